Source: an optimization exercise on an open RTL-to-GDS flow (aim: small area). Production flows keep margins and buffers that such runs may drop.
Where RTL was checked, it was by simulation tests only, not by an equivalence proof against the original.
Runs are listed by start time; runs that overlapped did not see each other's results, and the first one shown may already differ from the original design.
Not every run is shown, and edits may drop behaviour that the tests do not exercise.
Function not checked in run 3: the RTL went through the layout flow alone.
No activity file was given, so power comes from the tool's default toggle rates.

**flow/run.sh**
```bash
#!/bin/bash
# synth_recipe.tcl (not shown) runs the flow's synth.tcl, then flattens the netlist and writes it again
# the make line also repeats each setting of config.mk as NAME=value (left out here)
make -C /OpenROAD-flow-scripts/flow DESIGN_CONFIG=/design/flow/config.mk WORK_HOME=/design/flow/orfs CLKGATE_MAP_FILE= SYNTH_SCRIPT=/design/flow/synth_recipe.tcl finish
```
**flow/config.mk**
```make
export PLATFORM = sky130hd
export DESIGN_NAME = mips_pipe_top
export DESIGN_NICKNAME = mips_pipe_top
export VERILOG_FILES = /design/flow/design.v
export SDC_FILE = /design/flow/constraint.sdc
export NUM_CORES = 4
export LEC_CHECK = 0
export CAP_MARGIN = 20
export CORE_MARGIN = 2
export CORE_UTILIZATION = 40
export SLEW_MARGIN = 20
```
**flow/constraint.sdc**
```tcl
create_clock -name core_clock -period 6.5 [get_ports {clk}]
set_input_delay 1.3000 -clock core_clock [delete_from_list [all_inputs] [get_ports {clk}]]
set_output_delay 1.3000 -clock core_clock [all_outputs]
set_load 0.01 [all_outputs]
```
**flow/design.v**
```verilog
package mips_pipe_pkg;
   typedef logic [32-1:0] word_t;
   typedef logic [5-1:0] reg_addr_t;
   typedef enum logic [3:0] {
      ALU_ADD,
      ALU_SUB,
      ALU_AND,
      ALU_OR,
      ALU_XOR,
      ALU_SLL,
      ALU_SRL,
      ALU_SRA
   } alu_op_t;
   typedef struct packed {
      logic reg_we;
      logic mem_read;
      logic mem_write;
   } ctrl_t;
   typedef struct packed {
      ctrl_t     ctrl;
      alu_op_t   alu_op;
      logic      use_imm;
      word_t     op_a;
      word_t     op_b;
      word_t     imm;
      reg_addr_t dest;
   } ex_payload_t;
   typedef struct packed {
      ctrl_t     ctrl;
      word_t     alu_result;
      word_t     store_data;
      reg_addr_t dest;
   } mem_payload_t;
   typedef struct packed {
      ctrl_t     ctrl;
      word_t     alu_result;
      word_t     load_data;
      reg_addr_t dest;
   } wb_payload_t;
endpackage
module stage_reg #(
   parameter int width = 1
) (
   input  logic             clk,
   input  logic             rst_b,
   input  logic [width-1:0] d,
   output logic [width-1:0] q
);
   always_ff @(posedge clk or negedge rst_b) begin
      if (!rst_b) begin
         q <= '0;
      end else begin
         q <= d;
      end
   end
endmodule
module decode_unit (
   input  mips_pipe_pkg::word_t     inst,
   output mips_pipe_pkg::ctrl_t     ctrl,
   output mips_pipe_pkg::alu_op_t   alu_op,
   output logic      use_imm,
   output mips_pipe_pkg::word_t     imm,
   output mips_pipe_pkg::reg_addr_t rs,
   output mips_pipe_pkg::reg_addr_t rt,
   output mips_pipe_pkg::reg_addr_t dest
);
   logic [5:0]  opcode;
   logic [5:0]  funct;
   mips_pipe_pkg::reg_addr_t   rd;
   logic [4:0]  shamt;
   logic [15:0] imm16;
   mips_pipe_pkg::word_t       imm_sext;
   mips_pipe_pkg::word_t       imm_zext;
   mips_pipe_pkg::word_t       imm_shamt;
   assign opcode = inst[31:26];
   assign rs     = inst[25:21];
   assign rt     = inst[20:16];
   assign rd     = inst[15:11];
   assign shamt  = inst[10:6];
   assign funct  = inst[5:0];
   assign imm16  = inst[15:0];
   assign imm_sext  = {{(32-16){imm16[15]}}, imm16};
   assign imm_zext  = {{(32-16){1'b0}}, imm16};
   assign imm_shamt = {{(32-5){1'b0}}, shamt};
   assign dest = (opcode == 6'h00) ? rd : rt;
   always_comb begin
      ctrl    = '0;
      alu_op  = mips_pipe_pkg::ALU_ADD;
      use_imm = 1'b0;
      imm     = imm_sext;
      case (opcode)
         6'h00: begin
            ctrl.reg_we = 1'b1;
            case (funct)
               6'h21: alu_op = mips_pipe_pkg::ALU_ADD;
               6'h23: alu_op = mips_pipe_pkg::ALU_SUB;
               6'h24:  alu_op = mips_pipe_pkg::ALU_AND;
               6'h25:   alu_op = mips_pipe_pkg::ALU_OR;
               6'h26:  alu_op = mips_pipe_pkg::ALU_XOR;
               6'h00: begin
                  alu_op = mips_pipe_pkg::ALU_SLL;
                  imm    = imm_shamt;
               end
               6'h02: begin
                  alu_op = mips_pipe_pkg::ALU_SRL;
                  imm    = imm_shamt;
               end
               6'h03: begin
                  alu_op = mips_pipe_pkg::ALU_SRA;
                  imm    = imm_shamt;
               end
               default: ctrl.reg_we = 1'b0;
            endcase
         end
         6'h09: begin
            ctrl.reg_we = 1'b1;
            use_imm     = 1'b1;
         end
         6'h0c: begin
            ctrl.reg_we = 1'b1;
            use_imm     = 1'b1;
            alu_op      = mips_pipe_pkg::ALU_AND;
            imm         = imm_zext;
         end
         6'h0d: begin
            ctrl.reg_we = 1'b1;
            use_imm     = 1'b1;
            alu_op      = mips_pipe_pkg::ALU_OR;
            imm         = imm_zext;
         end
         6'h0e: begin
            ctrl.reg_we = 1'b1;
            use_imm     = 1'b1;
            alu_op      = mips_pipe_pkg::ALU_XOR;
            imm         = imm_zext;
         end
         6'h23: begin
            ctrl.reg_we   = 1'b1;
            ctrl.mem_read = 1'b1;
            use_imm       = 1'b1;
         end
         6'h2b: begin
            ctrl.mem_write = 1'b1;
            use_imm        = 1'b1;
         end
         default: ctrl = '0;
      endcase
   end
endmodule
module reg_file (
   input  logic      clk,
   input  logic      rst_b,
   input  mips_pipe_pkg::reg_addr_t rs,
   input  mips_pipe_pkg::reg_addr_t rt,
   output mips_pipe_pkg::word_t     rs_data,
   output mips_pipe_pkg::word_t     rt_data,
   input  logic      wr_en,
   input  mips_pipe_pkg::reg_addr_t wr_addr,
   input  mips_pipe_pkg::word_t     wr_data
);
   mips_pipe_pkg::word_t regs [1:31];
   always_ff @(posedge clk or negedge rst_b) begin
      if (!rst_b) begin
         for (int i = 1; i < 32; i++) begin
            regs[i] <= '0;
         end
      end else if (wr_en && wr_addr != '0) begin
         regs[wr_addr] <= wr_data;
      end
   end
   function automatic logic [31:0] read_port(input logic [4:0] addr);
      logic [31:0] data;
      if (addr == '0) begin
         data = '0;
      end else if (wr_en && addr == wr_addr) begin
         data = wr_data;
      end else begin
         data = regs[addr];
      end
      read_port = data;
   endfunction
   always_comb begin
      rs_data = read_port(rs);
      rt_data = read_port(rt);
   end
endmodule
module forward_unit (
   input  logic      fwd_ex_we,
   input  mips_pipe_pkg::reg_addr_t fwd_ex_dest,
   input  mips_pipe_pkg::word_t     fwd_ex_result,
   input  logic      fwd_mem_we,
   input  logic      fwd_mem_read,
   input  mips_pipe_pkg::reg_addr_t fwd_mem_dest,
   input  mips_pipe_pkg::word_t     fwd_mem_result,
   input  mips_pipe_pkg::word_t     fwd_load_data,
   input  mips_pipe_pkg::reg_addr_t rs,
   input  mips_pipe_pkg::reg_addr_t rt,
   input  mips_pipe_pkg::word_t     rs_data,
   input  mips_pipe_pkg::word_t     rt_data,
   output mips_pipe_pkg::word_t     op_a,
   output mips_pipe_pkg::word_t     op_b
);
   function automatic logic [31:0] pick(input logic [4:0] src, input logic [31:0] rf_data);
      logic [31:0] value;
      logic  ex_hit;
      logic  mem_hit;
      ex_hit  = fwd_ex_we && fwd_ex_dest == src && src != '0;
      mem_hit = fwd_mem_we && fwd_mem_dest == src && src != '0;
      if (ex_hit) begin
         value = fwd_ex_result;
      end else if (mem_hit && !fwd_mem_read) begin
         value = fwd_mem_result;
      end else if (mem_hit) begin
         value = fwd_load_data;
      end else begin
         value = rf_data;
      end
      pick = value;
   endfunction
   always_comb begin
      op_a = pick(rs, rs_data);
      op_b = pick(rt, rt_data);
   end
endmodule
module alu (
   input  mips_pipe_pkg::alu_op_t    op,
   input  mips_pipe_pkg::word_t      a,
   input  mips_pipe_pkg::word_t      b,
   input  logic [4:0] shamt,
   output mips_pipe_pkg::word_t      result
);
   always_comb begin
      case (op)
         mips_pipe_pkg::ALU_ADD: result = a + b;
         mips_pipe_pkg::ALU_SUB: result = a - b;
         mips_pipe_pkg::ALU_AND: result = a & b;
         mips_pipe_pkg::ALU_OR:  result = a | b;
         mips_pipe_pkg::ALU_XOR: result = a ^ b;
         mips_pipe_pkg::ALU_SLL: result = b << shamt;
         mips_pipe_pkg::ALU_SRL: result = b >> shamt;
         mips_pipe_pkg::ALU_SRA: result = mips_pipe_pkg::word_t'($signed(b) >>> shamt);
         default: result = a + b;
      endcase
   end
endmodule
module mips_pipe_top (
   input  logic        clk,
   input  logic        rst_b,
   output logic [29:0] inst_addr,
   input  mips_pipe_pkg::word_t       inst,
   output logic [29:0] mem_addr,
   output mips_pipe_pkg::word_t       store_data,
   input  mips_pipe_pkg::word_t       load_data,
   output logic [3:0]  mem_write_en
);
   mips_pipe_pkg::word_t        pc;
   mips_pipe_pkg::word_t        id_inst;
   mips_pipe_pkg::ctrl_t        id_ctrl;
   mips_pipe_pkg::alu_op_t      id_alu_op;
   logic         id_use_imm;
   mips_pipe_pkg::word_t        id_imm;
   mips_pipe_pkg::reg_addr_t    id_rs;
   mips_pipe_pkg::reg_addr_t    id_rt;
   mips_pipe_pkg::reg_addr_t    id_dest;
   mips_pipe_pkg::word_t        rs_data;
   mips_pipe_pkg::word_t        rt_data;
   mips_pipe_pkg::word_t        op_a;
   mips_pipe_pkg::word_t        op_b;
   mips_pipe_pkg::ex_payload_t  id_out;
   mips_pipe_pkg::ex_payload_t  ex_in;
   mips_pipe_pkg::word_t        alu_b;
   mips_pipe_pkg::word_t        alu_result;
   mips_pipe_pkg::mem_payload_t ex_out;
   mips_pipe_pkg::mem_payload_t mem_in;
   mips_pipe_pkg::wb_payload_t  mem_out;
   mips_pipe_pkg::wb_payload_t  wb_in;
   mips_pipe_pkg::word_t        wb_data;
   logic         fwd_ex_we;
   mips_pipe_pkg::reg_addr_t    fwd_ex_dest;
   mips_pipe_pkg::word_t        fwd_ex_result;
   logic         fwd_mem_we;
   logic         fwd_mem_read;
   mips_pipe_pkg::reg_addr_t    fwd_mem_dest;
   mips_pipe_pkg::word_t        fwd_mem_result;
   mips_pipe_pkg::word_t        fwd_load_data;
   always_ff @(posedge clk or negedge rst_b) begin
      if (!rst_b) begin
         pc      <= 32'h00400000;
         id_inst <= '0;
      end else begin
         pc      <= pc + 32'd4;
         id_inst <= inst;
      end
   end
   assign inst_addr = pc[31:2];
   decode_unit decode_i (.inst(id_inst), .ctrl(id_ctrl), .alu_op(id_alu_op),
      .use_imm(id_use_imm), .imm(id_imm), .rs(id_rs), .rt(id_rt), .dest(id_dest));
   reg_file reg_file_i (.clk(clk), .rst_b(rst_b), .rs(id_rs), .rt(id_rt),
      .rs_data(rs_data), .rt_data(rt_data), .wr_en(wb_in.ctrl.reg_we),
      .wr_addr(wb_in.dest), .wr_data(wb_data));
   forward_unit forward_i (.fwd_ex_we(fwd_ex_we), .fwd_ex_dest(fwd_ex_dest),
      .fwd_ex_result(fwd_ex_result), .fwd_mem_we(fwd_mem_we), .fwd_mem_read(fwd_mem_read),
      .fwd_mem_dest(fwd_mem_dest), .fwd_mem_result(fwd_mem_result),
      .fwd_load_data(fwd_load_data), .rs(id_rs), .rt(id_rt),
      .rs_data(rs_data), .rt_data(rt_data), .op_a(op_a), .op_b(op_b));
   assign id_out = {id_ctrl, id_alu_op, id_use_imm, op_a, op_b, id_imm, id_dest};
   stage_reg #(.width($bits(id_out))) id_ex_reg (.clk(clk), .rst_b(rst_b),
      .d(id_out), .q(ex_in));
   assign alu_b = ex_in.use_imm ? ex_in.imm : ex_in.op_b;
   alu alu_i (.op(ex_in.alu_op), .a(ex_in.op_a), .b(alu_b), .shamt(ex_in.imm[4:0]),
      .result(alu_result));
   assign ex_out = {ex_in.ctrl, alu_result, ex_in.op_b, ex_in.dest};
   stage_reg #(.width($bits(ex_out))) ex_mem_reg (.clk(clk), .rst_b(rst_b),
      .d(ex_out), .q(mem_in));
   assign mem_addr     = mem_in.alu_result[31:2];
   assign store_data   = mem_in.store_data;
   assign mem_write_en = {4{mem_in.ctrl.mem_write}};
   assign mem_out = {mem_in.ctrl, mem_in.alu_result, load_data, mem_in.dest};
   stage_reg #(.width($bits(mem_out))) mem_wb_reg (.clk(clk), .rst_b(rst_b),
      .d(mem_out), .q(wb_in));
   assign wb_data = wb_in.ctrl.mem_read ? wb_in.load_data : wb_in.alu_result;
   assign fwd_ex_we      = ex_in.ctrl.reg_we && !ex_in.ctrl.mem_read;
   assign fwd_ex_dest    = ex_in.dest;
   assign fwd_ex_result  = alu_result;
   assign fwd_mem_we     = mem_in.ctrl.reg_we;
   assign fwd_mem_read   = mem_in.ctrl.mem_read;
   assign fwd_mem_dest   = mem_in.dest;
   assign fwd_mem_result = mem_in.alu_result;
   assign fwd_load_data  = load_data;
endmodule
```
==> summary.txt, run 1 <==
Synth area leaders: sky130_fd_sc_hd__dfrtp_1 (48%), sky130_fd_sc_hd__a22oi_1 (8.9%), sky130_fd_sc_hd__a21oi_1 (5.6%), sky130_fd_sc_hd__nor2_1 (5.1%), sky130_fd_sc_hd__o21ai_0 (3.6%)
Fin. Hold Viols: 0
peak supply drop: 239 uV
maximum achievable frequency: 0.181 GHz
total global routing track utilization: 40.7%
most common library cells after synthesis: sky130_fd_sc_hd__dfrtp_1 (1289), sky130_fd_sc_hd__nor2_1 (907), sky130_fd_sc_hd__a22oi_1 (797)
sequential share of the synthesized area: 48.0%
Initial Util: 40.2%
Worst setup EP type: flip-flop
clock skew: 0.0572 ns
number of buffer and inverter instances along the worst setup path: 0
synth-to-layout area growth: 14.2%
Routed WL per cell: 37.6 microns
die area: 0.172 sq mm
total congestion overflow: 0
critical path arrival: 6.29 ns
status: finished clean
actual slew at the worst max-slew pin: 1.41 ns
Detailed Place HPWL: 230000 microns
number of buffers inserted to repair setup after CTS: 0
IO buf count: 161
kind of cell adding the most delay to the critical path: compound AO/OA/AOI/OAI gates
number of nets with antenna violations after detailed routing: 0
clock latency reported for the late side of the worst-skew pair: 0.85 ns
vias per std cell: 7.12
critical path fanouts, max: 32
post-synthesis cell area: 0.0673 sq mm
routed vias: 68087
min-delay worst type: reg2reg
final routed DRC violation total: 0
power density of the placed cells: 337 mW/mm^2
fillers: 15773
number of global-route vias before repair: 62493
drt first pass iters: 10
leakage power: 33.3 nW
standard cell with the maximum stage delay on the critical path: sky130_fd_sc_hd__dfrtp_4
buffer levels on the longest clock path: 3
post-synthesis register bit count: 1290
core region area: 0.167 sq mm
Cells after Synth: 7353
ratio of final minimum period to clock period: 85.0%
IO Count: 162
setup TNS: 0 ns
# H-tree levels: 4
RePlAce Congestion: 1.03
number of synthesized flops with an enable pin: 0
most common cell in the netlist: sky130_fd_sc_hd__dfrtp_1
clock tree root buffer cell: sky130_fd_sc_hd__clkbuf_16
antenna violations before repair: 32
cells resized by post-CTS repair: 0
Final Setup Violations: 0
post-synthesis cell type count: 96
Site Rows: 150
largest area contributor in the netlist: sky130_fd_sc_hd__dfrtp_1
crit path kind: reg2reg
placed cell count: 9279
maximum number of pins on one net before global-route repair: 173
Critical Path Max Stage Delay: 0.76 ns
Max Cap Violations: 0
first-pass GRT wire length: 498000 microns
DIE WIDTH: 414 microns
async set-or-reset flop fraction in the synthesized netlist: 100%
setup repair after global routing missed its margin: false
count of synthesis-stage warnings from yosys: 8
final worst path period need: 5.53 ns
number of violations reported at the end of detailed-routing iteration 0: 14164
number of standard cells in the layout, taps in and fillers out: 9567
CTS buffer count: 143
CP startpoint kind: flip-flop
CTS Sinks: 1290
per-instance average area after synthesis: 9.15 sq um
hold bufs inserted after CTS: 0
Clock Pin Slew Worst Setup and Hold Paths: 0.06 ns
Detailed Route WL: 360000 microns
headroom to the max-slew limit: 5.52%
TritonCTS clock tree: done
final slew viol count: 0
Vert. Die Dim: 414 microns
Net count, final: 7390
share of layout cells above drive strength 1: 11.1%
required time of the critical path: 7.26 ns
area fraction of the dominant cell type after synthesis: 47.9%
top flip-flop cell by instance count after synthesis: sky130_fd_sc_hd__dfrtp_1
CP Cell Sequence: nor2b_1, a21oi_1, ha_1, o211ai_1, or3_1, nand3b_4, nor2_2, o2111a_1, nor2_1, xnor2_1, ha_1, nand4_1, nor2_1, nand3_1, a2111oi_0, nor3_1, o31ai_1, mux2_2
stage by stage:
| step | util [%] | worst slack [ns] | total power [mW] | hold slack [ns] | area, sq um |
|---|---|---|---|---|---|
| floorplan | - | 1.77 | 14.2 | 0.331 | 67300 |
| global placement | 42.9 | 1.16 | 17.1 | 0.338 | 71800 |
| detailed placement | 43.0 | 1.05 | 17.2 | 0.337 | 71900 |
| CTS | 45.8 | 1.02 | 25.5 | 0.334 | 76700 |
| global route | 45.9 | 0.615 | 26.7 | 0.347 | 76800 |
| finish | 46.0 | 0.974 | 25.9 | 0.321 | 76900 |
layout by cell type (no fill, tap or decap), types with 28 or more instances in the layout:
cell type                            n
sky130_fd_sc_hd__a21oi_1           749
sky130_fd_sc_hd__clkdlybuf4s50_1   160
sky130_fd_sc_hd__mux2i_1            78
sky130_fd_sc_hd__nand3_1           114
sky130_fd_sc_hd__diode_2            31
sky130_fd_sc_hd__buf_4             250
sky130_fd_sc_hd__nor4_1             37
sky130_fd_sc_hd__nand4_1           158
sky130_fd_sc_hd__ha_1               97
sky130_fd_sc_hd__a2111oi_0          45
sky130_fd_sc_hd__clkinv_2           28
sky130_fd_sc_hd__clkbuf_16         148
sky130_fd_sc_hd__o21ai_0           480
sky130_fd_sc_hd__nor2_1            873
sky130_fd_sc_hd__dfrtp_1          1283
sky130_fd_sc_hd__a21o_1             32
sky130_fd_sc_hd__nand2_1           610
sky130_fd_sc_hd__o221ai_1           54
sky130_fd_sc_hd__mux2_2             48
sky130_fd_sc_hd__a211oi_1           35
sky130_fd_sc_hd__a22oi_1           797
sky130_fd_sc_hd__mux4_2             40
sky130_fd_sc_hd__and3_1            134
sky130_fd_sc_hd__o22ai_1            86
sky130_fd_sc_hd__nor2_4             34
sky130_fd_sc_hd__nor3_1            104
sky130_fd_sc_hd__clkbuf_1           31
sky130_fd_sc_hd__a222oi_1           35
sky130_fd_sc_hd__o211ai_1           29
sky130_fd_sc_hd__inv_1              90
sky130_fd_sc_hd__xnor2_1            79
metal layers:
metal  track usage (%)  routed length (microns)
met1              51.3                   130000
met2              54.7                   140000
met3              19.0                    57100
met4              27.8                    32500
met5             0.306                      169
layout make-up:
cell class,count,area (sq um),share of cell area [%]
antenna,31,77.6,0.101
clock inverter,53,667,0.867
sequential,1290,32300,42.0
inverter,102,383,0.498
clock buffer,198,4050,5.27
tap,2204,2760,3.59
multi-input combinational,5250,32600,42.4
timing repair buffer,439,4060,5.29
cell families (layout without fill, tap and decap cells):
| family | after synthesis | count (layout) | share of synthesized area, % |
|---|---|---|---|
| AND/OR/NAND/NOR | 2273 | 2273 | 15.2 |
| flip-flops | 1290 | 1290 | 48.0 |
| adder cells (fa/ha/maj) | 98 | 98 | 1.83 |
| other | 0 | 31 | 0 |
| multiplexers | 208 | 208 | 4.05 |
| AO/OA/AOI/OAI | 2568 | 2568 | 24.6 |
| buffers and inverters | 813 | 792 | 4.97 |
| XOR/XNOR | 103 | 103 | 1.34 |
final timing paths:
check	from	endpoint	slack (ns)	cells after the start
max	id_ex_reg.q[101]	id_ex_reg.q[98]	0.97	18
min	id_ex_reg.q[106]	ex_mem_reg.q[69]	0.32	0
max reg2reg	id_ex_reg.q[101]	id_ex_reg.q[98]	0.97	18
min reg2reg	id_ex_reg.q[106]	ex_mem_reg.q[69]	0.32	0
max in group asynchronous	rst_b	pc[2]	4.29	3
min in group asynchronous	rst_b	reg_file_i.regs[23][28]	0.42	1
registers in the layout, summed over array words and instances, names as in the netlist:
signal	cells
id_ex_reg.q	93
ex_mem_reg.q	72
mem_wb_reg.q	71
pc	30
reg_file_i.regs	992
id_inst	32
where the power goes:
group          switching, mW  internal (mW)  total, mW
Combinational           4.23           2.18       6.42
Clock                   3.64           4.71       8.35
Sequential              1.68           9.46       11.1
==> inputs of run 2 (changes only) <==
==> flow/design.v (replaced) <==
package mips_pipe_pkg;
   typedef logic [32-1:0] word_t;
   typedef logic [5-1:0] reg_addr_t;
   typedef enum logic [3:0] {
      ALU_ADD,
      ALU_SUB,
      ALU_AND,
      ALU_OR,
      ALU_XOR,
      ALU_SLL,
      ALU_SRL,
      ALU_SRA
   } alu_op_t;
   typedef struct packed {
      logic reg_we;
      logic mem_read;
      logic mem_write;
   } ctrl_t;
   typedef struct packed {
      ctrl_t     ctrl;
      alu_op_t   alu_op;
      logic      use_imm;
      word_t     op_a;
      word_t     op_b;
      word_t     imm;
      reg_addr_t dest;
   } ex_payload_t;
   typedef struct packed {
      ctrl_t     ctrl;
      word_t     alu_result;
      word_t     store_data;
      reg_addr_t dest;
   } mem_payload_t;
   typedef struct packed {
      ctrl_t     ctrl;
      word_t     alu_result;
      word_t     load_data;
      reg_addr_t dest;
   } wb_payload_t;
endpackage
module rd_sel (
   input  logic [31:0] sel,
   input  logic [31:0] d,
   output logic        q
);
   logic [10:0] n;
   for (genvar g = 0; g < 11; g++) begin : g_grp
      if (g < 10) begin : g_full
         aoi222 u (.a(sel[3*g]), .b(d[3*g]), .c(sel[3*g+1]), .d(d[3*g+1]),
            .e(sel[3*g+2]), .f(d[3*g+2]), .y(n[g]));
      end else begin : g_last
         aoi222 u (.a(sel[30]), .b(d[30]), .c(sel[31]), .d(d[31]),
            .e(1'b0), .f(1'b0), .y(n[g]));
      end
   end
   assign q = ~&n;
endmodule
module aoi222 (
   input  logic a,
   input  logic b,
   input  logic c,
   input  logic d,
   input  logic e,
   input  logic f,
   output logic y
);
   assign y = ~((a & b) | (c & d) | (e & f));
endmodule
module alu (
   input  logic [31:0] op_a,
   input  logic [31:0] op_b,
   input  logic [15:0] imm,
   input  logic        use_imm,
   input  logic        sext,
   input  logic        do_sub,
   input  logic        is_logic,
   input  logic [1:0]  lop,
   input  logic        is_shift,
   output logic [31:0] result
);
   logic [31:0] b, sum;
   assign b = !use_imm ? op_b : {{16{sext & imm[15]}}, imm};
   adder add_i (.a(op_a), .b(b ^ {32{do_sub}}), .cin(do_sub), .s(sum));
   logic [31:0] lres;
   always_comb begin
      case (lop)
         2'd0:    lres = op_a & b;
         2'd1:    lres = op_a | b;
         default: lres = op_a ^ b;
      endcase
   end
   logic [31:0] sh_res;
   shifter sh_i (.d(op_b), .shamt(imm[10:6]), .left(!imm[1]), .arith(imm[0]), .q(sh_res));
   assign result = is_shift ? sh_res : (is_logic ? lres : sum);
endmodule
module adder (
   input  logic [31:0] a,
   input  logic [31:0] b,
   input  logic        cin,
   output logic [31:0] s
);
   assign s = a + b + {31'd0, cin};
endmodule
module shifter (
   input  logic [31:0] d,
   input  logic [4:0]  shamt,
   input  logic        left,
   input  logic        arith,
   output logic [31:0] q
);
   logic [31:0] rev, sh_in, sh_out;
   logic        fill;
   assign fill = arith & d[31];
   always_comb begin
      for (int i = 0; i < 32; i++) rev[i] = d[31-i];
   end
   assign sh_in  = left ? rev : d;
   assign sh_out = 32'($signed({fill, sh_in}) >>> shamt);
   always_comb begin
      for (int i = 0; i < 32; i++) q[i] = left ? sh_out[31-i] : sh_out[i];
   end
endmodule
module mips_pipe_top (
   input  logic        clk,
   input  logic        rst_b,
   output logic [29:0] inst_addr,
   input  logic [31:0] inst,
   output logic [29:0] mem_addr,
   output logic [31:0] store_data,
   input  logic [31:0] load_data,
   output logic [3:0]  mem_write_en
);
   localparam logic [2:0] K_NOP   = 3'd0;
   localparam logic [2:0] K_RTYPE = 3'd1;
   localparam logic [2:0] K_LW    = 3'd2;
   localparam logic [2:0] K_SW    = 3'd3;
   localparam logic [2:0] K_ANDI  = 3'd4;
   localparam logic [2:0] K_ORI   = 3'd5;
   localparam logic [2:0] K_XORI  = 3'd6;
   localparam logic [2:0] K_ADDIU = 3'd7;
   logic [29:0] pc;
   always_ff @(posedge clk or negedge rst_b) begin
      if (!rst_b) pc <= 30'h00100000;
      else        pc <= pc + 30'd1;
   end
   assign inst_addr = pc;
   logic [2:0] f_kind;
   always_comb begin
      f_kind = K_NOP;
      case (inst[31:26])
         6'h00:
            case (inst[5:0])
               6'h21, 6'h23, 6'h24, 6'h25,
               6'h26, 6'h00, 6'h02, 6'h03:
                  f_kind = (inst[15:11] != 5'd0) ? K_RTYPE : K_NOP;
               default: f_kind = K_NOP;
            endcase
         6'h09: f_kind = (inst[20:16] != 5'd0) ? K_ADDIU : K_NOP;
         6'h0c:  f_kind = (inst[20:16] != 5'd0) ? K_ANDI : K_NOP;
         6'h0d:   f_kind = (inst[20:16] != 5'd0) ? K_ORI : K_NOP;
         6'h0e:  f_kind = (inst[20:16] != 5'd0) ? K_XORI : K_NOP;
         6'h23:    f_kind = K_LW;
         6'h2b:    f_kind = K_SW;
         default:        f_kind = K_NOP;
      endcase
   end
   logic [2:0]  k1, k2;
   logic [25:0] d1, d2;
   logic        byp_a, byp_b;
   logic [4:0]  dest2;
   always_ff @(posedge clk or negedge rst_b) begin
      if (!rst_b) begin
         k1 <= K_NOP;
         k2 <= K_NOP;
      end else begin
         k1 <= f_kind;
         k2 <= k1;
      end
   end
   always_ff @(posedge clk) begin
      d1    <= inst[25:0];
      d2    <= d1;
      byp_a <= k2 != K_LW && dest2 != 5'd0 && dest2 == d1[25:21];
      byp_b <= k2 != K_LW && dest2 != 5'd0 && dest2 == d1[20:16];
   end
   logic [4:0]  rs, rt, rd;
   logic [15:0] imm;
   assign rs  = d2[25:21];
   assign rt  = d2[20:16];
   assign imm = d2[15:0];
   assign rd  = d2[15:11];
   always_comb begin
      case (k2)
         K_RTYPE: dest2 = rd;
         K_LW, K_ANDI, K_ORI, K_XORI, K_ADDIU: dest2 = rt;
         default: dest2 = 5'd0;
      endcase
   end
   logic [4:0]  m_dest;
   logic        m_load, m_store;
   logic [31:0] m_result, m_sd;
   logic [31:0] wr_data;
   logic [31:1][31:0] rf;
   logic [31:1]       vld;
   genvar gi;
   for (gi = 1; gi < 32; gi++) begin : g_rf
      always_ff @(posedge clk) begin
         if (m_dest == gi) rf[gi] <= wr_data;
      end
   end
   always_ff @(posedge clk or negedge rst_b) begin
      if (!rst_b) vld <= '0;
      else if (m_dest != 5'd0) vld[m_dest] <= 1'b1;
   end
   logic [31:0] op_a, op_b;
   logic [31:0] sel_a, sel_b;
   always_comb begin
      sel_a[0] = byp_a;
      sel_b[0] = byp_b;
      for (int i = 1; i < 32; i++) begin
         sel_a[i] = !byp_a && vld[i] && rs == i;
         sel_b[i] = !byp_b && vld[i] && rt == i;
      end
   end
   for (gi = 0; gi < 32; gi++) begin : g_rd
      logic [31:0] col;
      assign col[0] = m_result[gi];
      for (genvar gj = 1; gj < 32; gj++) begin : g_col
         assign col[gj] = rf[gj][gi];
      end
      rd_sel rd_a (.sel(sel_a), .d(col), .q(op_a[gi]));
      rd_sel rd_b (.sel(sel_b), .d(col), .q(op_b[gi]));
   end
   logic is_r, is_shift, do_sub, is_logic, use_imm, sext;
   logic [1:0] lop;
   assign is_r     = k2 == K_RTYPE;
   assign is_shift = is_r && !imm[5];
   assign do_sub   = is_r && imm[5] && !imm[2] && imm[1];
   assign is_logic = (is_r && imm[5] && imm[2]) || k2 == K_ANDI || k2 == K_ORI || k2 == K_XORI;
   assign lop      = is_r ? imm[1:0] : k2[1:0];
   assign use_imm  = !is_r;
   assign sext     = k2 == K_ADDIU || k2 == K_LW || k2 == K_SW;
   logic [31:0] result;
   alu alu_i (.op_a(op_a), .op_b(op_b), .imm(imm), .use_imm(use_imm), .sext(sext),
      .do_sub(do_sub), .is_logic(is_logic), .lop(lop), .is_shift(is_shift),
      .result(result));
   always_ff @(posedge clk or negedge rst_b) begin
      if (!rst_b) begin
         m_dest  <= 5'd0;
         m_load  <= 1'b0;
         m_store <= 1'b0;
      end else begin
         m_dest  <= dest2;
         m_load  <= k2 == K_LW;
         m_store <= k2 == K_SW;
      end
   end
   always_ff @(posedge clk) begin
      m_result <= result;
      m_sd     <= op_b;
   end
   assign mem_addr     = m_result[31:2];
   assign store_data   = m_sd;
   assign mem_write_en = {4{m_store}};
   assign wr_data = m_load ? load_data : m_result;
endmodule
--- a/flow/config.mk
+++ b/flow/config.mk
@@ -9,3 +9,4 @@
 export CORE_MARGIN = 2
-export CORE_UTILIZATION = 40
+export CORE_UTILIZATION = 60
 export SLEW_MARGIN = 20
+export SYNTH_HIERARCHICAL = 1
==> run 2 against run 1 <==
Effect of this change:
- fmax shrank 11%
- sequential share of layout area rose by 12 points
- clock-buffer cell count fell by 56
- still clean on timing, DRC and antenna
- synthesized area fell by 19%
- sequential cell count down 106
- final cell count shrank 42%
- register-to-register slack got worse by 0.70 ns
- critical endpoint is now m_result[30]
==> summary.txt, run 2 <==
Regs by FF count: rf: 992 flops, m_result: 32 flops, m_sd: 32 flops
cells resized by post-CTS repair: 0
drt first pass iters: 15
leakage power: 22.1 nW
Vert. Die Dim: 306 microns
clock tree root buffer cell: sky130_fd_sc_hd__clkbuf_16
number of global-route vias before repair: 42963
maximum number of pins on one net before global-route repair: 75
peak supply drop: 263 uV
TritonCTS clock tree: done
commonest non-fill, non-tap cell in the layout: sky130_fd_sc_hd__edfxtp_1
clock skew: 0.0892 ns
maximum achievable frequency: 0.161 GHz
die area: 0.0937 sq mm
flip-flop count of the largest register, all copies and words added: 992
required time of the critical path: 7.08 ns
total global routing track utilization: 43.9%
total congestion overflow: 0
most common library cells after synthesis: sky130_fd_sc_hd__edfxtp_1 (992), sky130_fd_sc_hd__a222oi_1 (704), sky130_fd_sc_hd__nand2_1 (163)
critical path fanouts, max: 31
Synth area leaders: sky130_fd_sc_hd__edfxtp_1 (54%), sky130_fd_sc_hd__a222oi_1 (13%), sky130_fd_sc_hd__dfxtp_1 (4.3%), sky130_fd_sc_hd__dfrtp_1 (3.3%), sky130_fd_sc_hd__ha_1 (2.5%)
actual slew at the worst max-slew pin: 1.24 ns
most flop-heavy register: rf
status: finished clean
top flip-flop cell by instance count after synthesis: sky130_fd_sc_hd__edfxtp_1
critical path arrival: 6.80 ns
Fin. Hold Viols: 0
setup repair after global routing missed its margin: false
ratio of final minimum period to clock period: 95.8%
core region area: 0.0903 sq mm
largest area contributor in the netlist: sky130_fd_sc_hd__edfxtp_1
met3 global-route usage: 16.9%
clock latency reported for the late side of the worst-skew pair: 0.76 ns
CP startpoint kind: flip-flop
Max Cap Violations: 0
Final Setup Violations: 0
antenna violations before repair: 12
count of synthesis-stage warnings from yosys: 9
DIE WIDTH: 306 microns
final worst path period need: 6.22 ns
first-pass GRT wire length: 298000 microns
Routed WL per cell: 38.1 microns
sequential share of the synthesized area: 62.1%
grt met2 use: 65.8%
final slew viol count: 0
number of nets with antenna violations after detailed routing: 0
Site Rows: 110
GR Layer Usage met1: 56.1%
CTS buffer count: 114
buffer levels on the longest clock path: 3
Net count, final: 4403
power density of the placed cells: 278 mW/mm^2
post-synthesis cell type count: 103
post-synthesis cell area: 0.0548 sq mm
post-synthesis register bit count: 1184
most common cell in the netlist: sky130_fd_sc_hd__edfxtp_1
synth-to-layout area growth: 14.4%
per-instance average area after synthesis: 14.1 sq um
crit path kind: reg2reg
vias per std cell: 8.08
Clock Pin Slew Worst Setup and Hold Paths: 0.07 ns
final worst-path setup slack: 0.275 ns
area fraction of the dominant cell type after synthesis: 54.4%
share of layout cells above drive strength 1: 12.3%
# H-tree levels: 3
number of violations reported at the end of detailed-routing iteration 0: 10723
most frequent cells in the layout: sky130_fd_sc_hd__edfxtp_1 (992), sky130_fd_sc_hd__a222oi_1 (704), sky130_fd_sc_hd__nand2_1 (163)
number of synthesized flops with an enable pin: 992
Worst setup EP type: flip-flop
final routed DRC violation total: 0
Detailed Route WL: 209000 microns
min-delay worst type: reg2reg
Cells after Synth: 3881
hold bufs inserted after CTS: 0
CTS Sinks: 1184
worst setup slack after placement: 0.658 ns
number of buffers inserted to repair setup after CTS: 0
GR peak layer: met2
IO Count: 162
async set-or-reset flop fraction in the synthesized netlist: 6.25%
RePlAce Congestion: 1.03
Initial Util: 60.6%
setup TNS: 0 ns
IO buf count: 161
Detailed Place HPWL: 132000 microns
headroom to the max-slew limit: 16.5%
routed vias: 44460
-- run 2: cell count changes after synthesis, moves of 459 or more --
| cell | change |
|---|---|
| sky130_fd_sc_hd__dfrtp_1 | -1216 |
| sky130_fd_sc_hd__a222oi_1 | +669 |
| sky130_fd_sc_hd__clkbuf_1 | -488 |
| sky130_fd_sc_hd__edfxtp_1 | +992 |
| sky130_fd_sc_hd__a21oi_1 | -657 |
| sky130_fd_sc_hd__nand2_1 | -459 |
| sky130_fd_sc_hd__a22oi_1 | -786 |
| sky130_fd_sc_hd__nor2_1 | -772 |
-- run 2: where the power goes --
part,leakage [nW],internal [mW],switching (mW)
Sequential,11.1,8.65,0.172
Clock,1.90,3.91,3.03
Combinational,9.08,0.500,1.16
-- run 2: cell families (layout without fill, tap and decap cells) --
kind of cell    after synthesis  after routing  synth area share [%]
compound gates             1133           1133                  18.4
buf+inv                     252            633                  2.26
fa+ha+maj                   110            110                  2.54
mux                         174            174                  4.20
xor+xnor                     98             98                  1.58
flops                      1184           1184                  62.1
simple gates                866            866                  8.52
other cells                  64            131                 0.439
-- run 2: critical path, stage by stage (launching register included) --
cell                       delay [ns]
sky130_fd_sc_hd__dfxtp_1         0.46
sky130_fd_sc_hd__nor2b_1         0.37
sky130_fd_sc_hd__nor3b_1         0.39
sky130_fd_sc_hd__and3_1          0.29
sky130_fd_sc_hd__buf_4           0.50
sky130_fd_sc_hd__a222oi_1        0.21
sky130_fd_sc_hd__nand4_1         0.31
sky130_fd_sc_hd__or3_1           0.60
sky130_fd_sc_hd__mux2i_1         0.18
sky130_fd_sc_hd__buf_4           0.20
sky130_fd_sc_hd__xnor2_1         0.12
sky130_fd_sc_hd__ha_1            0.32
sky130_fd_sc_hd__nand3_1         0.13
sky130_fd_sc_hd__nor4_1          0.32
sky130_fd_sc_hd__nand4_1         0.19
sky130_fd_sc_hd__a31oi_1         0.59
sky130_fd_sc_hd__a41oi_1         0.24
sky130_fd_sc_hd__xnor2_1         0.17
sky130_fd_sc_hd__nor2b_1         0.13
sky130_fd_sc_hd__a31oi_1         0.16
sky130_fd_sc_hd__o211ai_1        0.11
-- run 2: per-stage QoR --
stage	total power, mW	cells	area (sq um)	hold slack [ns]	utilization (%)
global route	17.8	5503	62600	0.323	69.4
detailed placement	10.5	5284	58600	0.313	65.0
global placement	10.5	5283	58600	0.310	64.9
CTS	17.3	5499	62600	0.326	69.3
floorplan	9.81	3945	55000	0.310	-
finish	17.4	5505	62600	0.314	69.4
-- run 2: worst paths after layout --
check / start / end / slack, ns / cells after the start
worst max-delay path: d2[19] / m_result[30] / 0.28 / 20
worst min-delay path: d1[14] / d2[14] / 0.31 / 0
worst max register to register: d2[19] / m_result[30] / 0.28 / 20
worst min register to register: d1[14] / d2[14] / 0.31 / 0
max in group asynchronous: rst_b / m_load / 5.11 / 1
min in group asynchronous: rst_b / pc[19] / 0.69 / 1
-- run 2: cell type report --
class | count | area (sq um)
Sequential cell | 1184 | 34000
Fill cell | 6103 | 27600
Multi-Input combinational cell | 2509 | 20000
Clock buffer | 142 | 3050
Timing Repair Buffer | 313 | 2820
Tap cell | 1176 | 1470
Clock inverter | 73 | 875
Inverter | 105 | 394
Antenna cell | 3 | 7.51
-- run 2: routing by layer --
metal	part of all wire, %	vias to the layer above
met5	0.045	-
met4	6.6	10
met3	17	924
met2	43	4385
li1	-	17633
met1	33	21508
-- run 2: Yosys stat by module (local to each module, per instance) --
| module | cell area (sq um) | cells inside | flops+latches | copies in the design |
|---|---|---|---|---|
| adder | 1820 | 258 | 0 | 1 |
| alu | 2960 | 429 | 0 | 1 |
| aoi222 | 10.0 | 1 | 0 | 704 |
| mips_pipe_top | 37500 | 1689 | 1184 | 1 |
| rd_sel | 27.5 | 5 | 0 | 64 |
| shifter | 3710 | 481 | 0 | 1 |
==> inputs of run 3 (changes only) <==
--- a/flow/design.v
+++ b/flow/design.v
@@ -80,24 +80,47 @@
 );
-   logic [31:0] b, sum;
-   assign b = !use_imm ? op_b : {{16{sext & imm[15]}}, imm};
-   adder add_i (.a(op_a), .b(b ^ {32{do_sub}}), .cin(do_sub), .s(sum));
-   logic [31:0] lres;
-   always_comb begin
-      case (lop)
-         2'd0:    lres = op_a & b;
-         2'd1:    lres = op_a | b;
-         default: lres = op_a ^ b;
-      endcase
-   end
+   logic [31:0] b;
+   assign b = (!use_imm ? op_b : {{16{sext & imm[15]}}, imm}) ^ {32{do_sub}};
+   logic [31:0] g, p;
+   assign g = op_a & b;
+   assign p = op_a ^ b;
+   logic [31:0] c;
+   prefix32 pfx_i (.g({g[31:1], g[0] | (p[0] & do_sub)}), .p(p), .c(c[31:1]));
+   assign c[0] = do_sub;
+   logic [31:0] t, r;
+   logic        t_c, t_g;
+   assign t_c = !is_logic;
+   assign t_g = is_logic && lop == 2'd1;
+   assign t = ({32{t_c}} & c) | ({32{t_g}} & g);
+   assign r = (is_logic && lop == 2'd0) ? g : (p ^ t);
    logic [31:0] sh_res;
    shifter sh_i (.d(op_b), .shamt(imm[10:6]), .left(!imm[1]), .arith(imm[0]), .q(sh_res));
-   assign result = is_shift ? sh_res : (is_logic ? lres : sum);
-endmodule
-module adder (
-   input  logic [31:0] a,
-   input  logic [31:0] b,
-   input  logic        cin,
-   output logic [31:0] s
-);
-   assign s = a + b + {31'd0, cin};
+   assign result = is_shift ? sh_res : r;
+endmodule
+module prefix32 (
+   input  logic [31:0] g,
+   input  logic [31:0] p,
+   output logic [31:1] c
+);
+   for (genvar l = 0; l < 9; l++) begin : g_lvl
+      localparam int D = (l < 5) ? (1 << l) : (1 << (8 - l));
+      logic [31:0] gi, pi, go, po;
+      if (l == 0) begin : g_in
+         assign gi = g;
+         assign pi = p;
+      end else begin : g_in
+         assign gi = g_lvl[l-1].go;
+         assign pi = g_lvl[l-1].po;
+      end
+      for (genvar i = 0; i < 32; i++) begin : g_bit
+         if ((l < 5 && (i + 1) % (2 * D) == 0) ||
+             (l >= 5 && (i + 1) % (2 * D) == D && i >= 2 * D)) begin : g_op
+            assign go[i] = gi[i] | (pi[i] & gi[i-D]);
+            assign po[i] = pi[i] & pi[i-D];
+         end else begin : g_pass
+            assign go[i] = gi[i];
+            assign po[i] = pi[i];
+         end
+      end
+   end
+   assign c = g_lvl[8].go[30:0];
 endmodule
@@ -110,3 +133,14 @@
 );
-   logic [31:0] rev, sh_in, sh_out;
+   logic [4:0]  amt;
+   assign amt = left ? 5'(-shamt) : shamt;
+   for (genvar l = 0; l < 5; l++) begin : g_lvl
+      logic [31:0] ri, ro;
+      if (l == 0) begin : g_in
+         assign ri = d;
+      end else begin : g_in
+         assign ri = g_lvl[l-1].ro;
+      end
+      assign ro = amt[l] ? {ri[(1 << l) - 1:0], ri[31:(1 << l)]} : ri;
+   end
+   logic [31:0] keep;
    logic        fill;
@@ -114,9 +148,7 @@
    always_comb begin
-      for (int i = 0; i < 32; i++) rev[i] = d[31-i];
-   end
-   assign sh_in  = left ? rev : d;
-   assign sh_out = 32'($signed({fill, sh_in}) >>> shamt);
-   always_comb begin
-      for (int i = 0; i < 32; i++) q[i] = left ? sh_out[31-i] : sh_out[i];
-   end
+      for (int i = 0; i < 32; i++) begin
+         keep[i] = left ? (i >= shamt) : (i < 32 - shamt);
+      end
+   end
+   assign q = (g_lvl[4].ro & keep) | ({32{fill}} & ~keep);
 endmodule
==> run 3 against run 2 <==
Effect of this change:
- core utilization increased by 0.39 points
- power is 1.8% lower
- highest routed layer unchanged
- clock-buffer cell count rose by 4
- register-to-register slack got worse by 0.07 ns
- synthesized cell count fell by 6.8%
- critical path depth down 1
- via count fell by 5.0%
- sequential cell count stayed put
- combinational power fell by 7%
- routed wire length decreased by 5.5%
- synthesized area is 3.3% lower
- largest power group unchanged
- sequential power about the same
- critical endpoint is now m_result[31]
- still clean on timing, DRC and antenna
==> summary.txt, run 3 <==
status: finished clean
CP startpoint kind: flip-flop
CTS buffer count: 114
Initial Util: 60.8%
vias per std cell: 8.07
post-synthesis cell area: 0.0530 sq mm
required time of the critical path: 7.12 ns
setup repair after global routing missed its margin: false
Critical Path Max Stage Delay: 0.96 ns
most common library cells after synthesis: sky130_fd_sc_hd__edfxtp_1 (992), sky130_fd_sc_hd__a222oi_1 (704), sky130_fd_sc_hd__mux2i_1 (202)
count of synthesis-stage warnings from yosys: 8
die area: 0.0907 sq mm
Worst setup EP type: flip-flop
final slew viol count: 0
number of nets with antenna violations after detailed routing: 0
most flop-heavy register: rf
Finished Cell Area: 0.0608 sq mm
Site Rows: 108
clock tree root buffer cell: sky130_fd_sc_hd__clkbuf_16
core region area: 0.0872 sq mm
clock skew: 0.0571 ns
ratio of final minimum period to clock period: 96.8%
Vert. Die Dim: 301 microns
power density of the placed cells: 281 mW/mm^2
sequential share of the synthesized area: 64.2%
Cells after Synth: 3617
area of placed instances: 0.0569 sq mm
Routed WL per cell: 37.9 microns
part of the total power dissipated in sequential elements: 51.5%
largest area contributor in the netlist: sky130_fd_sc_hd__edfxtp_1
switching share of total power: 24.3%
area fraction of the dominant cell type after synthesis: 56.2%
headroom to the max-slew limit: 17.3%
number of standard cells in the layout, taps in and fillers out: 5230
total global routing track utilization: 43.1%
IO Count: 162
number of violations reported at the end of detailed-routing iteration 0: 10797
Clock Pin Slew Worst Setup and Hold Paths: 0.07 ns
post-synthesis register bit count: 1184
# H-tree levels: 3
commonest non-fill, non-tap cell in the layout: sky130_fd_sc_hd__edfxtp_1
Regs by FF count: rf: 992 flops, m_result: 32 flops, m_sd: 32 flops
CP Cell Sequence: and2_1, nor3b_1, and3_1, a222oi_1, nand4_1, or3_1, mux2i_1, xnor2_1, ha_1, a21oi_1, o21ai_0, a22oi_1, a21oi_2, o311a_1, o41a_1, a31o_1, nand2b_1, a2111oi_0, nor3b_1
Clk network pwr share: 39.5%
Net count, final: 4084
RePlAce Congestion: 1.03
Synth area leaders: sky130_fd_sc_hd__edfxtp_1 (56%), sky130_fd_sc_hd__a222oi_1 (13%), sky130_fd_sc_hd__dfxtp_1 (4.5%), sky130_fd_sc_hd__mux2i_1 (3.8%), sky130_fd_sc_hd__dfrtp_1 (3.4%)
crit path kind: reg2reg
number of synthesized flops with an enable pin: 992
most common cell in the netlist: sky130_fd_sc_hd__edfxtp_1
total congestion overflow: 0
Detailed Place HPWL: 126000 microns
first-pass GRT wire length: 281000 microns
CTS Sinks: 1184
share of layout cells above drive strength 1: 11.4%
most numerous cell on the critical path: sky130_fd_sc_hd__nor3b_1
min-delay worst type: reg2reg
critical path fanouts, max: 17
setup TNS: 0 ns
Internal Dissipation: 12.9 mW
critical path arrival: 6.92 ns
routed vias: 42230
standard cell with the maximum stage delay on the critical path: sky130_fd_sc_hd__and3_1
async set-or-reset flop fraction in the synthesized netlist: 6.25%
maximum achievable frequency: 0.159 GHz
clock latency reported for the late side of the worst-skew pair: 0.76 ns
top flip-flop cell by instance count after synthesis: sky130_fd_sc_hd__edfxtp_1
most frequent cells in the layout: sky130_fd_sc_hd__edfxtp_1 (992), sky130_fd_sc_hd__a222oi_1 (704), sky130_fd_sc_hd__mux2i_1 (201)
Detailed Route WL: 198000 microns
drt first pass iters: 15
IO buf count: 161
DIE WIDTH: 301 microns
Final Setup Violations: 0
buffer levels on the longest clock path: 3
placed cell count: 5007
switching power total: 4.16 mW
final worst path period need: 6.29 ns
post-synthesis cell type count: 86
synth-to-layout area growth: 14.8%
actual slew at the worst max-slew pin: 1.24 ns
Fin. Hold Viols: 0
antenna violations before repair: 17
flip-flop count of the largest register, all copies and words added: 992
per-instance average area after synthesis: 14.6 sq um
leakage power: 21.3 nW
peak supply drop: 269 uV
maximum number of pins on one net before global-route repair: 129
proportion of power drawn by combinational gates: 9.0%
final routed DRC violation total: 0
Max Cap Violations: 0
TritonCTS clock tree: done
post-route worst hold slack: 0.327 ns
hold bufs inserted after CTS: 0
number of global-route vias before repair: 40681
## run 3: timing repair
action / CTS / global route
setup endpoints to repair: 0 / 2
setup buffers: 0 / 0
resized for setup: 0 / 1
## run 3: power by group through the flow
stage / Clock (mW) / Combinational [mW] / Sequential, mW
after floorplan: 0 / 0.911 / 8.87
after global placement: 0 / 1.42 / 8.94
after detailed placement: 0 / 1.47 / 8.95
after CTS: 6.76 / 1.47 / 8.79
after global routing: 7.06 / 1.61 / 8.80
final: 6.76 / 1.54 / 8.80
## run 3: area by class of cell
class                   count  area, sq um
flip-flops and latches   1184        34000
repair buffers            306         2770
fillers                  5905        26300
diodes                      6         15.0
clock buffers             146         3150
well taps                1155         1450
clock inverters            71          713
multi-input cells        2311        18500
inverters                  51          191
## run 3: modules after synthesis (local to each module, per instance)
module / copies in the design / cells / cell area (sq um)
rd_sel: 64 / 5 / 27.5
shifter: 1 / 370 / 2960
prefix32: 1 / 81 / 509
alu: 1 / 436 / 3160
mips_pipe_top: 1 / 1706 / 37500
aoi222: 704 / 1 / 10.0
## run 3: critical path, delay by kind of cell, from the launching register on
kind / cells / cell delay [ns]
and+or+nand+nor: 7 / 2.73
AOI/OAI and AO/OA: 9 / 2.31
DFF: 1 / 0.46
adders and majority gates: 1 / 0.34
xor gates and xnor gates: 1 / 0.17
muxes: 1 / 0.11
## run 3: per-stage QoR
stage	worst slack, ns	utilization (%)	total power, mW
finish	0.206	69.8	17.1
floorplan	0.207	-	9.78
CTS	0.532	69.8	17.0
detailed placement	0.619	65.3	10.4
global placement	0.626	65.3	10.4
global route	0.0118	69.8	17.5
## run 3: worst paths after layout
path,cells past startpoint,to,startpoint,slack [ns]
worst max-delay path,19,m_result[31],d2[18],0.21
worst min-delay path,0,d2[6],d1[6],0.33
worst max register to register,19,m_result[31],d2[18],0.21
worst min register to register,0,d2[6],d1[6],0.33
max in group asynchronous,1,m_load,rst_b,5.09
min in group asynchronous,1,pc[17],rst_b,0.70
## run 3: cells by family (layout without fill, tap and decap cells)
logic type / after synthesis / count (layout) / share of synthesized area (%)
AOI/OAI and AO/OA: 990 / 990 / 17.1
other: 64 / 134 / 0.454
and+or+nand+nor: 832 / 832 / 9.18
muxes: 236 / 236 / 4.56
xor gates and xnor gates: 75 / 75 / 1.42
buffers and inverters: 186 / 574 / 1.89
adders and majority gates: 50 / 50 / 1.18
DFF: 1184 / 1184 / 64.2
## run 3: per-layer routing
| layer | share of wire, % | track usage (%) | routed length, microns |
|---|---|---|---|
| met3 | 18 | 18.0 | 36100 |
| met2 | 42 | 62.8 | 83900 |
| met1 | 34 | 56.3 | 66500 |
| met4 | 5.7 | 19.6 | 11200 |
| met5 | 0.18 | 1.53 | 363 |
==> inputs of run 4 (changes only) <==
--- a/flow/design.v
+++ b/flow/design.v
@@ -75,9 +75,21 @@
    input  logic        do_sub,
-   input  logic        is_logic,
-   input  logic [1:0]  lop,
    input  logic        is_shift,
+   input  logic        t_c,        
+   input  logic        t_g,        
+   input  logic        t_p,        
    output logic [31:0] result
 );
+   logic [31:0] sh_res;
+   shifter sh_i (.d(op_b), .amt(imm[10:6]), .left(!imm[1]), .arith(imm[0]),
+      .q(sh_res));
+   logic [31:0] sh_rev;
+   always_comb begin
+      for (int i = 0; i < 32; i++) sh_rev[i] = sh_res[31-i];
+   end
    logic [31:0] b;
-   assign b = (!use_imm ? op_b : {{16{sext & imm[15]}}, imm}) ^ {32{do_sub}};
+   always_comb begin
+      if (use_imm)        b = {{16{sext & imm[15]}}, imm};
+      else if (!is_shift) b = op_b ^ {32{do_sub}};
+      else                b = 32'd0;
+   end
    logic [31:0] g, p;
@@ -88,11 +100,7 @@
    assign c[0] = do_sub;
-   logic [31:0] t, r;
-   logic        t_c, t_g;
-   assign t_c = !is_logic;
-   assign t_g = is_logic && lop == 2'd1;
-   assign t = ({32{t_c}} & c) | ({32{t_g}} & g);
-   assign r = (is_logic && lop == 2'd0) ? g : (p ^ t);
-   logic [31:0] sh_res;
-   shifter sh_i (.d(op_b), .shamt(imm[10:6]), .left(!imm[1]), .arith(imm[0]), .q(sh_res));
-   assign result = is_shift ? sh_res : r;
+   logic t_r, t_l;
+   assign t_r = is_shift && imm[1];
+   assign t_l = is_shift && !imm[1];
+   assign result = p ^ (({32{t_c}} & c) | ({32{t_g}} & g) | ({32{t_p}} & p) |
+                        ({32{t_r}} & sh_res) | ({32{t_l}} & sh_rev));
 endmodule
@@ -128,3 +136,3 @@
    input  logic [31:0] d,
-   input  logic [4:0]  shamt,
+   input  logic [4:0]  amt,
    input  logic        left,
@@ -133,8 +141,14 @@
 );
-   logic [4:0]  amt;
-   assign amt = left ? 5'(-shamt) : shamt;
+   logic fill;
+   assign fill = arith & d[31];
+   logic [31:0] drev, dn;
+   for (genvar i = 0; i < 32; i++) begin : g_in
+      assign drev[i] = d[31-i];
+      mux2i m (.a(d[i]), .b(drev[i]), .s(left), .y(dn[i]));
+   end
    for (genvar l = 0; l < 5; l++) begin : g_lvl
       logic [31:0] ri, ro;
+      logic        f;
       if (l == 0) begin : g_in
-         assign ri = d;
+         assign ri = dn;
       end else begin : g_in
@@ -142,13 +156,20 @@
       end
-      assign ro = amt[l] ? {ri[(1 << l) - 1:0], ri[31:(1 << l)]} : ri;
-   end
-   logic [31:0] keep;
-   logic        fill;
-   assign fill = arith & d[31];
-   always_comb begin
-      for (int i = 0; i < 32; i++) begin
-         keep[i] = left ? (i >= shamt) : (i < 32 - shamt);
+      assign f = (l % 2 == 0) ? ~fill : fill;
+      for (genvar i = 0; i < 32; i++) begin : g_bit
+         if (i + (1 << l) < 32) begin : g_sh
+            mux2i m (.a(ri[i]), .b(ri[i + (1 << l)]), .s(amt[l]), .y(ro[i]));
+         end else begin : g_fill
+            mux2i m (.a(ri[i]), .b(f), .s(amt[l]), .y(ro[i]));
+         end
       end
    end
-   assign q = (g_lvl[4].ro & keep) | ({32{fill}} & ~keep);
+   assign q = g_lvl[4].ro;
+endmodule
+module mux2i (
+   input  logic a,
+   input  logic b,
+   input  logic s,
+   output logic y
+);
+   assign y = ~(s ? b : a);
 endmodule
@@ -211,4 +232,6 @@
    end
+   logic       f_shift;
+   assign f_shift = inst[31:26] == 6'h00 && inst[5] == 1'b0;
    always_ff @(posedge clk) begin
-      d1    <= inst[25:0];
+      d1    <= {f_shift ? 5'd0 : inst[25:21], inst[20:0]};
       d2    <= d1;
@@ -276,4 +299,4 @@
    alu alu_i (.op_a(op_a), .op_b(op_b), .imm(imm), .use_imm(use_imm), .sext(sext),
-      .do_sub(do_sub), .is_logic(is_logic), .lop(lop), .is_shift(is_shift),
-      .result(result));
+      .do_sub(do_sub), .is_shift(is_shift), .t_c(!is_logic),
+      .t_g(is_logic && !lop[1]), .t_p(is_logic && lop == 2'd0), .result(result));
    always_ff @(posedge clk or negedge rst_b) begin
--- a/flow/config.mk
+++ b/flow/config.mk
@@ -9,3 +9,5 @@
 export CORE_MARGIN = 2
-export CORE_UTILIZATION = 60
+export CORE_UTILIZATION = 50
+export CTS_CLUSTER_DIAMETER = 150
+export CTS_CLUSTER_SIZE = 20
 export SLEW_MARGIN = 20
==> run 4 against run 3 <==
Effect of this change:
- first-iteration DRC count is 11% lower
- synthesized cell count fell by 10%
- power down 15%
- core utilization down 13 points
- synthesized area shrank 4.1%
- via count shrank 8.6%
- combinational power down 18%
- highest routed layer unchanged
==> summary.txt, run 4 <==
power density of the placed cells: 253 mW/mm^2
TritonCTS clock tree: done
commonest non-fill, non-tap cell in the layout: sky130_fd_sc_hd__edfxtp_1
Site Rows: 116
Net count, final: 3719
maximum number of pins on one net before global-route repair: 75
RePlAce Congestion: 1.02
peak supply drop: 193 uV
Reg2Reg Launch Point: byp_b
Synth area leaders: sky130_fd_sc_hd__edfxtp_1 (59%), sky130_fd_sc_hd__a222oi_1 (14%), sky130_fd_sc_hd__dfxtp_1 (4.7%), sky130_fd_sc_hd__mux2i_1 (4.4%), sky130_fd_sc_hd__dfrtp_1 (3.6%)
clock skew: 0.0306 ns
post-synthesis cell area: 0.0508 sq mm
count of synthesis-stage warnings from yosys: 8
wire length on met1: 73900 microns
Regs by FF count: rf: 992 flops, m_result: 32 flops, m_sd: 32 flops
Vert. Die Dim: 323 microns
Final Setup Violations: 0
clock latency reported for the late side of the worst-skew pair: 0.68 ns
uppermost routed layer: met5
post-synthesis cell type count: 76
CP startpoint kind: flip-flop
final worst path period need: 6.33 ns
drt first pass iters: 14
Worst setup EP type: flip-flop
Max Cap Violations: 0
met3 layer wire length in the routed design: 30800 microns
switching power total: 3.52 mW
number of nets with antenna violations after detailed routing: 0
standard cell with the maximum stage delay on the critical path: sky130_fd_sc_hd__or3_1
switching share of total power: 24.3%
most common cell in the netlist: sky130_fd_sc_hd__edfxtp_1
number of standard cells in the layout, taps in and fillers out: 5024
share of layout cells above drive strength 1: 9.69%
part of the total power dissipated in sequential elements: 59.9%
Cells after Synth: 3244
launch instance of the worst min-delay path: d1[10]
Clk network pwr share: 31.4%
routed vias: 38592
ratio of final minimum period to clock period: 97.3%
final slew viol count: 0
maximum achievable frequency: 0.158 GHz
antenna violations before repair: 22
min-delay worst type: reg2reg
Clock Pin Slew Worst Setup and Hold Paths: 0.10 ns
per-instance average area after synthesis: 15.7 sq um
crit path kind: reg2reg
most frequent cells in the layout: sky130_fd_sc_hd__edfxtp_1 (992), sky130_fd_sc_hd__a222oi_1 (720), sky130_fd_sc_hd__mux2i_1 (224)
number of violations reported at the end of detailed-routing iteration 0: 9627
most flop-heavy register: rf
die area: 0.104 sq mm
total global routing track utilization: 37.0%
DIE WIDTH: 323 microns
post-synthesis register bit count: 1184
placed cell count: 4894
setup slack of the worst register-to-register path: 0.17 ns
Internal Dissipation: 11.0 mW
most common library cells after synthesis: sky130_fd_sc_hd__edfxtp_1 (992), sky130_fd_sc_hd__a222oi_1 (720), sky130_fd_sc_hd__mux2i_1 (224)
setup repair after global routing missed its margin: false
CTS Sinks: 1184
reg-to-reg endpoint: m_result[30]
instance count along the most critical hold path: 0
critical path arrival: 6.89 ns
# H-tree levels: 3
flip-flop count of the largest register, all copies and words added: 992
largest area contributor in the netlist: sky130_fd_sc_hd__edfxtp_1
headroom to the max-slew limit: 18.5%
Reg2Reg Depth: 20
first-pass GRT wire length: 272000 microns
Routed WL per cell: 39.2 microns
number of global-route vias before repair: 36409
Initial Util: 50.6%
synth-to-layout area growth: 13.1%
top flip-flop cell by instance count after synthesis: sky130_fd_sc_hd__edfxtp_1
hold bufs inserted after CTS: 0
critical path fanouts, max: 25
CTS buffer count: 69
leakage power: 19.9 nW
area fraction of the dominant cell type after synthesis: 58.7%
core region area: 0.100 sq mm
endpoint of the worst hold-timing path: d2[10]
Fin. Hold Viols: 0
actual slew at the worst max-slew pin: 1.22 ns
setup TNS: 0 ns
required time of the critical path: 7.07 ns
Detailed Route WL: 197000 microns
status: finished clean
clock tree root buffer cell: sky130_fd_sc_hd__clkbuf_16
vias per std cell: 7.68
number of synthesized flops with an enable pin: 992
most numerous cell on the critical path: sky130_fd_sc_hd__o21ai_0
IO Count: 162
buffer levels on the longest clock path: 3
sequential share of the synthesized area: 67.0%
async set-or-reset flop fraction in the synthesized netlist: 6.25%
IO buf count: 161
CP Cell Sequence: nand2b_1, nor2_1, and3_1, buf_4, a222oi_1, nand4_1, or3_1, xnor2_1, o21ai_0, ha_1, a21oi_1, o21ai_0, a2111oi_2, a21oi_2, o311a_1, o41a_1, a21o_1, a222oi_1, o21ai_0, xor2_1
Critical Path Max Stage Delay: 0.54 ns
final routed DRC violation total: 0
wire length on met2: 84600 microns
total congestion overflow: 0
proportion of power drawn by combinational gates: 8.7%
Detailed Place HPWL: 128000 microns
==> run 4: timing repair <==
action / CTS / global route
setup buffers: 0 / 0
gates resized for setup: 0 / 1
endpoints found under the setup margin: 0 / 2
hold endpoints to repair: 0 / 0
==> run 4: how the worst max path moves through the flow <==
| stage | startpoint | to | slack, ns | cells past startpoint |
|---|---|---|---|---|
| floorplan | byp_b | m_result[30] | 0.95 | 20 |
| global placement | byp_b | m_result[30] | 0.31 | 20 |
| detailed placement | byp_b | m_result[30] | 0.36 | 20 |
| CTS | byp_b | m_result[30] | 0.32 | 20 |
| global route | byp_b | m_result[30] | 0.0008 | 20 |
| finish | byp_b | m_result[30] | 0.17 | 20 |
==> run 4: logic make-up (layout without fill, tap and decap cells) <==
kind of cell    count (synthesis)  after routing  synth area share, %
compound gates                918            918                 17.1
xor+xnor                       87             87                 1.52
fa+ha+maj                      45             45                 1.11
buf+inv                        93            447                 1.05
flops                        1184           1184                 67.0
mux                           256            256                 5.12
other cells                    64            133                0.473
simple gates                  597            597                 6.69
==> run 4: power by group through the flow <==
stage                     registers (mW)  clock network [mW]  logic, mW
after detailed placement            8.87                   0       1.21
after CTS                           8.69                4.62       1.22
after floorplan                     8.82                   0      0.665
after global placement              8.86                   0       1.18
final                               8.70                4.56       1.27
after global routing                8.71                4.85       1.32
==> run 4: through the flow <==
stage	total power, mW	setup WS [ns]	util [%]	hold WS (ns)	cell area (sq um)
2_1_floorplan	9.49	0.954	-	0.310	51000
3_3_place_gp	10.0	0.311	55.1	0.310	55400
4_1_cts	14.5	0.316	57.1	0.328	57400
6_report	14.5	0.174	57.2	0.329	57400
3_5_place_dp	10.1	0.364	55.1	0.312	55400
5_1_grt	14.9	0.000786	57.2	0.333	57400
==> run 4: Yosys stat by module, one instance, submodules excluded <==
module         times used  cell area [sq um]
alu                     1               2240
aoi222                704               10.0
mips_pipe_top           1              37300
mux2i                 192               10.0
prefix32                1                509
rd_sel                 64               27.5
shifter                 1               10.0
==> run 4: cell type report <==
cell class                      instances  area, sq um
Antenna cell                            5         12.5
Clock buffer                          120         1940
Clock inverter                          5         70.1
Fill cell                            7907        43000
Inverter                               20         75.1
Multi-Input combinational cell       2031        16700
Sequential cell                      1184        34000
Tap cell                             1357         1700
Timing Repair Buffer                  302         2870
==> run 4: metal layers <==
layer  vias up  global-route usage (%)
li1      15367                       -
met2      3357                    54.7
met4        14                    11.8
met1     19359                    51.6
met5         -                   0.278
met3       495                    12.4
==> run 4: worst max-delay path: cells and delay by family (launching register included) <==
| family | cells | cell delay [ns] |
|---|---|---|
| adder cells (fa/ha/maj) | 1 | 0.36 |
| XOR/XNOR | 2 | 0.34 |
| AND/OR/NAND/NOR | 5 | 1.59 |
| buffers and inverters | 1 | 0.41 |
| AO/OA/AOI/OAI | 11 | 3.02 |
| flip-flops | 1 | 0.44 |
==> inputs of run 5 (changes only) <==
--- a/flow/design.v
+++ b/flow/design.v
@@ -51,4 +51,3 @@
       end else begin : g_last
-         aoi222 u (.a(sel[30]), .b(d[30]), .c(sel[31]), .d(d[31]),
-            .e(1'b0), .f(1'b0), .y(n[g]));
+         assign n[g] = ~((sel[30] & d[30]) | (sel[31] & d[31]));
       end
@@ -81,9 +80,5 @@
 );
-   logic [31:0] sh_res;
+   logic [31:0] sh_n;
    shifter sh_i (.d(op_b), .amt(imm[10:6]), .left(!imm[1]), .arith(imm[0]),
-      .q(sh_res));
-   logic [31:0] sh_rev;
-   always_comb begin
-      for (int i = 0; i < 32; i++) sh_rev[i] = sh_res[31-i];
-   end
+      .qn(sh_n));
    logic [31:0] b;
@@ -100,7 +95,4 @@
    assign c[0] = do_sub;
-   logic t_r, t_l;
-   assign t_r = is_shift && imm[1];
-   assign t_l = is_shift && !imm[1];
    assign result = p ^ (({32{t_c}} & c) | ({32{t_g}} & g) | ({32{t_p}} & p) |
-                        ({32{t_r}} & sh_res) | ({32{t_l}} & sh_rev));
+                        ({32{is_shift}} & ~sh_n));
 endmodule
@@ -111,4 +103,4 @@
 );
-   for (genvar l = 0; l < 9; l++) begin : g_lvl
-      localparam int D = (l < 5) ? (1 << l) : (1 << (8 - l));
+   for (genvar l = 0; l < 5; l++) begin : g_lvl
+      localparam int D = 1 << l;
       logic [31:0] gi, pi, go, po;
@@ -122,6 +114,6 @@
       for (genvar i = 0; i < 32; i++) begin : g_bit
-         if ((l < 5 && (i + 1) % (2 * D) == 0) ||
-             (l >= 5 && (i + 1) % (2 * D) == D && i >= 2 * D)) begin : g_op
-            assign go[i] = gi[i] | (pi[i] & gi[i-D]);
-            assign po[i] = pi[i] & pi[i-D];
+         localparam int J = (i / (2 * D)) * (2 * D) + D - 1;
+         if ((i % (2 * D)) >= D) begin : g_op
+            assign go[i] = gi[i] | (pi[i] & gi[J]);
+            assign po[i] = pi[i] & pi[J];
          end else begin : g_pass
@@ -132,3 +124,3 @@
    end
-   assign c = g_lvl[8].go[30:0];
+   assign c = g_lvl[4].go[30:0];
 endmodule
@@ -139,3 +131,3 @@
    input  logic        arith,
-   output logic [31:0] q
+   output logic [31:0] qn
 );
@@ -143,12 +135,7 @@
    assign fill = arith & d[31];
-   logic [31:0] drev, dn;
-   for (genvar i = 0; i < 32; i++) begin : g_in
-      assign drev[i] = d[31-i];
-      mux2i m (.a(d[i]), .b(drev[i]), .s(left), .y(dn[i]));
-   end
    for (genvar l = 0; l < 5; l++) begin : g_lvl
       logic [31:0] ri, ro;
-      logic        f;
+      logic        sl, sr, sn, z, f;
       if (l == 0) begin : g_in
-         assign ri = dn;
+         assign ri = d;
       end else begin : g_in
@@ -156,20 +143,23 @@
       end
-      assign f = (l % 2 == 0) ? ~fill : fill;
+      assign sl = amt[l] & left;
+      assign sr = amt[l] & ~left;
+      assign sn = ~amt[l];
+      assign z = (l % 2 == 0) ? 1'b0 : 1'b1;
+      assign f = (l % 2 == 0) ? fill : ~fill;
       for (genvar i = 0; i < 32; i++) begin : g_bit
-         if (i + (1 << l) < 32) begin : g_sh
-            mux2i m (.a(ri[i]), .b(ri[i + (1 << l)]), .s(amt[l]), .y(ro[i]));
-         end else begin : g_fill
-            mux2i m (.a(ri[i]), .b(f), .s(amt[l]), .y(ro[i]));
+         logic vl, vr;
+         if (i >= (1 << l)) begin : g_l
+            assign vl = ri[i - (1 << l)];
+         end else begin : g_l
+            assign vl = z;
+         end
+         if (i + (1 << l) < 32) begin : g_r
+            assign vr = ri[i + (1 << l)];
+         end else begin : g_r
+            assign vr = f;
          end
+         aoi222 m (.a(sl), .b(vl), .c(sr), .d(vr), .e(sn), .f(ri[i]), .y(ro[i]));
       end
    end
-   assign q = g_lvl[4].ro;
-endmodule
-module mux2i (
-   input  logic a,
-   input  logic b,
-   input  logic s,
-   output logic y
-);
-   assign y = ~(s ? b : a);
+   assign qn = g_lvl[4].ro;
 endmodule
==> flow/flow/run.sh (new file) <==
#!/bin/bash
# The standard layout (standard.sh, its synthesis unchanged) with two
# changes: the port buffers use the smallest buffer cell, and the clock
# tree is built without dummy loads.  The make output goes to
# standard_flow.log here; each ORFS step keeps its own log under orfs/logs.
set -euo pipefail
bash standard.sh \
   "BUFFER_PORTS_ARGS=-buffer_cell sky130_fd_sc_hd__buf_1" \
   "CTS_ARGS=-sink_clustering_enable -repair_clock_nets -sink_clustering_size 25 -sink_clustering_max_diameter 100 -dont_use_dummy_load" \
   finish > standard_flow.log 2>&1
==> flow/standard.sh (new file) <==
#!/bin/bash
# synth_recipe.tcl (not shown) runs the flow's synth.tcl, then flattens the netlist and writes it again
# the make line also repeats each setting of config.mk as NAME=value (left out here)
make -C /OpenROAD-flow-scripts/flow DESIGN_CONFIG=/design/flow/config.mk WORK_HOME=/design/flow/orfs CLKGATE_MAP_FILE= SYNTH_SCRIPT=/design/flow/synth_recipe.tcl "${@:-finish}"
--- a/flow/config.mk
+++ b/flow/config.mk
@@ -10,4 +10,5 @@
 export CORE_UTILIZATION = 50
-export CTS_CLUSTER_DIAMETER = 150
-export CTS_CLUSTER_SIZE = 20
+export CTS_CLUSTER_DIAMETER = 100
+export CTS_CLUSTER_SIZE = 25
+export SETUP_SLACK_MARGIN = 0.15
 export SLEW_MARGIN = 20
removed: flow/run.sh
==> run 5 against run 4 <==
Effect of this change:
- sequential power decreased by 3.2%
- clock power is 16% lower
- die area decreased by 0.76%
- clock-buffer cell count decreased by 65
- fmax rose by 1.5%
- sequential share of layout area is 2.3 points higher
- critical path depth fell by 5
- sequential cell count did not move
- register-to-register slack improved by 0.09 ns
- core utilization is 1.9 points lower
- final cell count decreased by 4.4%
- critical path type unchanged
- largest power group unchanged
==> summary.txt, run 5 <==
maximum number of pins on one net before global-route repair: 75
actual slew at the worst max-slew pin: 1.14 ns
RePlAce Congestion: 0.945
Net count, final: 3618
Worst setup EP type: flip-flop
routed vias: 38862
buffer levels on the longest clock path: 3
per-instance average area after synthesis: 15.9 sq um
IO Count: 162
Clock Pin Slew Worst Setup and Hold Paths: 0.10 ns
hold bufs inserted after CTS: 0
most frequent cells in the layout: sky130_fd_sc_hd__edfxtp_1 (992), sky130_fd_sc_hd__a222oi_1 (832), sky130_fd_sc_hd__buf_1 (160)
share of layout cells above drive strength 1: 11.8%
combined flip-flop and latch cell area: 0.0340 sq mm
critical path arrival: 6.86 ns
DIE WIDTH: 321 microns
area of placed instances: 0.0537 sq mm
CP Cell Sequence: nor2b_1, and3_4, buf_4, a222oi_1, nand4_1, or4_4, a222oi_1, a222oi_1, a222oi_1, a222oi_1, a222oi_1, buf_4, inv_1, a222oi_1, mux2i_1
area of the multi-input gates: 0.0162 sq mm
number of synthesized flops with an enable pin: 992
Initial Util: 50.4%
Final Setup Violations: 0
Reg2Reg Launch Point: d2[17]
largest area contributor in the netlist: sky130_fd_sc_hd__edfxtp_1
maximum achievable frequency: 0.160 GHz
Critical Path Max Stage Delay: 0.77 ns
power density of the placed cells: 234 mW/mm^2
sequential share of the synthesized area: 67.5%
Cells after Synth: 3175
final slew viol count: 0
post-route worst hold slack: 0.335 ns
Finished Cell Area: 0.0552 sq mm
peak supply drop: 219 uV
IO buf count: 161
ratio of final minimum period to clock period: 95.9%
count of synthesis-stage warnings from yosys: 8
setup repair after global routing missed its margin: false
Vert. Die Dim: 321 microns
core region area: 0.100 sq mm
flip-flop count of the largest register, all copies and words added: 992
Routed WL per cell: 40.4 microns
headroom to the max-slew limit: 23.8%
async set-or-reset flop fraction in the synthesized netlist: 6.25%
number of buffer and inverter instances along the worst setup path: 3
CTS buffer count: 55
die area: 0.103 sq mm
post-synthesis cell type count: 78
TritonCTS clock tree: done
antenna violations before repair: 13
drt first pass iters: 17
post-synthesis cell area: 0.0504 sq mm
min-delay worst type: reg2reg
final worst path period need: 6.24 ns
most numerous cell on the critical path: sky130_fd_sc_hd__a222oi_1
most flop-heavy register: rf
final routed DRC violation total: 0
top flip-flop cell by instance count after synthesis: sky130_fd_sc_hd__edfxtp_1
total power: 12.9 mW
Fin. Hold Viols: 0
first-pass GRT wire length: 271000 microns
post-synthesis register bit count: 1184
number of standard cells in the layout, taps in and fillers out: 4804
number of violations reported at the end of detailed-routing iteration 0: 10405
most common library cells after synthesis: sky130_fd_sc_hd__edfxtp_1 (992), sky130_fd_sc_hd__a222oi_1 (832), sky130_fd_sc_hd__nand4_1 (135)
Detailed Place HPWL: 126000 microns
startpoint of the most critical setup path: d2[17]
launch instance of the worst min-delay path: d1[1]
Max Cap Violations: 0
# H-tree levels: 2
total congestion overflow: 0
kind of cell adding the most delay to the critical path: compound AO/OA/AOI/OAI gates
leakage power: 17.9 nW
area fraction of the dominant cell type after synthesis: 59.1%
setup TNS: 0 ns
clock skew: 0.0963 ns
most common cell in the netlist: sky130_fd_sc_hd__edfxtp_1
vias per std cell: 8.09
CP startpoint kind: flip-flop
standard cell with the maximum stage delay on the critical path: sky130_fd_sc_hd__or4_4
critical path fanouts, max: 14
crit path kind: reg2reg
status: finished clean
CTS Sinks: 1184
Synth area leaders: sky130_fd_sc_hd__edfxtp_1 (59%), sky130_fd_sc_hd__a222oi_1 (17%), sky130_fd_sc_hd__dfxtp_1 (4.7%), sky130_fd_sc_hd__dfrtp_1 (3.6%), sky130_fd_sc_hd__nand4_1 (1.7%)
required time of the critical path: 7.12 ns
Detailed Route WL: 194000 microns
clock tree root buffer cell: sky130_fd_sc_hd__clkbuf_16
Site Rows: 116
placed cell count: 4733
Regs by FF count: rf: 992 flops, m_result: 32 flops, m_sd: 32 flops
commonest non-fill, non-tap cell in the layout: sky130_fd_sc_hd__edfxtp_1
fillers: 7940
total global routing track utilization: 36.6%
number of nets with antenna violations after detailed routing: 0
synth-to-layout area growth: 9.60%
number of global-route vias before repair: 36412
clock latency reported for the late side of the worst-skew pair: 0.73 ns
## run 5: power by group
part / internal, mW / switching [mW]
sequential: 8.34 / 0.0751
clock: 1.51 / 2.32
combinational: 0.163 / 0.490
total: 10.0 / 2.88
## run 5: per-module statistics from Yosys (local to each module, per instance)
module,cells,flops+latches
aoi222,1,0
rd_sel,5,0
shifter,19,0
mips_pipe_top,1677,1184
alu,267,0
prefix32,92,0
## run 5: path summary, 6_finish.rpt
| check | to | slack [ns] | depth (start not counted) |
|---|---|---|---|
| min in group asynchronous | pc[10] | 0.75 | 1 |
| worst min-delay path | d2[1] | 0.34 | 0 |
| worst max-delay path | m_result[3] | 0.26 | 15 |
| max in group asynchronous | m_load | 5.02 | 1 |
| worst min register to register | d2[1] | 0.34 | 0 |
| worst max register to register | m_result[3] | 0.26 | 15 |
## run 5: cells by family after synthesis
logic type,synth area share [%]
adder cells (fa/ha/maj),1.12
AO/OA/AOI/OAI,19.7
other,0.0149
buffers and inverters,1.35
XOR/XNOR,1.26
multiplexers,1.37
flip-flops,67.5
AND/OR/NAND/NOR,7.71
## run 5: stage by stage
step / setup WS [ns] / util, %
2_1_floorplan: 0.324 / -
3_3_place_gp: 0.0764 / 53.7
3_5_place_dp: 0.222 / 53.7
4_1_cts: 0.168 / 55.1
5_1_grt: 0.150 / 55.2
6_report: 0.265 / 55.2
## run 5: timing repair
item,4_1_cts,5_1_grt
gates resized for setup,0,24
endpoints found under the hold margin,0,0
setup buffers,0,14
endpoints found under the setup margin,0,20
## run 5: worst reg2reg max path, stage by stage (launching register included)
cell,delay (ns)
sky130_fd_sc_hd__dfxtp_1,0.37
sky130_fd_sc_hd__nor2b_1,0.26
sky130_fd_sc_hd__and3_4,0.33
sky130_fd_sc_hd__buf_4,0.22
sky130_fd_sc_hd__a222oi_1,0.43
sky130_fd_sc_hd__nand4_1,0.63
sky130_fd_sc_hd__or4_4,0.77
sky130_fd_sc_hd__a222oi_1,0.55
sky130_fd_sc_hd__a222oi_1,0.24
sky130_fd_sc_hd__a222oi_1,0.57
sky130_fd_sc_hd__a222oi_1,0.16
sky130_fd_sc_hd__a222oi_1,0.74
sky130_fd_sc_hd__buf_4,0.23
sky130_fd_sc_hd__inv_1,0.04
sky130_fd_sc_hd__a222oi_1,0.37
sky130_fd_sc_hd__mux2i_1,0.24
## run 5: cell type report
type / count / area share (%)
clock buffers: 55 / 2.49
diodes: 1 / 0.00453
multi-input cells: 1895 / 29.3
inverters: 49 / 0.333
repair buffers: 322 / 3.39
well taps: 1298 / 2.94
flip-flops and latches: 1184 / 61.6
## run 5: routing by layer
layer / part of all wire [%] / routed length, microns / vias to the layer above / track usage (%)
li1: - / - / 15443 / -
met1: 37 / 72400 / 19629 / 51.1
met2: 43 / 83900 / 3297 / 54.4
met3: 15 / 30000 / 477 / 10.9
met4: 4.0 / 7790 / 16 / 12.9
met5: 0.055 / 106 / - / 0
==> inputs of run 6 (changes only) <==
==> flow/run.sh (new file) <==
#!/bin/bash
# synth_recipe.tcl (not shown) runs the flow's synth.tcl, then flattens the netlist and writes it again
# the make line also repeats each setting of config.mk as NAME=value (left out here)
make -C /OpenROAD-flow-scripts/flow DESIGN_CONFIG=/design/flow/config.mk WORK_HOME=/design/flow/orfs CLKGATE_MAP_FILE= SYNTH_SCRIPT=/design/flow/synth_recipe.tcl finish
removed: flow/flow/run.sh
removed: flow/standard.sh
==> run 6 against run 5 <==
Effect of this change:
- hold slack barely moved
- synthesized cell count stayed put
- clock power rose by 4%
- critical path type unchanged
- first-iteration DRC count decreased by 8.5%
- register-to-register slack got worse by 0.08 ns
- setup slack got worse by 0.077 ns
- still clean on timing, DRC and antenna
- die area unchanged
- non-clock buffer count shrank 4
- critical path depth did not move
- clock skew shrank 0.065 ns
- power increased by 1.5%
- critical endpoint is now m_result[7]
- via count decreased by 0.67%
==> summary.txt, run 6 <==
headroom to the max-slew limit: 16.9%
core region area: 0.100 sq mm
RePlAce Congestion: 0.955
clock tree root buffer cell: sky130_fd_sc_hd__clkbuf_16
maximum number of pins on one net before global-route repair: 75
post-synthesis register bit count: 1184
# H-tree levels: 2
peak supply drop: 218 uV
part of the total power dissipated in sequential elements: 64.3%
count of synthesis-stage warnings from yosys: 8
sequential share of the synthesized area: 67.5%
hold bufs inserted after CTS: 0
async set-or-reset flop fraction in the synthesized netlist: 6.25%
total congestion overflow: 0
CTS buffer count: 54
ratio of final minimum period to clock period: 97.1%
setup TNS: 0 ns
Detailed Place HPWL: 127000 microns
Clk network pwr share: 30.4%
final slew viol count: 0
largest area contributor in the netlist: sky130_fd_sc_hd__edfxtp_1
number of violations reported at the end of detailed-routing iteration 0: 9520
standard cell with the maximum stage delay on the critical path: sky130_fd_sc_hd__a222oi_1
min-delay worst type: reg2reg
status: finished clean
required time of the critical path: 7.13 ns
Reg2Reg Launch Point: d2[16]
CP startpoint kind: flip-flop
Vert. Die Dim: 321 microns
clock latency reported for the late side of the worst-skew pair: 0.71 ns
number of global-route vias before repair: 36505
vias per std cell: 7.98
Worst setup EP type: flip-flop
TritonCTS clock tree: done
number of standard cells in the layout, taps in and fillers out: 4836
critical path arrival: 6.94 ns
launch instance of the worst min-delay path: d1[1]
power density of the placed cells: 232 mW/mm^2
kind of cell adding the most delay to the critical path: compound AO/OA/AOI/OAI gates
final worst path period need: 6.31 ns
flip-flop count of the largest register, all copies and words added: 992
startpoint of the most critical setup path: d2[16]
most flop-heavy register: rf
Internal Dissipation: 10.1 mW
Net count, final: 3613
post-synthesis cell area: 0.0504 sq mm
placed cell count: 4727
IO Count: 162
Max Cap Violations: 0
IO buf count: 161
Fin. Hold Viols: 0
buffer levels on the longest clock path: 3
top flip-flop cell by instance count after synthesis: sky130_fd_sc_hd__edfxtp_1
leakage power: 18.3 nW
Initial Util: 50.4%
DIE WIDTH: 321 microns
most numerous cell on the critical path: sky130_fd_sc_hd__a222oi_1
number of nets with antenna violations after detailed routing: 0
proportion of power drawn by combinational gates: 5.3%
CP Cell Sequence: nor2b_1, and3_1, buf_4, a222oi_1, nand4_1, or4_4, a222oi_1, a222oi_1, a222oi_1, a222oi_1, a222oi_1, buf_4, inv_1, a222oi_1, mux2i_1
Site Rows: 116
switching share of total power: 22.5%
antenna violations before repair: 10
total global routing track utilization: 36.7%
post-route worst hold slack: 0.335 ns
final core utilization: 56.4%
actual slew at the worst max-slew pin: 1.25 ns
post-synthesis cell type count: 78
switching power total: 2.95 mW
number of buffer and inverter instances along the worst setup path: 3
first-pass GRT wire length: 271000 microns
most frequent cells in the layout: sky130_fd_sc_hd__edfxtp_1 (992), sky130_fd_sc_hd__a222oi_1 (832), sky130_fd_sc_hd__clkdlybuf4s50_1 (160)
commonest non-fill, non-tap cell in the layout: sky130_fd_sc_hd__edfxtp_1
drt first pass iters: 15
share of layout cells above drive strength 1: 11.9%
Clock Pin Slew Worst Setup and Hold Paths: 0.11 ns
clock skew: 0.0312 ns
fillers: 7852
die area: 0.103 sq mm
Regs by FF count: rf: 992 flops, m_result: 32 flops, m_sd: 32 flops
synth-to-layout area growth: 11.9%
most common cell in the netlist: sky130_fd_sc_hd__edfxtp_1
Final Setup Violations: 0
area fraction of the dominant cell type after synthesis: 59.1%
Routed WL per cell: 40.1 microns
CTS Sinks: 1184
Synth area leaders: sky130_fd_sc_hd__edfxtp_1 (59%), sky130_fd_sc_hd__a222oi_1 (17%), sky130_fd_sc_hd__dfxtp_1 (4.7%), sky130_fd_sc_hd__dfrtp_1 (3.6%), sky130_fd_sc_hd__nand4_1 (1.7%)
per-instance average area after synthesis: 15.9 sq um
maximum achievable frequency: 0.158 GHz
crit path kind: reg2reg
Detailed Route WL: 194000 microns
number of synthesized flops with an enable pin: 992
total power: 13.1 mW
most common library cells after synthesis: sky130_fd_sc_hd__edfxtp_1 (992), sky130_fd_sc_hd__a222oi_1 (832), sky130_fd_sc_hd__nand4_1 (135)
Cells after Synth: 3175
Critical Path Max Stage Delay: 0.81 ns
final routed DRC violation total: 0
setup repair after global routing missed its margin: true
critical path fanouts, max: 11
routed vias: 38602
run 6: cell counts after synthesis:
No cell type changed its count.
run 6: through the flow:
step,worst slack (ns),cell area [sq um]
3_5_place_dp,0.0803,54600
4_1_cts,0.161,56200
2_1_floorplan,0.324,50500
6_report,0.188,56400
5_1_grt,0.104,56400
3_3_place_gp,0.0320,54600
run 6: path summary, 6_finish.rpt:
check | slack (ns) | endpoint | cells after the start
max in group asynchronous | 5.39 | m_load | 2
setup reg to reg | 0.19 | m_result[7] | 15
setup / recovery | 0.19 | m_result[7] | 15
hold / removal | 0.34 | d2[1] | 0
hold reg to reg | 0.34 | d2[1] | 0
min in group asynchronous | 0.49 | pc[25] | 1
run 6: Yosys stat by module (local to each module, per instance):
module / flip-flops and latches / times used / cells inside
alu: 0 / 1 / 267
mips_pipe_top: 1184 / 1 / 1677
prefix32: 0 / 1 / 92
rd_sel: 0 / 64 / 5
aoi222: 0 / 800 / 1
shifter: 0 / 1 / 19
run 6: area by class of cell:
class | count | area (sq um) | area share [%]
Sequential cell | 1184 | 34000 | 60.3
Tap cell | 1298 | 1620 | 2.88
Antenna cell | 3 | 7.51 | 0.0133
Timing Repair Buffer | 318 | 2870 | 5.08
Clock buffer | 82 | 1490 | 2.64
Clock inverter | 7 | 60.1 | 0.106
Multi-Input combinational cell | 1895 | 16200 | 28.7
Inverter | 49 | 184 | 0.326
run 6: power by group through the flow:
stage	Clock, mW	Combinational (mW)	Sequential, mW
floorplan	0	0.371	8.55
detailed placement	0	0.664	8.59
finish	3.98	0.695	8.42
global route	4.25	0.731	8.43
global placement	0	0.648	8.58
CTS	4.01	0.666	8.42
run 6: logic make-up after synthesis:
group,Yosys count,share of synthesized area [%]
XOR/XNOR,71,1.26
adder cells (fa/ha/maj),45,1.12
buffers and inverters,125,1.35
AND/OR/NAND/NOR,635,7.71
other,2,0.0149
multiplexers,65,1.37
AO/OA/AOI/OAI,1048,19.7
flip-flops,1184,67.5
run 6: routing by layer:
layer | vias to the layer above | track usage (%) | share of wire [%]
met3 | 376 | 12.7 | 16
met5 | - | 0 | 0.033
met4 | 10 | 10.8 | 3.1
li1 | 15477 | - | -
met1 | 19554 | 50.5 | 37
met2 | 3185 | 55.0 | 44
run 6: what timing repair did:
action	in CTS	in global routing
pin swaps	2	24
endpoints found under the hold margin	0	0
setup endpoints to repair	4	24
gates resized for setup	6	26
setup buffers	0	13
==> inputs of run 7 (changes only) <==
--- a/flow/design.v
+++ b/flow/design.v
@@ -67,2 +67,21 @@
 endmodule
+module rd_dec (
+   input  logic [4:0]  addr,
+   input  logic [31:1] vld,
+   input  logic        byp,
+   output logic [31:0] sel
+);
+   always_comb begin
+      sel[0] = byp;
+      for (int i = 1; i < 32; i++) sel[i] = !byp && vld[i] && addr == i;
+   end
+endmodule
+module wr_dec (
+   input  logic [4:0]  dest,
+   output logic [31:1] we
+);
+   always_comb begin
+      for (int i = 1; i < 32; i++) we[i] = dest == i;
+   end
+endmodule
 module alu (
@@ -82,12 +101,13 @@
    shifter sh_i (.d(op_b), .amt(imm[10:6]), .left(!imm[1]), .arith(imm[0]),
-      .qn(sh_n));
-   logic [31:0] b;
-   always_comb begin
-      if (use_imm)        b = {{16{sext & imm[15]}}, imm};
-      else if (!is_shift) b = op_b ^ {32{do_sub}};
-      else                b = 32'd0;
-   end
+      .en(is_shift), .qn(sh_n));
+   logic        s_imm, s_ob;
+   logic [31:0] immx;
+   assign s_imm = use_imm;
+   assign s_ob  = !use_imm && !is_shift;
+   assign immx  = {{16{sext & imm[15]}}, imm};
    logic [31:0] g, p;
-   assign g = op_a & b;
-   assign p = op_a ^ b;
+   for (genvar i = 0; i < 32; i++) begin : g_gp
+      alu_gp u (.a(op_a[i]), .ob(op_b[i]), .im(immx[i]), .s_imm(s_imm), .s_ob(s_ob),
+         .sub(do_sub), .g(g[i]), .p(p[i]));
+   end
    logic [31:0] c;
@@ -95,4 +115,6 @@
    assign c[0] = do_sub;
-   assign result = p ^ (({32{t_c}} & c) | ({32{t_g}} & g) | ({32{t_p}} & p) |
-                        ({32{is_shift}} & ~sh_n));
+   for (genvar i = 0; i < 32; i++) begin : g_res
+      alu_res u (.p(p[i]), .g(g[i]), .c(c[i]), .shn(sh_n[i]), .t_c(t_c), .t_g(t_g),
+         .t_p(t_p), .r(result[i]));
+   end
 endmodule
@@ -131,2 +153,3 @@
    input  logic        arith,
+   input  logic        en,
    output logic [31:0] qn
@@ -143,5 +166,11 @@
       end
-      assign sl = amt[l] & left;
-      assign sr = amt[l] & ~left;
-      assign sn = ~amt[l];
+      if (l == 4) begin : g_en
+         assign sl = en & amt[l] & left;
+         assign sr = en & amt[l] & ~left;
+         assign sn = en & ~amt[l];
+      end else begin : g_en
+         assign sl = amt[l] & left;
+         assign sr = amt[l] & ~left;
+         assign sn = ~amt[l];
+      end
       assign z = (l % 2 == 0) ? 1'b0 : 1'b1;
@@ -165,2 +194,31 @@
 endmodule
+module alu_gp (
+   input  logic a,
+   input  logic ob,
+   input  logic im,
+   input  logic s_imm,
+   input  logic s_ob,
+   input  logic sub,
+   output logic g,
+   output logic p
+);
+   logic b;
+   assign b = (s_imm & im) | (s_ob & (ob ^ sub));
+   assign g = a & b;
+   assign p = a ^ b;
+endmodule
+module alu_res (
+   input  logic p,
+   input  logic g,
+   input  logic c,
+   input  logic shn,
+   input  logic t_c,
+   input  logic t_g,
+   input  logic t_p,
+   output logic r
+);
+   logic tn;
+   aoi222 u_t (.a(t_c), .b(c), .c(t_g), .d(g), .e(t_p), .f(p), .y(tn));
+   assign r = p ^ ~(tn & shn);
+endmodule
 module mips_pipe_top (
@@ -249,2 +307,4 @@
    logic [31:1]       vld;
+   logic [31:1]       we;
+   wr_dec wr_dec_i (.dest(m_dest), .we(we));
    genvar gi;
@@ -252,3 +312,3 @@
       always_ff @(posedge clk) begin
-         if (m_dest == gi) rf[gi] <= wr_data;
+         if (we[gi]) rf[gi] <= wr_data;
       end
@@ -257,3 +317,3 @@
       if (!rst_b) vld <= '0;
-      else if (m_dest != 5'd0) vld[m_dest] <= 1'b1;
+      else        vld <= vld | we;
    end
@@ -261,10 +321,4 @@
    logic [31:0] sel_a, sel_b;
-   always_comb begin
-      sel_a[0] = byp_a;
-      sel_b[0] = byp_b;
-      for (int i = 1; i < 32; i++) begin
-         sel_a[i] = !byp_a && vld[i] && rs == i;
-         sel_b[i] = !byp_b && vld[i] && rt == i;
-      end
-   end
+   rd_dec rd_dec_a (.addr(rs), .vld(vld), .byp(byp_a), .sel(sel_a));
+   rd_dec rd_dec_b (.addr(rt), .vld(vld), .byp(byp_b), .sel(sel_b));
    for (gi = 0; gi < 32; gi++) begin : g_rd
==> flow/flow/run.sh (new file) <==
#!/bin/bash
# The standard layout (standard.sh, its synthesis unchanged) with two
# changes: the port buffers use the smallest buffer cell, and the clock
# tree is built without dummy loads.  The make output goes to
# standard_flow.log here; each ORFS step keeps its own log under orfs/logs.
set -euo pipefail
bash standard.sh \
   "BUFFER_PORTS_ARGS=-buffer_cell sky130_fd_sc_hd__buf_1" \
   "CTS_ARGS=-sink_clustering_enable -repair_clock_nets -sink_clustering_size 25 -sink_clustering_max_diameter 100 -dont_use_dummy_load" \
   finish > standard_flow.log 2>&1
==> flow/standard.sh (new file) <==
#!/bin/bash
# synth_recipe.tcl (not shown) runs the flow's synth.tcl, then flattens the netlist and writes it again
# the make line also repeats each setting of config.mk as NAME=value (left out here)
make -C /OpenROAD-flow-scripts/flow DESIGN_CONFIG=/design/flow/config.mk WORK_HOME=/design/flow/orfs CLKGATE_MAP_FILE= SYNTH_SCRIPT=/design/flow/synth_recipe.tcl "${@:-finish}"
removed: flow/run.sh
==> run 7 against run 6 <==
Effect of this change:
- highest routed layer unchanged
- clock skew rose by 0.052 ns
- core utilization fell by 0.71 points
- critical endpoint is now m_result[13]
- still clean on timing, DRC and antenna
- power rose by 7.3%
- combinational power rose by 110%
- sequential power rose by 5.6%
- cell area fell by 2.8%
- non-clock buffer count rose by 47
- register-to-register slack barely moved
- setup slack got worse by 0.0039 ns
- sequential share of layout area rose by 1.7 points
==> summary.txt, run 7 <==
IO Count: 162
clock skew: 0.0831 ns
sequential share of the synthesized area: 68.4%
Synth area leaders: sky130_fd_sc_hd__edfxtp_1 (60%), sky130_fd_sc_hd__a222oi_1 (17%), sky130_fd_sc_hd__dfxtp_1 (4.8%), sky130_fd_sc_hd__dfrtp_1 (3.7%), sky130_fd_sc_hd__nand4_1 (1.7%)
share of layout cells above drive strength 1: 14.5%
per-instance average area after synthesis: 16.4 sq um
Cells after Synth: 3039
clock tree root buffer cell: sky130_fd_sc_hd__clkbuf_16
power density of the placed cells: 256 mW/mm^2
Worst setup EP type: flip-flop
CTS Sinks: 1184
CP startpoint kind: flip-flop
critical path arrival: 6.94 ns
largest area contributor in the netlist: sky130_fd_sc_hd__edfxtp_1
core region area: 0.0984 sq mm
number of violations reported at the end of detailed-routing iteration 0: 11387
number of global-route vias before repair: 35819
number of standard cells in the layout, taps in and fillers out: 4720
final slew viol count: 0
Regs by FF count: rf: 992 flops, m_result: 32 flops, m_sd: 32 flops
final routed DRC violation total: 0
antenna violations before repair: 11
placed cell count: 4662
Final Setup Violations: 0
Detailed Route WL: 196000 microns
required time of the critical path: 7.12 ns
Vert. Die Dim: 319 microns
routed vias: 38578
critical path fanouts, max: 17
min-delay worst type: reg2reg
die area: 0.102 sq mm
drt first pass iters: 17
clock latency reported for the late side of the worst-skew pair: 0.73 ns
maximum achievable frequency: 0.158 GHz
Clock Pin Slew Worst Setup and Hold Paths: 0.10 ns
crit path kind: reg2reg
count of synthesis-stage warnings from yosys: 9
synth-to-layout area growth: 10.3%
startpoint of the most critical setup path: d2[19]
total congestion overflow: 0
buffer levels on the longest clock path: 3
final worst path period need: 6.32 ns
most frequent cells in the layout: sky130_fd_sc_hd__edfxtp_1 (992), sky130_fd_sc_hd__a222oi_1 (832), sky130_fd_sc_hd__buf_4 (203)
IO buf count: 161
setup repair after global routing missed its margin: false
most flop-heavy register: rf
DIE WIDTH: 319 microns
status: finished clean
setup TNS: 0 ns
Detailed Place HPWL: 127000 microns
hold bufs inserted after CTS: 0
Routed WL per cell: 41.6 microns
leakage power: 18.8 nW
RePlAce Congestion: 0.992
total global routing track utilization: 37.4%
actual slew at the worst max-slew pin: 1.30 ns
Max Cap Violations: 0
async set-or-reset flop fraction in the synthesized netlist: 6.25%
top flip-flop cell by instance count after synthesis: sky130_fd_sc_hd__edfxtp_1
commonest non-fill, non-tap cell in the layout: sky130_fd_sc_hd__edfxtp_1
launch instance of the worst min-delay path: d1[2]
CTS buffer count: 53
maximum number of pins on one net before global-route repair: 55
number of synthesized flops with an enable pin: 992
ratio of final minimum period to clock period: 97.2%
first-pass GRT wire length: 272000 microns
number of nets with antenna violations after detailed routing: 0
Fin. Hold Viols: 0
peak supply drop: 219 uV
most common library cells after synthesis: sky130_fd_sc_hd__edfxtp_1 (992), sky130_fd_sc_hd__a222oi_1 (832), sky130_fd_sc_hd__nand4_1 (139)
post-synthesis cell area: 0.0497 sq mm
TritonCTS clock tree: done
Initial Util: 50.5%
vias per std cell: 8.17
flip-flop count of the largest register, all copies and words added: 992
area fraction of the dominant cell type after synthesis: 59.9%
Reg2Reg Launch Point: d2[19]
fillers: 7877
Site Rows: 115
Net count, final: 3533
# H-tree levels: 2
most common cell in the netlist: sky130_fd_sc_hd__edfxtp_1
headroom to the max-slew limit: 13.5%
post-synthesis cell type count: 80
post-synthesis register bit count: 1184
[run 7: layer usage]
| metal | global-route usage, % | share of wire (%) | wire length [microns] | up-vias |
|---|---|---|---|---|
| met5 | 0 | 0.029 | 57 | - |
| met4 | 18.4 | 6.1 | 11900 | 8 |
| met3 | 8.80 | 15 | 30000 | 528 |
| met2 | 56.3 | 44 | 85700 | 3667 |
| met1 | 51.1 | 35 | 68800 | 19215 |
| li1 | - | - | - | 15160 |
[run 7: layout make-up]
| cell class | count | area (sq um) | area share [%] |
|---|---|---|---|
| multi-input combinational | 1810 | 15700 | 28.5 |
| timing repair buffer | 365 | 2150 | 3.93 |
| tap | 1287 | 1610 | 2.94 |
| inverter | 20 | 75.1 | 0.137 |
| antenna | 1 | 2.50 | 0.00456 |
| sequential | 1184 | 34000 | 62.0 |
| clock buffer | 53 | 1330 | 2.42 |
[run 7: path summary, 6_finish.rpt]
path,end,slack [ns],cells past startpoint
worst min-delay path,d2[2],0.33,0
worst min register to register,d2[2],0.33,0
worst max-delay path,m_result[13],0.18,14
max in group asynchronous,vld[18],4.88,2
min in group asynchronous,pc[21],0.47,1
worst max register to register,m_result[13],0.18,14
[run 7: Yosys stat by module (local to each module, per instance), excerpt]
module / flip-flops and latches / cells
alu_res: 0 / 2
shifter: 0 / 19
aoi222: 0 / 1
prefix32: 0 / 92
alu_gp: 0 / 3
wr_dec: 0 / 46
alu: 0 / 4
rd_dec: 0 / 52
mips_pipe_top: 1184 / 1462
[run 7: repair_timing]
item	in CTS	in global routing
setup buffers	0	4
resized for setup	0	5
setup endpoints to repair	0	9
[run 7: critical path: stages (launching register included)]
cell,delay [ns]
sky130_fd_sc_hd__dfxtp_1,0.62
sky130_fd_sc_hd__and4bb_2,0.32
sky130_fd_sc_hd__and3_1,0.57
sky130_fd_sc_hd__buf_4,0.35
sky130_fd_sc_hd__a222oi_1,0.40
sky130_fd_sc_hd__nand4_1,0.41
sky130_fd_sc_hd__or4_4,0.66
sky130_fd_sc_hd__a222oi_1,0.64
sky130_fd_sc_hd__a222oi_1,0.32
sky130_fd_sc_hd__a222oi_1,0.54
sky130_fd_sc_hd__a222oi_1,0.22
sky130_fd_sc_hd__a222oi_1,0.66
sky130_fd_sc_hd__buf_4,0.22
sky130_fd_sc_hd__nand2_1,0.05
sky130_fd_sc_hd__xor2_1,0.26
[run 7: metrics by stage]
stage	cell area, sq um	hold slack, ns	total power [mW]	worst slack (ns)	utilization, %
floorplan	49800	0.310	9.74	0.601	-
global placement	53400	0.310	10.4	0.326	54.3
detailed placement	53500	0.312	10.4	0.331	54.3
CTS	54800	0.334	14.0	0.297	55.7
global route	54800	0.341	14.4	0.159	55.7
finish	54800	0.334	14.1	0.184	55.7
[run 7: kinds of logic after synthesis]
kind of cell | synth area share [%]
flops | 68.4
compound gates | 19.6
simple gates | 7.81
xor+xnor | 1.67
buf+inv | 0.921
fa+ha+maj | 0.830
mux | 0.725
other cells | 0.0151
[run 7: power breakdown]
part	switching, mW	internal (mW)
combinational	1.06	0.371
clock	2.28	1.46
sequential	0.187	8.70
==> inputs of run 8 (changes only) <==
==> flow/flow/run.sh (replaced) <==
#!/bin/bash
# The standard layout (standard.sh, its synthesis unchanged) with three
# changes: the port buffers use the smallest buffer cell, the clock tree
# is built without dummy loads, and after global routing gates off the
# critical paths are downsized (ORFS's power recovery).  The make output
# goes to standard_flow.log here; each ORFS step keeps its own log under
# orfs/logs.
set -euo pipefail
bash standard.sh \
   "BUFFER_PORTS_ARGS=-buffer_cell sky130_fd_sc_hd__buf_1" \
   "CTS_ARGS=-sink_clustering_enable -repair_clock_nets -sink_clustering_size 25 -sink_clustering_max_diameter 100 -dont_use_dummy_load" \
   "RECOVER_POWER=100" \
   finish > standard_flow.log 2>&1
--- a/flow/config.mk
+++ b/flow/config.mk
@@ -9,3 +9,3 @@
 export CORE_MARGIN = 2
-export CORE_UTILIZATION = 50
+export CORE_UTILIZATION = 55
 export CTS_CLUSTER_DIAMETER = 100
==> run 8 against run 7 <==
Effect of this change:
- the layout now fails its checks (max-capacitance violations, max-slew violations)
- routed wire length shrank 2.2%
- via count fell by 0.34%
- clock power about the same
- hold slack worse by 0.0074 ns
- synthesized cell count unchanged
- first-iteration DRC count decreased by 1.1%
- fmax rose by 0.66%
- synthesized area stayed put
- sequential share of layout area is 0.74 points higher
- largest cell class unchanged
==> summary.txt, run 8 <==
Site Rows: 110
number of nets with antenna violations after detailed routing: 0
ratio of final minimum period to clock period: 96.5%
routed vias: 38445
first-pass GRT wire length: 268000 microns
Critical Path Max Stage Delay: 0.74 ns
final slew viol count: 1144
part of the total power dissipated in sequential elements: 63.4%
Fin. Hold Viols: 0
RePlAce Congestion: 0.992
Synth area leaders: sky130_fd_sc_hd__edfxtp_1 (60%), sky130_fd_sc_hd__a222oi_1 (17%), sky130_fd_sc_hd__dfxtp_1 (4.8%), sky130_fd_sc_hd__dfrtp_1 (3.7%), sky130_fd_sc_hd__nand4_1 (1.7%)
maximum number of pins on one net before global-route repair: 71
headroom to the max-slew limit: -169%
clock skew: 0.0696 ns
setup slack of the worst register-to-register path: 0.23 ns
kind of cell adding the most delay to the critical path: compound AO/OA/AOI/OAI gates
number of synthesized flops with an enable pin: 992
drt first pass iters: 17
synth-to-layout area growth: 8.98%
post-synthesis register bit count: 1184
number of violations reported at the end of detailed-routing iteration 0: 11266
total power: 14.1 mW
peak supply drop: 257 uV
vias per std cell: 8.41
DIE WIDTH: 305 microns
most common cell in the netlist: sky130_fd_sc_hd__edfxtp_1
count of synthesis-stage warnings from yosys: 9
CTS buffer count: 54
buffer levels on the longest clock path: 3
# H-tree levels: 2
per-instance average area after synthesis: 16.4 sq um
Worst setup EP type: flip-flop
critical path fanouts, max: 17
Vert. Die Dim: 305 microns
clock latency reported for the late side of the worst-skew pair: 0.72 ns
Regs by FF count: rf: 992 flops, m_result: 32 flops, m_sd: 32 flops
final routed DRC violation total: 0
status: finished with violations
die area: 0.0928 sq mm
share of layout cells above drive strength 1: 10.2%
commonest non-fill, non-tap cell in the layout: sky130_fd_sc_hd__edfxtp_1
Detailed Route WL: 192000 microns
Initial Util: 55.4%
total congestion overflow: 0
CTS Sinks: 1184
Clk network pwr share: 26.8%
core region area: 0.0897 sq mm
Detailed Place HPWL: 121000 microns
setup repair after global routing missed its margin: false
min-delay worst type: reg2reg
final worst path period need: 6.27 ns
largest area contributor in the netlist: sky130_fd_sc_hd__edfxtp_1
async set-or-reset flop fraction in the synthesized netlist: 6.25%
IO Count: 162
total global routing track utilization: 40.4%
crit path kind: reg2reg
maximum achievable frequency: 0.159 GHz
power density of the placed cells: 259 mW/mm^2
most frequent cells in the layout: sky130_fd_sc_hd__edfxtp_1 (992), sky130_fd_sc_hd__a222oi_1 (832), sky130_fd_sc_hd__buf_1 (160)
setup TNS: 0 ns
most numerous cell on the critical path: sky130_fd_sc_hd__a222oi_1
post-synthesis cell type count: 80
proportion of power drawn by combinational gates: 9.8%
Routed WL per cell: 42.0 microns
actual slew at the worst max-slew pin: 4.04 ns
leakage power: 18.4 nW
number of buffer and inverter instances along the worst setup path: 3
Internal Dissipation: 10.5 mW
Net count, final: 3496
most flop-heavy register: rf
sequential share of the synthesized area: 68.4%
required time of the critical path: 7.09 ns
clock tree root buffer cell: sky130_fd_sc_hd__clkbuf_16
critical path arrival: 6.86 ns
Max Cap Violations: 33
number of global-route vias before repair: 36298
switching power total: 3.52 mW
most common library cells after synthesis: sky130_fd_sc_hd__edfxtp_1 (992), sky130_fd_sc_hd__a222oi_1 (832), sky130_fd_sc_hd__nand4_1 (139)
area fraction of the dominant cell type after synthesis: 59.9%
post-synthesis cell area: 0.0497 sq mm
standard cell with the maximum stage delay on the critical path: sky130_fd_sc_hd__a222oi_1
top flip-flop cell by instance count after synthesis: sky130_fd_sc_hd__edfxtp_1
antenna violations before repair: 3
Cells after Synth: 3039
IO buf count: 161
Clock Pin Slew Worst Setup and Hold Paths: 0.10 ns
fillers: 6797
Fail Reasons: max-capacitance violations, max-slew violations
CP startpoint kind: flip-flop
CP Cell Sequence: nor2b_1, and3_1, buf_4, a222oi_1, nand4_1, or4_1, a222oi_1, a222oi_1, a222oi_1, buf_4, a222oi_1, a222oi_1, buf_4, nand2_1, xor2_1
TritonCTS clock tree: done
switching share of total power: 25.0%
Final Setup Violations: 0
flip-flop count of the largest register, all copies and words added: 992
Antenna Diode Count: 0
## run 8: cell count changes in the layout (fill, tap and decap cells not counted), moves of 18 or more
cell,before,now
sky130_fd_sc_hd__or4_4,64,46
sky130_fd_sc_hd__or4_1,5,23
sky130_fd_sc_hd__mux2_1,4,32
sky130_fd_sc_hd__clkbuf_1,0,46
sky130_fd_sc_hd__mux2_2,28,0
sky130_fd_sc_hd__buf_4,203,116
## run 8: worst paths after layout
path | startpoint | endpoint | depth (start not counted)
min in group asynchronous | rst_b | pc[25] | 1
worst max register to register | d2[17] | m_result[14] | 15
worst max-delay path | d2[17] | m_result[14] | 15
worst min register to register | d1[13] | d2[13] | 0
max in group asynchronous | rst_b | vld[14] | 2
worst min-delay path | d1[13] | d2[13] | 0
## run 8: per-stage QoR
stage               utilization (%)  instances  setup slack, ns  area, sq um  hold slack, ns
global placement               59.1       4510            0.295        53000           0.310
CTS                            60.6       4564            0.252        54400           0.328
detailed placement             59.1       4510            0.354        53000           0.312
finish                         60.4       4571            0.225        54200           0.327
floorplan                         -       3068            0.601        49800           0.310
global route                   60.4       4571            0.101        54200           0.341
## run 8: Yosys stat by module, one instance, submodules excluded, excerpt
module	flops+latches	cell area [sq um]	copies in the design
alu	0	21.3	1
alu_gp	0	30.0	32
alu_res	0	12.5	32
aoi222	0	10.0	832
mips_pipe_top	1184	36000	1
rd_dec	0	408	2
rd_sel	0	36.3	64
shifter	0	121	1
wr_dec	0	218	1
## run 8: power groups by stage
stage                     Combinational [mW]  Clock (mW)  Sequential [mW]
final                                   1.37        3.77             8.92
after global routing                    1.42        4.02             8.92
after CTS                               1.34        3.79             8.89
after detailed placement                1.34           0             9.06
after global placement                  1.30           0             9.05
after floorplan                        0.794           0             8.94
## run 8: routing by layer
layer | global-route usage (%) | share of wire, % | wire length (microns)
met1 | 55.2 | 34 | 65600
met2 | 59.6 | 43 | 82400
met3 | 8.63 | 15 | 29600
met4 | 24.6 | 7.6 | 14600
met5 | 0 | 0.018 | 34
## run 8: repair_timing
action | CTS | global route
endpoints found under the setup margin | 0 | 16
gates resized for setup | 0 | 15
hold buffers | 0 | 0
setup buffers | 0 | 7
## run 8: cell type report
| cell class | count | area, sq um | area share, % |
|---|---|---|---|
| well taps | 1176 | 1470 | 2.72 |
| clock buffers | 54 | 1350 | 2.49 |
| multi-input cells | 1810 | 15500 | 28.7 |
| repair buffers | 327 | 1740 | 3.22 |
| inverters | 20 | 75.1 | 0.139 |
| flip-flops and latches | 1184 | 34000 | 62.8 |
## run 8: worst reg2reg max path, stage by stage, from the launching register on
cell	delay, ns
sky130_fd_sc_hd__dfxtp_2	0.44
sky130_fd_sc_hd__nor2b_1	0.18
sky130_fd_sc_hd__and3_1	0.60
sky130_fd_sc_hd__buf_4	0.42
sky130_fd_sc_hd__a222oi_1	0.66
sky130_fd_sc_hd__nand4_1	0.38
sky130_fd_sc_hd__or4_1	0.74
sky130_fd_sc_hd__a222oi_1	0.57
sky130_fd_sc_hd__a222oi_1	0.25
sky130_fd_sc_hd__a222oi_1	0.30
sky130_fd_sc_hd__buf_4	0.20
sky130_fd_sc_hd__a222oi_1	0.08
sky130_fd_sc_hd__a222oi_1	0.74
sky130_fd_sc_hd__buf_4	0.24
sky130_fd_sc_hd__nand2_1	0.07
sky130_fd_sc_hd__xor2_1	0.28
## run 8: logic make-up (layout without fill, tap and decap cells)
logic type | count (synthesis) | in the layout | share of synthesized area (%)
flip-flops | 1184 | 1184 | 68.4
AO/OA/AOI/OAI | 1012 | 1012 | 19.6
AND/OR/NAND/NOR | 607 | 607 | 7.81
XOR/XNOR | 95 | 95 | 1.67
buffers and inverters | 74 | 401 | 0.921
adder cells (fa/ha/maj) | 33 | 33 | 0.830
multiplexers | 32 | 32 | 0.725
other | 2 | 31 | 0.0151
==> inputs of run 9 (changes only) <==
--- a/flow/design.v
+++ b/flow/design.v
@@ -73,6 +73,22 @@
 );
-   always_comb begin
-      sel[0] = byp;
-      for (int i = 1; i < 32; i++) sel[i] = !byp && vld[i] && addr == i;
+   logic [3:0] lo;
+   logic [7:0] hi;
+   for (genvar i = 0; i < 4; i++) begin : g_lo
+      assign lo[i] = addr[1:0] == i;
    end
+   for (genvar i = 0; i < 8; i++) begin : g_hi
+      assign hi[i] = !byp && addr[4:2] == i;
+   end
+   assign sel[0] = byp;
+   for (genvar i = 1; i < 32; i++) begin : g_sel
+      and3m u (.a(lo[i % 4]), .b(hi[i / 4]), .c(vld[i]), .y(sel[i]));
+   end
+endmodule
+module and3m (
+   input  logic a,
+   input  logic b,
+   input  logic c,
+   output logic y
+);
+   assign y = a & b & c;
 endmodule
@@ -82,5 +98,20 @@
 );
-   always_comb begin
-      for (int i = 1; i < 32; i++) we[i] = dest == i;
+   logic [3:0] lo_n;
+   logic [7:0] hi_n;
+   for (genvar i = 0; i < 4; i++) begin : g_lo
+      assign lo_n[i] = dest[1:0] != i;
    end
+   for (genvar i = 0; i < 8; i++) begin : g_hi
+      assign hi_n[i] = dest[4:2] != i;
+   end
+   for (genvar i = 1; i < 32; i++) begin : g_we
+      nor2m u (.a(lo_n[i % 4]), .b(hi_n[i / 4]), .y(we[i]));
+   end
+endmodule
+module nor2m (
+   input  logic a,
+   input  logic b,
+   output logic y
+);
+   assign y = ~(a | b);
 endmodule
==> flow/flow/run.sh (replaced) <==
#!/bin/bash
# The standard layout (standard.sh, its synthesis unchanged) with two
# changes: the port buffers use the smallest buffer cell, and the clock
# tree is built without dummy loads.  The make output goes to
# standard_flow.log here; each ORFS step keeps its own log under orfs/logs.
set -euo pipefail
bash standard.sh \
   "BUFFER_PORTS_ARGS=-buffer_cell sky130_fd_sc_hd__buf_1" \
   "CTS_ARGS=-sink_clustering_enable -repair_clock_nets -sink_clustering_size 25 -sink_clustering_max_diameter 100 -dont_use_dummy_load" \
   finish > standard_flow.log 2>&1
--- a/flow/config.mk
+++ b/flow/config.mk
@@ -9,5 +9,6 @@
 export CORE_MARGIN = 2
-export CORE_UTILIZATION = 55
+export CORE_UTILIZATION = 50
 export CTS_CLUSTER_DIAMETER = 100
 export CTS_CLUSTER_SIZE = 25
+export PLACE_DENSITY = 0.8
 export SETUP_SLACK_MARGIN = 0.15
==> run 9 against run 8 <==
Effect of this change:
- the run now finishes clean
- register-to-register slack got worse by 0.08 ns
- core utilization is 5.2 points lower
- sequential cell count stayed put
- setup slack got worse by 0.077 ns
- routed wire length decreased by 7.0%
- sequential share of layout area is 0.11 points lower
- synthesized cell count shrank 0.82%
- critical endpoint is now m_result[25]
- largest power group unchanged
- highest routed layer unchanged
==> summary.txt, run 9 <==
synth-to-layout area growth: 9.69%
final worst path period need: 6.35 ns
switching share of total power: 24.7%
Internal Dissipation: 10.5 mW
min-delay worst type: reg2reg
Net count, final: 3460
switching power total: 3.45 mW
number of buffer and inverter instances along the worst setup path: 1
per-instance average area after synthesis: 16.4 sq um
maximum achievable frequency: 0.157 GHz
post-route worst hold slack: 0.333 ns
Detailed Place HPWL: 113000 microns
Synth area leaders: sky130_fd_sc_hd__edfxtp_1 (60%), sky130_fd_sc_hd__a222oi_1 (17%), sky130_fd_sc_hd__dfxtp_1 (4.8%), sky130_fd_sc_hd__dfrtp_1 (3.7%), sky130_fd_sc_hd__nand4_1 (1.7%)
CTS buffer count: 53
crit path kind: reg2reg
total power: 14.0 mW
RePlAce Congestion: 1.00
number of nets with antenna violations after detailed routing: 0
Reg2Reg Depth: 13
CP Cell Sequence: and4bb_2, and3_1, buf_4, a222oi_1, nand4_1, or4_4, a222oi_1, a222oi_1, a222oi_1, a222oi_1, a222oi_1, nand2_1, xor2_1
kind of cell adding the most delay to the critical path: compound AO/OA/AOI/OAI gates
Cells after Synth: 3014
required time of the critical path: 7.05 ns
actual slew at the worst max-slew pin: 1.27 ns
CTS Sinks: 1184
area of placed instances: 0.0529 sq mm
number of global-route vias before repair: 35899
die area: 0.101 sq mm
share of layout cells above drive strength 1: 12.5%
proportion of power drawn by combinational gates: 9.8%
hold bufs inserted after CTS: 0
Routed WL per cell: 38.4 microns
Vert. Die Dim: 319 microns
top flip-flop cell by instance count after synthesis: sky130_fd_sc_hd__edfxtp_1
Clk network pwr share: 26.5%
IO buf count: 161
# H-tree levels: 2
Finished Cell Area: 0.0543 sq mm
fillers: 7624
post-synthesis cell type count: 74
Worst setup EP type: flip-flop
placed cell count: 4590
total congestion overflow: 0
first-pass GRT wire length: 251000 microns
Site Rows: 115
maximum number of pins on one net before global-route repair: 75
count of synthesis-stage warnings from yosys: 7
final routed DRC violation total: 0
Crit. path cell count: 13
most flop-heavy register: rf
drt first pass iters: 19
worst setup slack after placement: 0.692 ns
critical path fanouts, max: 21
area fraction of the dominant cell type after synthesis: 60.2%
most numerous cell on the critical path: sky130_fd_sc_hd__a222oi_1
leakage power: 18.5 nW
area of the multi-input gates: 0.0155 sq mm
part of the total power dissipated in sequential elements: 63.7%
antenna violations before repair: 9
CP startpoint kind: flip-flop
headroom to the max-slew limit: 15.1%
power density of the placed cells: 257 mW/mm^2
final worst-path setup slack: 0.148 ns
post-synthesis cell area: 0.0495 sq mm
Detailed Route WL: 179000 microns
number of synthesized flops with an enable pin: 992
DIE WIDTH: 319 microns
buffer levels on the longest clock path: 3
most frequent cells in the layout: sky130_fd_sc_hd__edfxtp_1 (992), sky130_fd_sc_hd__a222oi_1 (832), sky130_fd_sc_hd__buf_1 (160)
setup repair after global routing missed its margin: true
Final Setup Violations: 0
Regs by FF count: rf: 992 flops, m_result: 32 flops, m_sd: 32 flops
ratio of final minimum period to clock period: 97.7%
vias per std cell: 8.32
flip-flop count of the largest register, all copies and words added: 992
IO Count: 162
async set-or-reset flop fraction in the synthesized netlist: 6.25%
number of violations reported at the end of detailed-routing iteration 0: 12894
clock skew: 0.0564 ns
TritonCTS clock tree: done
sequential share of the synthesized area: 68.7%
most common library cells after synthesis: sky130_fd_sc_hd__edfxtp_1 (992), sky130_fd_sc_hd__a222oi_1 (832), sky130_fd_sc_hd__nand4_1 (136)
commonest non-fill, non-tap cell in the layout: sky130_fd_sc_hd__edfxtp_1
routed vias: 38665
Clock Pin Slew Worst Setup and Hold Paths: 0.10 ns
Max Cap Violations: 0
Critical Path Max Stage Delay: 0.80 ns
setup TNS: 0 ns
post-synthesis register bit count: 1184
standard cell with the maximum stage delay on the critical path: sky130_fd_sc_hd__or4_4
clock tree root buffer cell: sky130_fd_sc_hd__clkbuf_16
Initial Util: 50.3%
largest area contributor in the netlist: sky130_fd_sc_hd__edfxtp_1
core region area: 0.0983 sq mm
combined flip-flop and latch cell area: 0.0340 sq mm
most common cell in the netlist: sky130_fd_sc_hd__edfxtp_1
clock latency reported for the late side of the worst-skew pair: 0.69 ns
final slew viol count: 0
Fin. Hold Viols: 0
number of standard cells in the layout, taps in and fillers out: 4648
instance count along the most critical hold path: 0
status: finished clean
final core utilization: 55.2%
critical path arrival: 6.91 ns
peak supply drop: 228 uV
total global routing track utilization: 33.9%
-- run 9: changes by cell type after synthesis, sizes merged, moves of 4 or more --
cell / before / now
and4: 8 / 4
buf: 49 / 40
nand3: 19 / 15
and3: 60 / 71
a21oi: 16 / 20
nor2: 62 / 53
-- run 9: repair_timing --
| action | CTS | global route |
|---|---|---|
| setup buffers | 0 | 3 |
| gates resized for setup | 0 | 4 |
| endpoints found under the setup margin | 0 | 6 |
| endpoints found under the hold margin | 0 | 0 |
-- run 9: worst paths after layout --
path                            slack, ns    from      endpoint
min in group asynchronous            0.88   rst_b         pc[7]
max in group asynchronous            4.93   rst_b       vld[14]
worst min register to register       0.33   d1[7]         d2[7]
worst max register to register       0.15  d2[19]  m_result[25]
worst max-delay path                 0.15  d2[19]  m_result[25]
worst min-delay path                 0.33   d1[7]         d2[7]
-- run 9: cell families (layout without fill, tap and decap cells) --
logic type               after synthesis  in the layout  share of synthesized area (%)
adder cells (fa/ha/maj)               33             33                          0.835
XOR/XNOR                              96             96                           1.70
other                                  2             33                         0.0152
multiplexers                          32             32                          0.728
AND/OR/NAND/NOR                      594            594                           7.53
buffers and inverters                 61            377                          0.743
AO/OA/AOI/OAI                       1012           1012                           19.7
flip-flops                          1184           1184                           68.7
-- run 9: area by class of cell --
class / count / share of cell area, %
antenna: 2 / 0.00922
clock buffer: 53 / 2.44
inverter: 19 / 0.131
multi-input combinational: 1798 / 28.5
sequential: 1184 / 62.7
tap: 1287 / 2.97
timing repair buffer: 305 / 3.24
-- run 9: power by group through the flow --
stage | logic, mW | clock network, mW | registers (mW)
floorplan | 0.786 | 0 | 8.94
global placement | 1.25 | 0 | 9.04
detailed placement | 1.29 | 0 | 9.05
CTS | 1.29 | 3.66 | 8.88
global route | 1.41 | 3.92 | 8.90
finish | 1.37 | 3.70 | 8.89
-- run 9: metal layers --
layer  GRT usage (%)  part of all wire [%]  up-vias
met1            44.3                    31    18375
met3            12.4                    19      786
met2            47.9                    41     4502
li1                -                     -    14990
met4            21.4                   8.0       12
met5           0.189                 0.045        -
-- run 9: Yosys stat by module, one instance, submodules excluded, excerpt --
module,flops+latches,cells
alu,0,4
alu_gp,0,3
alu_res,0,2
and3m,0,1
aoi222,0,1
mips_pipe_top,1184,1456
nor2m,0,1
prefix32,0,92
rd_dec,0,13
shifter,0,19
==> inputs of run 10 (changes only) <==
--- a/flow/flow/run.sh
+++ b/flow/flow/run.sh
@@ -8,3 +8,3 @@
    "BUFFER_PORTS_ARGS=-buffer_cell sky130_fd_sc_hd__buf_1" \
-   "CTS_ARGS=-sink_clustering_enable -repair_clock_nets -sink_clustering_size 25 -sink_clustering_max_diameter 100 -dont_use_dummy_load" \
+   "CTS_ARGS=-sink_clustering_enable -repair_clock_nets -sink_clustering_size 18 -sink_clustering_max_diameter 60 -dont_use_dummy_load -buf_list sky130_fd_sc_hd__clkbuf_8" \
    finish > standard_flow.log 2>&1
--- a/flow/config.mk
+++ b/flow/config.mk
@@ -10,4 +10,5 @@
 export CORE_UTILIZATION = 50
-export CTS_CLUSTER_DIAMETER = 100
-export CTS_CLUSTER_SIZE = 25
+export CTS_BUF_LIST = sky130_fd_sc_hd__clkbuf_8
+export CTS_CLUSTER_DIAMETER = 60
+export CTS_CLUSTER_SIZE = 18
 export PLACE_DENSITY = 0.8
==> run 10 against run 9 <==
Effect of this change:
- still clean on timing, DRC and antenna
- clock-buffer cell count increased by 31
- routed wire length shrank 0.14%
- via count rose by 0.14%
- critical path depth increased by 1
- register-to-register slack better by 0.04 ns
- final cell count grew 0.62%
- combinational power is essentially flat
- global-route usage down 0.092 points
- critical path type unchanged
- largest cell class unchanged
- largest power group unchanged
==> summary.txt, run 10 <==
worst setup slack after placement: 0.692 ns
flip-flop count of the largest register, all copies and words added: 992
Regs by FF count: rf: 992 flops, m_result: 32 flops, m_sd: 32 flops
post-route worst hold slack: 0.333 ns
first-pass GRT wire length: 250000 microns
post-synthesis register bit count: 1184
combined flip-flop and latch cell area: 0.0340 sq mm
count of synthesis-stage warnings from yosys: 7
fillers: 7645
CTS buffer count: 84
number of global-route vias before repair: 36162
synth-to-layout area growth: 9.34%
setup TNS: 0 ns
final worst-path setup slack: 0.191 ns
kind of cell adding the most delay to the critical path: compound AO/OA/AOI/OAI gates
core region area: 0.0983 sq mm
final worst path period need: 6.31 ns
clock tree root buffer cell: sky130_fd_sc_hd__clkbuf_8
critical path arrival: 6.94 ns
setup repair after global routing missed its margin: false
final routed DRC violation total: 0
CP Cell Sequence: and4bb_2, and3_1, a222oi_1, nand4_1, or4_4, a222oi_1, a222oi_1, a222oi_1, a222oi_1, a222oi_1, buf_4, nand2_1, xor2_1, buf_4
headroom to the max-slew limit: 12.0%
total congestion overflow: 0
Critical Path Max Stage Delay: 0.77 ns
maximum achievable frequency: 0.159 GHz
clock latency reported for the late side of the worst-skew pair: 0.79 ns
sequential share of the synthesized area: 68.7%
Detailed Route WL: 178000 microns
number of buffer and inverter instances along the worst setup path: 2
per-instance average area after synthesis: 16.4 sq um
number of synthesized flops with an enable pin: 992
TritonCTS clock tree: done
most flop-heavy register: rf
die area: 0.101 sq mm
top flip-flop cell by instance count after synthesis: sky130_fd_sc_hd__edfxtp_1
actual slew at the worst max-slew pin: 1.32 ns
area of placed instances: 0.0529 sq mm
final core utilization: 55.1%
area of the multi-input gates: 0.0155 sq mm
number of buffers inserted to repair setup after CTS: 0
total global routing track utilization: 33.8%
number of standard cells in the layout, taps in and fillers out: 4677
buffer levels on the longest clock path: 3
routed vias: 38720
Initial Util: 50.3%
number of nets with antenna violations after detailed routing: 0
Max Cap Violations: 0
share of layout cells above drive strength 1: 13.2%
Synth area leaders: sky130_fd_sc_hd__edfxtp_1 (60%), sky130_fd_sc_hd__a222oi_1 (17%), sky130_fd_sc_hd__dfxtp_1 (4.8%), sky130_fd_sc_hd__dfrtp_1 (3.7%), sky130_fd_sc_hd__nand4_1 (1.7%)
required time of the critical path: 7.13 ns
commonest non-fill, non-tap cell in the layout: sky130_fd_sc_hd__edfxtp_1
post-synthesis cell type count: 74
Detailed Place HPWL: 113000 microns
critical path fanouts, max: 19
most common cell in the netlist: sky130_fd_sc_hd__edfxtp_1
RePlAce Congestion: 1.00
async set-or-reset flop fraction in the synthesized netlist: 6.25%
total power: 13.7 mW
power density of the placed cells: 252 mW/mm^2
# H-tree levels: 3
Vert. Die Dim: 319 microns
CP startpoint kind: flip-flop
placed cell count: 4590
ratio of final minimum period to clock period: 97.1%
DIE WIDTH: 319 microns
standard cell with the maximum stage delay on the critical path: sky130_fd_sc_hd__a222oi_1
setup slack of the worst register-to-register path: 0.19 ns
leakage power: 18.4 nW
drt first pass iters: 20
maximum number of pins on one net before global-route repair: 75
CTS Sinks: 1184
Routed WL per cell: 38.2 microns
Net count, final: 3490
largest area contributor in the netlist: sky130_fd_sc_hd__edfxtp_1
area fraction of the dominant cell type after synthesis: 60.2%
Cells after Synth: 3014
min-delay worst type: reg2reg
Finished Cell Area: 0.0541 sq mm
status: finished clean
number of violations reported at the end of detailed-routing iteration 0: 12432
crit path kind: reg2reg
final slew viol count: 0
post-synthesis cell area: 0.0495 sq mm
peak supply drop: 166 uV
antenna violations before repair: 9
clock skew: 0.0958 ns
Fin. Hold Viols: 0
Site Rows: 115
most common library cells after synthesis: sky130_fd_sc_hd__edfxtp_1 (992), sky130_fd_sc_hd__a222oi_1 (832), sky130_fd_sc_hd__nand4_1 (136)
most frequent cells in the layout: sky130_fd_sc_hd__edfxtp_1 (992), sky130_fd_sc_hd__a222oi_1 (832), sky130_fd_sc_hd__buf_1 (160)
Clock Pin Slew Worst Setup and Hold Paths: 0.11 ns
IO Count: 162
Worst setup EP type: flip-flop
IO buf count: 161
most numerous cell on the critical path: sky130_fd_sc_hd__a222oi_1
vias per std cell: 8.28
Final Setup Violations: 0
run 10: timing repair:
action | 4_1_cts | 5_1_grt
setup endpoints to repair | 0 | 3
hold buffers | 0 | 0
resized for setup | 0 | 4
run 10: layer usage:
metal | track usage, % | routed length [microns]
met1 | 44.0 | 55900
met2 | 47.6 | 72900
met3 | 11.9 | 34200
met4 | 22.9 | 15300
met5 | 0.189 | 55
run 10: area by class of cell:
cell class | count | area share (%)
Tap cell | 1287 | 2.98
Antenna cell | 1 | 0.00463
Multi-Input combinational cell | 1798 | 28.6
Sequential cell | 1184 | 62.9
Clock buffer | 84 | 2.14
Inverter | 19 | 0.132
Timing Repair Buffer | 304 | 3.27
run 10: modules after synthesis (local to each module, per instance):
module	cell area (sq um)	cells inside	flip-flops and latches	copies in the design
alu	21.3	4	0	1
alu_gp	30.0	3	0	32
alu_res	12.5	2	0	32
and3m	6.26	1	0	62
aoi222	10.0	1	0	832
mips_pipe_top	35900	1456	1184	1
nor2m	3.75	1	0	31
prefix32	567	92	0	1
rd_dec	111	13	0	2
rd_sel	36.3	5	0	64
shifter	121	19	0	1
wr_dec	82.6	12	0	1
run 10: cells by family after synthesis:
group,synth area share [%]
mux,0.728
other cells,0.0152
buf+inv,0.743
xor+xnor,1.70
fa+ha+maj,0.835
simple gates,7.53
compound gates,19.7
flops,68.7
run 10: worst paths after layout:
path | start | to | cells after the start
min in group asynchronous | rst_b | pc[7] | 2
max in group asynchronous | rst_b | vld[13] | 2
max | d2[20] | m_result[14] | 14
min reg2reg | d1[12] | d2[12] | 0
max reg2reg | d2[20] | m_result[14] | 14
min | d1[12] | d2[12] | 0
run 10: power breakdown:
part	switching, mW	internal, mW
Clock	2.24	1.16
Sequential	0.191	8.70
Combinational	1.01	0.349
run 10: worst register-to-register path, stage by stage (launching register included):
cell	delay (ns)
sky130_fd_sc_hd__dfxtp_1	0.50
sky130_fd_sc_hd__and4bb_2	0.31
sky130_fd_sc_hd__and3_1	0.51
sky130_fd_sc_hd__a222oi_1	0.48
sky130_fd_sc_hd__nand4_1	0.72
sky130_fd_sc_hd__or4_4	0.74
sky130_fd_sc_hd__a222oi_1	0.77
sky130_fd_sc_hd__a222oi_1	0.32
sky130_fd_sc_hd__a222oi_1	0.57
sky130_fd_sc_hd__a222oi_1	0.24
sky130_fd_sc_hd__a222oi_1	0.41
sky130_fd_sc_hd__buf_4	0.23
sky130_fd_sc_hd__nand2_1	0.07
sky130_fd_sc_hd__xor2_1	0.16
sky130_fd_sc_hd__buf_4	0.18
==> inputs of run 11 (changes only) <==
--- a/flow/design.v
+++ b/flow/design.v
@@ -206,3 +206,3 @@
       end
-      assign z = (l % 2 == 0) ? 1'b0 : 1'b1;
+      assign z = (l % 2 == 0) ? ~left : left;
       assign f = (l % 2 == 0) ? fill : ~fill;
==> run 11 against run 10 <==
Effect of this change:
- register-to-register slack improved by 0.06 ns
- clock skew increased by 0.025 ns
- highest routed layer unchanged
- critical endpoint is now m_result[26]
- largest power group unchanged
- core utilization fell by 0.27 points
- critical path depth is 5 higher
==> summary.txt, run 11 <==
Compound-Gate Fraction of Synth Area: 19.7%
GR Layer Usage met1: 43.3%
first-pass GRT wire length: 251000 microns
CP Cell Sequence: and4bb_2, and3_1, buf_4, a222oi_1, nand4_1, or4_4, xor2_1, a22o_1, ha_1, a21oi_1, o21ai_1, a221oi_2, a211oi_1, nor2_1, inv_1, o31a_1, a222oi_1, nand2_1, xor2_1
crit path kind: reg2reg
fillers: 7592
grt met2 use: 47.9%
combined flip-flop and latch cell area: 0.0340 sq mm
routed vias: 38938
number of violations reported at the end of detailed-routing iteration 0: 12462
RePlAce Congestion: 0.996
power density of the placed cells: 253 mW/mm^2
xor and xnor fraction of the mapped netlist area: 1.70%
critical path arrival: 6.84 ns
share of synthesized area spent on multiplexers: 0.728%
min-delay worst type: reg2reg
most common library cells after synthesis: sky130_fd_sc_hd__edfxtp_1 (992), sky130_fd_sc_hd__a222oi_1 (832), sky130_fd_sc_hd__nand4_1 (136)
met3 global-route usage: 14.4%
CTS Sinks: 1184
Worst setup EP type: flip-flop
total global routing track utilization: 33.8%
CTS buffer count: 82
Site Rows: 115
Internal Dissipation: 10.2 mW
Clock Pin Slew Worst Setup and Hold Paths: 0.11 ns
clock tree root buffer cell: sky130_fd_sc_hd__clkbuf_8
Fin. Hold Viols: 0
setup repair after global routing missed its margin: false
TritonCTS clock tree: done
status: finished clean
IO buf count: 161
top flip-flop cell by instance count after synthesis: sky130_fd_sc_hd__edfxtp_1
core region area: 0.0983 sq mm
most flop-heavy register: rf
area of placed instances: 0.0527 sq mm
number of nets with antenna violations after detailed routing: 0
maximum achievable frequency: 0.160 GHz
part of the total power dissipated in sequential elements: 65.3%
# H-tree levels: 3
hold bufs inserted after CTS: 0
headroom to the max-slew limit: 21.9%
Net count, final: 3448
synth-to-layout area growth: 8.84%
proportion of power drawn by combinational gates: 9.9%
IO Count: 162
DIE WIDTH: 319 microns
critical path fanouts, max: 17
Regs by FF count: rf: 992 flops, m_result: 32 flops, m_sd: 32 flops
leakage power: 18.3 nW
die area: 0.101 sq mm
clock skew: 0.121 ns
Detailed Place HPWL: 114000 microns
most frequent cells in the layout: sky130_fd_sc_hd__edfxtp_1 (992), sky130_fd_sc_hd__a222oi_1 (832), sky130_fd_sc_hd__buf_1 (160)
switching power total: 3.46 mW
GR peak layer: met2
Initial Util: 50.3%
count of synthesis-stage warnings from yosys: 7
maximum number of pins on one net before global-route repair: 75
per-instance average area after synthesis: 16.4 sq um
number of synthesized flops with an enable pin: 992
sequential share of the synthesized area: 68.7%
peak supply drop: 141 uV
setup TNS: 0 ns
required time of the critical path: 7.09 ns
share of layout cells above drive strength 1: 12.6%
area of the multi-input gates: 0.0154 sq mm
clock latency reported for the late side of the worst-skew pair: 0.80 ns
commonest non-fill, non-tap cell in the layout: sky130_fd_sc_hd__edfxtp_1
CP startpoint kind: flip-flop
Clk network pwr share: 24.8%
drt first pass iters: 21
buffer levels on the longest clock path: 3
Detailed Route WL: 178000 microns
async set-or-reset flop fraction in the synthesized netlist: 6.25%
most common cell in the netlist: sky130_fd_sc_hd__edfxtp_1
vias per std cell: 8.40
ratio of final minimum period to clock period: 96.1%
final routed DRC violation total: 0
area share of and/or/nand/nor cells after synthesis: 7.50%
post-synthesis cell type count: 70
area fraction of the dominant cell type after synthesis: 60.2%
Critical Path Max Stage Delay: 0.63 ns
flip-flop count of the largest register, all copies and words added: 992
Max Cap Violations: 0
post-synthesis cell area: 0.0495 sq mm
total congestion overflow: 0
standard cell with the maximum stage delay on the critical path: sky130_fd_sc_hd__or4_4
switching share of total power: 25.4%
actual slew at the worst max-slew pin: 1.17 ns
final slew viol count: 0
Cells after Synth: 3014
final worst path period need: 6.25 ns
largest area contributor in the netlist: sky130_fd_sc_hd__edfxtp_1
number of buffers inserted to repair setup after CTS: 0
adder-cell share of the synthesized area: 0.835%
post-synthesis register bit count: 1184
antenna violations before repair: 7
Finished Cell Area: 0.0538 sq mm
Synth area leaders: sky130_fd_sc_hd__edfxtp_1 (60%), sky130_fd_sc_hd__a222oi_1 (17%), sky130_fd_sc_hd__dfxtp_1 (4.8%), sky130_fd_sc_hd__dfrtp_1 (3.7%), sky130_fd_sc_hd__nand4_1 (1.7%)
Routed WL per cell: 38.4 microns
dominant combinational cell family by area after synthesis: compound AO/OA/AOI/OAI gates
Final Setup Violations: 0
Vert. Die Dim: 319 microns
number of global-route vias before repair: 36415
==> run 11: changes by cell type after synthesis <==
cell	previous run	this run
sky130_fd_sc_hd__nor2b_1	11	15
sky130_fd_sc_hd__and3_1	69	70
sky130_fd_sc_hd__and3b_1	2	3
sky130_fd_sc_hd__inv_1	19	20
sky130_fd_sc_hd__conb_1	2	0
sky130_fd_sc_hd__and2_1	10	14
sky130_fd_sc_hd__and2_2	4	0
sky130_fd_sc_hd__and2b_2	4	0
sky130_fd_sc_hd__buf_4	37	38
sky130_fd_sc_hd__and3b_2	1	0
sky130_fd_sc_hd__and3_2	2	1
==> run 11: path summary, 6_finish.rpt <==
kind,startpoint,end,slack [ns],cells after the start
min reg2reg,d1[7],d2[7],0.33,0
max reg2reg,d2[19],m_result[26],0.25,19
min,d1[7],d2[7],0.33,0
max in group asynchronous,rst_b,vld[23],4.96,2
max,d2[19],m_result[26],0.25,19
min in group asynchronous,rst_b,pc[9],0.78,2
==> run 11: layout make-up <==
| cell class | instances | share of cell area [%] |
|---|---|---|
| timing repair buffer | 294 | 3.04 |
| tap | 1287 | 2.99 |
| antenna | 4 | 0.0186 |
| clock buffer | 82 | 2.10 |
| multi-input combinational | 1767 | 28.5 |
| inverter | 20 | 0.139 |
| sequential | 1184 | 63.2 |
==> run 11: timing repair <==
| item | 4_1_cts | 5_1_grt |
|---|---|---|
| hold endpoints to repair | 0 | 0 |
| endpoints found under the setup margin | 0 | 1 |
| resized for setup | 0 | 1 |
==> run 11: logic make-up (layout without fill, tap and decap cells) <==
logic type | Yosys count | after routing
DFF | 1184 | 1184
AOI/OAI and AO/OA | 1012 | 1012
and+or+nand+nor | 594 | 594
xor gates and xnor gates | 96 | 96
buffers and inverters | 63 | 396
adders and majority gates | 33 | 33
muxes | 32 | 32
other | 0 | 4
==> run 11: Yosys stat by module, one instance, submodules excluded <==
| module | cells | flops+latches | times used |
|---|---|---|---|
| alu | 4 | 0 | 1 |
| alu_gp | 3 | 0 | 32 |
| alu_res | 2 | 0 | 32 |
| and3m | 1 | 0 | 62 |
| aoi222 | 1 | 0 | 832 |
| mips_pipe_top | 1456 | 1184 | 1 |
| nor2m | 1 | 0 | 31 |
| prefix32 | 92 | 0 | 1 |
| rd_dec | 13 | 0 | 2 |
| rd_sel | 5 | 0 | 64 |
| shifter | 19 | 0 | 1 |
| wr_dec | 12 | 0 | 1 |
==> run 11: worst max-delay path, delay by kind of cell, from the launching register on <==
kind | cells | cell delay (ns)
flip-flops | 1 | 0.52
adder cells (fa/ha/maj) | 1 | 0.33
AO/OA/AOI/OAI | 8 | 2.14
AND/OR/NAND/NOR | 6 | 2.25
XOR/XNOR | 2 | 0.32
buffers and inverters | 2 | 0.50
==> run 11: per-layer routing <==
layer  wire length, microns  share of wire (%)  vias up
met5                    231               0.13        -
met4                  13800                7.7       12
met3                  35100                 20      853
met2                  72900                 41     4549
met1                  56300                 32    18544
li1                       -                  -    14980
==> run 11: per-stage QoR <==
| stage | setup WS, ns | utilization, % | hold WS (ns) | instances | power [mW] |
|---|---|---|---|---|---|
| global placement | 0.587 | 53.6 | 0.312 | 4551 | 10.3 |
| CTS | 0.462 | 54.7 | 0.331 | 4633 | 13.5 |
| finish | 0.254 | 54.8 | 0.331 | 4638 | 13.6 |
| global route | 0.163 | 54.8 | 0.344 | 4635 | 13.9 |
| floorplan | 0.722 | - | 0.310 | 3014 | 9.73 |
| detailed placement | 0.525 | 53.6 | 0.312 | 4551 | 10.3 |
==> run 11: power by group through the flow <==
| stage | combinational, mW | sequential (mW) | clock, mW |
|---|---|---|---|
| after floorplan | 0.786 | 8.94 | 0 |
| after global placement | 1.25 | 9.06 | 0 |
| after detailed placement | 1.27 | 9.06 | 0 |
| after CTS | 1.28 | 8.89 | 3.36 |
| after global routing | 1.39 | 8.92 | 3.63 |
| final | 1.35 | 8.91 | 3.38 |
==> inputs of run 12 (changes only) <==
--- a/flow/flow/run.sh
+++ b/flow/flow/run.sh
@@ -8,3 +8,3 @@
    "BUFFER_PORTS_ARGS=-buffer_cell sky130_fd_sc_hd__buf_1" \
-   "CTS_ARGS=-sink_clustering_enable -repair_clock_nets -sink_clustering_size 18 -sink_clustering_max_diameter 60 -dont_use_dummy_load -buf_list sky130_fd_sc_hd__clkbuf_8" \
+   "CTS_ARGS=-sink_clustering_enable -repair_clock_nets -sink_clustering_size 15 -sink_clustering_max_diameter 60 -dont_use_dummy_load -buf_list sky130_fd_sc_hd__clkbuf_8" \
    finish > standard_flow.log 2>&1
--- a/flow/config.mk
+++ b/flow/config.mk
@@ -12,3 +12,3 @@
 export CTS_CLUSTER_DIAMETER = 60
-export CTS_CLUSTER_SIZE = 18
+export CTS_CLUSTER_SIZE = 15
 export PLACE_DENSITY = 0.8
==> run 12 against run 11 <==
Effect of this change:
- still clean
- sequential power barely moved
- fmax fell by 0.66%
- cell area rose by 0.31%
- largest cell class unchanged
==> summary.txt, run 12 <==
clock skew: 0.0911 ns
critical path fanouts, max: 21
Net count, final: 3459
share of layout cells above drive strength 1: 12.9%
setup repair after global routing missed its margin: false
first-pass GRT wire length: 251000 microns
most common cell in the netlist: sky130_fd_sc_hd__edfxtp_1
post-synthesis cell area: 0.0495 sq mm
Fin. Hold Viols: 0
IO Count: 162
Initial Util: 50.3%
clock latency reported for the late side of the worst-skew pair: 0.80 ns
Synth area leaders: sky130_fd_sc_hd__edfxtp_1 (60%), sky130_fd_sc_hd__a222oi_1 (17%), sky130_fd_sc_hd__dfxtp_1 (4.8%), sky130_fd_sc_hd__dfrtp_1 (3.7%), sky130_fd_sc_hd__nand4_1 (1.7%)
CTS Sinks: 1184
Clock Pin Slew Worst Setup and Hold Paths: 0.09 ns
Cells after Synth: 3014
final routed DRC violation total: 0
total power: 13.8 mW
clock tree root buffer cell: sky130_fd_sc_hd__clkbuf_8
final slew viol count: 0
TritonCTS clock tree: done
total global routing track utilization: 33.7%
leakage power: 18.4 nW
Reg2Reg Launch Point: d2[20]
top flip-flop cell by instance count after synthesis: sky130_fd_sc_hd__edfxtp_1
actual slew at the worst max-slew pin: 1.20 ns
total congestion overflow: 0
# H-tree levels: 3
hold bufs inserted after CTS: 0
number of synthesized flops with an enable pin: 992
Worst Setup EP: m_result[26]
launch instance of the worst min-delay path: d1[4]
CTS buffer count: 92
die area: 0.101 sq mm
per-instance average area after synthesis: 16.4 sq um
sequential share of the synthesized area: 68.7%
Routed WL per cell: 38.3 microns
startpoint of the most critical setup path: d2[20]
required time of the critical path: 7.10 ns
core region area: 0.0983 sq mm
Final Setup Violations: 0
Worst setup EP type: flip-flop
number of global-route vias before repair: 36550
count of synthesis-stage warnings from yosys: 7
post-synthesis cell type count: 70
most common library cells after synthesis: sky130_fd_sc_hd__edfxtp_1 (992), sky130_fd_sc_hd__a222oi_1 (832), sky130_fd_sc_hd__nand4_1 (136)
Detailed Place HPWL: 114000 microns
number of nets with antenna violations after detailed routing: 0
reg-to-reg endpoint: m_result[26]
drt first pass iters: 17
Regs by FF count: rf: 992 flops, m_result: 32 flops, m_sd: 32 flops
DIE WIDTH: 319 microns
crit path kind: reg2reg
Site Rows: 115
Vert. Die Dim: 319 microns
flip-flop count of the largest register, all copies and words added: 992
maximum number of pins on one net before global-route repair: 75
standard cell with the maximum stage delay on the critical path: sky130_fd_sc_hd__or4_4
min-delay worst type: reg2reg
critical path arrival: 6.88 ns
most flop-heavy register: rf
final worst path period need: 6.29 ns
vias per std cell: 8.37
status: finished clean
setup TNS: 0 ns
area fraction of the dominant cell type after synthesis: 60.2%
peak supply drop: 150 uV
most frequent cells in the layout: sky130_fd_sc_hd__edfxtp_1 (992), sky130_fd_sc_hd__a222oi_1 (832), sky130_fd_sc_hd__buf_1 (160)
antenna violations before repair: 9
Critical Path Max Stage Delay: 0.66 ns
RePlAce Congestion: 0.996
synth-to-layout area growth: 9.18%
maximum achievable frequency: 0.159 GHz
power density of the placed cells: 256 mW/mm^2
largest area contributor in the netlist: sky130_fd_sc_hd__edfxtp_1
fillers: 7589
number of violations reported at the end of detailed-routing iteration 0: 12912
Detailed Route WL: 178000 microns
commonest non-fill, non-tap cell in the layout: sky130_fd_sc_hd__edfxtp_1
routed vias: 38890
setup slack of the worst register-to-register path: 0.21 ns
CP startpoint kind: flip-flop
IO buf count: 161
headroom to the max-slew limit: 20.0%
async set-or-reset flop fraction in the synthesized netlist: 6.25%
CP Cell Sequence: and4bb_2, and3_1, buf_4, a222oi_1, nand4_1, or4_4, xor2_1, a22o_1, ha_1, a21oi_1, o21ai_1, a221oi_2, a211oi_1, nor2_1, inv_1, o31a_1, a222oi_1, nand2_1, xor2_1
post-synthesis register bit count: 1184
buffer levels on the longest clock path: 3
ratio of final minimum period to clock period: 96.7%
Reg2Reg Depth: 19
Max Cap Violations: 0
[run 12: cell type report]
cell class                      count  area [sq um]  share of cell area (%)
Tap cell                         1287          1610                    2.98
Antenna cell                        4          10.0                  0.0185
Timing Repair Buffer              295          1670                    3.09
Sequential cell                  1184         34000                    63.0
Clock buffer                       92          1270                    2.34
Multi-Input combinational cell   1767         15400                    28.5
Inverter                           20          75.1                   0.139
[run 12: metrics by stage]
stage / hold slack (ns) / instance area, sq um / utilization [%] / setup WS, ns / instances
6_report: 0.329 / 54000 / 55.0 / 0.212 / 4649
5_1_grt: 0.336 / 54000 / 54.9 / 0.172 / 4646
4_1_cts: 0.332 / 53900 / 54.9 / 0.462 / 4643
3_5_place_dp: 0.312 / 52700 / 53.6 / 0.525 / 4551
3_3_place_gp: 0.312 / 52700 / 53.6 / 0.587 / 4551
2_1_floorplan: 0.310 / 49500 / - / 0.722 / 3014
[run 12: cell families after synthesis]
logic type / Yosys count / synth area share [%]
AOI/OAI and AO/OA: 1012 / 19.7
adders and majority gates: 33 / 0.835
and+or+nand+nor: 594 / 7.50
DFF: 1184 / 68.7
xor gates and xnor gates: 96 / 1.70
buffers and inverters: 63 / 0.766
muxes: 32 / 0.728
[run 12: worst max-delay path, delay by kind of cell (launching register included)]
family                   cells  cell delay [ns]
AND/OR/NAND/NOR              6             2.30
XOR/XNOR                     2             0.33
AO/OA/AOI/OAI                8             2.13
adder cells (fa/ha/maj)      1             0.33
buffers and inverters        2             0.50
flip-flops                   1             0.55
[run 12: per-module statistics from Yosys (local to each module, per instance)]
| module | cells | cell area (sq um) | times used |
|---|---|---|---|
| alu | 4 | 21.3 | 1 |
| alu_gp | 3 | 30.0 | 32 |
| alu_res | 2 | 12.5 | 32 |
| and3m | 1 | 6.26 | 62 |
| aoi222 | 1 | 10.0 | 832 |
| mips_pipe_top | 1456 | 35900 | 1 |
| nor2m | 1 | 3.75 | 31 |
| prefix32 | 92 | 567 | 1 |
| rd_dec | 13 | 111 | 2 |
| rd_sel | 5 | 36.3 | 64 |
| shifter | 19 | 108 | 1 |
| wr_dec | 12 | 82.6 | 1 |
[run 12: where the power goes]
| group | internal, mW | switching, mW | total [mW] |
|---|---|---|---|
| registers | 8.70 | 0.214 | 8.91 |
| clock network | 1.26 | 2.27 | 3.54 |
| logic | 0.350 | 1.00 | 1.35 |
[run 12: timing repair]
item	CTS	global route
resized for setup	0	2
setup buffers	0	0
setup endpoints to repair	0	4
[run 12: worst min path at each step]
stage	to	slack (ns)	depth (start not counted)
final	d2[4]	0.33	0
after global placement	d2[7]	0.31	0
after floorplan	d2[0]	0.31	0
after CTS	d2[14]	0.33	0
after global routing	d2[13]	0.34	0
after detailed placement	d2[0]	0.31	0
[run 12: per-layer routing]
layer,part of all wire [%],vias to the layer above,GRT usage (%)
met1,31,18504,43.1
li1,-,15024,-
met5,0.086,-,0.0946
met4,7.6,14,20.4
met3,20,804,14.2
met2,41,4544,47.5
==> inputs of run 13 (changes only) <==
--- a/flow/design.v
+++ b/flow/design.v
@@ -45,12 +45,41 @@
 );
-   logic [10:0] n;
-   for (genvar g = 0; g < 11; g++) begin : g_grp
-      if (g < 10) begin : g_full
-         aoi222 u (.a(sel[3*g]), .b(d[3*g]), .c(sel[3*g+1]), .d(d[3*g+1]),
-            .e(sel[3*g+2]), .f(d[3*g+2]), .y(n[g]));
-      end else begin : g_last
-         assign n[g] = ~((sel[30] & d[30]) | (sel[31] & d[31]));
-      end
+   logic [9:0] n;
+   for (genvar g = 0; g < 10; g++) begin : g_grp
+      aoi222 u (.a(sel[3*g]), .b(d[3*g]), .c(sel[3*g+1]), .d(d[3*g+1]),
+         .e(sel[3*g+2]), .f(d[3*g+2]), .y(n[g]));
    end
-   assign q = ~&n;
+   logic x0, x1, x2;
+   nand4m u_x0 (.a(n[0]), .b(n[1]), .c(n[2]), .d(n[3]), .y(x0));
+   nand4m u_x1 (.a(n[4]), .b(n[5]), .c(n[6]), .d(n[7]), .y(x1));
+   rd_tail u_x2 (.n8(n[8]), .n9(n[9]), .s30(sel[30]), .d30(d[30]), .s31(sel[31]),
+      .d31(d[31]), .y(x2));
+   or3m u_q (.a(x0), .b(x1), .c(x2), .y(q));
+endmodule
+module nand4m (
+   input  logic a,
+   input  logic b,
+   input  logic c,
+   input  logic d,
+   output logic y
+);
+   assign y = ~(a & b & c & d);
+endmodule
+module rd_tail (
+   input  logic n8,
+   input  logic n9,
+   input  logic s30,
+   input  logic d30,
+   input  logic s31,
+   input  logic d31,
+   output logic y
+);
+   assign y = ~(n8 & n9 & ~((s30 & d30) | (s31 & d31)));
+endmodule
+module or3m (
+   input  logic a,
+   input  logic b,
+   input  logic c,
+   output logic y
+);
+   assign y = a | b | c;
 endmodule
--- a/flow/flow/run.sh
+++ b/flow/flow/run.sh
@@ -8,3 +8,3 @@
    "BUFFER_PORTS_ARGS=-buffer_cell sky130_fd_sc_hd__buf_1" \
-   "CTS_ARGS=-sink_clustering_enable -repair_clock_nets -sink_clustering_size 15 -sink_clustering_max_diameter 60 -dont_use_dummy_load -buf_list sky130_fd_sc_hd__clkbuf_8" \
+   "CTS_ARGS=-sink_clustering_enable -repair_clock_nets -sink_clustering_size 18 -sink_clustering_max_diameter 60 -dont_use_dummy_load -buf_list sky130_fd_sc_hd__clkbuf_8" \
    finish > standard_flow.log 2>&1
--- a/flow/config.mk
+++ b/flow/config.mk
@@ -12,3 +12,3 @@
 export CTS_CLUSTER_DIAMETER = 60
-export CTS_CLUSTER_SIZE = 15
+export CTS_CLUSTER_SIZE = 18
 export PLACE_DENSITY = 0.8
==> run 13 against run 12 <==
Effect of this change:
- register-to-register slack improved by 0.095 ns
- fmax up 1.5%
- routed wire length shrank 3.3%
- global-route usage down 1.0 points
- combinational power is essentially flat
- synthesized cell count stayed put
- still clean
- highest routed layer unchanged
- via count is 1.6% lower
- first-iteration DRC count is 7.6% lower
- setup slack improved by 0.095 ns
- synthesized area down 0.65%
- clock-buffer cell count is 10 lower
==> summary.txt, run 13 <==
actual slew at the worst max-slew pin: 1.27 ns
final slew viol count: 0
core region area: 0.0970 sq mm
most flop-heavy register: rf
leakage power: 18.2 nW
async set-or-reset flop fraction in the synthesized netlist: 6.25%
Critical Path Max Stage Delay: 0.97 ns
Net count, final: 3463
endpoint of the worst hold-timing path: d2[12]
post-synthesis cell area: 0.0491 sq mm
power density of the placed cells: 253 mW/mm^2
drt first pass iters: 17
xor and xnor fraction of the mapped netlist area: 1.71%
Vert. Die Dim: 318 microns
buffer levels on the longest clock path: 3
ratio of final minimum period to clock period: 95.3%
Compound-Gate Fraction of Synth Area: 19.7%
Cells after Synth: 3014
kind of cell adding the most delay to the critical path: simple AND/OR/NAND/NOR gates
commonest non-fill, non-tap cell in the layout: sky130_fd_sc_hd__edfxtp_1
dominant combinational cell family by area after synthesis: compound AO/OA/AOI/OAI gates
Initial Util: 50.7%
critical path fanouts, max: 18
top flip-flop cell by instance count after synthesis: sky130_fd_sc_hd__edfxtp_1
share of synthesized area spent on multiplexers: 0.733%
Reg2Reg Depth: 18
setup slack of the worst register-to-register path: 0.31 ns
placed cell count: 4555
Synth area leaders: sky130_fd_sc_hd__edfxtp_1 (61%), sky130_fd_sc_hd__a222oi_1 (17%), sky130_fd_sc_hd__dfxtp_1 (4.8%), sky130_fd_sc_hd__dfrtp_1 (3.7%), sky130_fd_sc_hd__nand4_1 (1.7%)
maximum number of pins on one net before global-route repair: 75
share of layout cells above drive strength 1: 11.3%
final routed DRC violation total: 0
adder-cell share of the synthesized area: 0.840%
reg-to-reg endpoint: m_result[14]
final worst path period need: 6.19 ns
clock skew: 0.127 ns
standard cell with the maximum stage delay on the critical path: sky130_fd_sc_hd__a222oi_1
maximum achievable frequency: 0.161 GHz
status: finished clean
Clock Pin Slew Worst Setup and Hold Paths: 0.10 ns
crit path kind: reg2reg
IO Count: 162
fillers: 7564
count of synthesis-stage warnings from yosys: 7
setup repair after global routing missed its margin: false
clock tree root buffer cell: sky130_fd_sc_hd__clkbuf_8
CTS Sinks: 1184
min-delay worst type: reg2reg
area fraction of the dominant cell type after synthesis: 60.6%
per-instance average area after synthesis: 16.3 sq um
area share of and/or/nand/nor cells after synthesis: 7.06%
Reg2Reg Launch Point: d2[16]
antenna violations before repair: 6
total global routing track utilization: 32.7%
DIE WIDTH: 318 microns
Site Rows: 114
number of violations reported at the end of detailed-routing iteration 0: 11929
launch instance of the worst min-delay path: d1[12]
first-pass GRT wire length: 244000 microns
flip-flop count of the largest register, all copies and words added: 992
Final Setup Violations: 0
instance count along the most critical hold path: 0
Max Cap Violations: 0
number of buffers inserted to repair setup after CTS: 0
IO buf count: 161
Detailed Place HPWL: 112000 microns
CP Cell Sequence: nor2b_1, and3_1, buf_4, a222oi_1, nand4_1, or3_1, xor2_1, a22o_1, ha_1, a21o_1, a31o_2, a21oi_1, o21bai_1, nand2_1, a21oi_1, a222oi_1, nand2_1, xor2_1
CP startpoint kind: flip-flop
hold bufs inserted after CTS: 0
die area: 0.101 sq mm
largest area contributor in the netlist: sky130_fd_sc_hd__edfxtp_1
clock latency reported for the late side of the worst-skew pair: 0.80 ns
most common cell in the netlist: sky130_fd_sc_hd__edfxtp_1
number of buffer and inverter instances along the worst setup path: 1
required time of the critical path: 7.09 ns
# H-tree levels: 3
setup TNS: 0 ns
Regs by FF count: rf: 992 flops, m_result: 32 flops, m_sd: 32 flops
headroom to the max-slew limit: 15.5%
routed vias: 38259
CTS buffer count: 82
total congestion overflow: 0
number of nets with antenna violations after detailed routing: 0
post-route worst hold slack: 0.331 ns
post-synthesis register bit count: 1184
TritonCTS clock tree: done
Detailed Route WL: 172000 microns
Fin. Hold Viols: 0
Worst setup EP type: flip-flop
total power: 13.6 mW
RePlAce Congestion: 1.03
most common library cells after synthesis: sky130_fd_sc_hd__edfxtp_1 (992), sky130_fd_sc_hd__a222oi_1 (832), sky130_fd_sc_hd__nand4_1 (136)
post-synthesis cell type count: 70
peak supply drop: 166 uV
number of standard cells in the layout, taps in and fillers out: 4640
sequential share of the synthesized area: 69.2%
Routed WL per cell: 37.1 microns
most frequent cells in the layout: sky130_fd_sc_hd__edfxtp_1 (992), sky130_fd_sc_hd__a222oi_1 (832), sky130_fd_sc_hd__buf_1 (160)
vias per std cell: 8.25
number of global-route vias before repair: 35587
synth-to-layout area growth: 9.17%
number of synthesized flops with an enable pin: 992
critical path arrival: 6.78 ns
[run 13: cell count changes after synthesis, sizes merged]
cell   change
nand3     +64
a22oi     +64
nand2     -64
or3       +64
a22o      -64
or4       -64
[run 13: worst max path at each step]
stage | cells past startpoint | from | slack, ns | endpoint
6_report | 18 | d2[16] | 0.31 | m_result[14]
3_3_place_gp | 18 | d2[19] | 0.55 | m_result[25]
4_1_cts | 18 | d2[19] | 0.38 | m_result[25]
3_5_place_dp | 18 | d2[19] | 0.50 | m_result[25]
5_1_grt | 18 | d2[16] | 0.22 | m_result[25]
2_1_floorplan | 16 | k2[1] | 0.72 | m_result[22]
[run 13: logic make-up (layout without fill, tap and decap cells)]
kind of cell	after synthesis	count (layout)
flip-flops	1184	1184
AO/OA/AOI/OAI	1012	1012
AND/OR/NAND/NOR	594	594
XOR/XNOR	96	96
buffers and inverters	63	411
adder cells (fa/ha/maj)	33	33
multiplexers	32	32
other	0	2
[run 13: final cells by class]
type,count,area [sq um],share of cell area (%)
diodes,2,5.00,0.00933
clock buffers,82,1130,2.10
inverters,20,75.1,0.140
multi-input cells,1767,15100,28.1
flip-flops and latches,1184,34000,63.4
well taps,1276,1600,2.98
repair buffers,309,1780,3.32
[run 13: report_power, final]
group	switching [mW]	total, mW	internal (mW)
clock network	2.24	3.37	1.14
registers	0.180	8.88	8.70
logic	1.02	1.35	0.329
total	3.43	13.6	10.2
[run 13: through the flow]
step / setup slack [ns] / utilization, % / area [sq um]
floorplan: 0.722 / - / 49100
global placement: 0.547 / 54.1 / 52500
detailed placement: 0.502 / 54.1 / 52500
CTS: 0.377 / 55.3 / 53600
global route: 0.220 / 55.3 / 53600
finish: 0.307 / 55.3 / 53700
[run 13: per-module statistics from Yosys, one instance, submodules excluded, a selection]
module | cell area (sq um) | flops+latches | times used
prefix32 | 567 | 0 | 1
and3m | 6.26 | 0 | 62
alu | 21.3 | 0 | 1
aoi222 | 10.0 | 0 | 832
alu_res | 12.5 | 0 | 32
alu_gp | 30.0 | 0 | 32
nor2m | 3.75 | 0 | 31
nand4m | 6.26 | 0 | 128
or3m | 6.26 | 0 | 64
[run 13: routing by layer]
layer	global-route usage [%]	wire, microns	vias up
met5	0	27	-
met4	19.0	13000	4
met3	8.73	30300	646
met2	47.3	72200	4280
met1	44.6	56700	18327
li1	-	-	15002
[run 13: what timing repair did]
item                                    in CTS  in global routing
endpoints found under the setup margin       0                 12
endpoints found under the hold margin        0                  0
resized for setup                            0                  9
==> inputs of run 14 (changes only) <==
--- a/flow/flow/run.sh
+++ b/flow/flow/run.sh
@@ -8,3 +8,3 @@
    "BUFFER_PORTS_ARGS=-buffer_cell sky130_fd_sc_hd__buf_1" \
-   "CTS_ARGS=-sink_clustering_enable -repair_clock_nets -sink_clustering_size 18 -sink_clustering_max_diameter 60 -dont_use_dummy_load -buf_list sky130_fd_sc_hd__clkbuf_8" \
+   "CTS_ARGS=-sink_clustering_enable -repair_clock_nets -sink_clustering_size 15 -sink_clustering_max_diameter 60 -dont_use_dummy_load -buf_list sky130_fd_sc_hd__clkbuf_8" \
    finish > standard_flow.log 2>&1
--- a/flow/config.mk
+++ b/flow/config.mk
@@ -12,3 +12,3 @@
 export CTS_CLUSTER_DIAMETER = 60
-export CTS_CLUSTER_SIZE = 18
+export CTS_CLUSTER_SIZE = 15
 export PLACE_DENSITY = 0.8
==> run 14 against run 13 <==
Effect of this change:
- hold slack better by 0.0014 ns
- routed wire length hardly changed
- largest power group unchanged
- synthesized area stayed put
- cell area is 0.31% higher
- via count is 0.33% higher
- clock power is 6% higher
- die area stayed put
- critical path type unchanged
- still clean on timing, DRC and antenna
- clock-buffer cell count is 11 higher
==> summary.txt, run 14 <==
first-pass GRT wire length: 245000 microns
maximum achievable frequency: 0.160 GHz
Detailed Route WL: 172000 microns
standard cell with the maximum stage delay on the critical path: sky130_fd_sc_hd__a222oi_1
critical path arrival: 6.88 ns
status: finished clean
Regs by FF count: rf: 992 flops, m_result: 32 flops, m_sd: 32 flops
CTS Sinks: 1184
IO Count: 162
post-synthesis register bit count: 1184
die area: 0.101 sq mm
# H-tree levels: 3
total power: 13.8 mW
total global routing track utilization: 32.8%
Final Setup Violations: 0
Detailed Place HPWL: 112000 microns
maximum number of pins on one net before global-route repair: 75
Fin. Hold Viols: 0
number of standard cells in the layout, taps in and fillers out: 4652
flip-flop count of the largest register, all copies and words added: 992
per-instance average area after synthesis: 16.3 sq um
drt first pass iters: 19
crit path kind: reg2reg
Reg2Reg Depth: 14
number of synthesized flops with an enable pin: 992
core region area: 0.0970 sq mm
number of violations reported at the end of detailed-routing iteration 0: 11243
share of layout cells above drive strength 1: 11.6%
final slew viol count: 0
headroom to the max-slew limit: 15.1%
reg-to-reg endpoint: m_result[4]
setup TNS: 0 ns
routed vias: 38384
Clock Pin Slew Worst Setup and Hold Paths: 0.09 ns
largest area contributor in the netlist: sky130_fd_sc_hd__edfxtp_1
area fraction of the dominant cell type after synthesis: 60.6%
number of buffers inserted to repair setup after CTS: 0
async set-or-reset flop fraction in the synthesized netlist: 6.25%
launch instance of the worst min-delay path: d1[10]
leakage power: 18.2 nW
post-synthesis cell area: 0.0491 sq mm
Vert. Die Dim: 318 microns
most frequent cells in the layout: sky130_fd_sc_hd__edfxtp_1 (992), sky130_fd_sc_hd__a222oi_1 (832), sky130_fd_sc_hd__buf_1 (160)
Initial Util: 50.7%
Net count, final: 3475
Reg2Reg Launch Point: d2[19]
peak supply drop: 182 uV
placed cell count: 4555
vias per std cell: 8.25
number of nets with antenna violations after detailed routing: 0
Site Rows: 114
clock skew: 0.117 ns
instance count along the most critical hold path: 0
antenna violations before repair: 2
CP startpoint kind: flip-flop
final core utilization: 55.5%
Cells after Synth: 3014
power density of the placed cells: 256 mW/mm^2
final routed DRC violation total: 0
setup repair after global routing missed its margin: false
most flop-heavy register: rf
CTS buffer count: 93
CP Cell Sequence: and4bb_2, and3_1, buf_4, a222oi_1, nand4_1, or3_1, buf_4, a222oi_1, a222oi_1, a222oi_1, a222oi_1, a222oi_1, nand2_1, xor2_1
final worst path period need: 6.23 ns
clock latency reported for the late side of the worst-skew pair: 0.80 ns
IO buf count: 161
post-synthesis cell type count: 70
endpoint of the worst hold-timing path: d2[10]
critical path fanouts, max: 17
sequential share of the synthesized area: 69.2%
most common library cells after synthesis: sky130_fd_sc_hd__edfxtp_1 (992), sky130_fd_sc_hd__a222oi_1 (832), sky130_fd_sc_hd__nand4_1 (136)
clock tree root buffer cell: sky130_fd_sc_hd__clkbuf_8
Synth area leaders: sky130_fd_sc_hd__edfxtp_1 (61%), sky130_fd_sc_hd__a222oi_1 (17%), sky130_fd_sc_hd__dfxtp_1 (4.8%), sky130_fd_sc_hd__dfrtp_1 (3.7%), sky130_fd_sc_hd__nand4_1 (1.7%)
actual slew at the worst max-slew pin: 1.27 ns
required time of the critical path: 7.15 ns
DIE WIDTH: 318 microns
setup slack of the worst register-to-register path: 0.27 ns
ratio of final minimum period to clock period: 95.9%
most numerous cell on the critical path: sky130_fd_sc_hd__a222oi_1
number of global-route vias before repair: 35870
most common cell in the netlist: sky130_fd_sc_hd__edfxtp_1
Critical Path Max Stage Delay: 0.72 ns
synth-to-layout area growth: 9.51%
Routed WL per cell: 37.0 microns
RePlAce Congestion: 1.03
top flip-flop cell by instance count after synthesis: sky130_fd_sc_hd__edfxtp_1
buffer levels on the longest clock path: 3
TritonCTS clock tree: done
Worst setup EP type: flip-flop
total congestion overflow: 0
Max Cap Violations: 0
count of synthesis-stage warnings from yosys: 7
min-delay worst type: reg2reg
commonest non-fill, non-tap cell in the layout: sky130_fd_sc_hd__edfxtp_1
run 14: cell counts after synthesis:
No cell type changed its count.
run 14: cell families after synthesis:
| family | synth area share [%] |
|---|---|
| AOI/OAI and AO/OA | 19.7 |
| and+or+nand+nor | 7.06 |
| muxes | 0.733 |
| xor gates and xnor gates | 1.71 |
| adders and majority gates | 0.840 |
| DFF | 69.2 |
| buffers and inverters | 0.771 |
run 14: modules after synthesis (local to each module, per instance), excerpt:
module | area (sq um) | flip-flops and latches | copies in the design | cells inside
nor2m | 3.75 | 0 | 31 | 1
mips_pipe_top | 35900 | 1184 | 1 | 1456
nand4m | 6.26 | 0 | 128 | 1
alu | 21.3 | 0 | 1 | 4
prefix32 | 567 | 0 | 1 | 92
and3m | 6.26 | 0 | 62 | 1
rd_dec | 111 | 0 | 2 | 13
rd_tail | 12.5 | 0 | 64 | 2
alu_gp | 30.0 | 0 | 32 | 3
shifter | 108 | 0 | 1 | 19
wr_dec | 82.6 | 0 | 1 | 12
run 14: how the worst max path moves through the flow:
stage / slack (ns) / startpoint / endpoint / cells past startpoint
3_5_place_dp: 0.50 / d2[19] / m_result[25] / 18
3_3_place_gp: 0.55 / d2[19] / m_result[25] / 18
4_1_cts: 0.37 / d2[19] / m_result[25] / 18
2_1_floorplan: 0.72 / k2[1] / m_result[22] / 16
6_report: 0.27 / d2[19] / m_result[4] / 14
5_1_grt: 0.17 / d2[16] / m_result[25] / 18
run 14: power by group:
group | switching, mW | leakage (nW) | internal (mW)
clock | 2.29 | 0.669 | 1.28
combinational | 1.02 | 6.58 | 0.329
sequential | 0.178 | 11.0 | 8.70
total | 3.48 | 18.2 | 10.3
run 14: worst max-delay path, delay by kind of cell (launching register included):
family	cells	cell delay [ns]
and+or+nand+nor	5	1.74
buffers and inverters	2	0.58
AOI/OAI and AO/OA	6	3.05
xor gates and xnor gates	1	0.31
DFF	1	0.41
run 14: repair_timing:
item	4_1_cts	5_1_grt
hold buffers	0	0
gates resized for setup	0	9
endpoints found under the setup margin	0	12
run 14: area by class of cell:
class                   count  area, sq um
fillers                  7548        43200
flip-flops and latches   1184        34000
multi-input cells        1767        15100
repair buffers            310         1800
well taps                1276         1600
clock buffers              93         1280
inverters                  20         75.1
diodes                      2         5.00
run 14: layer usage:
| metal | GRT usage, % | wire length [microns] | vias up |
|---|---|---|---|
| li1 | - | - | 15025 |
| met1 | 44.7 | 56500 | 18397 |
| met2 | 47.6 | 72000 | 4267 |
| met3 | 8.84 | 30300 | 693 |
| met4 | 19.0 | 13400 | 2 |
| met5 | 0 | 13 | - |
run 14: metrics by stage:
stage	instance area, sq um	worst slack (ns)	hold WS, ns
global placement	52500	0.547	0.311
floorplan	49100	0.722	0.310
detailed placement	52500	0.502	0.312
CTS	53700	0.369	0.332
global route	53800	0.168	0.339
finish	53800	0.266	0.332

==> what the ideal ports hide <==
In the flow no input, the clock included, has a driving cell. The finished layouts below were timed again as built, in two steps. Step 1, drivers: a clkbuf_16 drives clk and a buf_2 each remaining input, both assumed. Step 2 adds t to the input delays and takes it off the output delays; t is the mean of the earliest and latest rising clock arrival at the registers after step 1. Input paths then give back, and output paths get back, about the clock's delay inside the block. Three values: ideal, step 1, step 2; two values: the first two.
run	t (ns)	setup slack, ns	worst setup path after step 2
run 1	0.899	0.974 / 0.974 / 0.974	register to register
run 2	0.791	0.275 / 0.275 / 0.275	register to register
run 3	0.799	0.206 / 0.206 / 0.206	register to register
run 4	0.738	0.174 / 0.174 / 0.174	register to register
run 5	0.762	0.265 / 0.265 / 0.265	register to register
run 6	0.768	0.188 / 0.188 / 0.188	register to register
run 7	0.769	0.184 / 0.184 / 0.184	register to register
run 8	0.759	0.225 / 0.225 / 0.225	register to register
run 9	0.726	0.148 / 0.148 / 0.148	register to register
run 10	0.795	0.191 / 0.191 / 0.191	register to register
run 11	0.804	0.254 / 0.254 / 0.254	register to register
run 12	0.814	0.212 / 0.212 / 0.212	register to register
run 13	0.802	0.307 / 0.307 / 0.307	register to register
run 14	0.809	0.266 / 0.266 / 0.266	register to register
